Background: an optimization exercise with open tools, aiming at small area, a short achievable clock period and few clock cycles. Do not read the settings as production practice. In this exercise RTL edits were held to simulation tests only and were not proved equivalent to the original. The runs stand in the order in which they began. Some may have run side by side, so a run need not build on the results above it, and the first need not be the original design. Some runs may be left out. An edit can pass the tests and still lose a function that they never use. Power figures rest on the tool's default switching activity, not on a simulated workload.

==> design/flow/design.v <==
package jvl_pkg;
  localparam int MAX_JOINTS_DEF = 8;
  localparam int JOINT_W  = 3;
  localparam int POS_W    = 32;
  localparam int VEL_W    = 20;
  localparam int DT_W     = 20;
  localparam int DELTA_W  = 21;
  localparam int COUNT_W  = 4;
  localparam int CFG_DATA_W = 20;
  localparam int CFG_IDX_W  = 1;
  localparam logic [CFG_IDX_W-1:0] CFG_NUM_JOINTS   = 1'd0;
  localparam logic [CFG_IDX_W-1:0] CFG_DEFAULT_STEP = 1'd1;
  localparam logic [COUNT_W-1:0] NUM_JOINTS_RST   = 4'd1;
  localparam logic [DT_W-1:0]    DEFAULT_STEP_RST = 20'd1049;
  localparam logic REQ_UPDATE = 1'b0;
  localparam logic REQ_SYNC   = 1'b1;
  localparam int VEL_MAX    = 393216;
  localparam int MARGIN     = 3277;
  localparam int ACCEL_NUM  = 30;
  localparam int ACCEL_SHIFT = 4;
  localparam int TIME_SHIFT = 20;
  localparam int IN_TDATA_W  = 160;
  localparam int OUT_TDATA_W = 56;
  typedef struct packed {
    logic signed [POS_W-1:0] lo;
    logic signed [POS_W-1:0] hi;
    logic                    lo_en;
    logic                    hi_en;
  } limit_t;
  typedef struct packed {
    logic [6:0]              pad;
    logic [DT_W-1:0]         step_time;
    logic                    upper_enabled;
    logic                    lower_enabled;
    logic signed [POS_W-1:0] upper_limit;
    logic signed [POS_W-1:0] lower_limit;
    logic signed [POS_W-1:0] measured_position;
    logic signed [POS_W-1:0] vel_cmd;
    logic [JOINT_W-1:0]      joint_index;
  } in_item_t;
  typedef struct packed {
    logic                    pad;
    logic signed [VEL_W-1:0] velocity_out;
    logic signed [POS_W-1:0] target_position;
    logic [JOINT_W-1:0]      joint_out;
  } out_item_t;
endpackage
module jvl_limit (
  input  logic signed [jvl_pkg::POS_W-1:0]   cmd,
  input  logic signed [jvl_pkg::VEL_W-1:0]   last,
  input  logic        [jvl_pkg::DELTA_W-1:0] delta,
  input  logic signed [jvl_pkg::POS_W-1:0]   pos,
  input  jvl_pkg::limit_t                    lim,
  output logic signed [jvl_pkg::VEL_W-1:0]   vel
);
  localparam int WW = jvl_pkg::POS_W + 1;
  localparam logic signed [WW-1:0] VmaxW   = WW'(jvl_pkg::VEL_MAX);
  localparam logic signed [WW-1:0] VminW   = -VmaxW;
  localparam logic signed [WW-1:0] MarginW = WW'(jvl_pkg::MARGIN);
  logic signed [WW-1:0] last_x, delta_x, cmd_x, pos_x, lo_x, hi_x;
  logic signed [WW-1:0] bound_lo, bound_hi, v_a, v_b, v_c, lo_m, hi_m;
  logic signed [jvl_pkg::VEL_W-1:0] v_sat;
  logic near_lo, near_hi;
  always_comb begin
    last_x  = {{(WW-jvl_pkg::VEL_W){last[jvl_pkg::VEL_W-1]}}, last};
    delta_x = {{(WW-jvl_pkg::DELTA_W){1'b0}}, delta};
    cmd_x   = {cmd[jvl_pkg::POS_W-1], cmd};
    pos_x   = {pos[jvl_pkg::POS_W-1], pos};
    lo_x    = {lim.lo[jvl_pkg::POS_W-1], lim.lo};
    hi_x    = {lim.hi[jvl_pkg::POS_W-1], lim.hi};
    bound_lo = last_x - delta_x;
    bound_hi = last_x + delta_x;
    v_a = (cmd_x < bound_lo) ? bound_lo : cmd_x;
    v_b = (v_a > bound_hi) ? bound_hi : v_a;
    v_c = (v_b > VmaxW) ? VmaxW : ((v_b < VminW) ? VminW : v_b);
    v_sat = v_c[jvl_pkg::VEL_W-1:0];
    lo_m = lo_x + MarginW;
    hi_m = hi_x - MarginW;
    near_lo = lim.lo_en && (pos_x <= lo_m) && v_sat[jvl_pkg::VEL_W-1];
    near_hi = lim.hi_en && (pos_x >= hi_m) && !v_sat[jvl_pkg::VEL_W-1] && (v_sat != '0);
    vel = (near_lo || near_hi) ? '0 : v_sat;
  end
endmodule
module jvl_integrate (
  input  logic signed [jvl_pkg::VEL_W-1:0] vel,
  input  logic        [jvl_pkg::DT_W-1:0]  dt,
  input  logic signed [jvl_pkg::POS_W-1:0] target,
  input  jvl_pkg::limit_t                  lim,
  output logic signed [jvl_pkg::POS_W-1:0] target_next
);
  localparam int PW = jvl_pkg::VEL_W + jvl_pkg::DT_W + 1;
  localparam int SW = jvl_pkg::POS_W + 1;
  localparam int STEP_W = PW - jvl_pkg::TIME_SHIFT;
  localparam logic signed [PW-1:0] HalfW = PW'(1) <<< (jvl_pkg::TIME_SHIFT - 1);
  logic signed [PW-1:0] prod, rounded, shifted;
  logic signed [STEP_W-1:0] step;
  logic signed [SW-1:0] sum;
  logic signed [jvl_pkg::POS_W-1:0] t_sat, t_lo;
  always_comb begin
    prod    = vel * $signed({1'b0, dt});
    rounded = prod + HalfW;
    shifted = rounded >>> jvl_pkg::TIME_SHIFT;
    step    = shifted[STEP_W-1:0];
    sum = {target[jvl_pkg::POS_W-1], target} + {{(SW-STEP_W){step[STEP_W-1]}}, step};
    if (sum[SW-1] != sum[SW-2]) begin
      t_sat = sum[SW-1] ? {1'b1, {(jvl_pkg::POS_W-1){1'b0}}}
                        : {1'b0, {(jvl_pkg::POS_W-1){1'b1}}};
    end else begin
      t_sat = sum[jvl_pkg::POS_W-1:0];
    end
    t_lo = (lim.lo_en && (t_sat < lim.lo)) ? lim.lo : t_sat;
    target_next = (lim.hi_en && (t_lo > lim.hi)) ? lim.hi : t_lo;
  end
endmodule
module joint_velocity_limiter_integrator #(
  parameter int MAX_JOINTS = jvl_pkg::MAX_JOINTS_DEF
) (
  input  logic clk,
  input  logic rst,
  input  logic                                s_axis_tvalid,
  output logic                                s_axis_tready,
  input  logic [jvl_pkg::IN_TDATA_W-1:0]      s_axis_tdata,
  input  logic                                s_axis_tuser,
  output logic                                m_axis_tvalid,
  input  logic                                m_axis_tready,
  output logic [jvl_pkg::OUT_TDATA_W-1:0]     m_axis_tdata,
  input  logic                                cfg_we,
  input  logic [jvl_pkg::CFG_IDX_W-1:0]       cfg_index,
  input  logic [jvl_pkg::CFG_DATA_W-1:0]      cfg_data
);
  localparam int IDX_W = (MAX_JOINTS > 1) ? $clog2(MAX_JOINTS) : 1;
  localparam int PW = jvl_pkg::POS_W;
  localparam int VW = jvl_pkg::VEL_W;
  localparam int ACC_W = jvl_pkg::DT_W + 5;
  logic [jvl_pkg::COUNT_W-1:0] num_joints;
  logic [jvl_pkg::DT_W-1:0]    default_step;
  logic count_wr;
  assign count_wr = cfg_we && (cfg_index == jvl_pkg::CFG_NUM_JOINTS);
  always_ff @(posedge clk) begin
    if (rst) begin
      num_joints   <= jvl_pkg::NUM_JOINTS_RST;
      default_step <= jvl_pkg::DEFAULT_STEP_RST;
    end else if (cfg_we) begin
      case (cfg_index)
        jvl_pkg::CFG_NUM_JOINTS:   num_joints   <= cfg_data[jvl_pkg::COUNT_W-1:0];
        jvl_pkg::CFG_DEFAULT_STEP: default_step <= cfg_data;
        default: ;
      endcase
    end
  end
  jvl_pkg::in_item_t in_item;
  logic [jvl_pkg::DT_W-1:0]    dt_in;
  logic [ACC_W-1:0]            accel_prod;
  logic [7:0]                  count_x, count_eff;
  logic                        in_act;
  always_comb begin
    in_item = jvl_pkg::in_item_t'(s_axis_tdata);
    dt_in = (in_item.step_time != '0) ? in_item.step_time : default_step;
    if (dt_in == '0) begin
      dt_in = jvl_pkg::DT_W'(1);
    end
    accel_prod = ACC_W'(dt_in) * ACC_W'(jvl_pkg::ACCEL_NUM);
    count_x   = 8'(num_joints);
    count_eff = (count_x > 8'(MAX_JOINTS)) ? 8'(MAX_JOINTS) : count_x;
    in_act    = 8'(in_item.joint_index) < count_eff;
  end
  logic                         s1_valid, s1_act, s1_sync, s1_go, s1_result;
  logic [jvl_pkg::JOINT_W-1:0]  s1_joint;
  logic signed [PW-1:0]         s1_cmd, s1_pos;
  jvl_pkg::limit_t              s1_lim;
  logic [jvl_pkg::DT_W-1:0]     s1_dt;
  logic [jvl_pkg::DELTA_W-1:0]  s1_delta;
  logic                         in_xfer;
  assign in_xfer       = s_axis_tvalid && s_axis_tready;
  assign s1_result     = s1_act && !s1_sync;
  assign s1_go         = s1_valid && (!s1_result || !m_axis_tvalid || m_axis_tready);
  assign s_axis_tready = !s1_valid || s1_go;
  always_ff @(posedge clk) begin
    if (rst) begin
      s1_valid <= 1'b0;
    end else if (in_xfer) begin
      s1_valid <= 1'b1;
    end else if (s1_go) begin
      s1_valid <= 1'b0;
    end
  end
  always_ff @(posedge clk) begin
    if (in_xfer) begin
      s1_act     <= in_act;
      s1_sync    <= (s_axis_tuser == jvl_pkg::REQ_SYNC);
      s1_joint   <= in_item.joint_index;
      s1_cmd     <= in_item.vel_cmd;
      s1_pos     <= in_item.measured_position;
      s1_lim.lo  <= in_item.lower_limit;
      s1_lim.hi  <= in_item.upper_limit;
      s1_lim.lo_en <= in_item.lower_enabled;
      s1_lim.hi_en <= in_item.upper_enabled;
      s1_dt      <= dt_in;
      s1_delta   <= accel_prod[jvl_pkg::ACCEL_SHIFT +: jvl_pkg::DELTA_W];
    end
  end
  logic signed [VW-1:0] vel_store [MAX_JOINTS];
  logic signed [PW-1:0] tgt_store [MAX_JOINTS];
  logic [MAX_JOINTS-1:0] vel_valid, tgt_valid;
  logic [jvl_pkg::JOINT_W+IDX_W-1:0] joint_x;
  logic [IDX_W-1:0] addr;
  logic signed [VW-1:0] last_vel, vel_new;
  logic signed [PW-1:0] last_tgt, tgt_new;
  logic upd_we, sync_we;
  assign joint_x  = {{IDX_W{1'b0}}, s1_joint};
  assign addr     = joint_x[IDX_W-1:0];
  assign last_vel = vel_valid[addr] ? vel_store[addr] : '0;
  assign last_tgt = tgt_valid[addr] ? tgt_store[addr] : '0;
  assign upd_we   = s1_go && s1_result;
  assign sync_we  = s1_go && s1_act && s1_sync;
  jvl_limit u_limit (
    .cmd   (s1_cmd),
    .last  (last_vel),
    .delta (s1_delta),
    .pos   (s1_pos),
    .lim   (s1_lim),
    .vel   (vel_new)
  );
  jvl_integrate u_integrate (
    .vel         (vel_new),
    .dt          (s1_dt),
    .target      (last_tgt),
    .lim         (s1_lim),
    .target_next (tgt_new)
  );
  always_ff @(posedge clk) begin
    if (upd_we) begin
      vel_store[addr] <= vel_new;
      tgt_store[addr] <= tgt_new;
    end else if (sync_we) begin
      tgt_store[addr] <= s1_pos;
    end
  end
  always_ff @(posedge clk) begin
    if (rst || count_wr) begin
      vel_valid <= '0;
      tgt_valid <= '0;
    end else begin
      if (upd_we) begin
        vel_valid[addr] <= 1'b1;
      end
      if (upd_we || sync_we) begin
        tgt_valid[addr] <= 1'b1;
      end
    end
  end
  jvl_pkg::out_item_t out_item;
  always_ff @(posedge clk) begin
    if (rst) begin
      m_axis_tvalid <= 1'b0;
    end else if (upd_we) begin
      m_axis_tvalid <= 1'b1;
    end else if (m_axis_tready) begin
      m_axis_tvalid <= 1'b0;
    end
  end
  always_ff @(posedge clk) begin
    if (upd_we) begin
      out_item.pad             <= 1'b0;
      out_item.joint_out       <= s1_joint;
      out_item.target_position <= tgt_new;
      out_item.velocity_out    <= vel_new;
    end
  end
  assign m_axis_tdata = out_item;
endmodule
==> design/flow/run.sh <==
#!/bin/bash
# synth_recipe.tcl (not shown) runs the flow's synth.tcl, then flattens the netlist and writes it again
# the make line also repeats each setting of config.mk as NAME=value (left out here)
make -C /OpenROAD-flow-scripts/flow DESIGN_CONFIG=/design/flow/config.mk WORK_HOME=/design/flow/orfs CLKGATE_MAP_FILE= SYNTH_SCRIPT=/design/flow/synth_recipe.tcl finish
==> design/flow/config.mk <==
export PLATFORM = sky130hd
export DESIGN_NAME = joint_velocity_limiter_integrator
export DESIGN_NICKNAME = joint_velocity_limiter_integrator
export VERILOG_FILES = /design/flow/design.v
export SDC_FILE = /design/flow/constraint.sdc
export NUM_CORES = 4
export LEC_CHECK = 0
export CAP_MARGIN = 20
export CORE_MARGIN = 2
export CORE_UTILIZATION = 40
export SLEW_MARGIN = 20
==> design/flow/constraint.sdc <==
create_clock -name core_clock -period 24.0 [get_ports {clk}]
set_input_delay 4.8000 -clock core_clock [delete_from_list [all_inputs] [get_ports {clk}]]
set_output_delay 4.8000 -clock core_clock [all_outputs]
set_load 0.01 [all_outputs]
==> results of run 1 <==
[tightest hold or removal path, stage by stage, from the launching register on]
cell and delay [ns]:
dfxtp_1 0.31, nand2_1 0.05, a21oi_1 0.05
[flip-flops by register name, summed over array words and instances (netlist names), 4 cells and up, named ones only]
register and cells:
default_step 20, s1_delta 21, vel_valid 8, num_joints 4, tgt_valid 8, out_item 55, s1_pos 32, vel_store 160
s1_lim 66, s1_cmd 32, s1_dt 20, tgt_store 256
[kinds of logic after synthesis]
family | count (synthesis)
muxes | 215
adders and majority gates | 849
buffers and inverters | 887
DFF | 692
and+or+nand+nor | 1338
AOI/OAI and AO/OA | 693
xor gates and xnor gates | 155
other | 1
[what timing repair did]
action	4_1_cts	5_1_grt
setup endpoints to repair	288	288
pin swaps	20	106
cloned	2	7
setup buffers	14	32
gates resized for setup	49	212
[metrics by stage]
stage               cell area, um2  worst slack [ns]  TNS [ns]  cells
floorplan                    54040           0.01271         0   4830
global placement             62670           -0.6182   -135.53   7212
detailed placement           62670           -0.8189   -181.27   7212
CTS                          65600          0.006237         0   7369
global route                 67000          -0.09687    -12.22   7405
finish                       67010            0.7717         0   7408
[final cells by class]
cell class              instances  area share [%]
multi-input cells            3251           46.79
clock inverters                48          0.7394
inverters                     621           3.495
repair buffers                932           12.31
well taps                    1768           3.301
flip-flops and latches        692           30.36
clock buffers                  93           2.997
diodes                          3         0.01120
[cells in the final DEF, fill, tap and decap left out, types with 16 or more instances in the layout]
| cell | n |
|---|---|
| edfxtp_1 | 647 |
| buf_4 | 635 |
| inv_1 | 616 |
| ha_1 | 458 |
| fa_1 | 357 |
| nand2_1 | 294 |
| nand4_1 | 255 |
| clkdlybuf4s50_1 | 236 |
| nor2_1 | 233 |
| a21oi_1 | 167 |
| xnor2_1 | 122 |
| nor3_1 | 113 |
| a21o_1 | 110 |
| mux4_2 | 106 |
| nor3_2 | 98 |
| o21ai_0 | 86 |
| clkbuf_16 | 85 |
| mux2i_1 | 73 |
| nand3_1 | 71 |
| o21a_1 | 48 |
| dfxtp_1 | 42 |
| or3_1 | 33 |
| nor2b_1 | 32 |
| nand2b_1 | 29 |
| nor4_1 | 29 |
| and3_1 | 28 |
| buf_12 | 28 |
| and4_1 | 27 |
| xor2_1 | 25 |
| a21oi_2 | 24 |
| o21ai_1 | 24 |
| mux2_2 | 22 |
| ha_4 | 19 |
| a31oi_1 | 18 |
| o211ai_1 | 18 |
| buf_6 | 18 |
| o21bai_1 | 16 |
[worst max path at each step]
stage	cells after the start	startpoint	endpoint	slack, ns
after floorplan	112	flop	tgt_store[0][0]	0.01
after detailed placement	101	s1_joint[1]	tgt_store[6][0]	-0.82
final	107	s1_joint[1]	tgt_store[5][23]	0.77
after CTS	106	s1_joint[1]	tgt_store[6][0]	0.006
after global placement	101	s1_joint[1]	tgt_store[4][0]	-0.62
after global routing	110	s1_joint[1]	tgt_store[4][1]	-0.1
[metal layers]
layer,vias to the layer above,global-route usage (%),share of wire (%)
met5,-,0,0
met1,19890,28.33,43
li1,18800,-,-
met4,0,6.922,3.1
met3,238,3.020,5.2
met2,1139,37.57,49
[power by group through the flow]
stage / Clock [uW] / Combinational [uW] / Sequential (uW)
after detailed placement: 0 / 3830 / 1620
after global routing: 1240 / 4560 / 1600
after global placement: 0 / 3760 / 1620
after CTS: 1200 / 3920 / 1600
after floorplan: 0 / 2190 / 1600
final: 1170 / 4130 / 1600
==> impl_metrics.yaml, run 1 <==
global_routing:
  antenna_found_initial: 1
  grt_pass1_vias: 40970
  grt_max_degree: 107
  grt_pass1_wl_mm: 232.3
  grt_remaining_overflow: 0
  grtUsageTotal_pct: 21.81
cells_and_area:
  area_growth_syn_to_layout_pct: 24.26
  regArea_mm2: 0.02034
  fin_nets: 6605
  fillers: 11830
  multi_input_area_mm2: 0.03135
  final_util_pct: 50.15
  final_layout_size_suffix_gt1_share_pct: 22.41
clock_tree:
  cts_sinks: 692
  cts_tree: "built"
  htree_levels: 3
  cts_made_buffers: 77
  cts.hold.buffers_added: 0
  clk_latency_ns: 0.69
  clock-root-buffer: "clkbuf_16"
  path_clk_slew_ns: 0.06
  clockBufferDepth: 3
setup_path:
  regToRegStartpoint: "s1_joint[1]"
  critPathBufInv: 23
  crit_top_cell: "buf_4"
  crit_required_ns: 24.42
  slowest_delay_ns: 0.59
  worstSetupPathType: "reg -> reg"
  cp_slowest_cell: "fa_1"
  crit_path_end_kind: "flop"
  cp-start-kind: "flop"
  worstPathArrival_ns: 23.65
  crit_fanout: 12
  rrSetupSlack_ns: 0.77
  r2r-end: "tgt_store[5][23]"
  crit_family: "compound AO/OA/AOI/OAI gates"
  r2r.worst_path.cells: 107
power:
  ir_drop_mv: 0.08135
  seqPwrFrac_pct: 23.1
  leakage_uw: 0.02851
  pwr_density_cell_mw_per_mm2: 103.0
  sw_frac_of_total_pct: 40.08
  internal-power_uw: 4137
  power_uw: 6904
  combinationalPowerShare_pct: 59.9
  power.switching_uw: 2767
  clkPwrFrac_pct: 17.0
timing:
  finClkSkew_ns: 0.04164
  hold_viol_final: 0
  slew_headroom_pct: 21.13
  period_share_pct: 96.78
  worst_pin_slew_ns: 1.183
  fin_crit_ns: 23.23
  setup_viol: 0
  slew_violations: 0
  holdWs_ns: 0.4522
  fmax_mhz: 43.05
synthesis:
  synthCells: 4830
  yosysSeqAreaShare_pct: 37.70
  ys_seq_elements: 692
  yosys.area.top_type_share_pct: 36.03
  syn_area_per_cell_um2: 11.16
  async_reset_ff_share_pct: 0
  synth_compound_area_share_pct: 8.706
  yosys.cell_count.top_type: "edfxtp_1"
  synth_xor_area_share_pct: 2.517
  synth_nets: 5860
  ys_top_cells_by_count: "647 x edfxtp_1, 619 x inv_1, 484 x ha_1"
  synthesis.area_mm2: 0.05393
  synth_mux_area_share_pct: 6.569
  synthSimpleGateAreaFrac_pct: 13.28
  yosys_warnings: 3
  synth-adder-area-share_pct: 24.67
  synth_edf_count: 647
  yosys-top-cells-area: "edfxtp_1 36%, fa_1 13%, ha_1 11%"
  synth_ff_type: "edfxtp_1"
  yosys.area.top_type: "edfxtp_1"
  synth_comb_area_leader: "adder cells"
  synth_cell_types: 103
worst_hold_path:
  hold_depth: 2
  min_from: "default_step[15]"
  whs_endpoint: "default_step[15]"
  min_path_type: "reg -> reg"
floorplanning:
  dieArea_mm2: 0.1378
  core_area_mm2: 0.1336
  rows: 134
  die_h_um: 371.2
  ios: 245
  die_x_um: 371.2
  initial_core_util_pct: 40.36
job:
  maxCapViolations: 0
drt:
  drt-total-wl_mm: 151.3
  wl_per_cell_um: 20.43
  drt_pass1_iterations: 6
  antenna_left: 0
  vias: 40070
  drc: 0
  via_per_inst: 5.409
  initialDrtViolationCount: 2665
run_status:
  status: "finished clean"
placed_design:
  dp_hpwl_mm: 112.6
  gp_congestion: 0.9231
  io_buffers: 236
Testbench counts, summed over its fixed seeds: cycles 32,080.
==> run 2: changes to the inputs <==
==> design/flow/design.v (replaced) <==
package jvl_pkg;
  localparam int MAX_JOINTS_DEF = 8;
  localparam int JOINT_W  = 3;
  localparam int POS_W    = 32;
  localparam int VEL_W    = 20;
  localparam int DT_W     = 20;
  localparam int DELTA_W  = 20;    
  localparam int COUNT_W  = 4;
  localparam int CFG_DATA_W = 20;
  localparam int CFG_IDX_W  = 1;
  localparam logic [CFG_IDX_W-1:0] CFG_NUM_JOINTS   = 1'd0;
  localparam logic [CFG_IDX_W-1:0] CFG_DEFAULT_STEP = 1'd1;
  localparam logic [COUNT_W-1:0] NUM_JOINTS_RST   = 4'd1;
  localparam logic [DT_W-1:0]    DEFAULT_STEP_RST = 20'd1049;
  localparam logic REQ_SYNC = 1'b1;
  localparam int VEL_MAX    = 393216;
  localparam int MARGIN     = 3277;
  localparam int TIME_SHIFT = 20;
  localparam int DT_SAT     = 419431;
  localparam int IN_TDATA_W  = 160;
  localparam int OUT_TDATA_W = 56;
endpackage
module jvl_limit (
  input  logic signed [jvl_pkg::VEL_W-1:0]   cmd,      
  input  logic signed [jvl_pkg::VEL_W-1:0]   last,     
  input  logic        [jvl_pkg::DELTA_W-1:0] delta,    
  input  logic                               near_lo,  
  input  logic                               near_hi,  
  output logic signed [jvl_pkg::VEL_W-1:0]   vel
);
  localparam int WW = jvl_pkg::VEL_W + 2;
  localparam logic signed [WW-1:0] VmaxW = WW'(jvl_pkg::VEL_MAX);
  localparam logic signed [WW-1:0] VminW = -VmaxW;
  logic signed [WW-1:0] last_x, delta_x, cmd_x, a, b, lo1, hi1, lo1c, hi1c;
  logic signed [jvl_pkg::VEL_W-1:0] v_sat;
  logic below, above, zero;
  always_comb begin
    last_x  = {{2{last[jvl_pkg::VEL_W-1]}}, last};
    delta_x = {2'b00, delta};
    cmd_x   = {{2{cmd[jvl_pkg::VEL_W-1]}}, cmd};
    a = cmd_x + delta_x;
    b = cmd_x - delta_x;
    below = last_x > a;
    above = last_x < b;
    lo1 = last_x - delta_x;
    hi1 = last_x + delta_x;
    lo1c = (lo1 < VminW) ? VminW : lo1;
    hi1c = (hi1 > VmaxW) ? VmaxW : hi1;
    v_sat = below ? lo1c[jvl_pkg::VEL_W-1:0] :
            above ? hi1c[jvl_pkg::VEL_W-1:0] : cmd;
    zero = (near_lo && v_sat[jvl_pkg::VEL_W-1]) ||
           (near_hi && !v_sat[jvl_pkg::VEL_W-1] && (v_sat != '0));
    vel = zero ? '0 : v_sat;
  end
endmodule
module jvl_integrate (
  input  logic signed [jvl_pkg::VEL_W-1:0] step,
  input  logic signed [jvl_pkg::POS_W-1:0] target,
  input  logic signed [jvl_pkg::POS_W-1:0] lo,
  input  logic signed [jvl_pkg::POS_W-1:0] hi,
  output logic signed [jvl_pkg::POS_W-1:0] target_next
);
  localparam int SW = jvl_pkg::POS_W + 1;
  logic signed [SW-1:0] sum, lo_x, hi_x;
  always_comb begin
    sum  = {target[jvl_pkg::POS_W-1], target} +
           {{(SW-jvl_pkg::VEL_W){step[jvl_pkg::VEL_W-1]}}, step};
    lo_x = {lo[jvl_pkg::POS_W-1], lo};
    hi_x = {hi[jvl_pkg::POS_W-1], hi};
    target_next = (sum < lo_x) ? lo : (sum > hi_x) ? hi : sum[jvl_pkg::POS_W-1:0];
  end
endmodule
module joint_velocity_limiter_integrator #(
  parameter int MAX_JOINTS = jvl_pkg::MAX_JOINTS_DEF
) (
  input  logic clk,
  input  logic rst,
  input  logic                                s_axis_tvalid,
  output logic                                s_axis_tready,
  input  logic [jvl_pkg::IN_TDATA_W-1:0]      s_axis_tdata,
  input  logic                                s_axis_tuser,
  output logic                                m_axis_tvalid,
  input  logic                                m_axis_tready,
  output logic [jvl_pkg::OUT_TDATA_W-1:0]     m_axis_tdata,
  input  logic                                cfg_we,
  input  logic [jvl_pkg::CFG_IDX_W-1:0]       cfg_index,
  input  logic [jvl_pkg::CFG_DATA_W-1:0]      cfg_data
);
  localparam int PW = jvl_pkg::POS_W;
  localparam int VW = jvl_pkg::VEL_W;
  localparam int DW = jvl_pkg::DT_W;
  localparam int JW = jvl_pkg::JOINT_W;
  localparam int CW = jvl_pkg::DELTA_W;
  localparam int NJ = 8;
  localparam logic [PW-1:0] CmdMax = PW'(jvl_pkg::VEL_MAX);
  localparam logic [PW-1:0] CmdMin = 32'hFFFA_0000;    
  logic [jvl_pkg::COUNT_W-1:0] num_joints;
  logic [DW-1:0]               default_step;
  logic                        count_wr, clear;
  assign count_wr = cfg_we && (cfg_index == jvl_pkg::CFG_NUM_JOINTS);
  assign clear    = rst || count_wr;
  always_ff @(posedge clk) begin
    if (rst) begin
      num_joints   <= jvl_pkg::NUM_JOINTS_RST;
      default_step <= jvl_pkg::DEFAULT_STEP_RST;
    end else if (cfg_we) begin
      if (cfg_index == jvl_pkg::CFG_NUM_JOINTS) begin
        num_joints <= cfg_data[jvl_pkg::COUNT_W-1:0];
      end else begin
        default_step <= cfg_data;
      end
    end
  end
  logic adv;
  logic          r0_v, r0_sync, r0_lo_en, r0_hi_en;
  logic [JW-1:0] r0_j;
  logic [PW-1:0] r0_cmd, r0_pos, r0_lo, r0_hi;
  logic [DW-1:0] r0_step;
  always_ff @(posedge clk) begin
    if (rst) begin
      r0_v <= 1'b0;
    end else if (adv) begin
      r0_v <= s_axis_tvalid;
    end
  end
  always_ff @(posedge clk) begin
    if (adv) begin
      r0_sync  <= (s_axis_tuser == jvl_pkg::REQ_SYNC);
      r0_j     <= s_axis_tdata[2:0];
      r0_cmd   <= s_axis_tdata[34:3];
      r0_pos   <= s_axis_tdata[66:35];
      r0_lo    <= s_axis_tdata[98:67];
      r0_hi    <= s_axis_tdata[130:99];
      r0_lo_en <= s_axis_tdata[131];
      r0_hi_en <= s_axis_tdata[132];
      r0_step  <= s_axis_tdata[152:133];
    end
  end
  logic              s1_act, s1_nlo, s1_nhi, s1_cross;
  logic [DW-1:0]     s1_dt;
  logic [DW+5:0]     s1_prod;
  logic [CW-1:0]     s1_dc;
  logic signed [VW-1:0] s1_cmd;
  logic [PW-1:0]     s1_lo, s1_hi;
  logic signed [PW:0] s1_pos_x, s1_lo_m, s1_hi_m;
  always_comb begin
    s1_act = num_joints[3] || (r0_j < num_joints[2:0]);
    s1_dt = (r0_step != '0) ? r0_step :
            (default_step != '0) ? default_step : DW'(1);
    s1_prod = {s1_dt, 5'b0} - {4'b0, s1_dt, 1'b0};
    s1_dc = (s1_dt >= DW'(jvl_pkg::DT_SAT)) ? CW'(2 * jvl_pkg::VEL_MAX) : s1_prod[4 +: CW];
    if (!r0_cmd[PW-1] && (r0_cmd > CmdMax)) begin
      s1_cmd = VW'(jvl_pkg::VEL_MAX);
    end else if (r0_cmd[PW-1] && (r0_cmd < CmdMin)) begin
      s1_cmd = CmdMin[VW-1:0];
    end else begin
      s1_cmd = r0_cmd[VW-1:0];
    end
    s1_pos_x = {r0_pos[PW-1], r0_pos};
    s1_lo_m  = {r0_lo[PW-1], r0_lo} + (PW+1)'(jvl_pkg::MARGIN);
    s1_hi_m  = {r0_hi[PW-1], r0_hi} - (PW+1)'(jvl_pkg::MARGIN);
    s1_nlo = r0_lo_en && (s1_pos_x <= s1_lo_m);
    s1_nhi = r0_hi_en && (s1_pos_x >= s1_hi_m);
    s1_cross = r0_lo_en && r0_hi_en && ($signed(r0_lo) > $signed(r0_hi));
    if (r0_sync) begin
      s1_lo = r0_pos;
      s1_hi = r0_pos;
    end else begin
      s1_lo = s1_cross ? r0_hi : r0_lo_en ? r0_lo : {1'b1, {(PW-1){1'b0}}};
      s1_hi = r0_hi_en ? r0_hi : {1'b0, {(PW-1){1'b1}}};
    end
  end
  logic          r1_v, r1_sync, r1_nlo, r1_nhi;
  logic [JW-1:0] r1_j;
  logic [DW-1:0] r1_dt;
  logic [CW-1:0] r1_dc;
  logic signed [VW-1:0] r1_cmd;
  logic [PW-1:0] r1_lo, r1_hi;
  always_ff @(posedge clk) begin
    if (rst) begin
      r1_v <= 1'b0;
    end else if (adv) begin
      r1_v <= r0_v && s1_act;
    end
  end
  always_ff @(posedge clk) begin
    if (adv) begin
      r1_sync <= r0_sync;
      r1_j    <= r0_j;
      r1_dt   <= s1_dt;
      r1_dc   <= s1_dc;
      r1_cmd  <= s1_cmd;
      r1_nlo  <= s1_nlo;
      r1_nhi  <= s1_nhi;
      r1_lo   <= s1_lo;
      r1_hi   <= s1_hi;
    end
  end
  logic signed [VW-1:0] vel_store [NJ];
  logic signed [VW-1:0] s2_last, s2_vel;
  assign s2_last = vel_store[r1_j];
  jvl_limit u_limit (
    .cmd     (r1_cmd),
    .last    (s2_last),
    .delta   (r1_dc),
    .near_lo (r1_nlo),
    .near_hi (r1_nhi),
    .vel     (s2_vel)
  );
  always_ff @(posedge clk) begin
    for (int k = 0; k < NJ; k++) begin
      if (clear) begin
        vel_store[k] <= '0;
      end else if (adv && r1_v && !r1_sync && (r1_j == JW'(k))) begin
        vel_store[k] <= s2_vel;
      end
    end
  end
  logic          r2_v, r2_sync;
  logic [JW-1:0] r2_j;
  logic signed [VW-1:0] r2_vel;
  logic [DW-1:0] r2_dt;
  logic [PW-1:0] r2_lo, r2_hi;
  always_ff @(posedge clk) begin
    if (rst) begin
      r2_v <= 1'b0;
    end else if (adv) begin
      r2_v <= r1_v;
    end
  end
  always_ff @(posedge clk) begin
    if (adv) begin
      r2_sync <= r1_sync;
      r2_j    <= r1_j;
      r2_vel  <= s2_vel;
      r2_dt   <= r1_dt;
      r2_lo   <= r1_lo;
      r2_hi   <= r1_hi;
    end
  end
  localparam int MW = VW + DW + 1;
  logic signed [MW-1:0] s3_prod;
  logic signed [VW-1:0] s3_step;
  always_comb begin
    s3_prod = r2_vel * $signed({1'b0, r2_dt});
    s3_prod = s3_prod + (MW'(1) <<< (jvl_pkg::TIME_SHIFT - 1));
    s3_step = s3_prod[jvl_pkg::TIME_SHIFT +: VW];
  end
  logic          r3_v, r3_sync;
  logic [JW-1:0] r3_j;
  logic signed [VW-1:0] r3_vel, r3_step;
  logic [PW-1:0] r3_lo, r3_hi;
  always_ff @(posedge clk) begin
    if (rst) begin
      r3_v <= 1'b0;
    end else if (adv) begin
      r3_v <= r2_v;
    end
  end
  always_ff @(posedge clk) begin
    if (adv) begin
      r3_sync <= r2_sync;
      r3_j    <= r2_j;
      r3_vel  <= r2_vel;
      r3_step <= s3_step;
      r3_lo   <= r2_lo;
      r3_hi   <= r2_hi;
    end
  end
  logic signed [PW-1:0] tgt_store [NJ];
  logic signed [PW-1:0] s4_last, s4_tgt;
  logic                 s4_res;
  assign s4_last = tgt_store[r3_j];
  assign s4_res  = adv && r3_v && !r3_sync;
  jvl_integrate u_integrate (
    .step        (r3_step),
    .target      (s4_last),
    .lo          (r3_lo),
    .hi          (r3_hi),
    .target_next (s4_tgt)
  );
  always_ff @(posedge clk) begin
    for (int k = 0; k < NJ; k++) begin
      if (clear) begin
        tgt_store[k] <= '0;
      end else if (adv && r3_v && (r3_j == JW'(k))) begin
        tgt_store[k] <= s4_tgt;
      end
    end
  end
  localparam int OW = VW + PW + JW;
  logic          out_v, skid_v, out_free;
  logic [OW-1:0] out_d, skid_d, s4_d;
  assign s4_d     = {r3_vel, s4_tgt, r3_j};
  assign out_free = !out_v || m_axis_tready;
  assign adv      = !skid_v;
  always_ff @(posedge clk) begin
    if (rst) begin
      out_v  <= 1'b0;
      skid_v <= 1'b0;
    end else if (out_free) begin
      out_v  <= skid_v || s4_res;
      skid_v <= 1'b0;
    end else if (s4_res) begin
      skid_v <= 1'b1;
    end
  end
  always_ff @(posedge clk) begin
    if (out_free) begin
      out_d <= skid_v ? skid_d : s4_d;
    end
  end
  always_ff @(posedge clk) begin
    if (!out_free && s4_res) begin
      skid_d <= s4_d;
    end
  end
  assign s_axis_tready = adv;
  assign m_axis_tvalid = out_v;
  assign m_axis_tdata  = {1'b0, out_d};
endmodule
==> run 2 against run 1 <==
Effect of this change: still clean; register-to-register slack improved by 13 ns; critical path depth decreased by 76; worst hold slack got worse by 0.057 ns; final cell count increased by 18%; design area increased by 9.7%; power increased by 14%; worst setup slack improved by 13 ns; via count increased by 18%.
==> impl_metrics.yaml, run 2 <==
drt:
  vias: 47390
  drt-total-wl_mm: 177.0
  antenna_left: 0
  drc: 0
  via_per_inst: 5.405
  drt_pass1_iterations: 6
  initialDrtViolationCount: 3978
  wl_per_cell_um: 20.19
timing:
  fin_setup_tns_ns: 0
  worst_pin_slew_ns: 1.242
  holdWs_ns: 0.3949
  fmax_mhz: 102.2
  slew_violations: 0
  rsz0062_at_grt: "no"
  finClkSkew_ns: 0.09190
  slew_headroom_pct: 17.20
  hold_viol_final: 0
  setup_viol: 0
  period_share_pct: 40.78
  fin_crit_ns: 9.786
setup_path:
  worstSetupStartpoint: "r3_j[2]"
  worstPathArrival_ns: 10.26
  crit_path_end_kind: "flop"
  r2r-end: "out_d[12]"
  regToRegStartpoint: "r3_j[2]"
  worstSetupPathType: "reg -> reg"
  crit_top_cell: "a21o_1"
  cp-start-kind: "flop"
  slowest_delay_ns: 0.90
  cp_slowest_cell: "a21oi_1"
  crit_fanout: 61
  crit_required_ns: 24.48
  r2r.worst_path.cells: 31
  rrSetupSlack_ns: 14.21
synthesis:
  ys_seq_elements: 1056
  synthesis.area_mm2: 0.06512
  yosys_warnings: 5
  yosysSeqAreaShare_pct: 41.84
  ys_top_cells_by_count: "643 x inv_1, 610 x edfxtp_1, 592 x nand2_1"
  yosys.area.top_type_share_pct: 28.13
  synth_ff_type: "edfxtp_1"
  yosys.cell_count.top_type: "inv_1"
  async_reset_ff_share_pct: 0
  yosys-top-cells-area: "edfxtp_1 28%, dfxtp_1 14%, fa_1 10%"
  synth_nets: 7417
  synth_cell_types: 99
  yosys.area.top_type: "edfxtp_1"
  synth_edf_count: 610
  syn_area_per_cell_um2: 10.20
  synthCells: 6384
clock_tree:
  cts_tree: "built"
  htree_levels: 3
  post_cts_resized: 0
  clock-root-buffer: "clkbuf_16"
  cts_sinks: 1056
  clk_latency_ns: 0.78
  cts_made_buffers: 111
  cts_setup_buffers: 0
  path_clk_slew_ns: 0.06
  clockBufferDepth: 3
  cts.hold.buffers_added: 0
cells_and_area:
  fillers: 15300
  design_area_mm2: 0.07348
  final_common_cell: "inv_1"
  area_growth_syn_to_layout_pct: 12.85
  n_antenna_cell: 0
  fin_nets: 7528
  largest_reg_flops: 256
  regMostFlops: "tgt_store"
  largestRegisters: "tgt_store (256), vel_store (160)"
  mostFrequentLayoutCells: "643 x inv_1, 610 x edfxtp_1, 586 x nand2_1"
  final_util_pct: 45.30
  multi_input_area_mm2: 0.03430
  final_layout_size_suffix_gt1_share_pct: 6.704
  stdcell_count: 8768
  regArea_mm2: 0.02725
worst_hold_path:
  hold_depth: 0
  whs_endpoint: "r2_lo[3]"
  min_from: "r1_lo[3]"
  min_path_type: "reg -> reg"
global_routing:
  grtUsageMet2_pct: 33.45
  antenna_found_initial: 7
  grt_pass1_vias: 47170
  grt.busiest_layer: "met2"
  grtUsageTotal_pct: 21.14
  grt_pass1_wl_mm: 276.2
  grt.met1_usage_pct: 30.21
  use_met3_pct: 2.762
  grt_remaining_overflow: 0
  grt_max_degree: 225
floorplanning:
  die_h_um: 407.5
  die_x_um: 407.5
  ios: 245
  initial_core_util_pct: 40.14
  dieArea_mm2: 0.1660
  rows: 148
  core_area_mm2: 0.1622
job:
  maxCapViolations: 0
power:
  combinationalPowerShare_pct: 48.3
  ir_drop_mv: 0.1988
  clkPwrFrac_pct: 22.5
  pwr_density_cell_mw_per_mm2: 107.1
  internal-power_uw: 4720
  leakage_uw: 0.03047
  power.switching_uw: 3153
  sw_frac_of_total_pct: 40.05
  seqPwrFrac_pct: 29.3
placed_design:
  placed_area_mm2: 0.06967
  dpl.cell_count: 8557
  io_buffers: 236
  dp_hpwl_mm: 127.6
  gp_congestion: 0.9037
run_status:
  status: "finished clean"
==> run 2: routing by layer <==
| metal | part of all wire [%] | wire, um | up-vias |
|---|---|---|---|
| met5 | 0.016 | 28 | - |
| met4 | 2.7 | 4695 | 4 |
| met3 | 5.9 | 10390 | 251 |
| met2 | 45 | 79730 | 1429 |
| met1 | 46 | 82190 | 23320 |
| li1 | - | - | 22380 |
==> run 2: worst max-delay path, delay by kind of cell, from the launching register on <==
| family | cells | cell delay [ns] |
|---|---|---|
| simple gates | 3 | 0.59 |
| compound gates | 22 | 5.48 |
| fa+ha+maj | 2 | 0.80 |
| mux | 1 | 0.32 |
| xor+xnor | 1 | 0.37 |
| buf+inv | 2 | 1.08 |
| flops | 1 | 0.75 |
==> run 2: layout make-up <==
type                            instances  share of cell area (%)
Clock buffer                          146                   4.085
Inverter                              645                   3.305
Clock inverter                         65                   1.071
Multi-Input combinational cell       4364                   46.67
Timing Repair Buffer                  317                   4.080
Sequential cell                      1056                   37.08
Tap cell                             2175                   3.703
==> run 2: kinds of logic (layout without fill, tap and decap cells) <==
family          count (synthesis)  in the layout  synth area share [%]
fa+ha+maj                     846            846                 20.01
mux                           209            209                 3.837
buf+inv                       964           1173                 5.674
flops                        1056           1056                 41.84
other cells                     1              1              0.005759
simple gates                 1812           1812                 13.05
xor+xnor                      189            189                 2.554
compound gates               1307           1307                 13.02
==> run 2: how the worst max path moves through the flow <==
stage,cells after the start,end
after CTS,31,out_d[20]
final,31,out_d[12]
after floorplan,4,skid_d[0]
after global routing,29,out_d[12]
after global placement,31,out_d[20]
after detailed placement,31,out_d[20]
==> run 2: power groups by stage <==
stage | Combinational (uW) | Clock, uW | Sequential, uW
finish | 3800 | 1770 | 2300
global route | 4320 | 1880 | 2320
CTS | 3830 | 1810 | 2310
detailed placement | 3790 | 0 | 2340
global placement | 3740 | 0 | 2340
floorplan | 2640 | 0 | 2290
==> run 2: per-stage QoR <==
step | setup WS (ns) | power (uW)
after floorplan | 12.49 | 4929
after global placement | 14.46 | 6078
after detailed placement | 14.41 | 6134
final | 14.21 | 7873
after global routing | 13.75 | 8519
after CTS | 14.33 | 7953
Testbench counts for the RTL of run 2, summed over its fixed seeds: cycles 32,200.
==> run 3: changes to the inputs <==
==> design/flow/design.v (replaced) <==
package jvl_pkg;
  localparam int MAX_JOINTS_DEF = 8;
  localparam int JOINT_W  = 3;
  localparam int POS_W    = 32;
  localparam int VEL_W    = 20;
  localparam int DT_W     = 20;
  localparam int DELTA_W  = 20;    
  localparam int COUNT_W  = 4;
  localparam int CFG_DATA_W = 20;
  localparam int CFG_IDX_W  = 1;
  localparam logic [CFG_IDX_W-1:0] CFG_NUM_JOINTS   = 1'd0;
  localparam logic [CFG_IDX_W-1:0] CFG_DEFAULT_STEP = 1'd1;
  localparam logic [COUNT_W-1:0] NUM_JOINTS_RST   = 4'd1;
  localparam logic [DT_W-1:0]    DEFAULT_STEP_RST = 20'd1049;
  localparam logic REQ_SYNC = 1'b1;
  localparam int VEL_MAX    = 393216;
  localparam int MARGIN     = 3277;
  localparam int TIME_SHIFT = 20;
  localparam int DT_SAT     = 419431;
  localparam int IN_TDATA_W  = 160;
  localparam int OUT_TDATA_W = 56;
endpackage
module jvl_limit (
  input  logic signed [jvl_pkg::VEL_W-1:0] cmd,      
  input  logic signed [jvl_pkg::VEL_W-1:0] last,     
  input  logic        [jvl_pkg::DT_W-1:0]  dt,       
  input  logic                             near_lo,  
  input  logic                             near_hi,  
  output logic signed [jvl_pkg::VEL_W-1:0] vel
);
  localparam int VW = jvl_pkg::VEL_W;
  localparam int SW = 28;
  logic signed [SW-1:0] x16, c16, d32, d2, s_dn, s_up;
  logic signed [VW+1:0] x_x, delta_x, dn, up;
  logic [VW+5:0]        d30;
  logic go_dn, go_up, neg_dn, pos_dn, neg_up, pos_up, neg_c, pos_c, zero;
  always_comb begin
    x16 = {{(SW-VW-4){last[VW-1]}}, last, 4'b0};
    c16 = {{(SW-VW-4){cmd[VW-1]}}, cmd, 4'b0};
    d32 = {{(SW-jvl_pkg::DT_W-5){1'b0}}, dt, 5'b0};
    d2  = {{(SW-jvl_pkg::DT_W-1){1'b0}}, dt, 1'b0};
    s_dn = x16 - c16 - d32 + d2 - SW'(1);
    s_up = c16 - x16 - d32 + d2 - SW'(1);
    go_dn = !s_dn[SW-1];
    go_up = !s_up[SW-1];
    d30 = {dt, 5'b0} - {4'b0, dt, 1'b0};
    delta_x = {1'b0, d30[VW+5:4]};
    x_x = {{2{last[VW-1]}}, last};
    dn = x_x - delta_x;
    up = x_x + delta_x;
    neg_dn = x_x < delta_x;
    pos_dn = x_x > delta_x;
    neg_up = x_x < -delta_x;
    pos_up = x_x > -delta_x;
    neg_c  = cmd[VW-1];
    pos_c  = !cmd[VW-1] && (cmd != '0);
    if (go_dn) begin
      zero = (near_lo && neg_dn) || (near_hi && pos_dn);
      vel  = zero ? '0 : dn[VW-1:0];
    end else if (go_up) begin
      zero = (near_lo && neg_up) || (near_hi && pos_up);
      vel  = zero ? '0 : up[VW-1:0];
    end else begin
      zero = (near_lo && neg_c) || (near_hi && pos_c);
      vel  = zero ? '0 : cmd;
    end
  end
endmodule
module jvl_integrate (
  input  logic signed [jvl_pkg::VEL_W-1:0] step,
  input  logic signed [jvl_pkg::POS_W-1:0] target,
  input  logic signed [jvl_pkg::POS_W-1:0] lo,
  input  logic signed [jvl_pkg::POS_W-1:0] hi,
  output logic signed [jvl_pkg::POS_W-1:0] target_next
);
  localparam int PW = jvl_pkg::POS_W;
  localparam int SW = PW + 2;
  logic signed [SW-1:0] t_x, s_x, lo_x, hi_x, sum, below, above;
  always_comb begin
    t_x  = {{2{target[PW-1]}}, target};
    s_x  = {{(SW-jvl_pkg::VEL_W){step[jvl_pkg::VEL_W-1]}}, step};
    lo_x = {{2{lo[PW-1]}}, lo};
    hi_x = {{2{hi[PW-1]}}, hi};
    sum   = t_x + s_x;
    below = t_x + s_x - lo_x;      
    above = hi_x - t_x - s_x;      
    target_next = below[SW-1] ? lo : above[SW-1] ? hi : sum[PW-1:0];
  end
endmodule
module jvl_mul (
  input  logic signed [19:0] v,
  input  logic        [19:0] dt,
  output logic signed [19:0] step
);
  logic one0;
  logic two0;
  logic neg0;
  logic pp0_0;
  logic pp0_1;
  logic pp0_2;
  logic pp0_3;
  logic pp0_4;
  logic pp0_5;
  logic pp0_6;
  logic pp0_7;
  logic pp0_8;
  logic pp0_9;
  logic pp0_10;
  logic pp0_11;
  logic pp0_12;
  logic pp0_13;
  logic pp0_14;
  logic pp0_15;
  logic pp0_16;
  logic pp0_17;
  logic pp0_18;
  logic pp0_19;
  logic pp0_20;
  logic ns0;
  logic one1;
  logic two1;
  logic neg1;
  logic pp1_0;
  logic pp1_1;
  logic pp1_2;
  logic pp1_3;
  logic pp1_4;
  logic pp1_5;
  logic pp1_6;
  logic pp1_7;
  logic pp1_8;
  logic pp1_9;
  logic pp1_10;
  logic pp1_11;
  logic pp1_12;
  logic pp1_13;
  logic pp1_14;
  logic pp1_15;
  logic pp1_16;
  logic pp1_17;
  logic pp1_18;
  logic pp1_19;
  logic pp1_20;
  logic ns1;
  logic one2;
  logic two2;
  logic neg2;
  logic pp2_0;
  logic pp2_1;
  logic pp2_2;
  logic pp2_3;
  logic pp2_4;
  logic pp2_5;
  logic pp2_6;
  logic pp2_7;
  logic pp2_8;
  logic pp2_9;
  logic pp2_10;
  logic pp2_11;
  logic pp2_12;
  logic pp2_13;
  logic pp2_14;
  logic pp2_15;
  logic pp2_16;
  logic pp2_17;
  logic pp2_18;
  logic pp2_19;
  logic pp2_20;
  logic ns2;
  logic one3;
  logic two3;
  logic neg3;
  logic pp3_0;
  logic pp3_1;
  logic pp3_2;
  logic pp3_3;
  logic pp3_4;
  logic pp3_5;
  logic pp3_6;
  logic pp3_7;
  logic pp3_8;
  logic pp3_9;
  logic pp3_10;
  logic pp3_11;
  logic pp3_12;
  logic pp3_13;
  logic pp3_14;
  logic pp3_15;
  logic pp3_16;
  logic pp3_17;
  logic pp3_18;
  logic pp3_19;
  logic pp3_20;
  logic ns3;
  logic one4;
  logic two4;
  logic neg4;
  logic pp4_0;
  logic pp4_1;
  logic pp4_2;
  logic pp4_3;
  logic pp4_4;
  logic pp4_5;
  logic pp4_6;
  logic pp4_7;
  logic pp4_8;
  logic pp4_9;
  logic pp4_10;
  logic pp4_11;
  logic pp4_12;
  logic pp4_13;
  logic pp4_14;
  logic pp4_15;
  logic pp4_16;
  logic pp4_17;
  logic pp4_18;
  logic pp4_19;
  logic pp4_20;
  logic ns4;
  logic one5;
  logic two5;
  logic neg5;
  logic pp5_0;
  logic pp5_1;
  logic pp5_2;
  logic pp5_3;
  logic pp5_4;
  logic pp5_5;
  logic pp5_6;
  logic pp5_7;
  logic pp5_8;
  logic pp5_9;
  logic pp5_10;
  logic pp5_11;
  logic pp5_12;
  logic pp5_13;
  logic pp5_14;
  logic pp5_15;
  logic pp5_16;
  logic pp5_17;
  logic pp5_18;
  logic pp5_19;
  logic pp5_20;
  logic ns5;
  logic one6;
  logic two6;
  logic neg6;
  logic pp6_0;
  logic pp6_1;
  logic pp6_2;
  logic pp6_3;
  logic pp6_4;
  logic pp6_5;
  logic pp6_6;
  logic pp6_7;
  logic pp6_8;
  logic pp6_9;
  logic pp6_10;
  logic pp6_11;
  logic pp6_12;
  logic pp6_13;
  logic pp6_14;
  logic pp6_15;
  logic pp6_16;
  logic pp6_17;
  logic pp6_18;
  logic pp6_19;
  logic pp6_20;
  logic ns6;
  logic one7;
  logic two7;
  logic neg7;
  logic pp7_0;
  logic pp7_1;
  logic pp7_2;
  logic pp7_3;
  logic pp7_4;
  logic pp7_5;
  logic pp7_6;
  logic pp7_7;
  logic pp7_8;
  logic pp7_9;
  logic pp7_10;
  logic pp7_11;
  logic pp7_12;
  logic pp7_13;
  logic pp7_14;
  logic pp7_15;
  logic pp7_16;
  logic pp7_17;
  logic pp7_18;
  logic pp7_19;
  logic pp7_20;
  logic ns7;
  logic one8;
  logic two8;
  logic neg8;
  logic pp8_0;
  logic pp8_1;
  logic pp8_2;
  logic pp8_3;
  logic pp8_4;
  logic pp8_5;
  logic pp8_6;
  logic pp8_7;
  logic pp8_8;
  logic pp8_9;
  logic pp8_10;
  logic pp8_11;
  logic pp8_12;
  logic pp8_13;
  logic pp8_14;
  logic pp8_15;
  logic pp8_16;
  logic pp8_17;
  logic pp8_18;
  logic pp8_19;
  logic pp8_20;
  logic ns8;
  logic one9;
  logic two9;
  logic neg9;
  logic pp9_0;
  logic pp9_1;
  logic pp9_2;
  logic pp9_3;
  logic pp9_4;
  logic pp9_5;
  logic pp9_6;
  logic pp9_7;
  logic pp9_8;
  logic pp9_9;
  logic pp9_10;
  logic pp9_11;
  logic pp9_12;
  logic pp9_13;
  logic pp9_14;
  logic pp9_15;
  logic pp9_16;
  logic pp9_17;
  logic pp9_18;
  logic pp9_19;
  logic pp9_20;
  logic ns9;
  logic hs0;
  logic hc0;
  logic hs1;
  logic hc1;
  logic fs2;
  logic fc2;
  logic hs3;
  logic hc3;
  logic fs4;
  logic fc4;
  logic fs5;
  logic fc5;
  logic fs6;
  logic fc6;
  logic hs7;
  logic hc7;
  logic fs8;
  logic fc8;
  logic fs9;
  logic fc9;
  logic fs10;
  logic fc10;
  logic hs11;
  logic hc11;
  logic fs12;
  logic fc12;
  logic hs13;
  logic hc13;
  logic hs14;
  logic hc14;
  logic hs15;
  logic hc15;
  logic fs16;
  logic fc16;
  logic hs17;
  logic hc17;
  logic fs18;
  logic fc18;
  logic hs19;
  logic hc19;
  logic fs20;
  logic fc20;
  logic fs21;
  logic fc21;
  logic hs22;
  logic hc22;
  logic fs23;
  logic fc23;
  logic fs24;
  logic fc24;
  logic hs25;
  logic hc25;
  logic fs26;
  logic fc26;
  logic fs27;
  logic fc27;
  logic fs28;
  logic fc28;
  logic fs29;
  logic fc29;
  logic fs30;
  logic fc30;
  logic fs31;
  logic fc31;
  logic fs32;
  logic fc32;
  logic fs33;
  logic fc33;
  logic fs34;
  logic fc34;
  logic fs35;
  logic fc35;
  logic fs36;
  logic fc36;
  logic fs37;
  logic fc37;
  logic fs38;
  logic fc38;
  logic fs39;
  logic fc39;
  logic fs40;
  logic fc40;
  logic fs41;
  logic fc41;
  logic fs42;
  logic fc42;
  logic fs43;
  logic fc43;
  logic fs44;
  logic fc44;
  logic fs45;
  logic fc45;
  logic fs46;
  logic fc46;
  logic fs47;
  logic fc47;
  logic fs48;
  logic fc48;
  logic fs49;
  logic fc49;
  logic fs50;
  logic fc50;
  logic fs51;
  logic fc51;
  logic fs52;
  logic fc52;
  logic fs53;
  logic fc53;
  logic fs54;
  logic fc54;
  logic fs55;
  logic fc55;
  logic fs56;
  logic fc56;
  logic fs57;
  logic fc57;
  logic hs58;
  logic hc58;
  logic fs59;
  logic fc59;
  logic fs60;
  logic fc60;
  logic fs61;
  logic fc61;
  logic hs62;
  logic hc62;
  logic fs63;
  logic fc63;
  logic hs64;
  logic hc64;
  logic hs65;
  logic hc65;
  logic hs66;
  logic hc66;
  logic fs67;
  logic fc67;
  logic hs68;
  logic hc68;
  logic fs69;
  logic fc69;
  logic hs70;
  logic hc70;
  logic fs71;
  logic fc71;
  logic fs72;
  logic fc72;
  logic fs73;
  logic fc73;
  logic fs74;
  logic fc74;
  logic fs75;
  logic fc75;
  logic fs76;
  logic fc76;
  logic fs77;
  logic fc77;
  logic fs78;
  logic fc78;
  logic fs79;
  logic fc79;
  logic fs80;
  logic fc80;
  logic fs81;
  logic fc81;
  logic fs82;
  logic fc82;
  logic fs83;
  logic fc83;
  logic fs84;
  logic fc84;
  logic fs85;
  logic fc85;
  logic fs86;
  logic fc86;
  logic fs87;
  logic fc87;
  logic fs88;
  logic fc88;
  logic fs89;
  logic fc89;
  logic fs90;
  logic fc90;
  logic fs91;
  logic fc91;
  logic fs92;
  logic fc92;
  logic fs93;
  logic fc93;
  logic fs94;
  logic fc94;
  logic fs95;
  logic fc95;
  logic fs96;
  logic fc96;
  logic fs97;
  logic fc97;
  logic fs98;
  logic fc98;
  logic fs99;
  logic fc99;
  logic fs100;
  logic fc100;
  logic fs101;
  logic fc101;
  logic fs102;
  logic fc102;
  logic fs103;
  logic fc103;
  logic fs104;
  logic fc104;
  logic fs105;
  logic fc105;
  logic fs106;
  logic fc106;
  logic fs107;
  logic fc107;
  logic fs108;
  logic fc108;
  logic fs109;
  logic fc109;
  logic fs110;
  logic fc110;
  logic fs111;
  logic fc111;
  logic fs112;
  logic fc112;
  logic fs113;
  logic fc113;
  logic fs114;
  logic fc114;
  logic fs115;
  logic fc115;
  logic hs116;
  logic hc116;
  logic fs117;
  logic fc117;
  logic hs118;
  logic hc118;
  logic hs119;
  logic hc119;
  logic hs120;
  logic hc120;
  logic fs121;
  logic fc121;
  logic fs122;
  logic fc122;
  logic fs123;
  logic fc123;
  logic fs124;
  logic fc124;
  logic fs125;
  logic fc125;
  logic fs126;
  logic fc126;
  logic fs127;
  logic fc127;
  logic fs128;
  logic fc128;
  logic fs129;
  logic fc129;
  logic fs130;
  logic fc130;
  logic fs131;
  logic fc131;
  logic fs132;
  logic fc132;
  logic fs133;
  logic fc133;
  logic fs134;
  logic fc134;
  logic fs135;
  logic fc135;
  logic fs136;
  logic fc136;
  logic fs137;
  logic fc137;
  logic fs138;
  logic fc138;
  logic fs139;
  logic fc139;
  logic fs140;
  logic fc140;
  logic fs141;
  logic fc141;
  logic fs142;
  logic fc142;
  logic fs143;
  logic fc143;
  logic fs144;
  logic fc144;
  logic fs145;
  logic fc145;
  logic fs146;
  logic fc146;
  logic fs147;
  logic fc147;
  logic fs148;
  logic fc148;
  logic fs149;
  logic fc149;
  logic fs150;
  logic fc150;
  logic hs151;
  logic hc151;
  logic hs152;
  logic hc152;
  logic hs153;
  logic hc153;
  logic fs154;
  logic fc154;
  logic fs155;
  logic fc155;
  logic fs156;
  logic fc156;
  logic fs157;
  logic fc157;
  logic fs158;
  logic fc158;
  logic fs159;
  logic fc159;
  logic fs160;
  logic fc160;
  logic fs161;
  logic fc161;
  logic fs162;
  logic fc162;
  logic fs163;
  logic fc163;
  logic fs164;
  logic fc164;
  logic fs165;
  logic fc165;
  logic fs166;
  logic fc166;
  logic fs167;
  logic fc167;
  logic fs168;
  logic fc168;
  logic fs169;
  logic fc169;
  logic fs170;
  logic fc170;
  logic fs171;
  logic fc171;
  logic fs172;
  logic fc172;
  logic fs173;
  logic fc173;
  logic fs174;
  logic fc174;
  logic fs175;
  logic fc175;
  logic fs176;
  logic fc176;
  logic fs177;
  logic fc177;
  logic fs178;
  logic fc178;
  logic fs179;
  logic fc179;
  logic fs180;
  logic fc180;
  logic fs181;
  logic fc181;
  logic fs182;
  logic fc182;
  logic fs183;
  logic fc183;
  logic fs184;
  logic fc184;
  logic fs185;
  logic fc185;
  logic fs186;
  logic fc186;
  logic fs187;
  logic fc187;
  logic hs188;
  logic hc188;
  logic [39:0] ra, rb, sum;
  assign one0 = v[0] ^ 1'b0;
  assign two0 = (v[1] & ~v[0] & ~1'b0) | (~v[1] & v[0] & 1'b0);
  assign neg0 = v[1];
  assign pp0_0 = ((one0 & dt[0])) ^ neg0;
  assign pp0_1 = ((one0 & dt[1]) | (two0 & dt[0])) ^ neg0;
  assign pp0_2 = ((one0 & dt[2]) | (two0 & dt[1])) ^ neg0;
  assign pp0_3 = ((one0 & dt[3]) | (two0 & dt[2])) ^ neg0;
  assign pp0_4 = ((one0 & dt[4]) | (two0 & dt[3])) ^ neg0;
  assign pp0_5 = ((one0 & dt[5]) | (two0 & dt[4])) ^ neg0;
  assign pp0_6 = ((one0 & dt[6]) | (two0 & dt[5])) ^ neg0;
  assign pp0_7 = ((one0 & dt[7]) | (two0 & dt[6])) ^ neg0;
  assign pp0_8 = ((one0 & dt[8]) | (two0 & dt[7])) ^ neg0;
  assign pp0_9 = ((one0 & dt[9]) | (two0 & dt[8])) ^ neg0;
  assign pp0_10 = ((one0 & dt[10]) | (two0 & dt[9])) ^ neg0;
  assign pp0_11 = ((one0 & dt[11]) | (two0 & dt[10])) ^ neg0;
  assign pp0_12 = ((one0 & dt[12]) | (two0 & dt[11])) ^ neg0;
  assign pp0_13 = ((one0 & dt[13]) | (two0 & dt[12])) ^ neg0;
  assign pp0_14 = ((one0 & dt[14]) | (two0 & dt[13])) ^ neg0;
  assign pp0_15 = ((one0 & dt[15]) | (two0 & dt[14])) ^ neg0;
  assign pp0_16 = ((one0 & dt[16]) | (two0 & dt[15])) ^ neg0;
  assign pp0_17 = ((one0 & dt[17]) | (two0 & dt[16])) ^ neg0;
  assign pp0_18 = ((one0 & dt[18]) | (two0 & dt[17])) ^ neg0;
  assign pp0_19 = ((one0 & dt[19]) | (two0 & dt[18])) ^ neg0;
  assign pp0_20 = ((two0 & dt[19])) ^ neg0;
  assign ns0 = ~neg0;
  assign one1 = v[2] ^ v[1];
  assign two1 = (v[3] & ~v[2] & ~v[1]) | (~v[3] & v[2] & v[1]);
  assign neg1 = v[3];
  assign pp1_0 = ((one1 & dt[0])) ^ neg1;
  assign pp1_1 = ((one1 & dt[1]) | (two1 & dt[0])) ^ neg1;
  assign pp1_2 = ((one1 & dt[2]) | (two1 & dt[1])) ^ neg1;
  assign pp1_3 = ((one1 & dt[3]) | (two1 & dt[2])) ^ neg1;
  assign pp1_4 = ((one1 & dt[4]) | (two1 & dt[3])) ^ neg1;
  assign pp1_5 = ((one1 & dt[5]) | (two1 & dt[4])) ^ neg1;
  assign pp1_6 = ((one1 & dt[6]) | (two1 & dt[5])) ^ neg1;
  assign pp1_7 = ((one1 & dt[7]) | (two1 & dt[6])) ^ neg1;
  assign pp1_8 = ((one1 & dt[8]) | (two1 & dt[7])) ^ neg1;
  assign pp1_9 = ((one1 & dt[9]) | (two1 & dt[8])) ^ neg1;
  assign pp1_10 = ((one1 & dt[10]) | (two1 & dt[9])) ^ neg1;
  assign pp1_11 = ((one1 & dt[11]) | (two1 & dt[10])) ^ neg1;
  assign pp1_12 = ((one1 & dt[12]) | (two1 & dt[11])) ^ neg1;
  assign pp1_13 = ((one1 & dt[13]) | (two1 & dt[12])) ^ neg1;
  assign pp1_14 = ((one1 & dt[14]) | (two1 & dt[13])) ^ neg1;
  assign pp1_15 = ((one1 & dt[15]) | (two1 & dt[14])) ^ neg1;
  assign pp1_16 = ((one1 & dt[16]) | (two1 & dt[15])) ^ neg1;
  assign pp1_17 = ((one1 & dt[17]) | (two1 & dt[16])) ^ neg1;
  assign pp1_18 = ((one1 & dt[18]) | (two1 & dt[17])) ^ neg1;
  assign pp1_19 = ((one1 & dt[19]) | (two1 & dt[18])) ^ neg1;
  assign pp1_20 = ((two1 & dt[19])) ^ neg1;
  assign ns1 = ~neg1;
  assign one2 = v[4] ^ v[3];
  assign two2 = (v[5] & ~v[4] & ~v[3]) | (~v[5] & v[4] & v[3]);
  assign neg2 = v[5];
  assign pp2_0 = ((one2 & dt[0])) ^ neg2;
  assign pp2_1 = ((one2 & dt[1]) | (two2 & dt[0])) ^ neg2;
  assign pp2_2 = ((one2 & dt[2]) | (two2 & dt[1])) ^ neg2;
  assign pp2_3 = ((one2 & dt[3]) | (two2 & dt[2])) ^ neg2;
  assign pp2_4 = ((one2 & dt[4]) | (two2 & dt[3])) ^ neg2;
  assign pp2_5 = ((one2 & dt[5]) | (two2 & dt[4])) ^ neg2;
  assign pp2_6 = ((one2 & dt[6]) | (two2 & dt[5])) ^ neg2;
  assign pp2_7 = ((one2 & dt[7]) | (two2 & dt[6])) ^ neg2;
  assign pp2_8 = ((one2 & dt[8]) | (two2 & dt[7])) ^ neg2;
  assign pp2_9 = ((one2 & dt[9]) | (two2 & dt[8])) ^ neg2;
  assign pp2_10 = ((one2 & dt[10]) | (two2 & dt[9])) ^ neg2;
  assign pp2_11 = ((one2 & dt[11]) | (two2 & dt[10])) ^ neg2;
  assign pp2_12 = ((one2 & dt[12]) | (two2 & dt[11])) ^ neg2;
  assign pp2_13 = ((one2 & dt[13]) | (two2 & dt[12])) ^ neg2;
  assign pp2_14 = ((one2 & dt[14]) | (two2 & dt[13])) ^ neg2;
  assign pp2_15 = ((one2 & dt[15]) | (two2 & dt[14])) ^ neg2;
  assign pp2_16 = ((one2 & dt[16]) | (two2 & dt[15])) ^ neg2;
  assign pp2_17 = ((one2 & dt[17]) | (two2 & dt[16])) ^ neg2;
  assign pp2_18 = ((one2 & dt[18]) | (two2 & dt[17])) ^ neg2;
  assign pp2_19 = ((one2 & dt[19]) | (two2 & dt[18])) ^ neg2;
  assign pp2_20 = ((two2 & dt[19])) ^ neg2;
  assign ns2 = ~neg2;
  assign one3 = v[6] ^ v[5];
  assign two3 = (v[7] & ~v[6] & ~v[5]) | (~v[7] & v[6] & v[5]);
  assign neg3 = v[7];
  assign pp3_0 = ((one3 & dt[0])) ^ neg3;
  assign pp3_1 = ((one3 & dt[1]) | (two3 & dt[0])) ^ neg3;
  assign pp3_2 = ((one3 & dt[2]) | (two3 & dt[1])) ^ neg3;
  assign pp3_3 = ((one3 & dt[3]) | (two3 & dt[2])) ^ neg3;
  assign pp3_4 = ((one3 & dt[4]) | (two3 & dt[3])) ^ neg3;
  assign pp3_5 = ((one3 & dt[5]) | (two3 & dt[4])) ^ neg3;
  assign pp3_6 = ((one3 & dt[6]) | (two3 & dt[5])) ^ neg3;
  assign pp3_7 = ((one3 & dt[7]) | (two3 & dt[6])) ^ neg3;
  assign pp3_8 = ((one3 & dt[8]) | (two3 & dt[7])) ^ neg3;
  assign pp3_9 = ((one3 & dt[9]) | (two3 & dt[8])) ^ neg3;
  assign pp3_10 = ((one3 & dt[10]) | (two3 & dt[9])) ^ neg3;
  assign pp3_11 = ((one3 & dt[11]) | (two3 & dt[10])) ^ neg3;
  assign pp3_12 = ((one3 & dt[12]) | (two3 & dt[11])) ^ neg3;
  assign pp3_13 = ((one3 & dt[13]) | (two3 & dt[12])) ^ neg3;
  assign pp3_14 = ((one3 & dt[14]) | (two3 & dt[13])) ^ neg3;
  assign pp3_15 = ((one3 & dt[15]) | (two3 & dt[14])) ^ neg3;
  assign pp3_16 = ((one3 & dt[16]) | (two3 & dt[15])) ^ neg3;
  assign pp3_17 = ((one3 & dt[17]) | (two3 & dt[16])) ^ neg3;
  assign pp3_18 = ((one3 & dt[18]) | (two3 & dt[17])) ^ neg3;
  assign pp3_19 = ((one3 & dt[19]) | (two3 & dt[18])) ^ neg3;
  assign pp3_20 = ((two3 & dt[19])) ^ neg3;
  assign ns3 = ~neg3;
  assign one4 = v[8] ^ v[7];
  assign two4 = (v[9] & ~v[8] & ~v[7]) | (~v[9] & v[8] & v[7]);
  assign neg4 = v[9];
  assign pp4_0 = ((one4 & dt[0])) ^ neg4;
  assign pp4_1 = ((one4 & dt[1]) | (two4 & dt[0])) ^ neg4;
  assign pp4_2 = ((one4 & dt[2]) | (two4 & dt[1])) ^ neg4;
  assign pp4_3 = ((one4 & dt[3]) | (two4 & dt[2])) ^ neg4;
  assign pp4_4 = ((one4 & dt[4]) | (two4 & dt[3])) ^ neg4;
  assign pp4_5 = ((one4 & dt[5]) | (two4 & dt[4])) ^ neg4;
  assign pp4_6 = ((one4 & dt[6]) | (two4 & dt[5])) ^ neg4;
  assign pp4_7 = ((one4 & dt[7]) | (two4 & dt[6])) ^ neg4;
  assign pp4_8 = ((one4 & dt[8]) | (two4 & dt[7])) ^ neg4;
  assign pp4_9 = ((one4 & dt[9]) | (two4 & dt[8])) ^ neg4;
  assign pp4_10 = ((one4 & dt[10]) | (two4 & dt[9])) ^ neg4;
  assign pp4_11 = ((one4 & dt[11]) | (two4 & dt[10])) ^ neg4;
  assign pp4_12 = ((one4 & dt[12]) | (two4 & dt[11])) ^ neg4;
  assign pp4_13 = ((one4 & dt[13]) | (two4 & dt[12])) ^ neg4;
  assign pp4_14 = ((one4 & dt[14]) | (two4 & dt[13])) ^ neg4;
  assign pp4_15 = ((one4 & dt[15]) | (two4 & dt[14])) ^ neg4;
  assign pp4_16 = ((one4 & dt[16]) | (two4 & dt[15])) ^ neg4;
  assign pp4_17 = ((one4 & dt[17]) | (two4 & dt[16])) ^ neg4;
  assign pp4_18 = ((one4 & dt[18]) | (two4 & dt[17])) ^ neg4;
  assign pp4_19 = ((one4 & dt[19]) | (two4 & dt[18])) ^ neg4;
  assign pp4_20 = ((two4 & dt[19])) ^ neg4;
  assign ns4 = ~neg4;
  assign one5 = v[10] ^ v[9];
  assign two5 = (v[11] & ~v[10] & ~v[9]) | (~v[11] & v[10] & v[9]);
  assign neg5 = v[11];
  assign pp5_0 = ((one5 & dt[0])) ^ neg5;
  assign pp5_1 = ((one5 & dt[1]) | (two5 & dt[0])) ^ neg5;
  assign pp5_2 = ((one5 & dt[2]) | (two5 & dt[1])) ^ neg5;
  assign pp5_3 = ((one5 & dt[3]) | (two5 & dt[2])) ^ neg5;
  assign pp5_4 = ((one5 & dt[4]) | (two5 & dt[3])) ^ neg5;
  assign pp5_5 = ((one5 & dt[5]) | (two5 & dt[4])) ^ neg5;
  assign pp5_6 = ((one5 & dt[6]) | (two5 & dt[5])) ^ neg5;
  assign pp5_7 = ((one5 & dt[7]) | (two5 & dt[6])) ^ neg5;
  assign pp5_8 = ((one5 & dt[8]) | (two5 & dt[7])) ^ neg5;
  assign pp5_9 = ((one5 & dt[9]) | (two5 & dt[8])) ^ neg5;
  assign pp5_10 = ((one5 & dt[10]) | (two5 & dt[9])) ^ neg5;
  assign pp5_11 = ((one5 & dt[11]) | (two5 & dt[10])) ^ neg5;
  assign pp5_12 = ((one5 & dt[12]) | (two5 & dt[11])) ^ neg5;
  assign pp5_13 = ((one5 & dt[13]) | (two5 & dt[12])) ^ neg5;
  assign pp5_14 = ((one5 & dt[14]) | (two5 & dt[13])) ^ neg5;
  assign pp5_15 = ((one5 & dt[15]) | (two5 & dt[14])) ^ neg5;
  assign pp5_16 = ((one5 & dt[16]) | (two5 & dt[15])) ^ neg5;
  assign pp5_17 = ((one5 & dt[17]) | (two5 & dt[16])) ^ neg5;
  assign pp5_18 = ((one5 & dt[18]) | (two5 & dt[17])) ^ neg5;
  assign pp5_19 = ((one5 & dt[19]) | (two5 & dt[18])) ^ neg5;
  assign pp5_20 = ((two5 & dt[19])) ^ neg5;
  assign ns5 = ~neg5;
  assign one6 = v[12] ^ v[11];
  assign two6 = (v[13] & ~v[12] & ~v[11]) | (~v[13] & v[12] & v[11]);
  assign neg6 = v[13];
  assign pp6_0 = ((one6 & dt[0])) ^ neg6;
  assign pp6_1 = ((one6 & dt[1]) | (two6 & dt[0])) ^ neg6;
  assign pp6_2 = ((one6 & dt[2]) | (two6 & dt[1])) ^ neg6;
  assign pp6_3 = ((one6 & dt[3]) | (two6 & dt[2])) ^ neg6;
  assign pp6_4 = ((one6 & dt[4]) | (two6 & dt[3])) ^ neg6;
  assign pp6_5 = ((one6 & dt[5]) | (two6 & dt[4])) ^ neg6;
  assign pp6_6 = ((one6 & dt[6]) | (two6 & dt[5])) ^ neg6;
  assign pp6_7 = ((one6 & dt[7]) | (two6 & dt[6])) ^ neg6;
  assign pp6_8 = ((one6 & dt[8]) | (two6 & dt[7])) ^ neg6;
  assign pp6_9 = ((one6 & dt[9]) | (two6 & dt[8])) ^ neg6;
  assign pp6_10 = ((one6 & dt[10]) | (two6 & dt[9])) ^ neg6;
  assign pp6_11 = ((one6 & dt[11]) | (two6 & dt[10])) ^ neg6;
  assign pp6_12 = ((one6 & dt[12]) | (two6 & dt[11])) ^ neg6;
  assign pp6_13 = ((one6 & dt[13]) | (two6 & dt[12])) ^ neg6;
  assign pp6_14 = ((one6 & dt[14]) | (two6 & dt[13])) ^ neg6;
  assign pp6_15 = ((one6 & dt[15]) | (two6 & dt[14])) ^ neg6;
  assign pp6_16 = ((one6 & dt[16]) | (two6 & dt[15])) ^ neg6;
  assign pp6_17 = ((one6 & dt[17]) | (two6 & dt[16])) ^ neg6;
  assign pp6_18 = ((one6 & dt[18]) | (two6 & dt[17])) ^ neg6;
  assign pp6_19 = ((one6 & dt[19]) | (two6 & dt[18])) ^ neg6;
  assign pp6_20 = ((two6 & dt[19])) ^ neg6;
  assign ns6 = ~neg6;
  assign one7 = v[14] ^ v[13];
  assign two7 = (v[15] & ~v[14] & ~v[13]) | (~v[15] & v[14] & v[13]);
  assign neg7 = v[15];
  assign pp7_0 = ((one7 & dt[0])) ^ neg7;
  assign pp7_1 = ((one7 & dt[1]) | (two7 & dt[0])) ^ neg7;
  assign pp7_2 = ((one7 & dt[2]) | (two7 & dt[1])) ^ neg7;
  assign pp7_3 = ((one7 & dt[3]) | (two7 & dt[2])) ^ neg7;
  assign pp7_4 = ((one7 & dt[4]) | (two7 & dt[3])) ^ neg7;
  assign pp7_5 = ((one7 & dt[5]) | (two7 & dt[4])) ^ neg7;
  assign pp7_6 = ((one7 & dt[6]) | (two7 & dt[5])) ^ neg7;
  assign pp7_7 = ((one7 & dt[7]) | (two7 & dt[6])) ^ neg7;
  assign pp7_8 = ((one7 & dt[8]) | (two7 & dt[7])) ^ neg7;
  assign pp7_9 = ((one7 & dt[9]) | (two7 & dt[8])) ^ neg7;
  assign pp7_10 = ((one7 & dt[10]) | (two7 & dt[9])) ^ neg7;
  assign pp7_11 = ((one7 & dt[11]) | (two7 & dt[10])) ^ neg7;
  assign pp7_12 = ((one7 & dt[12]) | (two7 & dt[11])) ^ neg7;
  assign pp7_13 = ((one7 & dt[13]) | (two7 & dt[12])) ^ neg7;
  assign pp7_14 = ((one7 & dt[14]) | (two7 & dt[13])) ^ neg7;
  assign pp7_15 = ((one7 & dt[15]) | (two7 & dt[14])) ^ neg7;
  assign pp7_16 = ((one7 & dt[16]) | (two7 & dt[15])) ^ neg7;
  assign pp7_17 = ((one7 & dt[17]) | (two7 & dt[16])) ^ neg7;
  assign pp7_18 = ((one7 & dt[18]) | (two7 & dt[17])) ^ neg7;
  assign pp7_19 = ((one7 & dt[19]) | (two7 & dt[18])) ^ neg7;
  assign pp7_20 = ((two7 & dt[19])) ^ neg7;
  assign ns7 = ~neg7;
  assign one8 = v[16] ^ v[15];
  assign two8 = (v[17] & ~v[16] & ~v[15]) | (~v[17] & v[16] & v[15]);
  assign neg8 = v[17];
  assign pp8_0 = ((one8 & dt[0])) ^ neg8;
  assign pp8_1 = ((one8 & dt[1]) | (two8 & dt[0])) ^ neg8;
  assign pp8_2 = ((one8 & dt[2]) | (two8 & dt[1])) ^ neg8;
  assign pp8_3 = ((one8 & dt[3]) | (two8 & dt[2])) ^ neg8;
  assign pp8_4 = ((one8 & dt[4]) | (two8 & dt[3])) ^ neg8;
  assign pp8_5 = ((one8 & dt[5]) | (two8 & dt[4])) ^ neg8;
  assign pp8_6 = ((one8 & dt[6]) | (two8 & dt[5])) ^ neg8;
  assign pp8_7 = ((one8 & dt[7]) | (two8 & dt[6])) ^ neg8;
  assign pp8_8 = ((one8 & dt[8]) | (two8 & dt[7])) ^ neg8;
  assign pp8_9 = ((one8 & dt[9]) | (two8 & dt[8])) ^ neg8;
  assign pp8_10 = ((one8 & dt[10]) | (two8 & dt[9])) ^ neg8;
  assign pp8_11 = ((one8 & dt[11]) | (two8 & dt[10])) ^ neg8;
  assign pp8_12 = ((one8 & dt[12]) | (two8 & dt[11])) ^ neg8;
  assign pp8_13 = ((one8 & dt[13]) | (two8 & dt[12])) ^ neg8;
  assign pp8_14 = ((one8 & dt[14]) | (two8 & dt[13])) ^ neg8;
  assign pp8_15 = ((one8 & dt[15]) | (two8 & dt[14])) ^ neg8;
  assign pp8_16 = ((one8 & dt[16]) | (two8 & dt[15])) ^ neg8;
  assign pp8_17 = ((one8 & dt[17]) | (two8 & dt[16])) ^ neg8;
  assign pp8_18 = ((one8 & dt[18]) | (two8 & dt[17])) ^ neg8;
  assign pp8_19 = ((one8 & dt[19]) | (two8 & dt[18])) ^ neg8;
  assign pp8_20 = ((two8 & dt[19])) ^ neg8;
  assign ns8 = ~neg8;
  assign one9 = v[18] ^ v[17];
  assign two9 = (v[19] & ~v[18] & ~v[17]) | (~v[19] & v[18] & v[17]);
  assign neg9 = v[19];
  assign pp9_0 = ((one9 & dt[0])) ^ neg9;
  assign pp9_1 = ((one9 & dt[1]) | (two9 & dt[0])) ^ neg9;
  assign pp9_2 = ((one9 & dt[2]) | (two9 & dt[1])) ^ neg9;
  assign pp9_3 = ((one9 & dt[3]) | (two9 & dt[2])) ^ neg9;
  assign pp9_4 = ((one9 & dt[4]) | (two9 & dt[3])) ^ neg9;
  assign pp9_5 = ((one9 & dt[5]) | (two9 & dt[4])) ^ neg9;
  assign pp9_6 = ((one9 & dt[6]) | (two9 & dt[5])) ^ neg9;
  assign pp9_7 = ((one9 & dt[7]) | (two9 & dt[6])) ^ neg9;
  assign pp9_8 = ((one9 & dt[8]) | (two9 & dt[7])) ^ neg9;
  assign pp9_9 = ((one9 & dt[9]) | (two9 & dt[8])) ^ neg9;
  assign pp9_10 = ((one9 & dt[10]) | (two9 & dt[9])) ^ neg9;
  assign pp9_11 = ((one9 & dt[11]) | (two9 & dt[10])) ^ neg9;
  assign pp9_12 = ((one9 & dt[12]) | (two9 & dt[11])) ^ neg9;
  assign pp9_13 = ((one9 & dt[13]) | (two9 & dt[12])) ^ neg9;
  assign pp9_14 = ((one9 & dt[14]) | (two9 & dt[13])) ^ neg9;
  assign pp9_15 = ((one9 & dt[15]) | (two9 & dt[14])) ^ neg9;
  assign pp9_16 = ((one9 & dt[16]) | (two9 & dt[15])) ^ neg9;
  assign pp9_17 = ((one9 & dt[17]) | (two9 & dt[16])) ^ neg9;
  assign pp9_18 = ((one9 & dt[18]) | (two9 & dt[17])) ^ neg9;
  assign pp9_19 = ((one9 & dt[19]) | (two9 & dt[18])) ^ neg9;
  assign pp9_20 = ((two9 & dt[19])) ^ neg9;
  assign ns9 = ~neg9;
  assign hs0 = pp0_16 ^ pp1_14;
  assign hc0 = pp0_16 & pp1_14;
  assign hs1 = pp0_17 ^ pp1_15;
  assign hc1 = pp0_17 & pp1_15;
  assign fs2 = pp0_18 ^ pp1_16 ^ pp2_14;
  assign fc2 = (pp0_18 & pp1_16) | (pp2_14 & (pp0_18 ^ pp1_16));
  assign hs3 = pp3_12 ^ pp4_10;
  assign hc3 = pp3_12 & pp4_10;
  assign fs4 = pp0_19 ^ pp1_17 ^ pp2_15;
  assign fc4 = (pp0_19 & pp1_17) | (pp2_15 & (pp0_19 ^ pp1_17));
  assign fs5 = pp3_13 ^ pp4_11 ^ pp5_9;
  assign fc5 = (pp3_13 & pp4_11) | (pp5_9 & (pp3_13 ^ pp4_11));
  assign fs6 = pp0_20 ^ pp1_18 ^ pp2_16;
  assign fc6 = (pp0_20 & pp1_18) | (pp2_16 & (pp0_20 ^ pp1_18));
  assign hs7 = pp3_14 ^ pp4_12;
  assign hc7 = pp3_14 & pp4_12;
  assign fs8 = ns0 ^ pp1_19 ^ pp2_17;
  assign fc8 = (ns0 & pp1_19) | (pp2_17 & (ns0 ^ pp1_19));
  assign fs9 = pp3_15 ^ pp4_13 ^ pp5_11;
  assign fc9 = (pp3_15 & pp4_13) | (pp5_11 & (pp3_15 ^ pp4_13));
  assign fs10 = pp1_20 ^ pp2_18 ^ pp3_16;
  assign fc10 = (pp1_20 & pp2_18) | (pp3_16 & (pp1_20 ^ pp2_18));
  assign hs11 = pp4_14 ^ pp5_12;
  assign hc11 = pp4_14 & pp5_12;
  assign fs12 = ns1 ^ pp2_19 ^ pp3_17;
  assign fc12 = (ns1 & pp2_19) | (pp3_17 & (ns1 ^ pp2_19));
  assign hs13 = pp2_20 ^ pp3_18;
  assign hc13 = pp2_20 & pp3_18;
  assign hs14 = pp0_10 ^ pp1_8;
  assign hc14 = pp0_10 & pp1_8;
  assign hs15 = pp0_11 ^ pp1_9;
  assign hc15 = pp0_11 & pp1_9;
  assign fs16 = pp0_12 ^ pp1_10 ^ pp2_8;
  assign fc16 = (pp0_12 & pp1_10) | (pp2_8 & (pp0_12 ^ pp1_10));
  assign hs17 = pp3_6 ^ pp4_4;
  assign hc17 = pp3_6 & pp4_4;
  assign fs18 = pp0_13 ^ pp1_11 ^ pp2_9;
  assign fc18 = (pp0_13 & pp1_11) | (pp2_9 & (pp0_13 ^ pp1_11));
  assign hs19 = pp3_7 ^ pp4_5;
  assign hc19 = pp3_7 & pp4_5;
  assign fs20 = pp0_14 ^ pp1_12 ^ pp2_10;
  assign fc20 = (pp0_14 & pp1_12) | (pp2_10 & (pp0_14 ^ pp1_12));
  assign fs21 = pp3_8 ^ pp4_6 ^ pp5_4;
  assign fc21 = (pp3_8 & pp4_6) | (pp5_4 & (pp3_8 ^ pp4_6));
  assign hs22 = pp6_2 ^ pp7_0;
  assign hc22 = pp6_2 & pp7_0;
  assign fs23 = pp0_15 ^ pp1_13 ^ pp2_11;
  assign fc23 = (pp0_15 & pp1_13) | (pp2_11 & (pp0_15 ^ pp1_13));
  assign fs24 = pp3_9 ^ pp4_7 ^ pp5_5;
  assign fc24 = (pp3_9 & pp4_7) | (pp5_5 & (pp3_9 ^ pp4_7));
  assign hs25 = pp6_3 ^ pp7_1;
  assign hc25 = pp6_3 & pp7_1;
  assign fs26 = hs0 ^ pp2_12 ^ pp3_10;
  assign fc26 = (hs0 & pp2_12) | (pp3_10 & (hs0 ^ pp2_12));
  assign fs27 = pp4_8 ^ pp5_6 ^ pp6_4;
  assign fc27 = (pp4_8 & pp5_6) | (pp6_4 & (pp4_8 ^ pp5_6));
  assign fs28 = pp7_2 ^ pp8_0 ^ neg8;
  assign fc28 = (pp7_2 & pp8_0) | (neg8 & (pp7_2 ^ pp8_0));
  assign fs29 = hs1 ^ pp2_13 ^ pp3_11;
  assign fc29 = (hs1 & pp2_13) | (pp3_11 & (hs1 ^ pp2_13));
  assign fs30 = pp4_9 ^ pp5_7 ^ pp6_5;
  assign fc30 = (pp4_9 & pp5_7) | (pp6_5 & (pp4_9 ^ pp5_7));
  assign fs31 = pp7_3 ^ pp8_1 ^ hc0;
  assign fc31 = (pp7_3 & pp8_1) | (hc0 & (pp7_3 ^ pp8_1));
  assign fs32 = fs2 ^ hs3 ^ pp5_8;
  assign fc32 = (fs2 & hs3) | (pp5_8 & (fs2 ^ hs3));
  assign fs33 = pp6_6 ^ pp7_4 ^ pp8_2;
  assign fc33 = (pp6_6 & pp7_4) | (pp8_2 & (pp6_6 ^ pp7_4));
  assign fs34 = pp9_0 ^ neg9 ^ hc1;
  assign fc34 = (pp9_0 & neg9) | (hc1 & (pp9_0 ^ neg9));
  assign fs35 = fs4 ^ fs5 ^ pp6_7;
  assign fc35 = (fs4 & fs5) | (pp6_7 & (fs4 ^ fs5));
  assign fs36 = pp7_5 ^ pp8_3 ^ pp9_1;
  assign fc36 = (pp7_5 & pp8_3) | (pp9_1 & (pp7_5 ^ pp8_3));
  assign fs37 = 1'b1 ^ fc2 ^ hc3;
  assign fc37 = (1'b1 & fc2) | (hc3 & (1'b1 ^ fc2));
  assign fs38 = fs6 ^ hs7 ^ pp5_10;
  assign fc38 = (fs6 & hs7) | (pp5_10 & (fs6 ^ hs7));
  assign fs39 = pp6_8 ^ pp7_6 ^ pp8_4;
  assign fc39 = (pp6_8 & pp7_6) | (pp8_4 & (pp6_8 ^ pp7_6));
  assign fs40 = pp9_2 ^ fc4 ^ fc5;
  assign fc40 = (pp9_2 & fc4) | (fc5 & (pp9_2 ^ fc4));
  assign fs41 = fs8 ^ fs9 ^ pp6_9;
  assign fc41 = (fs8 & fs9) | (pp6_9 & (fs8 ^ fs9));
  assign fs42 = pp7_7 ^ pp8_5 ^ pp9_3;
  assign fc42 = (pp7_7 & pp8_5) | (pp9_3 & (pp7_7 ^ pp8_5));
  assign fs43 = 1'b1 ^ fc6 ^ hc7;
  assign fc43 = (1'b1 & fc6) | (hc7 & (1'b1 ^ fc6));
  assign fs44 = fs10 ^ hs11 ^ pp6_10;
  assign fc44 = (fs10 & hs11) | (pp6_10 & (fs10 ^ hs11));
  assign fs45 = pp7_8 ^ pp8_6 ^ pp9_4;
  assign fc45 = (pp7_8 & pp8_6) | (pp9_4 & (pp7_8 ^ pp8_6));
  assign fs46 = 1'b1 ^ fc8 ^ fc9;
  assign fc46 = (1'b1 & fc8) | (fc9 & (1'b1 ^ fc8));
  assign fs47 = fs12 ^ pp4_15 ^ pp5_13;
  assign fc47 = (fs12 & pp4_15) | (pp5_13 & (fs12 ^ pp4_15));
  assign fs48 = pp6_11 ^ pp7_9 ^ pp8_7;
  assign fc48 = (pp6_11 & pp7_9) | (pp8_7 & (pp6_11 ^ pp7_9));
  assign fs49 = pp9_5 ^ fc10 ^ hc11;
  assign fc49 = (pp9_5 & fc10) | (hc11 & (pp9_5 ^ fc10));
  assign fs50 = hs13 ^ pp4_16 ^ pp5_14;
  assign fc50 = (hs13 & pp4_16) | (pp5_14 & (hs13 ^ pp4_16));
  assign fs51 = pp6_12 ^ pp7_10 ^ pp8_8;
  assign fc51 = (pp6_12 & pp7_10) | (pp8_8 & (pp6_12 ^ pp7_10));
  assign fs52 = pp9_6 ^ 1'b1 ^ fc12;
  assign fc52 = (pp9_6 & 1'b1) | (fc12 & (pp9_6 ^ 1'b1));
  assign fs53 = ns2 ^ pp3_19 ^ pp4_17;
  assign fc53 = (ns2 & pp3_19) | (pp4_17 & (ns2 ^ pp3_19));
  assign fs54 = pp5_15 ^ pp6_13 ^ pp7_11;
  assign fc54 = (pp5_15 & pp6_13) | (pp7_11 & (pp5_15 ^ pp6_13));
  assign fs55 = pp8_9 ^ pp9_7 ^ hc13;
  assign fc55 = (pp8_9 & pp9_7) | (hc13 & (pp8_9 ^ pp9_7));
  assign fs56 = pp3_20 ^ pp4_18 ^ pp5_16;
  assign fc56 = (pp3_20 & pp4_18) | (pp5_16 & (pp3_20 ^ pp4_18));
  assign fs57 = pp6_14 ^ pp7_12 ^ pp8_10;
  assign fc57 = (pp6_14 & pp7_12) | (pp8_10 & (pp6_14 ^ pp7_12));
  assign hs58 = pp9_8 ^ 1'b1;
  assign hc58 = pp9_8 & 1'b1;
  assign fs59 = ns3 ^ pp4_19 ^ pp5_17;
  assign fc59 = (ns3 & pp4_19) | (pp5_17 & (ns3 ^ pp4_19));
  assign fs60 = pp6_15 ^ pp7_13 ^ pp8_11;
  assign fc60 = (pp6_15 & pp7_13) | (pp8_11 & (pp6_15 ^ pp7_13));
  assign fs61 = pp4_20 ^ pp5_18 ^ pp6_16;
  assign fc61 = (pp4_20 & pp5_18) | (pp6_16 & (pp4_20 ^ pp5_18));
  assign hs62 = pp7_14 ^ pp8_12;
  assign hc62 = pp7_14 & pp8_12;
  assign fs63 = ns4 ^ pp5_19 ^ pp6_17;
  assign fc63 = (ns4 & pp5_19) | (pp6_17 & (ns4 ^ pp5_19));
  assign hs64 = pp5_20 ^ pp6_18;
  assign hc64 = pp5_20 & pp6_18;
  assign hs65 = pp0_6 ^ pp1_4;
  assign hc65 = pp0_6 & pp1_4;
  assign hs66 = pp0_7 ^ pp1_5;
  assign hc66 = pp0_7 & pp1_5;
  assign fs67 = pp0_8 ^ pp1_6 ^ pp2_4;
  assign fc67 = (pp0_8 & pp1_6) | (pp2_4 & (pp0_8 ^ pp1_6));
  assign hs68 = pp3_2 ^ pp4_0;
  assign hc68 = pp3_2 & pp4_0;
  assign fs69 = pp0_9 ^ pp1_7 ^ pp2_5;
  assign fc69 = (pp0_9 & pp1_7) | (pp2_5 & (pp0_9 ^ pp1_7));
  assign hs70 = pp3_3 ^ pp4_1;
  assign hc70 = pp3_3 & pp4_1;
  assign fs71 = hs14 ^ pp2_6 ^ pp3_4;
  assign fc71 = (hs14 & pp2_6) | (pp3_4 & (hs14 ^ pp2_6));
  assign fs72 = pp4_2 ^ pp5_0 ^ neg5;
  assign fc72 = (pp4_2 & pp5_0) | (neg5 & (pp4_2 ^ pp5_0));
  assign fs73 = hs15 ^ pp2_7 ^ pp3_5;
  assign fc73 = (hs15 & pp2_7) | (pp3_5 & (hs15 ^ pp2_7));
  assign fs74 = pp4_3 ^ pp5_1 ^ hc14;
  assign fc74 = (pp4_3 & pp5_1) | (hc14 & (pp4_3 ^ pp5_1));
  assign fs75 = fs16 ^ hs17 ^ pp5_2;
  assign fc75 = (fs16 & hs17) | (pp5_2 & (fs16 ^ hs17));
  assign fs76 = pp6_0 ^ neg6 ^ hc15;
  assign fc76 = (pp6_0 & neg6) | (hc15 & (pp6_0 ^ neg6));
  assign fs77 = fs18 ^ hs19 ^ pp5_3;
  assign fc77 = (fs18 & hs19) | (pp5_3 & (fs18 ^ hs19));
  assign fs78 = pp6_1 ^ fc16 ^ hc17;
  assign fc78 = (pp6_1 & fc16) | (hc17 & (pp6_1 ^ fc16));
  assign fs79 = fs20 ^ fs21 ^ hs22;
  assign fc79 = (fs20 & fs21) | (hs22 & (fs20 ^ fs21));
  assign fs80 = neg7 ^ fc18 ^ hc19;
  assign fc80 = (neg7 & fc18) | (hc19 & (neg7 ^ fc18));
  assign fs81 = fs23 ^ fs24 ^ hs25;
  assign fc81 = (fs23 & fs24) | (hs25 & (fs23 ^ fs24));
  assign fs82 = fc20 ^ fc21 ^ hc22;
  assign fc82 = (fc20 & fc21) | (hc22 & (fc20 ^ fc21));
  assign fs83 = fs26 ^ fs27 ^ fs28;
  assign fc83 = (fs26 & fs27) | (fs28 & (fs26 ^ fs27));
  assign fs84 = fc23 ^ fc24 ^ hc25;
  assign fc84 = (fc23 & fc24) | (hc25 & (fc23 ^ fc24));
  assign fs85 = fs29 ^ fs30 ^ fs31;
  assign fc85 = (fs29 & fs30) | (fs31 & (fs29 ^ fs30));
  assign fs86 = fc26 ^ fc27 ^ fc28;
  assign fc86 = (fc26 & fc27) | (fc28 & (fc26 ^ fc27));
  assign fs87 = fs32 ^ fs33 ^ fs34;
  assign fc87 = (fs32 & fs33) | (fs34 & (fs32 ^ fs33));
  assign fs88 = fc29 ^ fc30 ^ fc31;
  assign fc88 = (fc29 & fc30) | (fc31 & (fc29 ^ fc30));
  assign fs89 = fs35 ^ fs36 ^ fs37;
  assign fc89 = (fs35 & fs36) | (fs37 & (fs35 ^ fs36));
  assign fs90 = fc32 ^ fc33 ^ fc34;
  assign fc90 = (fc32 & fc33) | (fc34 & (fc32 ^ fc33));
  assign fs91 = fs38 ^ fs39 ^ fs40;
  assign fc91 = (fs38 & fs39) | (fs40 & (fs38 ^ fs39));
  assign fs92 = fc35 ^ fc36 ^ fc37;
  assign fc92 = (fc35 & fc36) | (fc37 & (fc35 ^ fc36));
  assign fs93 = fs41 ^ fs42 ^ fs43;
  assign fc93 = (fs41 & fs42) | (fs43 & (fs41 ^ fs42));
  assign fs94 = fc38 ^ fc39 ^ fc40;
  assign fc94 = (fc38 & fc39) | (fc40 & (fc38 ^ fc39));
  assign fs95 = fs44 ^ fs45 ^ fs46;
  assign fc95 = (fs44 & fs45) | (fs46 & (fs44 ^ fs45));
  assign fs96 = fc41 ^ fc42 ^ fc43;
  assign fc96 = (fc41 & fc42) | (fc43 & (fc41 ^ fc42));
  assign fs97 = fs47 ^ fs48 ^ fs49;
  assign fc97 = (fs47 & fs48) | (fs49 & (fs47 ^ fs48));
  assign fs98 = fc44 ^ fc45 ^ fc46;
  assign fc98 = (fc44 & fc45) | (fc46 & (fc44 ^ fc45));
  assign fs99 = fs50 ^ fs51 ^ fs52;
  assign fc99 = (fs50 & fs51) | (fs52 & (fs50 ^ fs51));
  assign fs100 = fc47 ^ fc48 ^ fc49;
  assign fc100 = (fc47 & fc48) | (fc49 & (fc47 ^ fc48));
  assign fs101 = fs53 ^ fs54 ^ fs55;
  assign fc101 = (fs53 & fs54) | (fs55 & (fs53 ^ fs54));
  assign fs102 = fc50 ^ fc51 ^ fc52;
  assign fc102 = (fc50 & fc51) | (fc52 & (fc50 ^ fc51));
  assign fs103 = fs56 ^ fs57 ^ hs58;
  assign fc103 = (fs56 & fs57) | (hs58 & (fs56 ^ fs57));
  assign fs104 = fc53 ^ fc54 ^ fc55;
  assign fc104 = (fc53 & fc54) | (fc55 & (fc53 ^ fc54));
  assign fs105 = fs59 ^ fs60 ^ pp9_9;
  assign fc105 = (fs59 & fs60) | (pp9_9 & (fs59 ^ fs60));
  assign fs106 = fc56 ^ fc57 ^ hc58;
  assign fc106 = (fc56 & fc57) | (hc58 & (fc56 ^ fc57));
  assign fs107 = fs61 ^ hs62 ^ pp9_10;
  assign fc107 = (fs61 & hs62) | (pp9_10 & (fs61 ^ hs62));
  assign fs108 = 1'b1 ^ fc59 ^ fc60;
  assign fc108 = (1'b1 & fc59) | (fc60 & (1'b1 ^ fc59));
  assign fs109 = fs63 ^ pp7_15 ^ pp8_13;
  assign fc109 = (fs63 & pp7_15) | (pp8_13 & (fs63 ^ pp7_15));
  assign fs110 = pp9_11 ^ fc61 ^ hc62;
  assign fc110 = (pp9_11 & fc61) | (hc62 & (pp9_11 ^ fc61));
  assign fs111 = hs64 ^ pp7_16 ^ pp8_14;
  assign fc111 = (hs64 & pp7_16) | (pp8_14 & (hs64 ^ pp7_16));
  assign fs112 = pp9_12 ^ 1'b1 ^ fc63;
  assign fc112 = (pp9_12 & 1'b1) | (fc63 & (pp9_12 ^ 1'b1));
  assign fs113 = ns5 ^ pp6_19 ^ pp7_17;
  assign fc113 = (ns5 & pp6_19) | (pp7_17 & (ns5 ^ pp6_19));
  assign fs114 = pp8_15 ^ pp9_13 ^ hc64;
  assign fc114 = (pp8_15 & pp9_13) | (hc64 & (pp8_15 ^ pp9_13));
  assign fs115 = pp6_20 ^ pp7_18 ^ pp8_16;
  assign fc115 = (pp6_20 & pp7_18) | (pp8_16 & (pp6_20 ^ pp7_18));
  assign hs116 = pp9_14 ^ 1'b1;
  assign hc116 = pp9_14 & 1'b1;
  assign fs117 = ns6 ^ pp7_19 ^ pp8_17;
  assign fc117 = (ns6 & pp7_19) | (pp8_17 & (ns6 ^ pp7_19));
  assign hs118 = pp7_20 ^ pp8_18;
  assign hc118 = pp7_20 & pp8_18;
  assign hs119 = pp0_4 ^ pp1_2;
  assign hc119 = pp0_4 & pp1_2;
  assign hs120 = pp0_5 ^ pp1_3;
  assign hc120 = pp0_5 & pp1_3;
  assign fs121 = hs65 ^ pp2_2 ^ pp3_0;
  assign fc121 = (hs65 & pp2_2) | (pp3_0 & (hs65 ^ pp2_2));
  assign fs122 = hs66 ^ pp2_3 ^ pp3_1;
  assign fc122 = (hs66 & pp2_3) | (pp3_1 & (hs66 ^ pp2_3));
  assign fs123 = fs67 ^ hs68 ^ neg4;
  assign fc123 = (fs67 & hs68) | (neg4 & (fs67 ^ hs68));
  assign fs124 = fs69 ^ hs70 ^ fc67;
  assign fc124 = (fs69 & hs70) | (fc67 & (fs69 ^ hs70));
  assign fs125 = fs71 ^ fs72 ^ fc69;
  assign fc125 = (fs71 & fs72) | (fc69 & (fs71 ^ fs72));
  assign fs126 = fs73 ^ fs74 ^ fc71;
  assign fc126 = (fs73 & fs74) | (fc71 & (fs73 ^ fs74));
  assign fs127 = fs75 ^ fs76 ^ fc73;
  assign fc127 = (fs75 & fs76) | (fc73 & (fs75 ^ fs76));
  assign fs128 = fs77 ^ fs78 ^ fc75;
  assign fc128 = (fs77 & fs78) | (fc75 & (fs77 ^ fs78));
  assign fs129 = fs79 ^ fs80 ^ fc77;
  assign fc129 = (fs79 & fs80) | (fc77 & (fs79 ^ fs80));
  assign fs130 = fs81 ^ fs82 ^ fc79;
  assign fc130 = (fs81 & fs82) | (fc79 & (fs81 ^ fs82));
  assign fs131 = fs83 ^ fs84 ^ fc81;
  assign fc131 = (fs83 & fs84) | (fc81 & (fs83 ^ fs84));
  assign fs132 = fs85 ^ fs86 ^ fc83;
  assign fc132 = (fs85 & fs86) | (fc83 & (fs85 ^ fs86));
  assign fs133 = fs87 ^ fs88 ^ fc85;
  assign fc133 = (fs87 & fs88) | (fc85 & (fs87 ^ fs88));
  assign fs134 = fs89 ^ fs90 ^ fc87;
  assign fc134 = (fs89 & fs90) | (fc87 & (fs89 ^ fs90));
  assign fs135 = fs91 ^ fs92 ^ fc89;
  assign fc135 = (fs91 & fs92) | (fc89 & (fs91 ^ fs92));
  assign fs136 = fs93 ^ fs94 ^ fc91;
  assign fc136 = (fs93 & fs94) | (fc91 & (fs93 ^ fs94));
  assign fs137 = fs95 ^ fs96 ^ fc93;
  assign fc137 = (fs95 & fs96) | (fc93 & (fs95 ^ fs96));
  assign fs138 = fs97 ^ fs98 ^ fc95;
  assign fc138 = (fs97 & fs98) | (fc95 & (fs97 ^ fs98));
  assign fs139 = fs99 ^ fs100 ^ fc97;
  assign fc139 = (fs99 & fs100) | (fc97 & (fs99 ^ fs100));
  assign fs140 = fs101 ^ fs102 ^ fc99;
  assign fc140 = (fs101 & fs102) | (fc99 & (fs101 ^ fs102));
  assign fs141 = fs103 ^ fs104 ^ fc101;
  assign fc141 = (fs103 & fs104) | (fc101 & (fs103 ^ fs104));
  assign fs142 = fs105 ^ fs106 ^ fc103;
  assign fc142 = (fs105 & fs106) | (fc103 & (fs105 ^ fs106));
  assign fs143 = fs107 ^ fs108 ^ fc105;
  assign fc143 = (fs107 & fs108) | (fc105 & (fs107 ^ fs108));
  assign fs144 = fs109 ^ fs110 ^ fc107;
  assign fc144 = (fs109 & fs110) | (fc107 & (fs109 ^ fs110));
  assign fs145 = fs111 ^ fs112 ^ fc109;
  assign fc145 = (fs111 & fs112) | (fc109 & (fs111 ^ fs112));
  assign fs146 = fs113 ^ fs114 ^ fc111;
  assign fc146 = (fs113 & fs114) | (fc111 & (fs113 ^ fs114));
  assign fs147 = fs115 ^ hs116 ^ fc113;
  assign fc147 = (fs115 & hs116) | (fc113 & (fs115 ^ hs116));
  assign fs148 = fs117 ^ pp9_15 ^ fc115;
  assign fc148 = (fs117 & pp9_15) | (fc115 & (fs117 ^ pp9_15));
  assign fs149 = hs118 ^ pp9_16 ^ 1'b1;
  assign fc149 = (hs118 & pp9_16) | (1'b1 & (hs118 ^ pp9_16));
  assign fs150 = ns7 ^ pp8_19 ^ pp9_17;
  assign fc150 = (ns7 & pp8_19) | (pp9_17 & (ns7 ^ pp8_19));
  assign hs151 = pp8_20 ^ pp9_18;
  assign hc151 = pp8_20 & pp9_18;
  assign hs152 = pp0_2 ^ pp1_0;
  assign hc152 = pp0_2 & pp1_0;
  assign hs153 = pp0_3 ^ pp1_1;
  assign hc153 = pp0_3 & pp1_1;
  assign fs154 = hs119 ^ pp2_0 ^ neg2;
  assign fc154 = (hs119 & pp2_0) | (neg2 & (hs119 ^ pp2_0));
  assign fs155 = hs120 ^ pp2_1 ^ hc119;
  assign fc155 = (hs120 & pp2_1) | (hc119 & (hs120 ^ pp2_1));
  assign fs156 = fs121 ^ neg3 ^ hc120;
  assign fc156 = (fs121 & neg3) | (hc120 & (fs121 ^ neg3));
  assign fs157 = fs122 ^ hc65 ^ fc121;
  assign fc157 = (fs122 & hc65) | (fc121 & (fs122 ^ hc65));
  assign fs158 = fs123 ^ hc66 ^ fc122;
  assign fc158 = (fs123 & hc66) | (fc122 & (fs123 ^ hc66));
  assign fs159 = fs124 ^ hc68 ^ fc123;
  assign fc159 = (fs124 & hc68) | (fc123 & (fs124 ^ hc68));
  assign fs160 = fs125 ^ hc70 ^ fc124;
  assign fc160 = (fs125 & hc70) | (fc124 & (fs125 ^ hc70));
  assign fs161 = fs126 ^ fc72 ^ fc125;
  assign fc161 = (fs126 & fc72) | (fc125 & (fs126 ^ fc72));
  assign fs162 = fs127 ^ fc74 ^ fc126;
  assign fc162 = (fs127 & fc74) | (fc126 & (fs127 ^ fc74));
  assign fs163 = fs128 ^ fc76 ^ fc127;
  assign fc163 = (fs128 & fc76) | (fc127 & (fs128 ^ fc76));
  assign fs164 = fs129 ^ fc78 ^ fc128;
  assign fc164 = (fs129 & fc78) | (fc128 & (fs129 ^ fc78));
  assign fs165 = fs130 ^ fc80 ^ fc129;
  assign fc165 = (fs130 & fc80) | (fc129 & (fs130 ^ fc80));
  assign fs166 = fs131 ^ fc82 ^ fc130;
  assign fc166 = (fs131 & fc82) | (fc130 & (fs131 ^ fc82));
  assign fs167 = fs132 ^ fc84 ^ fc131;
  assign fc167 = (fs132 & fc84) | (fc131 & (fs132 ^ fc84));
  assign fs168 = fs133 ^ fc86 ^ fc132;
  assign fc168 = (fs133 & fc86) | (fc132 & (fs133 ^ fc86));
  assign fs169 = fs134 ^ fc88 ^ fc133;
  assign fc169 = (fs134 & fc88) | (fc133 & (fs134 ^ fc88));
  assign fs170 = fs135 ^ fc90 ^ fc134;
  assign fc170 = (fs135 & fc90) | (fc134 & (fs135 ^ fc90));
  assign fs171 = fs136 ^ fc92 ^ fc135;
  assign fc171 = (fs136 & fc92) | (fc135 & (fs136 ^ fc92));
  assign fs172 = fs137 ^ fc94 ^ fc136;
  assign fc172 = (fs137 & fc94) | (fc136 & (fs137 ^ fc94));
  assign fs173 = fs138 ^ fc96 ^ fc137;
  assign fc173 = (fs138 & fc96) | (fc137 & (fs138 ^ fc96));
  assign fs174 = fs139 ^ fc98 ^ fc138;
  assign fc174 = (fs139 & fc98) | (fc138 & (fs139 ^ fc98));
  assign fs175 = fs140 ^ fc100 ^ fc139;
  assign fc175 = (fs140 & fc100) | (fc139 & (fs140 ^ fc100));
  assign fs176 = fs141 ^ fc102 ^ fc140;
  assign fc176 = (fs141 & fc102) | (fc140 & (fs141 ^ fc102));
  assign fs177 = fs142 ^ fc104 ^ fc141;
  assign fc177 = (fs142 & fc104) | (fc141 & (fs142 ^ fc104));
  assign fs178 = fs143 ^ fc106 ^ fc142;
  assign fc178 = (fs143 & fc106) | (fc142 & (fs143 ^ fc106));
  assign fs179 = fs144 ^ fc108 ^ fc143;
  assign fc179 = (fs144 & fc108) | (fc143 & (fs144 ^ fc108));
  assign fs180 = fs145 ^ fc110 ^ fc144;
  assign fc180 = (fs145 & fc110) | (fc144 & (fs145 ^ fc110));
  assign fs181 = fs146 ^ fc112 ^ fc145;
  assign fc181 = (fs146 & fc112) | (fc145 & (fs146 ^ fc112));
  assign fs182 = fs147 ^ fc114 ^ fc146;
  assign fc182 = (fs147 & fc114) | (fc146 & (fs147 ^ fc114));
  assign fs183 = fs148 ^ hc116 ^ fc147;
  assign fc183 = (fs148 & hc116) | (fc147 & (fs148 ^ hc116));
  assign fs184 = fs149 ^ fc117 ^ fc148;
  assign fc184 = (fs149 & fc117) | (fc148 & (fs149 ^ fc117));
  assign fs185 = fs150 ^ hc118 ^ fc149;
  assign fc185 = (fs150 & hc118) | (fc149 & (fs150 ^ hc118));
  assign fs186 = hs151 ^ 1'b1 ^ fc150;
  assign fc186 = (hs151 & 1'b1) | (fc150 & (hs151 ^ 1'b1));
  assign fs187 = ns8 ^ pp9_19 ^ hc151;
  assign fc187 = (ns8 & pp9_19) | (hc151 & (ns8 ^ pp9_19));
  assign hs188 = pp9_20 ^ 1'b1;
  assign hc188 = pp9_20 & 1'b1;
  assign ra = {ns9, hs188, fs187, fs186, fs185, fs184, fs183, fs182, fs181, fs180, fs179, fs178, fs177, fs176, fs175, fs174, fs173, fs172, fs171, fs170, fs169, fs168, fs167, fs166, fs165, fs164, fs163, fs162, fs161, fs160, fs159, fs158, fs157, fs156, fs155, fs154, hs153, hs152, pp0_1, pp0_0};
  assign rb = {hc188, fc187, fc186, fc185, fc184, fc183, fc182, fc181, fc180, fc179, fc178, fc177, fc176, fc175, fc174, fc173, fc172, fc171, fc170, fc169, fc168, fc167, fc166, fc165, fc164, fc163, fc162, fc161, fc160, fc159, fc158, fc157, fc156, fc155, fc154, hc153, hc152, neg1, 1'b0, neg0};
  assign sum = ra + rb;
  assign step = sum[39:20];
endmodule
module joint_velocity_limiter_integrator #(
  parameter int MAX_JOINTS = jvl_pkg::MAX_JOINTS_DEF
) (
  input  logic clk,
  input  logic rst,
  input  logic                                s_axis_tvalid,
  output logic                                s_axis_tready,
  input  logic [jvl_pkg::IN_TDATA_W-1:0]      s_axis_tdata,
  input  logic                                s_axis_tuser,
  output logic                                m_axis_tvalid,
  input  logic                                m_axis_tready,
  output logic [jvl_pkg::OUT_TDATA_W-1:0]     m_axis_tdata,
  input  logic                                cfg_we,
  input  logic [jvl_pkg::CFG_IDX_W-1:0]       cfg_index,
  input  logic [jvl_pkg::CFG_DATA_W-1:0]      cfg_data
);
  localparam int PW = jvl_pkg::POS_W;
  localparam int VW = jvl_pkg::VEL_W;
  localparam int DW = jvl_pkg::DT_W;
  localparam int JW = jvl_pkg::JOINT_W;
  localparam int NJ = 8;
  localparam logic [PW-1:0] CmdMax = PW'(jvl_pkg::VEL_MAX);
  localparam logic [PW-1:0] CmdMin = 32'hFFFA_0000;    
  localparam logic [PW-1:0] PosMin = {1'b1, {(PW-1){1'b0}}};
  localparam logic [PW-1:0] PosMax = {1'b0, {(PW-1){1'b1}}};
  logic [jvl_pkg::COUNT_W-1:0] num_joints;
  logic [DW-1:0]               default_step, default_dt;
  logic                        clear;
  always_ff @(posedge clk) begin
    if (rst) begin
      num_joints   <= jvl_pkg::NUM_JOINTS_RST;
      default_step <= jvl_pkg::DEFAULT_STEP_RST;
    end else if (cfg_we) begin
      if (cfg_index == jvl_pkg::CFG_NUM_JOINTS) begin
        num_joints <= cfg_data[jvl_pkg::COUNT_W-1:0];
      end else begin
        default_step <= cfg_data;
      end
    end
  end
  always_ff @(posedge clk) begin
    clear <= rst || (cfg_we && (cfg_index == jvl_pkg::CFG_NUM_JOINTS));
  end
  assign default_dt = (default_step != '0) ? default_step : DW'(1);
  logic adv;
  logic [JW-1:0] in_j;
  logic [PW-1:0] in_cmd;
  logic [DW-1:0] in_step, in_dt;
  logic          in_act, in_over, in_under;
  always_comb begin
    in_j     = s_axis_tdata[2:0];
    in_cmd   = s_axis_tdata[34:3];
    in_step  = s_axis_tdata[152:133];
    in_dt    = (in_step != '0) ? in_step : default_dt;
    in_act   = num_joints[3] || (in_j < num_joints[2:0]);
    in_over  = !in_cmd[PW-1] && (in_cmd > CmdMax);
    in_under = in_cmd[PW-1] && (in_cmd < CmdMin);
  end
  logic          r0_v, r0_sync, r0_lo_en, r0_hi_en, r0_over, r0_under;
  logic [JW-1:0] r0_j;
  logic [VW-1:0] r0_cmd;
  logic [DW-1:0] r0_dt;
  logic [PW-1:0] r0_pos, r0_lo, r0_hi;
  always_ff @(posedge clk) begin
    if (rst) begin
      r0_v <= 1'b0;
    end else if (adv) begin
      r0_v <= s_axis_tvalid && in_act;
    end
  end
  always_ff @(posedge clk) begin
    if (adv) begin
      r0_sync  <= (s_axis_tuser == jvl_pkg::REQ_SYNC);
      r0_j     <= in_j;
      r0_cmd   <= in_cmd[VW-1:0];
      r0_over  <= in_over;
      r0_under <= in_under;
      r0_dt    <= in_dt;
      r0_pos   <= s_axis_tdata[66:35];
      r0_lo    <= s_axis_tdata[98:67];
      r0_hi    <= s_axis_tdata[130:99];
      r0_lo_en <= s_axis_tdata[131];
      r0_hi_en <= s_axis_tdata[132];
    end
  end
  logic signed [VW-1:0] s2_cmd;
  logic signed [PW+1:0] s2_lo_gap, s2_hi_gap;
  logic                 s2_nlo, s2_nhi, s2_cross;
  logic [PW-1:0]        s2_lo, s2_hi;
  always_comb begin
    s2_cmd = r0_over ? CmdMax[VW-1:0] : r0_under ? CmdMin[VW-1:0] : r0_cmd;
    s2_lo_gap = {{2{r0_pos[PW-1]}}, r0_pos} - {{2{r0_lo[PW-1]}}, r0_lo}
              - (PW+2)'(jvl_pkg::MARGIN + 1);
    s2_hi_gap = {{2{r0_pos[PW-1]}}, r0_pos} - {{2{r0_hi[PW-1]}}, r0_hi}
              + (PW+2)'(jvl_pkg::MARGIN);
    s2_nlo = r0_lo_en && s2_lo_gap[PW+1];
    s2_nhi = r0_hi_en && !s2_hi_gap[PW+1];
    s2_cross = r0_lo_en && r0_hi_en && ($signed(r0_lo) > $signed(r0_hi));
    if (r0_sync) begin
      s2_lo = r0_pos;
      s2_hi = r0_pos;
    end else begin
      s2_lo = s2_cross ? r0_hi : r0_lo_en ? r0_lo : PosMin;
      s2_hi = r0_hi_en ? r0_hi : PosMax;
    end
  end
  logic signed [VW-1:0] vel_store [NJ];
  logic signed [VW-1:0] s2_last, s2_vel;
  assign s2_last = vel_store[r0_j];
  jvl_limit u_limit (
    .cmd     (s2_cmd),
    .last    (s2_last),
    .dt      (r0_dt),
    .near_lo (s2_nlo),
    .near_hi (s2_nhi),
    .vel     (s2_vel)
  );
  always_ff @(posedge clk) begin
    for (int k = 0; k < NJ; k++) begin
      if (clear) begin
        vel_store[k] <= '0;
      end else if (adv && r0_v && !r0_sync && (r0_j == JW'(k))) begin
        vel_store[k] <= s2_vel;
      end
    end
  end
  logic          r2_v, r2_sync;
  logic [JW-1:0] r2_j;
  logic signed [VW-1:0] r2_vel;
  logic [DW-1:0] r2_dt;
  logic [PW-1:0] r2_lo, r2_hi;
  always_ff @(posedge clk) begin
    if (rst) begin
      r2_v <= 1'b0;
    end else if (adv) begin
      r2_v <= r0_v;
    end
  end
  always_ff @(posedge clk) begin
    if (adv) begin
      r2_sync <= r0_sync;
      r2_j    <= r0_j;
      r2_vel  <= s2_vel;
      r2_dt   <= r0_dt;
      r2_lo   <= s2_lo;
      r2_hi   <= s2_hi;
    end
  end
  logic signed [VW-1:0] s3_step;
  jvl_mul u_mul (
    .v    (r2_vel),
    .dt   (r2_dt),
    .step (s3_step)
  );
  logic          r3_v, r3_sync;
  logic [JW-1:0] r3_j;
  logic signed [VW-1:0] r3_vel, r3_step;
  logic [PW-1:0] r3_lo, r3_hi;
  always_ff @(posedge clk) begin
    if (rst) begin
      r3_v <= 1'b0;
    end else if (adv) begin
      r3_v <= r2_v;
    end
  end
  always_ff @(posedge clk) begin
    if (adv) begin
      r3_sync <= r2_sync;
      r3_j    <= r2_j;
      r3_vel  <= r2_vel;
      r3_step <= s3_step;
      r3_lo   <= r2_lo;
      r3_hi   <= r2_hi;
    end
  end
  logic signed [PW-1:0] tgt_store [NJ];
  logic signed [PW-1:0] s4_last, s4_tgt;
  logic                 s4_res;
  assign s4_last = tgt_store[r3_j];
  assign s4_res  = adv && r3_v && !r3_sync;
  jvl_integrate u_integrate (
    .step        (r3_step),
    .target      (s4_last),
    .lo          (r3_lo),
    .hi          (r3_hi),
    .target_next (s4_tgt)
  );
  always_ff @(posedge clk) begin
    for (int k = 0; k < NJ; k++) begin
      if (clear) begin
        tgt_store[k] <= '0;
      end else if (adv && r3_v && (r3_j == JW'(k))) begin
        tgt_store[k] <= s4_tgt;
      end
    end
  end
  localparam int OW = VW + PW + JW;
  logic          out_v, skid_v, rdy, out_free, out_v_nx, skid_v_nx;
  logic [OW-1:0] out_d, skid_d, s4_d;
  assign s4_d     = {r3_vel, s4_tgt, r3_j};
  assign out_free = !out_v || m_axis_tready;
  assign adv      = !skid_v;
  always_comb begin
    if (out_free) begin
      out_v_nx  = skid_v || s4_res;
      skid_v_nx = 1'b0;
    end else begin
      out_v_nx  = 1'b1;
      skid_v_nx = skid_v || s4_res;
    end
  end
  always_ff @(posedge clk) begin
    if (rst) begin
      out_v  <= 1'b0;
      skid_v <= 1'b0;
      rdy    <= 1'b1;
    end else begin
      out_v  <= out_v_nx;
      skid_v <= skid_v_nx;
      rdy    <= !skid_v_nx;
    end
  end
  always_ff @(posedge clk) begin
    if (out_free) begin
      out_d <= skid_v ? skid_d : s4_d;
    end
  end
  always_ff @(posedge clk) begin
    if (!out_free && s4_res) begin
      skid_d <= s4_d;
    end
  end
  assign s_axis_tready = rdy;
  assign m_axis_tvalid = out_v;
  assign m_axis_tdata  = {1'b0, out_d};
endmodule
==> run 3 against run 2 <==
Effect of this change: still clean on timing, DRC and antenna; critical path depth decreased by 2; die area decreased by 3.8%; global-route usage increased by 2.4 points; synthesized area decreased by 3.9%; register-to-register slack improved by 0.08 ns; via count increased by 8.6%; design area decreased by 4.2%; critical path type unchanged; critical endpoint is now out_d[8].
==> impl_metrics.yaml, run 3 <==
global_routing:
  grtUsageTotal_pct: 23.58
  antenna_found_initial: 9
  grt_max_degree: 128
  grt_pass1_vias: 49120
  grt_remaining_overflow: 0
  grt_pass1_wl_mm: 293.7
timing:
  hold_viol_final: 0
  fin_setup_tns_ns: 0
  slew_violations: 0
  setup_viol: 0
  rsz0062_at_grt: "no"
  fmax_mhz: 103.1
  fin_crit_ns: 9.702
  period_share_pct: 40.42
  finClkSkew_ns: 0.06105
  slew_headroom_pct: 19.90
  worst_pin_slew_ns: 1.202
floorplanning:
  rows: 145
  ios: 245
  die_x_um: 399.6
  die_h_um: 399.6
  initial_core_util_pct: 40.16
  core_area_mm2: 0.1558
  dieArea_mm2: 0.1596
setup_path:
  slowest_delay_ns: 0.74
  cp-start-kind: "flop"
  worstSetupPathType: "reg -> reg"
  crit_required_ns: 24.37
  crit_fanout: 42
  rrSetupSlack_ns: 14.30
  worstPathArrival_ns: 10.07
  cp_slowest_cell: "a21oi_1"
  regToRegStartpoint: "r3_j[0]"
  worstSetupStartpoint: "r3_j[0]"
  crit_path_end_kind: "flop"
synthesis:
  yosys.cell_count.top_type: "nand2_1"
  yosysSeqAreaShare_pct: 36.85
  synthCells: 6882
  async_reset_ff_share_pct: 0
  synth_nets: 7828
  ys_seq_elements: 917
  synth_cell_types: 105
  syn_area_per_cell_um2: 9.094
  yosys-top-cells-area: "edfxtp_1 23%, dfxtp_1 14%, ha_1 11%"
  yosys.area.top_type_share_pct: 22.55
  ys_top_cells_by_count: "667 x nand2_1, 653 x inv_1, 611 x a21oi_1"
  synthesis.area_mm2: 0.06259
  synth_ff_type: "edfxtp_1"
  synth_edf_count: 470
  yosys_warnings: 5
  yosys.area.top_type: "edfxtp_1"
cells_and_area:
  final_common_cell: "nand2_1"
  regMostFlops: "tgt_store"
  mostFrequentLayoutCells: "667 x nand2_1, 653 x inv_1, 610 x a21oi_1"
  largestRegisters: "tgt_store (256), vel_store (160)"
  final_layout_size_suffix_gt1_share_pct: 6.867
  fin_nets: 7825
  area_growth_syn_to_layout_pct: 12.44
  largest_reg_flops: 256
clock_tree:
  cts.hold.buffers_added: 0
  clock-root-buffer: "clkbuf_16"
  path_clk_slew_ns: 0.06
  cts_setup_buffers: 0
  cts_tree: "built"
  clockBufferDepth: 3
  post_cts_resized: 0
  htree_levels: 3
  clk_latency_ns: 0.78
  cts_sinks: 917
  cts_made_buffers: 100
drt:
  initialDrtViolationCount: 4943
  drt_pass1_iterations: 6
  vias: 51480
  antenna_left: 0
  wl_per_cell_um: 21.24
  drt-total-wl_mm: 191.6
  drc: 0
  via_per_inst: 5.707
placed_design:
  io_buffers: 236
  gp_congestion: 0.9041
  dp_hpwl_mm: 135.8
worst_hold_path:
  min_from: "r2_hi[18]"
  min_path_type: "reg -> reg"
job:
  maxCapViolations: 0
run_status:
  status: "finished clean"
-- run 3: changes by cell type in the layout (fill, tap and decap cells not counted), sizes merged, moves of 110 or more --
cell | before | now
a21oi | 386 | 611
edfxtp | 610 | 470
and2 | 185 | 22
a22o | 172 | 34
o22ai | 22 | 135
a221oi | 20 | 172
o21ai | 366 | 547
nand3 | 266 | 55
fa | 326 | 216
nor2 | 397 | 575
-- run 3: cell type report --
class	count	area (um2)
clock buffers	139	2811
flip-flops and latches	917	23070
inverters	658	2480
repair buffers	368	3373
fillers	14910	85470
diodes	1	2.502
multi-input cells	4834	35410
clock inverters	45	648.1
well taps	2058	2575
-- run 3: worst max-delay path, delay by kind of cell, from the launching register on --
| family | cells | cell delay, ns |
|---|---|---|
| and+or+nand+nor | 4 | 1.23 |
| xor gates and xnor gates | 1 | 0.20 |
| AOI/OAI and AO/OA | 15 | 4.89 |
| DFF | 1 | 0.32 |
| buffers and inverters | 6 | 1.70 |
| adders and majority gates | 3 | 0.92 |
-- run 3: metrics by stage --
step / instances / util [%] / setup slack, ns / hold slack [ns] / area [um2]
after detailed placement: 8834 / 42.92 / 14.53 / 0.4052 / 66880
after global routing: 9019 / 45.15 / 13.67 / 0.4216 / 70370
after CTS: 9018 / 45.14 / 14.50 / 0.4197 / 70340
after global placement: 8833 / 42.91 / 14.56 / 0.4004 / 66870
after floorplan: 6882 / - / 13.34 / 0.4003 / 62590
final: 9020 / 45.15 / 14.30 / 0.4182 / 70370
-- run 3: kinds of logic (layout without fill, tap and decap cells) --
family	count (synthesis)	count (layout)	share of synthesized area, %
adder cells (fa/ha/maj)	777	777	18.05
other	1	2	0.005992
buffers and inverters	1131	1210	6.803
AND/OR/NAND/NOR	1668	1668	11.68
AO/OA/AOI/OAI	2046	2046	20.55
XOR/XNOR	163	163	2.293
flip-flops	917	917	36.85
multiplexers	179	179	3.762
-- run 3: final timing paths --
path	end	cells past startpoint
hold / removal	r3_hi[18]	0
hold reg to reg	r3_hi[18]	0
setup / recovery	out_d[8]	29
setup reg to reg	out_d[8]	29
-- run 3: layer usage --
metal | part of all wire, % | GRT usage, % | up-vias
li1 | - | - | 24300
met1 | 45 | 33.84 | 24920
met2 | 45 | 36.52 | 1991
met3 | 8.0 | 3.710 | 266
met4 | 2.7 | 6.901 | 4
met5 | 0.011 | 0 | -
Testbench counts for the RTL of run 3, summed over its fixed seeds: cycles 32,160.
Power of run 3 is left out: the tool's default activity adds up to more than one toggle a clock period on the data nets, which glitch-free logic cannot reach.
==> run 4: changes to the inputs <==
==> design/flow/flow/run.sh (new file) <==
#!/bin/bash
# The standard layout (standard.sh: standard synthesis, floorplan, power grid,
# placement, CTS, routing), with ORFS's timing repair asked to leave 17 ns of setup
# slack at the design's 24 ns clock, so it works on every path longer than 7 ns.
# The constraints (SDC) and clock period are the design's, unchanged.
set -o pipefail
bash standard.sh SETUP_SLACK_MARGIN=17 finish > standard_flow.log 2>&1
==> design/flow/standard.sh (new file) <==
#!/bin/bash
# synth_recipe.tcl (not shown) runs the flow's synth.tcl, then flattens the netlist and writes it again
# the make line also repeats each setting of config.mk as NAME=value (left out here)
make -C /OpenROAD-flow-scripts/flow DESIGN_CONFIG=/design/flow/config.mk WORK_HOME=/design/flow/orfs CLKGATE_MAP_FILE= SYNTH_SCRIPT=/design/flow/synth_recipe.tcl "${@:-finish}"
removed: design/flow/run.sh
==> run 4 against run 3 <==
Effect of this change: flip-flop and latch count did not move; core utilization rose by 3.0 points; count of clock-buffer cells in the layout fell by 16; fmax rose by 39%; critical endpoint is now vel_store[6][7]; largest cell class unchanged; highest routed layer unchanged.
==> impl_metrics.yaml, run 4 <==
drt:
  drt-total-wl_mm: 207.8
  vias: 53050
  antenna_left: 0
  via_per_inst: 5.750
  wl_per_cell_um: 22.52
  drt_pass1_iterations: 6
  drc: 0
  initialDrtViolationCount: 5310
clock_tree:
  path_clk_slew_ns: 0.07
  cts.hold.buffers_added: 0
  cts_tree: "built"
  htree_levels: 3
  cts_sinks: 917
  clk_latency_ns: 0.75
  clock-root-buffer: "clkbuf_16"
  cts_made_buffers: 97
  clockBufferDepth: 3
timing:
  worst_pin_slew_ns: 1.131
  fin_crit_ns: 6.962
  hold_viol_final: 0
  rsz0062_at_grt: "yes"
  finClkSkew_ns: 0.05887
  setup_viol: 0
  fin_setup_tns_ns: 0
  slew_headroom_pct: 24.40
  slew_violations: 0
  fmax_mhz: 143.6
  period_share_pct: 29.01
floorplanning:
  ios: 245
  rows: 145
  die_h_um: 399.6
  die_x_um: 399.6
  dieArea_mm2: 0.1596
  core_area_mm2: 0.1558
  initial_core_util_pct: 40.16
synthesis:
  yosys_warnings: 5
  synth_nets: 7828
  yosysSeqAreaShare_pct: 36.85
  synth_cell_types: 105
  syn_area_per_cell_um2: 9.094
  ys_seq_elements: 917
  synth_ff_type: "edfxtp_1"
  ys_top_cells_by_count: "667 x nand2_1, 653 x inv_1, 611 x a21oi_1"
  yosys-top-cells-area: "edfxtp_1 23%, dfxtp_1 14%, ha_1 11%"
  synthesis.area_mm2: 0.06259
  yosys.area.top_type_share_pct: 22.55
  async_reset_ff_share_pct: 0
  yosys.cell_count.top_type: "nand2_1"
  synth_edf_count: 470
  yosys.area.top_type: "edfxtp_1"
  synthCells: 6882
placed_design:
  io_buffers: 236
  placed_area_mm2: 0.06687
  dp_hpwl_mm: 141.1
  gp_congestion: 0.9223
setup_path:
  worstSetupStartpoint: "r0_j[0]"
  cp_slowest_cell: "edfxtp_1"
  crit_end: "vel_store[6][7]"
  slowest_delay_ns: 0.50
  crit_required_ns: 24.67
  crit_top_cell: "buf_12"
  crit_fanout: 8
  regToRegStartpoint: "r0_j[0]"
  cp-start-kind: "flop"
  r2r.worst_path.cells: 30
  rrSetupSlack_ns: 17.04
  r2r-end: "vel_store[6][7]"
  crit_path_end_kind: "flop"
  worstPathArrival_ns: 7.63
  worstSetupPathType: "reg -> reg"
global_routing:
  grt_remaining_overflow: 0
  antenna_found_initial: 5
  grt_pass1_wl_mm: 307.3
  grtUsageTotal_pct: 24.98
  grt_max_degree: 152
  grt_pass1_vias: 49890
cells_and_area:
  regArea_mm2: 0.02307
  largestRegisters: "tgt_store (256), vel_store (160)"
  regMostFlops: "tgt_store"
  fillers: 14380
  final_layout_size_suffix_gt1_share_pct: 13.35
  mostFrequentLayoutCells: "646 x nand2_1, 640 x inv_1, 564 x a21oi_1"
  multi_input_area_mm2: 0.03741
  final_util_pct: 48.13
  design_area_mm2: 0.07501
  area_growth_syn_to_layout_pct: 19.85
  fin_nets: 8032
  final_common_cell: "nand2_1"
  largest_reg_flops: 256
run_status:
  status: "finished clean"
job:
  maxCapViolations: 0
worst_hold_path:
  min_path_type: "reg -> reg"
## run 4: critical path, delay by kind of cell, from the launching register on
kind,cells,cell delay (ns)
muxes,1,0.50
adders and majority gates,3,1.13
xor gates and xnor gates,1,0.22
AOI/OAI and AO/OA,12,2.56
buffers and inverters,6,0.83
DFF,1,0.50
and+or+nand+nor,7,1.11
## run 4: layer usage
metal	global-route usage [%]	share of wire, %
met5	0	0.012
met4	8.432	3.4
met3	4.097	7.5
met2	39.85	46
met1	34.33	43
## run 4: cells by family after synthesis
| group | count (synthesis) | synth area share, % |
|---|---|---|
| AOI/OAI and AO/OA | 2046 | 20.55 |
| and+or+nand+nor | 1668 | 11.68 |
| buffers and inverters | 1131 | 6.803 |
| DFF | 917 | 36.85 |
| adders and majority gates | 777 | 18.05 |
| muxes | 179 | 3.762 |
| xor gates and xnor gates | 163 | 2.293 |
| other | 1 | 0.005992 |
## run 4: worst min-delay path by stage
stage | depth (start not counted) | from | slack, ns | endpoint
5_1_grt | 0 | r2_lo[17] | 0.39 | r3_lo[17]
3_5_place_dp | 0 | r2_hi[19] | 0.40 | r3_hi[19]
2_1_floorplan | 0 | r2_hi[0] | 0.40 | r3_hi[0]
3_3_place_gp | 0 | r2_sync | 0.40 | r3_sync
6_report | 0 | r2_hi[10] | 0.40 | r3_hi[10]
4_1_cts | 0 | r2_lo[17] | 0.39 | r3_lo[17]
## run 4: stage by stage
step	std cells	setup WS, ns	hold WS, ns
6_report	9226	17.04	0.3964
3_5_place_dp	8833	14.62	0.4045
4_1_cts	9115	17.00	0.3873
3_3_place_gp	8832	14.55	0.4008
5_1_grt	9225	16.89	0.3860
2_1_floorplan	6882	16.87	0.4003
## run 4: repair_timing
action                                 CTS  global route
resized for setup                      285           261
setup buffers                           86            97
pin swaps                               41           104
endpoints found under the hold margin    0             0
cloned                                  16            13
setup endpoints to repair              520           449
## run 4: final cells by class
type | count | area share [%]
Clock inverter | 57 | 0.8657
Timing Repair Buffer | 575 | 8.162
Sequential cell | 917 | 30.75
Multi-Input combinational cell | 4837 | 49.87
Antenna cell | 1 | 0.003336
Tap cell | 2058 | 3.433
Inverter | 658 | 3.356
Clock buffer | 123 | 3.560
Power of run 4 is left out for the same reason.
==> run 5: changes to the inputs <==
--- a/design/flow/design.v
+++ b/design/flow/design.v
@@ -1394,9 +1394,7 @@
       end
     end
   end
-  always_ff @(posedge clk) begin
-    clear <= rst || (cfg_we && (cfg_index == jvl_pkg::CFG_NUM_JOINTS));
-  end
+  assign clear = rst || (cfg_we && (cfg_index == jvl_pkg::CFG_NUM_JOINTS));
   assign default_dt = (default_step != '0) ? default_step : DW'(1);
   logic adv;
   logic [JW-1:0] in_j;
@@ -1414,6 +1412,7 @@
   end
   logic          r0_v, r0_sync, r0_lo_en, r0_hi_en, r0_over, r0_under;
   logic [JW-1:0] r0_j;
+  logic signed [VW-1:0] r0_last, in_last;
   logic [VW-1:0] r0_cmd;
   logic [DW-1:0] r0_dt;
   logic [PW-1:0] r0_pos, r0_lo, r0_hi;
@@ -1437,6 +1436,7 @@
       r0_hi    <= s_axis_tdata[130:99];
       r0_lo_en <= s_axis_tdata[131];
       r0_hi_en <= s_axis_tdata[132];
+      r0_last  <= in_last;
     end
   end
   logic signed [VW-1:0] s2_cmd;
@@ -1461,23 +1461,35 @@
     end
   end
   logic signed [VW-1:0] vel_store [NJ];
-  logic signed [VW-1:0] s2_last, s2_vel;
-  assign s2_last = vel_store[r0_j];
+  logic [NJ-1:0]        vel_ok;
+  logic signed [VW-1:0] s2_vel, in_read;
+  logic                 s2_we;
+  always_comb begin
+    in_read = '0;
+    for (int k = 0; k < NJ; k++) begin
+      in_read = in_read | (vel_store[k] & {VW{vel_ok[k] && (in_j == JW'(k))}});
+    end
+  end
+  assign s2_we   = adv && r0_v && !r0_sync;
+  assign in_last = (r0_v && !r0_sync && (in_j == r0_j)) ? s2_vel : in_read;
   jvl_limit u_limit (
     .cmd     (s2_cmd),
-    .last    (s2_last),
+    .last    (r0_last),
     .dt      (r0_dt),
     .near_lo (s2_nlo),
     .near_hi (s2_nhi),
     .vel     (s2_vel)
   );
   always_ff @(posedge clk) begin
-    for (int k = 0; k < NJ; k++) begin
-      if (clear) begin
-        vel_store[k] <= '0;
-      end else if (adv && r0_v && !r0_sync && (r0_j == JW'(k))) begin
-        vel_store[k] <= s2_vel;
-      end
+    if (s2_we) begin
+      vel_store[r0_j] <= s2_vel;
+    end
+  end
+  always_ff @(posedge clk) begin
+    if (clear) begin
+      vel_ok <= '0;
+    end else if (s2_we) begin
+      vel_ok[r0_j] <= 1'b1;
     end
   end
   logic          r2_v, r2_sync;
@@ -1503,6 +1515,7 @@
     end
   end
   logic signed [VW-1:0] s3_step;
+  logic signed [PW-1:0] s3_read, s3_last, s4_tgt;
   jvl_mul u_mul (
     .v    (r2_vel),
     .dt   (r2_dt),
@@ -1511,6 +1524,7 @@
   logic          r3_v, r3_sync;
   logic [JW-1:0] r3_j;
   logic signed [VW-1:0] r3_vel, r3_step;
+  logic signed [PW-1:0] r3_last;
   logic [PW-1:0] r3_lo, r3_hi;
   always_ff @(posedge clk) begin
     if (rst) begin
@@ -1525,29 +1539,40 @@
       r3_j    <= r2_j;
       r3_vel  <= r2_vel;
       r3_step <= s3_step;
+      r3_last <= s3_last;
       r3_lo   <= r2_lo;
       r3_hi   <= r2_hi;
     end
   end
   logic signed [PW-1:0] tgt_store [NJ];
-  logic signed [PW-1:0] s4_last, s4_tgt;
-  logic                 s4_res;
-  assign s4_last = tgt_store[r3_j];
-  assign s4_res  = adv && r3_v && !r3_sync;
+  logic [NJ-1:0]        tgt_ok;
+  logic                 s4_res, s4_we;
+  always_comb begin
+    s3_read = '0;
+    for (int k = 0; k < NJ; k++) begin
+      s3_read = s3_read | (tgt_store[k] & {PW{tgt_ok[k] && (r2_j == JW'(k))}});
+    end
+  end
+  assign s4_we   = adv && r3_v;
+  assign s4_res  = s4_we && !r3_sync;
+  assign s3_last = (r3_v && (r2_j == r3_j)) ? s4_tgt : s3_read;
   jvl_integrate u_integrate (
     .step        (r3_step),
-    .target      (s4_last),
+    .target      (r3_last),
     .lo          (r3_lo),
     .hi          (r3_hi),
     .target_next (s4_tgt)
   );
   always_ff @(posedge clk) begin
-    for (int k = 0; k < NJ; k++) begin
-      if (clear) begin
-        tgt_store[k] <= '0;
-      end else if (adv && r3_v && (r3_j == JW'(k))) begin
-        tgt_store[k] <= s4_tgt;
-      end
+    if (s4_we) begin
+      tgt_store[r3_j] <= s4_tgt;
+    end
+  end
+  always_ff @(posedge clk) begin
+    if (clear) begin
+      tgt_ok <= '0;
+    end else if (s4_we) begin
+      tgt_ok[r3_j] <= 1'b1;
     end
   end
   localparam int OW = VW + PW + JW;
@@ -1582,7 +1607,7 @@
     end
   end
   always_ff @(posedge clk) begin
-    if (!out_free && s4_res) begin
+    if (adv) begin
       skid_d <= s4_d;
     end
   end
==> design/flow/flow/run.sh (replaced) <==
#!/bin/bash
# The standard layout (standard.sh: standard synthesis, floorplan, power grid,
# placement, CTS, routing), with ORFS's timing repair asked to leave 18 ns of setup
# slack at the design's 24 ns clock, so it works on every path longer than 6 ns.
# The constraints (SDC) and clock period are the design's, unchanged.
set -o pipefail
bash standard.sh SETUP_SLACK_MARGIN=18 finish > standard_flow.log 2>&1
==> run 5 against run 4 <==
Effect of this change: via count down 7.3%; first-iteration DRC count down 20%; core utilization about the same; worst setup slack better by 0.36 ns; largest cell class unchanged; flip-flop and latch count grew 67; non-clock buffer count increased by 3; count of clock-buffer cells in the layout increased by 16; worst hold slack got worse by 0.030 ns; critical endpoint is now r3_step[13]; fmax increased by 5.5%; wire length is 4.3% lower; highest routed layer is now met4; design area is 1.7% higher; die area grew 1.9%.
==> impl_metrics.yaml, run 5 <==
setup_path:
  cp_slowest_cell: "fa_2"
  crit_family: "adder cells"
  crit_required_ns: 24.45
  cp-start-kind: "flop"
  crit_top_cell: "buf_6"
  critPathBufInv: 9
  worstSetupPathType: "reg -> reg"
  regToRegStartpoint: "r2_vel[7]"
  slowest_delay_ns: 0.57
  worstPathArrival_ns: 7.05
  crit_path_end_kind: "flop"
  worstSetupStartpoint: "r2_vel[7]"
  crit_fanout: 6
global_routing:
  grtUsageTotal_pct: 23.58
  grt_remaining_overflow: 0
  grt_max_degree: 183
  grt_pass1_wl_mm: 294.5
  antenna_found_initial: 4
  grt_pass1_vias: 47450
cells_and_area:
  final_common_cell: "edfxtp_1"
  largest_reg_flops: 256
  final_layout_size_suffix_gt1_share_pct: 15.70
  design_area_mm2: 0.07631
  largestRegisters: "tgt_store (256), vel_store (160)"
  regMostFlops: "tgt_store"
  area_growth_syn_to_layout_pct: 19.62
  mostFrequentLayoutCells: "883 x edfxtp_1, 521 x ha_1, 489 x nor2_1"
  fin_nets: 7265
synthesis:
  synthCells: 6018
  yosys_warnings: 3
  synth_nets: 6972
  synth_cell_types: 93
  async_reset_ff_share_pct: 0
  ys_top_cells_by_count: "883 x edfxtp_1, 551 x ha_1, 521 x nor2_1"
  yosys.area.top_type: "edfxtp_1"
  ys_seq_elements: 984
  yosys.cell_count.top_type: "edfxtp_1"
  syn_area_per_cell_um2: 10.60
  yosys-top-cells-area: "edfxtp_1 42%, ha_1 11%, fa_1 6.8%"
  yosys.area.top_type_share_pct: 41.57
  synth_ff_type: "edfxtp_1"
  synth_edf_count: 883
  yosysSeqAreaShare_pct: 44.74
  synthesis.area_mm2: 0.06379
clock_tree:
  clock-root-buffer: "clkbuf_16"
  path_clk_slew_ns: 0.07
  cts_made_buffers: 103
  clk_latency_ns: 0.76
  htree_levels: 3
  clockBufferDepth: 3
  cts_sinks: 984
  cts_tree: "built"
timing:
  period_share_pct: 27.50
  hold_viol_final: 0
  rsz0062_at_grt: "yes"
  fin_setup_tns_ns: 0
  slew_headroom_pct: 36.36
  setup_viol: 0
  finClkSkew_ns: 0.07585
  fin_ws_ns: 17.40
  worst_pin_slew_ns: 0.9546
  slew_violations: 0
  fmax_mhz: 151.5
  fin_crit_ns: 6.601
drt:
  drt-total-wl_mm: 198.9
  via_per_inst: 5.802
  drt_pass1_iterations: 5
  initialDrtViolationCount: 4222
  drc: 0
  wl_per_cell_um: 23.46
  antenna_left: 0
  vias: 49180
floorplanning:
  rows: 146
  die_h_um: 403.3
  dieArea_mm2: 0.1627
  core_area_mm2: 0.1584
  ios: 245
  initial_core_util_pct: 40.28
  die_x_um: 403.3
placed_design:
  preCtsSetupSlack_ns: 15.23
  io_buffers: 236
  dp_hpwl_mm: 133.6
  gp_congestion: 0.9070
  placed_area_mm2: 0.06863
job:
  maxCapViolations: 0
run_status:
  status: "finished clean"
worst_hold_path:
  min_path_type: "reg -> reg"
  min_from: "r2_lo[23]"
-- run 5: repair_timing --
item | CTS | global route
cloned | 14 | 15
pin swaps | 78 | 98
hold buffers | 0 | 0
endpoints found under the setup margin | 630 | 639
setup buffers | 145 | 63
resized for setup | 556 | 189
-- run 5: metrics by stage --
stage | std cells | hold WS (ns) | util, %
CTS | 8395 | 0.3622 | 47.18
finish | 8476 | 0.3666 | 48.18
global route | 8474 | 0.3665 | 48.18
global placement | 8041 | 0.4016 | 43.33
detailed placement | 8041 | 0.4045 | 43.33
floorplan | 6018 | 0.4003 | -
-- run 5: layout make-up --
class                   instances  area (um2)
inverters                     491        1877
multi-input cells            4153       34130
repair buffers                578        5670
clock inverters                56       633.1
fillers                     14200       82070
clock buffers                 139        2854
flip-flops and latches        984       28540
diodes                          3       7.507
well taps                    2072        2592
-- run 5: cells by family after synthesis --
group | share of synthesized area [%]
adder cells (fa/ha/maj) | 18.32
AO/OA/AOI/OAI | 16.71
other | 0.005879
AND/OR/NAND/NOR | 10.76
multiplexers | 1.889
buffers and inverters | 5.257
XOR/XNOR | 2.318
flip-flops | 44.74
-- run 5: path summary, 6_finish.rpt --
kind,end,slack (ns),depth (start not counted)
max,r3_step[13],17.40,27
min,r3_lo[23],0.37,0
max reg2reg,r3_step[13],17.40,27
min reg2reg,r3_lo[23],0.37,0
-- run 5: layer usage --
layer | track usage, % | vias up | share of wire, % | routed length (um)
met5 | 0 | - | 0 | 0
met4 | 7.044 | 0 | 3.0 | 5971
met3 | 2.868 | 319 | 6.8 | 13430
met2 | 38.85 | 1869 | 47 | 93320
met1 | 32.54 | 24370 | 43 | 86160
li1 | - | 22620 | - | -
Testbench counts for the RTL of run 5, summed over its fixed seeds: cycles 32,160.
Power of run 5 is not shown: the default activity estimate is doubtful for this run.
==> run 6: changes to the inputs <==
==> design/flow/flow/run.sh (replaced) <==
#!/bin/bash
# The standard layout (standard.sh: standard synthesis, floorplan, power grid,
# placement, CTS, routing), with ORFS's timing repair asked to leave 17 ns of setup
# slack at the design's 24 ns clock, so it works on every path longer than 7 ns.
# The constraints (SDC) and clock period are the design's, unchanged.
set -o pipefail
bash standard.sh SETUP_SLACK_MARGIN=17 finish > standard_flow.log 2>&1
==> run 6 against run 5 <==
Effect of this change: still clean; global-route usage fell by 0.42 points; design area shrank 3.6%; count of clock-buffer cells in the layout decreased by 14; flip-flop and latch count unchanged; worst hold slack improved by 0.035 ns; register-to-register slack got worse by 0.27 ns; critical path type is now in -> reg.
==> impl_metrics.yaml, run 6 <==
run_status:
  status: "finished clean"
synthesis:
  yosys_warnings: 3
  synthesis.area_mm2: 0.06379
  synth_nets: 6972
  yosys.area.top_type: "edfxtp_1"
  syn_area_per_cell_um2: 10.60
  yosys.cell_count.top_type: "edfxtp_1"
  synthCells: 6018
  synth_ff_type: "edfxtp_1"
  yosys-top-cells-area: "edfxtp_1 42%, ha_1 11%, fa_1 6.8%"
  ys_top_cells_by_count: "883 x edfxtp_1, 551 x ha_1, 521 x nor2_1"
  ys_seq_elements: 984
  yosys.area.top_type_share_pct: 41.57
  async_reset_ff_share_pct: 0
  synth_edf_count: 883
  yosysSeqAreaShare_pct: 44.74
  synth_cell_types: 93
cells_and_area:
  mostFrequentLayoutCells: "883 x edfxtp_1, 547 x ha_1, 495 x nor2_1"
  largestRegisters: "tgt_store (256), vel_store (160)"
  fillers: 14430
  largest_reg_flops: 256
  final_util_pct: 46.44
  area_growth_syn_to_layout_pct: 15.31
  final_common_cell: "edfxtp_1"
  fin_nets: 7121
  multi_input_area_mm2: 0.03277
  regMostFlops: "tgt_store"
  regArea_mm2: 0.02854
  final_layout_size_suffix_gt1_share_pct: 9.559
clock_tree:
  cts_tree: "built"
  cts_sinks: 984
  cts_made_buffers: 102
  path_clk_slew_ns: 0.06
  clockBufferDepth: 3
  clock-root-buffer: "clkbuf_16"
  htree_levels: 3
  clk_latency_ns: 0.75
setup_path:
  crit_required_ns: 24.60
  worstPathArrival_ns: 7.52
  cp_slowest_cell: "nor3_2"
  cp-start-kind: "primary input"
  crit_path_end_kind: "flop"
  crit_family: "simple AND/OR/NAND/NOR gates"
  crit_fanout: 11
  critPathBufInv: 1
  worstSetupPathType: "in -> reg"
  rrSetupSlack_ns: 17.13
  slowest_delay_ns: 0.91
  path_cells: "clkdlybuf4s50_1, nand2_1, nor3_2, a221oi_1, nand3_1, mux2_2"
drt:
  drt-total-wl_mm: 194.8
  via_per_inst: 5.789
  antenna_left: 0
  drc: 0
  drt_pass1_iterations: 8
  vias: 48220
  initialDrtViolationCount: 5015
  wl_per_cell_um: 23.38
timing:
  fin_crit_ns: 6.918
  slew_violations: 0
  setup_viol: 0
  fmax_mhz: 144.5
  fin_setup_tns_ns: 0
  worst_pin_slew_ns: 1.047
  period_share_pct: 28.83
  slew_headroom_pct: 29.81
  hold_viol_final: 0
  rsz0062_at_grt: "yes"
  finClkSkew_ns: 0.07593
floorplanning:
  ios: 245
  die_h_um: 403.3
  dieArea_mm2: 0.1627
  die_x_um: 403.3
  initial_core_util_pct: 40.28
  rows: 146
  core_area_mm2: 0.1584
global_routing:
  grt_pass1_vias: 46320
  grt_remaining_overflow: 0
  grt_pass1_wl_mm: 288.9
  grtUsageTotal_pct: 23.16
  antenna_found_initial: 6
  grt_max_degree: 147
placed_design:
  gp_congestion: 0.9178
  io_buffers: 236
  dp_hpwl_mm: 134.8
job:
  maxCapViolations: 0
worst_hold_path:
  min_path_type: "reg -> reg"
==> run 6: final timing paths <==
| kind | startpoint | endpoint | cells past startpoint |
|---|---|---|---|
| hold / removal | r2_hi[11] | r3_hi[11] | 0 |
| setup reg to reg | r2_vel[4] | r3_step[13] | 23 |
| setup / recovery | s_axis_tdata[1] | r0_last[10] | 6 |
| hold reg to reg | r2_hi[11] | r3_hi[11] | 0 |
==> run 6: cell families (layout without fill, tap and decap cells) <==
logic type,count (synthesis),count (layout),synth area share [%]
buffers and inverters,890,1125,5.257
other,1,3,0.005879
XOR/XNOR,168,168,2.318
AND/OR/NAND/NOR,1465,1468,10.76
flip-flops,984,984,44.74
adder cells (fa/ha/maj),814,814,18.32
AO/OA/AOI/OAI,1584,1584,16.71
multiplexers,112,112,1.889
==> run 6: per-stage QoR <==
stage / cells / area [um2] / worst slack, ns / hold slack, ns
2_1_floorplan: 6018 / 63800 / 17.13 / 0.4003
3_3_place_gp: 8044 / 68350 / 15.33 / 0.4014
3_5_place_dp: 8044 / 68350 / 15.31 / 0.4045
4_1_cts: 8285 / 72640 / 16.88 / 0.4007
5_1_grt: 8328 / 73550 / 16.95 / 0.4194
6_report: 8330 / 73560 / 17.08 / 0.4017
==> run 6: cell type report <==
class                      count  area share, %
timing repair buffer         441          5.853
tap                         2072          3.524
inverter                     491          2.531
clock buffer                 125          3.742
clock inverter                68         0.9849
antenna                        2       0.006804
sequential                   984          38.80
multi-input combinational   4147          44.56
==> run 6: timing repair <==
| item | CTS | global route |
|---|---|---|
| resized for setup | 96 | 105 |
| pin swaps | 24 | 41 |
| gates cloned | 2 | 11 |
| setup buffers | 46 | 32 |
| hold buffers | 0 | 0 |
| setup endpoints to repair | 289 | 439 |
==> run 6: worst register-to-register path: cells and delay by family, from the launching register on <==
family                     cells  cell delay [ns]
DFF                            1             0.42
adders and majority gates      6             2.71
xor gates and xnor gates       2             0.28
buffers and inverters          4             0.70
AOI/OAI and AO/OA              6             1.44
and+or+nand+nor                5             1.01
==> run 6: metal layers <==
metal	GRT usage, %	wire length (um)
met4	6.636	5392
met5	0	23
met2	36.07	86940
met3	2.971	14640
met1	33.75	87780
Power of run 6 is not shown: the default activity estimate is doubtful for this run.
==> run 7: changes to the inputs <==
==> design/flow/design.v (replaced) <==
package jvl_pkg;
  localparam int MAX_JOINTS_DEF = 8;
  localparam int JOINT_W  = 3;
  localparam int POS_W    = 32;
  localparam int VEL_W    = 20;
  localparam int DT_W     = 20;
  localparam int DELTA_W  = 20;    
  localparam int COUNT_W  = 4;
  localparam int CFG_DATA_W = 20;
  localparam int CFG_IDX_W  = 1;
  localparam logic [CFG_IDX_W-1:0] CFG_NUM_JOINTS   = 1'd0;
  localparam logic [CFG_IDX_W-1:0] CFG_DEFAULT_STEP = 1'd1;
  localparam logic [COUNT_W-1:0] NUM_JOINTS_RST   = 4'd1;
  localparam logic [DT_W-1:0]    DEFAULT_STEP_RST = 20'd1049;
  localparam logic REQ_SYNC = 1'b1;
  localparam int VEL_MAX    = 393216;
  localparam int MARGIN     = 3277;
  localparam int TIME_SHIFT = 20;
  localparam int DT_SAT     = 419431;
  localparam int IN_TDATA_W  = 160;
  localparam int OUT_TDATA_W = 56;
endpackage
module jvl_limit (
  input  logic signed [jvl_pkg::VEL_W-1:0] cmd,      
  input  logic signed [jvl_pkg::VEL_W-1:0] last,     
  input  logic        [jvl_pkg::DT_W-1:0]  dt,       
  input  logic                             near_lo,  
  input  logic                             near_hi,  
  output logic signed [jvl_pkg::VEL_W-1:0] vel
);
  localparam int VW = jvl_pkg::VEL_W;
  localparam int DW = jvl_pkg::DT_W;
  localparam int SW = 28;
  logic signed [SW-1:0] x16, c16, d32, d2, s_dn, s_up, e_dn, e_up;
  logic signed [VW-1:0] dn, up;
  logic go_dn, go_up, neg_dn, pos_dn, neg_up, pos_up, neg_c, pos_c, zero;
  always_comb begin
    x16 = {{(SW-VW-4){last[VW-1]}}, last, 4'b0};
    c16 = {{(SW-VW-4){cmd[VW-1]}}, cmd, 4'b0};
    d32 = {{(SW-DW-5){1'b0}}, dt, 5'b0};
    d2  = {{(SW-DW-1){1'b0}}, dt, 1'b0};
    s_dn = x16 - c16 - d32 + d2 - SW'(1);
    s_up = c16 - x16 - d32 + d2 - SW'(1);
    e_dn = x16 - d32 + d2 + SW'(15);
    e_up = x16 + d32 - d2;
    go_dn = !s_dn[SW-1];
    go_up = !s_up[SW-1];
    dn = e_dn[4 +: VW];
    up = e_up[4 +: VW];
    neg_dn = e_dn[SW-1];
    pos_dn = !e_dn[SW-1] && (dn != '0);
    neg_up = e_up[SW-1];
    pos_up = !e_up[SW-1] && (up != '0);
    neg_c  = cmd[VW-1];
    pos_c  = !cmd[VW-1] && (cmd != '0);
    if (go_dn) begin
      zero = (near_lo && neg_dn) || (near_hi && pos_dn);
      vel  = zero ? '0 : dn;
    end else if (go_up) begin
      zero = (near_lo && neg_up) || (near_hi && pos_up);
      vel  = zero ? '0 : up;
    end else begin
      zero = (near_lo && neg_c) || (near_hi && pos_c);
      vel  = zero ? '0 : cmd;
    end
  end
endmodule
module jvl_integrate (
  input  logic signed [jvl_pkg::VEL_W-1:0] step,
  input  logic signed [jvl_pkg::POS_W-1:0] target,
  input  logic signed [jvl_pkg::POS_W-1:0] lo,
  input  logic signed [jvl_pkg::POS_W-1:0] hi,
  output logic signed [jvl_pkg::POS_W-1:0] target_next
);
  localparam int PW = jvl_pkg::POS_W;
  localparam int SW = PW + 2;
  logic signed [SW-1:0] t_x, s_x, lo_x, hi_x, sum, below, above;
  always_comb begin
    t_x  = {{2{target[PW-1]}}, target};
    s_x  = {{(SW-jvl_pkg::VEL_W){step[jvl_pkg::VEL_W-1]}}, step};
    lo_x = {{2{lo[PW-1]}}, lo};
    hi_x = {{2{hi[PW-1]}}, hi};
    sum   = t_x + s_x;
    below = t_x + s_x - lo_x;      
    above = hi_x - t_x - s_x;      
    target_next = below[SW-1] ? lo : above[SW-1] ? hi : sum[PW-1:0];
  end
endmodule
module jvl_booth (
  input  logic [19:0] dt,
  output logic [10:0] one,
  output logic [10:0] two,
  output logic [10:0] neg
);
  assign one[0] = dt[0] ^ 1'b0;
  assign two[0] = (dt[1] & ~dt[0] & ~1'b0) | (~dt[1] & dt[0] & 1'b0);
  assign neg[0] = dt[1];
  assign one[1] = dt[2] ^ dt[1];
  assign two[1] = (dt[3] & ~dt[2] & ~dt[1]) | (~dt[3] & dt[2] & dt[1]);
  assign neg[1] = dt[3];
  assign one[2] = dt[4] ^ dt[3];
  assign two[2] = (dt[5] & ~dt[4] & ~dt[3]) | (~dt[5] & dt[4] & dt[3]);
  assign neg[2] = dt[5];
  assign one[3] = dt[6] ^ dt[5];
  assign two[3] = (dt[7] & ~dt[6] & ~dt[5]) | (~dt[7] & dt[6] & dt[5]);
  assign neg[3] = dt[7];
  assign one[4] = dt[8] ^ dt[7];
  assign two[4] = (dt[9] & ~dt[8] & ~dt[7]) | (~dt[9] & dt[8] & dt[7]);
  assign neg[4] = dt[9];
  assign one[5] = dt[10] ^ dt[9];
  assign two[5] = (dt[11] & ~dt[10] & ~dt[9]) | (~dt[11] & dt[10] & dt[9]);
  assign neg[5] = dt[11];
  assign one[6] = dt[12] ^ dt[11];
  assign two[6] = (dt[13] & ~dt[12] & ~dt[11]) | (~dt[13] & dt[12] & dt[11]);
  assign neg[6] = dt[13];
  assign one[7] = dt[14] ^ dt[13];
  assign two[7] = (dt[15] & ~dt[14] & ~dt[13]) | (~dt[15] & dt[14] & dt[13]);
  assign neg[7] = dt[15];
  assign one[8] = dt[16] ^ dt[15];
  assign two[8] = (dt[17] & ~dt[16] & ~dt[15]) | (~dt[17] & dt[16] & dt[15]);
  assign neg[8] = dt[17];
  assign one[9] = dt[18] ^ dt[17];
  assign two[9] = (dt[19] & ~dt[18] & ~dt[17]) | (~dt[19] & dt[18] & dt[17]);
  assign neg[9] = dt[19];
  assign one[10] = dt[19];
  assign two[10] = 1'b0;
  assign neg[10] = 1'b0;
endmodule
module jvl_mul (
  input  logic signed [19:0] v,
  input  logic        [10:0] one,
  input  logic        [10:0] two,
  input  logic        [10:0] neg,
  output logic signed [19:0] step
);
  logic pp0_0;
  logic pp0_1;
  logic pp0_2;
  logic pp0_3;
  logic pp0_4;
  logic pp0_5;
  logic pp0_6;
  logic pp0_7;
  logic pp0_8;
  logic pp0_9;
  logic pp0_10;
  logic pp0_11;
  logic pp0_12;
  logic pp0_13;
  logic pp0_14;
  logic pp0_15;
  logic pp0_16;
  logic pp0_17;
  logic pp0_18;
  logic pp0_19;
  logic pp0_20;
  logic ns0;
  logic pp1_0;
  logic pp1_1;
  logic pp1_2;
  logic pp1_3;
  logic pp1_4;
  logic pp1_5;
  logic pp1_6;
  logic pp1_7;
  logic pp1_8;
  logic pp1_9;
  logic pp1_10;
  logic pp1_11;
  logic pp1_12;
  logic pp1_13;
  logic pp1_14;
  logic pp1_15;
  logic pp1_16;
  logic pp1_17;
  logic pp1_18;
  logic pp1_19;
  logic pp1_20;
  logic ns1;
  logic pp2_0;
  logic pp2_1;
  logic pp2_2;
  logic pp2_3;
  logic pp2_4;
  logic pp2_5;
  logic pp2_6;
  logic pp2_7;
  logic pp2_8;
  logic pp2_9;
  logic pp2_10;
  logic pp2_11;
  logic pp2_12;
  logic pp2_13;
  logic pp2_14;
  logic pp2_15;
  logic pp2_16;
  logic pp2_17;
  logic pp2_18;
  logic pp2_19;
  logic pp2_20;
  logic ns2;
  logic pp3_0;
  logic pp3_1;
  logic pp3_2;
  logic pp3_3;
  logic pp3_4;
  logic pp3_5;
  logic pp3_6;
  logic pp3_7;
  logic pp3_8;
  logic pp3_9;
  logic pp3_10;
  logic pp3_11;
  logic pp3_12;
  logic pp3_13;
  logic pp3_14;
  logic pp3_15;
  logic pp3_16;
  logic pp3_17;
  logic pp3_18;
  logic pp3_19;
  logic pp3_20;
  logic ns3;
  logic pp4_0;
  logic pp4_1;
  logic pp4_2;
  logic pp4_3;
  logic pp4_4;
  logic pp4_5;
  logic pp4_6;
  logic pp4_7;
  logic pp4_8;
  logic pp4_9;
  logic pp4_10;
  logic pp4_11;
  logic pp4_12;
  logic pp4_13;
  logic pp4_14;
  logic pp4_15;
  logic pp4_16;
  logic pp4_17;
  logic pp4_18;
  logic pp4_19;
  logic pp4_20;
  logic ns4;
  logic pp5_0;
  logic pp5_1;
  logic pp5_2;
  logic pp5_3;
  logic pp5_4;
  logic pp5_5;
  logic pp5_6;
  logic pp5_7;
  logic pp5_8;
  logic pp5_9;
  logic pp5_10;
  logic pp5_11;
  logic pp5_12;
  logic pp5_13;
  logic pp5_14;
  logic pp5_15;
  logic pp5_16;
  logic pp5_17;
  logic pp5_18;
  logic pp5_19;
  logic pp5_20;
  logic ns5;
  logic pp6_0;
  logic pp6_1;
  logic pp6_2;
  logic pp6_3;
  logic pp6_4;
  logic pp6_5;
  logic pp6_6;
  logic pp6_7;
  logic pp6_8;
  logic pp6_9;
  logic pp6_10;
  logic pp6_11;
  logic pp6_12;
  logic pp6_13;
  logic pp6_14;
  logic pp6_15;
  logic pp6_16;
  logic pp6_17;
  logic pp6_18;
  logic pp6_19;
  logic pp6_20;
  logic ns6;
  logic pp7_0;
  logic pp7_1;
  logic pp7_2;
  logic pp7_3;
  logic pp7_4;
  logic pp7_5;
  logic pp7_6;
  logic pp7_7;
  logic pp7_8;
  logic pp7_9;
  logic pp7_10;
  logic pp7_11;
  logic pp7_12;
  logic pp7_13;
  logic pp7_14;
  logic pp7_15;
  logic pp7_16;
  logic pp7_17;
  logic pp7_18;
  logic pp7_19;
  logic pp7_20;
  logic ns7;
  logic pp8_0;
  logic pp8_1;
  logic pp8_2;
  logic pp8_3;
  logic pp8_4;
  logic pp8_5;
  logic pp8_6;
  logic pp8_7;
  logic pp8_8;
  logic pp8_9;
  logic pp8_10;
  logic pp8_11;
  logic pp8_12;
  logic pp8_13;
  logic pp8_14;
  logic pp8_15;
  logic pp8_16;
  logic pp8_17;
  logic pp8_18;
  logic pp8_19;
  logic pp8_20;
  logic ns8;
  logic pp9_0;
  logic pp9_1;
  logic pp9_2;
  logic pp9_3;
  logic pp9_4;
  logic pp9_5;
  logic pp9_6;
  logic pp9_7;
  logic pp9_8;
  logic pp9_9;
  logic pp9_10;
  logic pp9_11;
  logic pp9_12;
  logic pp9_13;
  logic pp9_14;
  logic pp9_15;
  logic pp9_16;
  logic pp9_17;
  logic pp9_18;
  logic pp9_19;
  logic pp9_20;
  logic ns9;
  logic pp10_0;
  logic pp10_1;
  logic pp10_2;
  logic pp10_3;
  logic pp10_4;
  logic pp10_5;
  logic pp10_6;
  logic pp10_7;
  logic pp10_8;
  logic pp10_9;
  logic pp10_10;
  logic pp10_11;
  logic pp10_12;
  logic pp10_13;
  logic pp10_14;
  logic pp10_15;
  logic pp10_16;
  logic pp10_17;
  logic pp10_18;
  logic pp10_19;
  logic hs0;
  logic hc0;
  logic hs1;
  logic hc1;
  logic fs2;
  logic fc2;
  logic hs3;
  logic hc3;
  logic fs4;
  logic fc4;
  logic fs5;
  logic fc5;
  logic fs6;
  logic fc6;
  logic fs7;
  logic fc7;
  logic hs8;
  logic hc8;
  logic fs9;
  logic fc9;
  logic fs10;
  logic fc10;
  logic fs11;
  logic fc11;
  logic fs12;
  logic fc12;
  logic fs13;
  logic fc13;
  logic hs14;
  logic hc14;
  logic fs15;
  logic fc15;
  logic fs16;
  logic fc16;
  logic fs17;
  logic fc17;
  logic hs18;
  logic hc18;
  logic fs19;
  logic fc19;
  logic hs20;
  logic hc20;
  logic hs21;
  logic hc21;
  logic hs22;
  logic hc22;
  logic fs23;
  logic fc23;
  logic hs24;
  logic hc24;
  logic fs25;
  logic fc25;
  logic hs26;
  logic hc26;
  logic fs27;
  logic fc27;
  logic fs28;
  logic fc28;
  logic hs29;
  logic hc29;
  logic fs30;
  logic fc30;
  logic fs31;
  logic fc31;
  logic hs32;
  logic hc32;
  logic fs33;
  logic fc33;
  logic fs34;
  logic fc34;
  logic fs35;
  logic fc35;
  logic fs36;
  logic fc36;
  logic fs37;
  logic fc37;
  logic fs38;
  logic fc38;
  logic fs39;
  logic fc39;
  logic fs40;
  logic fc40;
  logic fs41;
  logic fc41;
  logic fs42;
  logic fc42;
  logic fs43;
  logic fc43;
  logic fs44;
  logic fc44;
  logic fs45;
  logic fc45;
  logic fs46;
  logic fc46;
  logic fs47;
  logic fc47;
  logic fs48;
  logic fc48;
  logic fs49;
  logic fc49;
  logic fs50;
  logic fc50;
  logic fs51;
  logic fc51;
  logic fs52;
  logic fc52;
  logic fs53;
  logic fc53;
  logic fs54;
  logic fc54;
  logic fs55;
  logic fc55;
  logic fs56;
  logic fc56;
  logic fs57;
  logic fc57;
  logic fs58;
  logic fc58;
  logic fs59;
  logic fc59;
  logic fs60;
  logic fc60;
  logic fs61;
  logic fc61;
  logic fs62;
  logic fc62;
  logic fs63;
  logic fc63;
  logic fs64;
  logic fc64;
  logic fs65;
  logic fc65;
  logic fs66;
  logic fc66;
  logic fs67;
  logic fc67;
  logic fs68;
  logic fc68;
  logic fs69;
  logic fc69;
  logic fs70;
  logic fc70;
  logic hs71;
  logic hc71;
  logic fs72;
  logic fc72;
  logic fs73;
  logic fc73;
  logic fs74;
  logic fc74;
  logic hs75;
  logic hc75;
  logic fs76;
  logic fc76;
  logic hs77;
  logic hc77;
  logic hs78;
  logic hc78;
  logic hs79;
  logic hc79;
  logic fs80;
  logic fc80;
  logic hs81;
  logic hc81;
  logic fs82;
  logic fc82;
  logic hs83;
  logic hc83;
  logic fs84;
  logic fc84;
  logic fs85;
  logic fc85;
  logic fs86;
  logic fc86;
  logic fs87;
  logic fc87;
  logic fs88;
  logic fc88;
  logic fs89;
  logic fc89;
  logic fs90;
  logic fc90;
  logic fs91;
  logic fc91;
  logic fs92;
  logic fc92;
  logic fs93;
  logic fc93;
  logic fs94;
  logic fc94;
  logic fs95;
  logic fc95;
  logic fs96;
  logic fc96;
  logic fs97;
  logic fc97;
  logic fs98;
  logic fc98;
  logic fs99;
  logic fc99;
  logic fs100;
  logic fc100;
  logic fs101;
  logic fc101;
  logic fs102;
  logic fc102;
  logic fs103;
  logic fc103;
  logic fs104;
  logic fc104;
  logic fs105;
  logic fc105;
  logic fs106;
  logic fc106;
  logic fs107;
  logic fc107;
  logic fs108;
  logic fc108;
  logic fs109;
  logic fc109;
  logic fs110;
  logic fc110;
  logic fs111;
  logic fc111;
  logic fs112;
  logic fc112;
  logic fs113;
  logic fc113;
  logic fs114;
  logic fc114;
  logic fs115;
  logic fc115;
  logic fs116;
  logic fc116;
  logic fs117;
  logic fc117;
  logic fs118;
  logic fc118;
  logic fs119;
  logic fc119;
  logic fs120;
  logic fc120;
  logic fs121;
  logic fc121;
  logic fs122;
  logic fc122;
  logic fs123;
  logic fc123;
  logic fs124;
  logic fc124;
  logic fs125;
  logic fc125;
  logic fs126;
  logic fc126;
  logic fs127;
  logic fc127;
  logic fs128;
  logic fc128;
  logic fs129;
  logic fc129;
  logic fs130;
  logic fc130;
  logic fs131;
  logic fc131;
  logic fs132;
  logic fc132;
  logic hs133;
  logic hc133;
  logic fs134;
  logic fc134;
  logic hs135;
  logic hc135;
  logic hs136;
  logic hc136;
  logic hs137;
  logic hc137;
  logic fs138;
  logic fc138;
  logic fs139;
  logic fc139;
  logic fs140;
  logic fc140;
  logic fs141;
  logic fc141;
  logic fs142;
  logic fc142;
  logic fs143;
  logic fc143;
  logic fs144;
  logic fc144;
  logic fs145;
  logic fc145;
  logic fs146;
  logic fc146;
  logic fs147;
  logic fc147;
  logic fs148;
  logic fc148;
  logic fs149;
  logic fc149;
  logic fs150;
  logic fc150;
  logic fs151;
  logic fc151;
  logic fs152;
  logic fc152;
  logic fs153;
  logic fc153;
  logic fs154;
  logic fc154;
  logic fs155;
  logic fc155;
  logic fs156;
  logic fc156;
  logic fs157;
  logic fc157;
  logic fs158;
  logic fc158;
  logic fs159;
  logic fc159;
  logic fs160;
  logic fc160;
  logic fs161;
  logic fc161;
  logic fs162;
  logic fc162;
  logic fs163;
  logic fc163;
  logic fs164;
  logic fc164;
  logic fs165;
  logic fc165;
  logic fs166;
  logic fc166;
  logic fs167;
  logic fc167;
  logic fs168;
  logic fc168;
  logic fs169;
  logic fc169;
  logic hs170;
  logic hc170;
  logic hs171;
  logic hc171;
  logic hs172;
  logic hc172;
  logic fs173;
  logic fc173;
  logic fs174;
  logic fc174;
  logic fs175;
  logic fc175;
  logic fs176;
  logic fc176;
  logic fs177;
  logic fc177;
  logic fs178;
  logic fc178;
  logic fs179;
  logic fc179;
  logic fs180;
  logic fc180;
  logic fs181;
  logic fc181;
  logic fs182;
  logic fc182;
  logic fs183;
  logic fc183;
  logic fs184;
  logic fc184;
  logic fs185;
  logic fc185;
  logic fs186;
  logic fc186;
  logic fs187;
  logic fc187;
  logic fs188;
  logic fc188;
  logic fs189;
  logic fc189;
  logic fs190;
  logic fc190;
  logic fs191;
  logic fc191;
  logic fs192;
  logic fc192;
  logic fs193;
  logic fc193;
  logic fs194;
  logic fc194;
  logic fs195;
  logic fc195;
  logic fs196;
  logic fc196;
  logic fs197;
  logic fc197;
  logic fs198;
  logic fc198;
  logic fs199;
  logic fc199;
  logic fs200;
  logic fc200;
  logic fs201;
  logic fc201;
  logic fs202;
  logic fc202;
  logic fs203;
  logic fc203;
  logic fs204;
  logic fc204;
  logic fs205;
  logic fc205;
  logic fs206;
  logic fc206;
  logic fs207;
  logic fc207;
  logic fs208;
  logic fc208;
  logic [39:0] ra, rb, sum;
  assign pp0_0 = ((one[0] & v[0])) ^ neg[0];
  assign pp0_1 = ((one[0] & v[1]) | (two[0] & v[0])) ^ neg[0];
  assign pp0_2 = ((one[0] & v[2]) | (two[0] & v[1])) ^ neg[0];
  assign pp0_3 = ((one[0] & v[3]) | (two[0] & v[2])) ^ neg[0];
  assign pp0_4 = ((one[0] & v[4]) | (two[0] & v[3])) ^ neg[0];
  assign pp0_5 = ((one[0] & v[5]) | (two[0] & v[4])) ^ neg[0];
  assign pp0_6 = ((one[0] & v[6]) | (two[0] & v[5])) ^ neg[0];
  assign pp0_7 = ((one[0] & v[7]) | (two[0] & v[6])) ^ neg[0];
  assign pp0_8 = ((one[0] & v[8]) | (two[0] & v[7])) ^ neg[0];
  assign pp0_9 = ((one[0] & v[9]) | (two[0] & v[8])) ^ neg[0];
  assign pp0_10 = ((one[0] & v[10]) | (two[0] & v[9])) ^ neg[0];
  assign pp0_11 = ((one[0] & v[11]) | (two[0] & v[10])) ^ neg[0];
  assign pp0_12 = ((one[0] & v[12]) | (two[0] & v[11])) ^ neg[0];
  assign pp0_13 = ((one[0] & v[13]) | (two[0] & v[12])) ^ neg[0];
  assign pp0_14 = ((one[0] & v[14]) | (two[0] & v[13])) ^ neg[0];
  assign pp0_15 = ((one[0] & v[15]) | (two[0] & v[14])) ^ neg[0];
  assign pp0_16 = ((one[0] & v[16]) | (two[0] & v[15])) ^ neg[0];
  assign pp0_17 = ((one[0] & v[17]) | (two[0] & v[16])) ^ neg[0];
  assign pp0_18 = ((one[0] & v[18]) | (two[0] & v[17])) ^ neg[0];
  assign pp0_19 = ((one[0] & v[19]) | (two[0] & v[18])) ^ neg[0];
  assign pp0_20 = ((one[0] & v[19]) | (two[0] & v[19])) ^ neg[0];
  assign ns0 = ~(((one[0] & v[19]) | (two[0] & v[19])) ^ neg[0]);
  assign pp1_0 = ((one[1] & v[0])) ^ neg[1];
  assign pp1_1 = ((one[1] & v[1]) | (two[1] & v[0])) ^ neg[1];
  assign pp1_2 = ((one[1] & v[2]) | (two[1] & v[1])) ^ neg[1];
  assign pp1_3 = ((one[1] & v[3]) | (two[1] & v[2])) ^ neg[1];
  assign pp1_4 = ((one[1] & v[4]) | (two[1] & v[3])) ^ neg[1];
  assign pp1_5 = ((one[1] & v[5]) | (two[1] & v[4])) ^ neg[1];
  assign pp1_6 = ((one[1] & v[6]) | (two[1] & v[5])) ^ neg[1];
  assign pp1_7 = ((one[1] & v[7]) | (two[1] & v[6])) ^ neg[1];
  assign pp1_8 = ((one[1] & v[8]) | (two[1] & v[7])) ^ neg[1];
  assign pp1_9 = ((one[1] & v[9]) | (two[1] & v[8])) ^ neg[1];
  assign pp1_10 = ((one[1] & v[10]) | (two[1] & v[9])) ^ neg[1];
  assign pp1_11 = ((one[1] & v[11]) | (two[1] & v[10])) ^ neg[1];
  assign pp1_12 = ((one[1] & v[12]) | (two[1] & v[11])) ^ neg[1];
  assign pp1_13 = ((one[1] & v[13]) | (two[1] & v[12])) ^ neg[1];
  assign pp1_14 = ((one[1] & v[14]) | (two[1] & v[13])) ^ neg[1];
  assign pp1_15 = ((one[1] & v[15]) | (two[1] & v[14])) ^ neg[1];
  assign pp1_16 = ((one[1] & v[16]) | (two[1] & v[15])) ^ neg[1];
  assign pp1_17 = ((one[1] & v[17]) | (two[1] & v[16])) ^ neg[1];
  assign pp1_18 = ((one[1] & v[18]) | (two[1] & v[17])) ^ neg[1];
  assign pp1_19 = ((one[1] & v[19]) | (two[1] & v[18])) ^ neg[1];
  assign pp1_20 = ((one[1] & v[19]) | (two[1] & v[19])) ^ neg[1];
  assign ns1 = ~(((one[1] & v[19]) | (two[1] & v[19])) ^ neg[1]);
  assign pp2_0 = ((one[2] & v[0])) ^ neg[2];
  assign pp2_1 = ((one[2] & v[1]) | (two[2] & v[0])) ^ neg[2];
  assign pp2_2 = ((one[2] & v[2]) | (two[2] & v[1])) ^ neg[2];
  assign pp2_3 = ((one[2] & v[3]) | (two[2] & v[2])) ^ neg[2];
  assign pp2_4 = ((one[2] & v[4]) | (two[2] & v[3])) ^ neg[2];
  assign pp2_5 = ((one[2] & v[5]) | (two[2] & v[4])) ^ neg[2];
  assign pp2_6 = ((one[2] & v[6]) | (two[2] & v[5])) ^ neg[2];
  assign pp2_7 = ((one[2] & v[7]) | (two[2] & v[6])) ^ neg[2];
  assign pp2_8 = ((one[2] & v[8]) | (two[2] & v[7])) ^ neg[2];
  assign pp2_9 = ((one[2] & v[9]) | (two[2] & v[8])) ^ neg[2];
  assign pp2_10 = ((one[2] & v[10]) | (two[2] & v[9])) ^ neg[2];
  assign pp2_11 = ((one[2] & v[11]) | (two[2] & v[10])) ^ neg[2];
  assign pp2_12 = ((one[2] & v[12]) | (two[2] & v[11])) ^ neg[2];
  assign pp2_13 = ((one[2] & v[13]) | (two[2] & v[12])) ^ neg[2];
  assign pp2_14 = ((one[2] & v[14]) | (two[2] & v[13])) ^ neg[2];
  assign pp2_15 = ((one[2] & v[15]) | (two[2] & v[14])) ^ neg[2];
  assign pp2_16 = ((one[2] & v[16]) | (two[2] & v[15])) ^ neg[2];
  assign pp2_17 = ((one[2] & v[17]) | (two[2] & v[16])) ^ neg[2];
  assign pp2_18 = ((one[2] & v[18]) | (two[2] & v[17])) ^ neg[2];
  assign pp2_19 = ((one[2] & v[19]) | (two[2] & v[18])) ^ neg[2];
  assign pp2_20 = ((one[2] & v[19]) | (two[2] & v[19])) ^ neg[2];
  assign ns2 = ~(((one[2] & v[19]) | (two[2] & v[19])) ^ neg[2]);
  assign pp3_0 = ((one[3] & v[0])) ^ neg[3];
  assign pp3_1 = ((one[3] & v[1]) | (two[3] & v[0])) ^ neg[3];
  assign pp3_2 = ((one[3] & v[2]) | (two[3] & v[1])) ^ neg[3];
  assign pp3_3 = ((one[3] & v[3]) | (two[3] & v[2])) ^ neg[3];
  assign pp3_4 = ((one[3] & v[4]) | (two[3] & v[3])) ^ neg[3];
  assign pp3_5 = ((one[3] & v[5]) | (two[3] & v[4])) ^ neg[3];
  assign pp3_6 = ((one[3] & v[6]) | (two[3] & v[5])) ^ neg[3];
  assign pp3_7 = ((one[3] & v[7]) | (two[3] & v[6])) ^ neg[3];
  assign pp3_8 = ((one[3] & v[8]) | (two[3] & v[7])) ^ neg[3];
  assign pp3_9 = ((one[3] & v[9]) | (two[3] & v[8])) ^ neg[3];
  assign pp3_10 = ((one[3] & v[10]) | (two[3] & v[9])) ^ neg[3];
  assign pp3_11 = ((one[3] & v[11]) | (two[3] & v[10])) ^ neg[3];
  assign pp3_12 = ((one[3] & v[12]) | (two[3] & v[11])) ^ neg[3];
  assign pp3_13 = ((one[3] & v[13]) | (two[3] & v[12])) ^ neg[3];
  assign pp3_14 = ((one[3] & v[14]) | (two[3] & v[13])) ^ neg[3];
  assign pp3_15 = ((one[3] & v[15]) | (two[3] & v[14])) ^ neg[3];
  assign pp3_16 = ((one[3] & v[16]) | (two[3] & v[15])) ^ neg[3];
  assign pp3_17 = ((one[3] & v[17]) | (two[3] & v[16])) ^ neg[3];
  assign pp3_18 = ((one[3] & v[18]) | (two[3] & v[17])) ^ neg[3];
  assign pp3_19 = ((one[3] & v[19]) | (two[3] & v[18])) ^ neg[3];
  assign pp3_20 = ((one[3] & v[19]) | (two[3] & v[19])) ^ neg[3];
  assign ns3 = ~(((one[3] & v[19]) | (two[3] & v[19])) ^ neg[3]);
  assign pp4_0 = ((one[4] & v[0])) ^ neg[4];
  assign pp4_1 = ((one[4] & v[1]) | (two[4] & v[0])) ^ neg[4];
  assign pp4_2 = ((one[4] & v[2]) | (two[4] & v[1])) ^ neg[4];
  assign pp4_3 = ((one[4] & v[3]) | (two[4] & v[2])) ^ neg[4];
  assign pp4_4 = ((one[4] & v[4]) | (two[4] & v[3])) ^ neg[4];
  assign pp4_5 = ((one[4] & v[5]) | (two[4] & v[4])) ^ neg[4];
  assign pp4_6 = ((one[4] & v[6]) | (two[4] & v[5])) ^ neg[4];
  assign pp4_7 = ((one[4] & v[7]) | (two[4] & v[6])) ^ neg[4];
  assign pp4_8 = ((one[4] & v[8]) | (two[4] & v[7])) ^ neg[4];
  assign pp4_9 = ((one[4] & v[9]) | (two[4] & v[8])) ^ neg[4];
  assign pp4_10 = ((one[4] & v[10]) | (two[4] & v[9])) ^ neg[4];
  assign pp4_11 = ((one[4] & v[11]) | (two[4] & v[10])) ^ neg[4];
  assign pp4_12 = ((one[4] & v[12]) | (two[4] & v[11])) ^ neg[4];
  assign pp4_13 = ((one[4] & v[13]) | (two[4] & v[12])) ^ neg[4];
  assign pp4_14 = ((one[4] & v[14]) | (two[4] & v[13])) ^ neg[4];
  assign pp4_15 = ((one[4] & v[15]) | (two[4] & v[14])) ^ neg[4];
  assign pp4_16 = ((one[4] & v[16]) | (two[4] & v[15])) ^ neg[4];
  assign pp4_17 = ((one[4] & v[17]) | (two[4] & v[16])) ^ neg[4];
  assign pp4_18 = ((one[4] & v[18]) | (two[4] & v[17])) ^ neg[4];
  assign pp4_19 = ((one[4] & v[19]) | (two[4] & v[18])) ^ neg[4];
  assign pp4_20 = ((one[4] & v[19]) | (two[4] & v[19])) ^ neg[4];
  assign ns4 = ~(((one[4] & v[19]) | (two[4] & v[19])) ^ neg[4]);
  assign pp5_0 = ((one[5] & v[0])) ^ neg[5];
  assign pp5_1 = ((one[5] & v[1]) | (two[5] & v[0])) ^ neg[5];
  assign pp5_2 = ((one[5] & v[2]) | (two[5] & v[1])) ^ neg[5];
  assign pp5_3 = ((one[5] & v[3]) | (two[5] & v[2])) ^ neg[5];
  assign pp5_4 = ((one[5] & v[4]) | (two[5] & v[3])) ^ neg[5];
  assign pp5_5 = ((one[5] & v[5]) | (two[5] & v[4])) ^ neg[5];
  assign pp5_6 = ((one[5] & v[6]) | (two[5] & v[5])) ^ neg[5];
  assign pp5_7 = ((one[5] & v[7]) | (two[5] & v[6])) ^ neg[5];
  assign pp5_8 = ((one[5] & v[8]) | (two[5] & v[7])) ^ neg[5];
  assign pp5_9 = ((one[5] & v[9]) | (two[5] & v[8])) ^ neg[5];
  assign pp5_10 = ((one[5] & v[10]) | (two[5] & v[9])) ^ neg[5];
  assign pp5_11 = ((one[5] & v[11]) | (two[5] & v[10])) ^ neg[5];
  assign pp5_12 = ((one[5] & v[12]) | (two[5] & v[11])) ^ neg[5];
  assign pp5_13 = ((one[5] & v[13]) | (two[5] & v[12])) ^ neg[5];
  assign pp5_14 = ((one[5] & v[14]) | (two[5] & v[13])) ^ neg[5];
  assign pp5_15 = ((one[5] & v[15]) | (two[5] & v[14])) ^ neg[5];
  assign pp5_16 = ((one[5] & v[16]) | (two[5] & v[15])) ^ neg[5];
  assign pp5_17 = ((one[5] & v[17]) | (two[5] & v[16])) ^ neg[5];
  assign pp5_18 = ((one[5] & v[18]) | (two[5] & v[17])) ^ neg[5];
  assign pp5_19 = ((one[5] & v[19]) | (two[5] & v[18])) ^ neg[5];
  assign pp5_20 = ((one[5] & v[19]) | (two[5] & v[19])) ^ neg[5];
  assign ns5 = ~(((one[5] & v[19]) | (two[5] & v[19])) ^ neg[5]);
  assign pp6_0 = ((one[6] & v[0])) ^ neg[6];
  assign pp6_1 = ((one[6] & v[1]) | (two[6] & v[0])) ^ neg[6];
  assign pp6_2 = ((one[6] & v[2]) | (two[6] & v[1])) ^ neg[6];
  assign pp6_3 = ((one[6] & v[3]) | (two[6] & v[2])) ^ neg[6];
  assign pp6_4 = ((one[6] & v[4]) | (two[6] & v[3])) ^ neg[6];
  assign pp6_5 = ((one[6] & v[5]) | (two[6] & v[4])) ^ neg[6];
  assign pp6_6 = ((one[6] & v[6]) | (two[6] & v[5])) ^ neg[6];
  assign pp6_7 = ((one[6] & v[7]) | (two[6] & v[6])) ^ neg[6];
  assign pp6_8 = ((one[6] & v[8]) | (two[6] & v[7])) ^ neg[6];
  assign pp6_9 = ((one[6] & v[9]) | (two[6] & v[8])) ^ neg[6];
  assign pp6_10 = ((one[6] & v[10]) | (two[6] & v[9])) ^ neg[6];
  assign pp6_11 = ((one[6] & v[11]) | (two[6] & v[10])) ^ neg[6];
  assign pp6_12 = ((one[6] & v[12]) | (two[6] & v[11])) ^ neg[6];
  assign pp6_13 = ((one[6] & v[13]) | (two[6] & v[12])) ^ neg[6];
  assign pp6_14 = ((one[6] & v[14]) | (two[6] & v[13])) ^ neg[6];
  assign pp6_15 = ((one[6] & v[15]) | (two[6] & v[14])) ^ neg[6];
  assign pp6_16 = ((one[6] & v[16]) | (two[6] & v[15])) ^ neg[6];
  assign pp6_17 = ((one[6] & v[17]) | (two[6] & v[16])) ^ neg[6];
  assign pp6_18 = ((one[6] & v[18]) | (two[6] & v[17])) ^ neg[6];
  assign pp6_19 = ((one[6] & v[19]) | (two[6] & v[18])) ^ neg[6];
  assign pp6_20 = ((one[6] & v[19]) | (two[6] & v[19])) ^ neg[6];
  assign ns6 = ~(((one[6] & v[19]) | (two[6] & v[19])) ^ neg[6]);
  assign pp7_0 = ((one[7] & v[0])) ^ neg[7];
  assign pp7_1 = ((one[7] & v[1]) | (two[7] & v[0])) ^ neg[7];
  assign pp7_2 = ((one[7] & v[2]) | (two[7] & v[1])) ^ neg[7];
  assign pp7_3 = ((one[7] & v[3]) | (two[7] & v[2])) ^ neg[7];
  assign pp7_4 = ((one[7] & v[4]) | (two[7] & v[3])) ^ neg[7];
  assign pp7_5 = ((one[7] & v[5]) | (two[7] & v[4])) ^ neg[7];
  assign pp7_6 = ((one[7] & v[6]) | (two[7] & v[5])) ^ neg[7];
  assign pp7_7 = ((one[7] & v[7]) | (two[7] & v[6])) ^ neg[7];
  assign pp7_8 = ((one[7] & v[8]) | (two[7] & v[7])) ^ neg[7];
  assign pp7_9 = ((one[7] & v[9]) | (two[7] & v[8])) ^ neg[7];
  assign pp7_10 = ((one[7] & v[10]) | (two[7] & v[9])) ^ neg[7];
  assign pp7_11 = ((one[7] & v[11]) | (two[7] & v[10])) ^ neg[7];
  assign pp7_12 = ((one[7] & v[12]) | (two[7] & v[11])) ^ neg[7];
  assign pp7_13 = ((one[7] & v[13]) | (two[7] & v[12])) ^ neg[7];
  assign pp7_14 = ((one[7] & v[14]) | (two[7] & v[13])) ^ neg[7];
  assign pp7_15 = ((one[7] & v[15]) | (two[7] & v[14])) ^ neg[7];
  assign pp7_16 = ((one[7] & v[16]) | (two[7] & v[15])) ^ neg[7];
  assign pp7_17 = ((one[7] & v[17]) | (two[7] & v[16])) ^ neg[7];
  assign pp7_18 = ((one[7] & v[18]) | (two[7] & v[17])) ^ neg[7];
  assign pp7_19 = ((one[7] & v[19]) | (two[7] & v[18])) ^ neg[7];
  assign pp7_20 = ((one[7] & v[19]) | (two[7] & v[19])) ^ neg[7];
  assign ns7 = ~(((one[7] & v[19]) | (two[7] & v[19])) ^ neg[7]);
  assign pp8_0 = ((one[8] & v[0])) ^ neg[8];
  assign pp8_1 = ((one[8] & v[1]) | (two[8] & v[0])) ^ neg[8];
  assign pp8_2 = ((one[8] & v[2]) | (two[8] & v[1])) ^ neg[8];
  assign pp8_3 = ((one[8] & v[3]) | (two[8] & v[2])) ^ neg[8];
  assign pp8_4 = ((one[8] & v[4]) | (two[8] & v[3])) ^ neg[8];
  assign pp8_5 = ((one[8] & v[5]) | (two[8] & v[4])) ^ neg[8];
  assign pp8_6 = ((one[8] & v[6]) | (two[8] & v[5])) ^ neg[8];
  assign pp8_7 = ((one[8] & v[7]) | (two[8] & v[6])) ^ neg[8];
  assign pp8_8 = ((one[8] & v[8]) | (two[8] & v[7])) ^ neg[8];
  assign pp8_9 = ((one[8] & v[9]) | (two[8] & v[8])) ^ neg[8];
  assign pp8_10 = ((one[8] & v[10]) | (two[8] & v[9])) ^ neg[8];
  assign pp8_11 = ((one[8] & v[11]) | (two[8] & v[10])) ^ neg[8];
  assign pp8_12 = ((one[8] & v[12]) | (two[8] & v[11])) ^ neg[8];
  assign pp8_13 = ((one[8] & v[13]) | (two[8] & v[12])) ^ neg[8];
  assign pp8_14 = ((one[8] & v[14]) | (two[8] & v[13])) ^ neg[8];
  assign pp8_15 = ((one[8] & v[15]) | (two[8] & v[14])) ^ neg[8];
  assign pp8_16 = ((one[8] & v[16]) | (two[8] & v[15])) ^ neg[8];
  assign pp8_17 = ((one[8] & v[17]) | (two[8] & v[16])) ^ neg[8];
  assign pp8_18 = ((one[8] & v[18]) | (two[8] & v[17])) ^ neg[8];
  assign pp8_19 = ((one[8] & v[19]) | (two[8] & v[18])) ^ neg[8];
  assign pp8_20 = ((one[8] & v[19]) | (two[8] & v[19])) ^ neg[8];
  assign ns8 = ~(((one[8] & v[19]) | (two[8] & v[19])) ^ neg[8]);
  assign pp9_0 = ((one[9] & v[0])) ^ neg[9];
  assign pp9_1 = ((one[9] & v[1]) | (two[9] & v[0])) ^ neg[9];
  assign pp9_2 = ((one[9] & v[2]) | (two[9] & v[1])) ^ neg[9];
  assign pp9_3 = ((one[9] & v[3]) | (two[9] & v[2])) ^ neg[9];
  assign pp9_4 = ((one[9] & v[4]) | (two[9] & v[3])) ^ neg[9];
  assign pp9_5 = ((one[9] & v[5]) | (two[9] & v[4])) ^ neg[9];
  assign pp9_6 = ((one[9] & v[6]) | (two[9] & v[5])) ^ neg[9];
  assign pp9_7 = ((one[9] & v[7]) | (two[9] & v[6])) ^ neg[9];
  assign pp9_8 = ((one[9] & v[8]) | (two[9] & v[7])) ^ neg[9];
  assign pp9_9 = ((one[9] & v[9]) | (two[9] & v[8])) ^ neg[9];
  assign pp9_10 = ((one[9] & v[10]) | (two[9] & v[9])) ^ neg[9];
  assign pp9_11 = ((one[9] & v[11]) | (two[9] & v[10])) ^ neg[9];
  assign pp9_12 = ((one[9] & v[12]) | (two[9] & v[11])) ^ neg[9];
  assign pp9_13 = ((one[9] & v[13]) | (two[9] & v[12])) ^ neg[9];
  assign pp9_14 = ((one[9] & v[14]) | (two[9] & v[13])) ^ neg[9];
  assign pp9_15 = ((one[9] & v[15]) | (two[9] & v[14])) ^ neg[9];
  assign pp9_16 = ((one[9] & v[16]) | (two[9] & v[15])) ^ neg[9];
  assign pp9_17 = ((one[9] & v[17]) | (two[9] & v[16])) ^ neg[9];
  assign pp9_18 = ((one[9] & v[18]) | (two[9] & v[17])) ^ neg[9];
  assign pp9_19 = ((one[9] & v[19]) | (two[9] & v[18])) ^ neg[9];
  assign pp9_20 = ((one[9] & v[19]) | (two[9] & v[19])) ^ neg[9];
  assign ns9 = ~(((one[9] & v[19]) | (two[9] & v[19])) ^ neg[9]);
  assign pp10_0 = ((one[10] & v[0])) ^ neg[10];
  assign pp10_1 = ((one[10] & v[1]) | (two[10] & v[0])) ^ neg[10];
  assign pp10_2 = ((one[10] & v[2]) | (two[10] & v[1])) ^ neg[10];
  assign pp10_3 = ((one[10] & v[3]) | (two[10] & v[2])) ^ neg[10];
  assign pp10_4 = ((one[10] & v[4]) | (two[10] & v[3])) ^ neg[10];
  assign pp10_5 = ((one[10] & v[5]) | (two[10] & v[4])) ^ neg[10];
  assign pp10_6 = ((one[10] & v[6]) | (two[10] & v[5])) ^ neg[10];
  assign pp10_7 = ((one[10] & v[7]) | (two[10] & v[6])) ^ neg[10];
  assign pp10_8 = ((one[10] & v[8]) | (two[10] & v[7])) ^ neg[10];
  assign pp10_9 = ((one[10] & v[9]) | (two[10] & v[8])) ^ neg[10];
  assign pp10_10 = ((one[10] & v[10]) | (two[10] & v[9])) ^ neg[10];
  assign pp10_11 = ((one[10] & v[11]) | (two[10] & v[10])) ^ neg[10];
  assign pp10_12 = ((one[10] & v[12]) | (two[10] & v[11])) ^ neg[10];
  assign pp10_13 = ((one[10] & v[13]) | (two[10] & v[12])) ^ neg[10];
  assign pp10_14 = ((one[10] & v[14]) | (two[10] & v[13])) ^ neg[10];
  assign pp10_15 = ((one[10] & v[15]) | (two[10] & v[14])) ^ neg[10];
  assign pp10_16 = ((one[10] & v[16]) | (two[10] & v[15])) ^ neg[10];
  assign pp10_17 = ((one[10] & v[17]) | (two[10] & v[16])) ^ neg[10];
  assign pp10_18 = ((one[10] & v[18]) | (two[10] & v[17])) ^ neg[10];
  assign pp10_19 = ((one[10] & v[19]) | (two[10] & v[18])) ^ neg[10];
  assign hs0 = pp0_16 ^ pp1_14;
  assign hc0 = pp0_16 & pp1_14;
  assign hs1 = pp0_17 ^ pp1_15;
  assign hc1 = pp0_17 & pp1_15;
  assign fs2 = pp0_18 ^ pp1_16 ^ pp2_14;
  assign fc2 = (pp0_18 & pp1_16) | (pp2_14 & (pp0_18 ^ pp1_16));
  assign hs3 = pp3_12 ^ pp4_10;
  assign hc3 = pp3_12 & pp4_10;
  assign fs4 = pp0_19 ^ pp1_17 ^ pp2_15;
  assign fc4 = (pp0_19 & pp1_17) | (pp2_15 & (pp0_19 ^ pp1_17));
  assign fs5 = pp3_13 ^ pp4_11 ^ pp5_9;
  assign fc5 = (pp3_13 & pp4_11) | (pp5_9 & (pp3_13 ^ pp4_11));
  assign fs6 = pp0_20 ^ pp1_18 ^ pp2_16;
  assign fc6 = (pp0_20 & pp1_18) | (pp2_16 & (pp0_20 ^ pp1_18));
  assign fs7 = pp3_14 ^ pp4_12 ^ pp5_10;
  assign fc7 = (pp3_14 & pp4_12) | (pp5_10 & (pp3_14 ^ pp4_12));
  assign hs8 = pp6_8 ^ pp7_6;
  assign hc8 = pp6_8 & pp7_6;
  assign fs9 = ns0 ^ pp1_19 ^ pp2_17;
  assign fc9 = (ns0 & pp1_19) | (pp2_17 & (ns0 ^ pp1_19));
  assign fs10 = pp3_15 ^ pp4_13 ^ pp5_11;
  assign fc10 = (pp3_15 & pp4_13) | (pp5_11 & (pp3_15 ^ pp4_13));
  assign fs11 = pp6_9 ^ pp7_7 ^ pp8_5;
  assign fc11 = (pp6_9 & pp7_7) | (pp8_5 & (pp6_9 ^ pp7_7));
  assign fs12 = pp1_20 ^ pp2_18 ^ pp3_16;
  assign fc12 = (pp1_20 & pp2_18) | (pp3_16 & (pp1_20 ^ pp2_18));
  assign fs13 = pp4_14 ^ pp5_12 ^ pp6_10;
  assign fc13 = (pp4_14 & pp5_12) | (pp6_10 & (pp4_14 ^ pp5_12));
  assign hs14 = pp7_8 ^ pp8_6;
  assign hc14 = pp7_8 & pp8_6;
  assign fs15 = ns1 ^ pp2_19 ^ pp3_17;
  assign fc15 = (ns1 & pp2_19) | (pp3_17 & (ns1 ^ pp2_19));
  assign fs16 = pp4_15 ^ pp5_13 ^ pp6_11;
  assign fc16 = (pp4_15 & pp5_13) | (pp6_11 & (pp4_15 ^ pp5_13));
  assign fs17 = pp2_20 ^ pp3_18 ^ pp4_16;
  assign fc17 = (pp2_20 & pp3_18) | (pp4_16 & (pp2_20 ^ pp3_18));
  assign hs18 = pp5_14 ^ pp6_12;
  assign hc18 = pp5_14 & pp6_12;
  assign fs19 = ns2 ^ pp3_19 ^ pp4_17;
  assign fc19 = (ns2 & pp3_19) | (pp4_17 & (ns2 ^ pp3_19));
  assign hs20 = pp3_20 ^ pp4_18;
  assign hc20 = pp3_20 & pp4_18;
  assign hs21 = pp0_10 ^ pp1_8;
  assign hc21 = pp0_10 & pp1_8;
  assign hs22 = pp0_11 ^ pp1_9;
  assign hc22 = pp0_11 & pp1_9;
  assign fs23 = pp0_12 ^ pp1_10 ^ pp2_8;
  assign fc23 = (pp0_12 & pp1_10) | (pp2_8 & (pp0_12 ^ pp1_10));
  assign hs24 = pp3_6 ^ pp4_4;
  assign hc24 = pp3_6 & pp4_4;
  assign fs25 = pp0_13 ^ pp1_11 ^ pp2_9;
  assign fc25 = (pp0_13 & pp1_11) | (pp2_9 & (pp0_13 ^ pp1_11));
  assign hs26 = pp3_7 ^ pp4_5;
  assign hc26 = pp3_7 & pp4_5;
  assign fs27 = pp0_14 ^ pp1_12 ^ pp2_10;
  assign fc27 = (pp0_14 & pp1_12) | (pp2_10 & (pp0_14 ^ pp1_12));
  assign fs28 = pp3_8 ^ pp4_6 ^ pp5_4;
  assign fc28 = (pp3_8 & pp4_6) | (pp5_4 & (pp3_8 ^ pp4_6));
  assign hs29 = pp6_2 ^ pp7_0;
  assign hc29 = pp6_2 & pp7_0;
  assign fs30 = pp0_15 ^ pp1_13 ^ pp2_11;
  assign fc30 = (pp0_15 & pp1_13) | (pp2_11 & (pp0_15 ^ pp1_13));
  assign fs31 = pp3_9 ^ pp4_7 ^ pp5_5;
  assign fc31 = (pp3_9 & pp4_7) | (pp5_5 & (pp3_9 ^ pp4_7));
  assign hs32 = pp6_3 ^ pp7_1;
  assign hc32 = pp6_3 & pp7_1;
  assign fs33 = hs0 ^ pp2_12 ^ pp3_10;
  assign fc33 = (hs0 & pp2_12) | (pp3_10 & (hs0 ^ pp2_12));
  assign fs34 = pp4_8 ^ pp5_6 ^ pp6_4;
  assign fc34 = (pp4_8 & pp5_6) | (pp6_4 & (pp4_8 ^ pp5_6));
  assign fs35 = pp7_2 ^ pp8_0 ^ neg[8];
  assign fc35 = (pp7_2 & pp8_0) | (neg[8] & (pp7_2 ^ pp8_0));
  assign fs36 = hs1 ^ pp2_13 ^ pp3_11;
  assign fc36 = (hs1 & pp2_13) | (pp3_11 & (hs1 ^ pp2_13));
  assign fs37 = pp4_9 ^ pp5_7 ^ pp6_5;
  assign fc37 = (pp4_9 & pp5_7) | (pp6_5 & (pp4_9 ^ pp5_7));
  assign fs38 = pp7_3 ^ pp8_1 ^ hc0;
  assign fc38 = (pp7_3 & pp8_1) | (hc0 & (pp7_3 ^ pp8_1));
  assign fs39 = fs2 ^ hs3 ^ pp5_8;
  assign fc39 = (fs2 & hs3) | (pp5_8 & (fs2 ^ hs3));
  assign fs40 = pp6_6 ^ pp7_4 ^ pp8_2;
  assign fc40 = (pp6_6 & pp7_4) | (pp8_2 & (pp6_6 ^ pp7_4));
  assign fs41 = pp9_0 ^ neg[9] ^ hc1;
  assign fc41 = (pp9_0 & neg[9]) | (hc1 & (pp9_0 ^ neg[9]));
  assign fs42 = fs4 ^ fs5 ^ pp6_7;
  assign fc42 = (fs4 & fs5) | (pp6_7 & (fs4 ^ fs5));
  assign fs43 = pp7_5 ^ pp8_3 ^ pp9_1;
  assign fc43 = (pp7_5 & pp8_3) | (pp9_1 & (pp7_5 ^ pp8_3));
  assign fs44 = 1'b1 ^ fc2 ^ hc3;
  assign fc44 = (1'b1 & fc2) | (hc3 & (1'b1 ^ fc2));
  assign fs45 = fs6 ^ fs7 ^ hs8;
  assign fc45 = (fs6 & fs7) | (hs8 & (fs6 ^ fs7));
  assign fs46 = pp8_4 ^ pp9_2 ^ pp10_0;
  assign fc46 = (pp8_4 & pp9_2) | (pp10_0 & (pp8_4 ^ pp9_2));
  assign fs47 = neg[10] ^ fc4 ^ fc5;
  assign fc47 = (neg[10] & fc4) | (fc5 & (neg[10] ^ fc4));
  assign fs48 = fs9 ^ fs10 ^ fs11;
  assign fc48 = (fs9 & fs10) | (fs11 & (fs9 ^ fs10));
  assign fs49 = pp9_3 ^ pp10_1 ^ 1'b1;
  assign fc49 = (pp9_3 & pp10_1) | (1'b1 & (pp9_3 ^ pp10_1));
  assign fs50 = fc6 ^ fc7 ^ hc8;
  assign fc50 = (fc6 & fc7) | (hc8 & (fc6 ^ fc7));
  assign fs51 = fs12 ^ fs13 ^ hs14;
  assign fc51 = (fs12 & fs13) | (hs14 & (fs12 ^ fs13));
  assign fs52 = pp9_4 ^ pp10_2 ^ 1'b1;
  assign fc52 = (pp9_4 & pp10_2) | (1'b1 & (pp9_4 ^ pp10_2));
  assign fs53 = fc9 ^ fc10 ^ fc11;
  assign fc53 = (fc9 & fc10) | (fc11 & (fc9 ^ fc10));
  assign fs54 = fs15 ^ fs16 ^ pp7_9;
  assign fc54 = (fs15 & fs16) | (pp7_9 & (fs15 ^ fs16));
  assign fs55 = pp8_7 ^ pp9_5 ^ pp10_3;
  assign fc55 = (pp8_7 & pp9_5) | (pp10_3 & (pp8_7 ^ pp9_5));
  assign fs56 = fc12 ^ fc13 ^ hc14;
  assign fc56 = (fc12 & fc13) | (hc14 & (fc12 ^ fc13));
  assign fs57 = fs17 ^ hs18 ^ pp7_10;
  assign fc57 = (fs17 & hs18) | (pp7_10 & (fs17 ^ hs18));
  assign fs58 = pp8_8 ^ pp9_6 ^ pp10_4;
  assign fc58 = (pp8_8 & pp9_6) | (pp10_4 & (pp8_8 ^ pp9_6));
  assign fs59 = 1'b1 ^ fc15 ^ fc16;
  assign fc59 = (1'b1 & fc15) | (fc16 & (1'b1 ^ fc15));
  assign fs60 = fs19 ^ pp5_15 ^ pp6_13;
  assign fc60 = (fs19 & pp5_15) | (pp6_13 & (fs19 ^ pp5_15));
  assign fs61 = pp7_11 ^ pp8_9 ^ pp9_7;
  assign fc61 = (pp7_11 & pp8_9) | (pp9_7 & (pp7_11 ^ pp8_9));
  assign fs62 = pp10_5 ^ fc17 ^ hc18;
  assign fc62 = (pp10_5 & fc17) | (hc18 & (pp10_5 ^ fc17));
  assign fs63 = hs20 ^ pp5_16 ^ pp6_14;
  assign fc63 = (hs20 & pp5_16) | (pp6_14 & (hs20 ^ pp5_16));
  assign fs64 = pp7_12 ^ pp8_10 ^ pp9_8;
  assign fc64 = (pp7_12 & pp8_10) | (pp9_8 & (pp7_12 ^ pp8_10));
  assign fs65 = pp10_6 ^ 1'b1 ^ fc19;
  assign fc65 = (pp10_6 & 1'b1) | (fc19 & (pp10_6 ^ 1'b1));
  assign fs66 = ns3 ^ pp4_19 ^ pp5_17;
  assign fc66 = (ns3 & pp4_19) | (pp5_17 & (ns3 ^ pp4_19));
  assign fs67 = pp6_15 ^ pp7_13 ^ pp8_11;
  assign fc67 = (pp6_15 & pp7_13) | (pp8_11 & (pp6_15 ^ pp7_13));
  assign fs68 = pp9_9 ^ pp10_7 ^ hc20;
  assign fc68 = (pp9_9 & pp10_7) | (hc20 & (pp9_9 ^ pp10_7));
  assign fs69 = pp4_20 ^ pp5_18 ^ pp6_16;
  assign fc69 = (pp4_20 & pp5_18) | (pp6_16 & (pp4_20 ^ pp5_18));
  assign fs70 = pp7_14 ^ pp8_12 ^ pp9_10;
  assign fc70 = (pp7_14 & pp8_12) | (pp9_10 & (pp7_14 ^ pp8_12));
  assign hs71 = pp10_8 ^ 1'b1;
  assign hc71 = pp10_8 & 1'b1;
  assign fs72 = ns4 ^ pp5_19 ^ pp6_17;
  assign fc72 = (ns4 & pp5_19) | (pp6_17 & (ns4 ^ pp5_19));
  assign fs73 = pp7_15 ^ pp8_13 ^ pp9_11;
  assign fc73 = (pp7_15 & pp8_13) | (pp9_11 & (pp7_15 ^ pp8_13));
  assign fs74 = pp5_20 ^ pp6_18 ^ pp7_16;
  assign fc74 = (pp5_20 & pp6_18) | (pp7_16 & (pp5_20 ^ pp6_18));
  assign hs75 = pp8_14 ^ pp9_12;
  assign hc75 = pp8_14 & pp9_12;
  assign fs76 = ns5 ^ pp6_19 ^ pp7_17;
  assign fc76 = (ns5 & pp6_19) | (pp7_17 & (ns5 ^ pp6_19));
  assign hs77 = pp6_20 ^ pp7_18;
  assign hc77 = pp6_20 & pp7_18;
  assign hs78 = pp0_6 ^ pp1_4;
  assign hc78 = pp0_6 & pp1_4;
  assign hs79 = pp0_7 ^ pp1_5;
  assign hc79 = pp0_7 & pp1_5;
  assign fs80 = pp0_8 ^ pp1_6 ^ pp2_4;
  assign fc80 = (pp0_8 & pp1_6) | (pp2_4 & (pp0_8 ^ pp1_6));
  assign hs81 = pp3_2 ^ pp4_0;
  assign hc81 = pp3_2 & pp4_0;
  assign fs82 = pp0_9 ^ pp1_7 ^ pp2_5;
  assign fc82 = (pp0_9 & pp1_7) | (pp2_5 & (pp0_9 ^ pp1_7));
  assign hs83 = pp3_3 ^ pp4_1;
  assign hc83 = pp3_3 & pp4_1;
  assign fs84 = hs21 ^ pp2_6 ^ pp3_4;
  assign fc84 = (hs21 & pp2_6) | (pp3_4 & (hs21 ^ pp2_6));
  assign fs85 = pp4_2 ^ pp5_0 ^ neg[5];
  assign fc85 = (pp4_2 & pp5_0) | (neg[5] & (pp4_2 ^ pp5_0));
  assign fs86 = hs22 ^ pp2_7 ^ pp3_5;
  assign fc86 = (hs22 & pp2_7) | (pp3_5 & (hs22 ^ pp2_7));
  assign fs87 = pp4_3 ^ pp5_1 ^ hc21;
  assign fc87 = (pp4_3 & pp5_1) | (hc21 & (pp4_3 ^ pp5_1));
  assign fs88 = fs23 ^ hs24 ^ pp5_2;
  assign fc88 = (fs23 & hs24) | (pp5_2 & (fs23 ^ hs24));
  assign fs89 = pp6_0 ^ neg[6] ^ hc22;
  assign fc89 = (pp6_0 & neg[6]) | (hc22 & (pp6_0 ^ neg[6]));
  assign fs90 = fs25 ^ hs26 ^ pp5_3;
  assign fc90 = (fs25 & hs26) | (pp5_3 & (fs25 ^ hs26));
  assign fs91 = pp6_1 ^ fc23 ^ hc24;
  assign fc91 = (pp6_1 & fc23) | (hc24 & (pp6_1 ^ fc23));
  assign fs92 = fs27 ^ fs28 ^ hs29;
  assign fc92 = (fs27 & fs28) | (hs29 & (fs27 ^ fs28));
  assign fs93 = neg[7] ^ fc25 ^ hc26;
  assign fc93 = (neg[7] & fc25) | (hc26 & (neg[7] ^ fc25));
  assign fs94 = fs30 ^ fs31 ^ hs32;
  assign fc94 = (fs30 & fs31) | (hs32 & (fs30 ^ fs31));
  assign fs95 = fc27 ^ fc28 ^ hc29;
  assign fc95 = (fc27 & fc28) | (hc29 & (fc27 ^ fc28));
  assign fs96 = fs33 ^ fs34 ^ fs35;
  assign fc96 = (fs33 & fs34) | (fs35 & (fs33 ^ fs34));
  assign fs97 = fc30 ^ fc31 ^ hc32;
  assign fc97 = (fc30 & fc31) | (hc32 & (fc30 ^ fc31));
  assign fs98 = fs36 ^ fs37 ^ fs38;
  assign fc98 = (fs36 & fs37) | (fs38 & (fs36 ^ fs37));
  assign fs99 = fc33 ^ fc34 ^ fc35;
  assign fc99 = (fc33 & fc34) | (fc35 & (fc33 ^ fc34));
  assign fs100 = fs39 ^ fs40 ^ fs41;
  assign fc100 = (fs39 & fs40) | (fs41 & (fs39 ^ fs40));
  assign fs101 = fc36 ^ fc37 ^ fc38;
  assign fc101 = (fc36 & fc37) | (fc38 & (fc36 ^ fc37));
  assign fs102 = fs42 ^ fs43 ^ fs44;
  assign fc102 = (fs42 & fs43) | (fs44 & (fs42 ^ fs43));
  assign fs103 = fc39 ^ fc40 ^ fc41;
  assign fc103 = (fc39 & fc40) | (fc41 & (fc39 ^ fc40));
  assign fs104 = fs45 ^ fs46 ^ fs47;
  assign fc104 = (fs45 & fs46) | (fs47 & (fs45 ^ fs46));
  assign fs105 = fc42 ^ fc43 ^ fc44;
  assign fc105 = (fc42 & fc43) | (fc44 & (fc42 ^ fc43));
  assign fs106 = fs48 ^ fs49 ^ fs50;
  assign fc106 = (fs48 & fs49) | (fs50 & (fs48 ^ fs49));
  assign fs107 = fc45 ^ fc46 ^ fc47;
  assign fc107 = (fc45 & fc46) | (fc47 & (fc45 ^ fc46));
  assign fs108 = fs51 ^ fs52 ^ fs53;
  assign fc108 = (fs51 & fs52) | (fs53 & (fs51 ^ fs52));
  assign fs109 = fc48 ^ fc49 ^ fc50;
  assign fc109 = (fc48 & fc49) | (fc50 & (fc48 ^ fc49));
  assign fs110 = fs54 ^ fs55 ^ fs56;
  assign fc110 = (fs54 & fs55) | (fs56 & (fs54 ^ fs55));
  assign fs111 = fc51 ^ fc52 ^ fc53;
  assign fc111 = (fc51 & fc52) | (fc53 & (fc51 ^ fc52));
  assign fs112 = fs57 ^ fs58 ^ fs59;
  assign fc112 = (fs57 & fs58) | (fs59 & (fs57 ^ fs58));
  assign fs113 = fc54 ^ fc55 ^ fc56;
  assign fc113 = (fc54 & fc55) | (fc56 & (fc54 ^ fc55));
  assign fs114 = fs60 ^ fs61 ^ fs62;
  assign fc114 = (fs60 & fs61) | (fs62 & (fs60 ^ fs61));
  assign fs115 = fc57 ^ fc58 ^ fc59;
  assign fc115 = (fc57 & fc58) | (fc59 & (fc57 ^ fc58));
  assign fs116 = fs63 ^ fs64 ^ fs65;
  assign fc116 = (fs63 & fs64) | (fs65 & (fs63 ^ fs64));
  assign fs117 = fc60 ^ fc61 ^ fc62;
  assign fc117 = (fc60 & fc61) | (fc62 & (fc60 ^ fc61));
  assign fs118 = fs66 ^ fs67 ^ fs68;
  assign fc118 = (fs66 & fs67) | (fs68 & (fs66 ^ fs67));
  assign fs119 = fc63 ^ fc64 ^ fc65;
  assign fc119 = (fc63 & fc64) | (fc65 & (fc63 ^ fc64));
  assign fs120 = fs69 ^ fs70 ^ hs71;
  assign fc120 = (fs69 & fs70) | (hs71 & (fs69 ^ fs70));
  assign fs121 = fc66 ^ fc67 ^ fc68;
  assign fc121 = (fc66 & fc67) | (fc68 & (fc66 ^ fc67));
  assign fs122 = fs72 ^ fs73 ^ pp10_9;
  assign fc122 = (fs72 & fs73) | (pp10_9 & (fs72 ^ fs73));
  assign fs123 = fc69 ^ fc70 ^ hc71;
  assign fc123 = (fc69 & fc70) | (hc71 & (fc69 ^ fc70));
  assign fs124 = fs74 ^ hs75 ^ pp10_10;
  assign fc124 = (fs74 & hs75) | (pp10_10 & (fs74 ^ hs75));
  assign fs125 = 1'b1 ^ fc72 ^ fc73;
  assign fc125 = (1'b1 & fc72) | (fc73 & (1'b1 ^ fc72));
  assign fs126 = fs76 ^ pp8_15 ^ pp9_13;
  assign fc126 = (fs76 & pp8_15) | (pp9_13 & (fs76 ^ pp8_15));
  assign fs127 = pp10_11 ^ fc74 ^ hc75;
  assign fc127 = (pp10_11 & fc74) | (hc75 & (pp10_11 ^ fc74));
  assign fs128 = hs77 ^ pp8_16 ^ pp9_14;
  assign fc128 = (hs77 & pp8_16) | (pp9_14 & (hs77 ^ pp8_16));
  assign fs129 = pp10_12 ^ 1'b1 ^ fc76;
  assign fc129 = (pp10_12 & 1'b1) | (fc76 & (pp10_12 ^ 1'b1));
  assign fs130 = ns6 ^ pp7_19 ^ pp8_17;
  assign fc130 = (ns6 & pp7_19) | (pp8_17 & (ns6 ^ pp7_19));
  assign fs131 = pp9_15 ^ pp10_13 ^ hc77;
  assign fc131 = (pp9_15 & pp10_13) | (hc77 & (pp9_15 ^ pp10_13));
  assign fs132 = pp7_20 ^ pp8_18 ^ pp9_16;
  assign fc132 = (pp7_20 & pp8_18) | (pp9_16 & (pp7_20 ^ pp8_18));
  assign hs133 = pp10_14 ^ 1'b1;
  assign hc133 = pp10_14 & 1'b1;
  assign fs134 = ns7 ^ pp8_19 ^ pp9_17;
  assign fc134 = (ns7 & pp8_19) | (pp9_17 & (ns7 ^ pp8_19));
  assign hs135 = pp8_20 ^ pp9_18;
  assign hc135 = pp8_20 & pp9_18;
  assign hs136 = pp0_4 ^ pp1_2;
  assign hc136 = pp0_4 & pp1_2;
  assign hs137 = pp0_5 ^ pp1_3;
  assign hc137 = pp0_5 & pp1_3;
  assign fs138 = hs78 ^ pp2_2 ^ pp3_0;
  assign fc138 = (hs78 & pp2_2) | (pp3_0 & (hs78 ^ pp2_2));
  assign fs139 = hs79 ^ pp2_3 ^ pp3_1;
  assign fc139 = (hs79 & pp2_3) | (pp3_1 & (hs79 ^ pp2_3));
  assign fs140 = fs80 ^ hs81 ^ neg[4];
  assign fc140 = (fs80 & hs81) | (neg[4] & (fs80 ^ hs81));
  assign fs141 = fs82 ^ hs83 ^ fc80;
  assign fc141 = (fs82 & hs83) | (fc80 & (fs82 ^ hs83));
  assign fs142 = fs84 ^ fs85 ^ fc82;
  assign fc142 = (fs84 & fs85) | (fc82 & (fs84 ^ fs85));
  assign fs143 = fs86 ^ fs87 ^ fc84;
  assign fc143 = (fs86 & fs87) | (fc84 & (fs86 ^ fs87));
  assign fs144 = fs88 ^ fs89 ^ fc86;
  assign fc144 = (fs88 & fs89) | (fc86 & (fs88 ^ fs89));
  assign fs145 = fs90 ^ fs91 ^ fc88;
  assign fc145 = (fs90 & fs91) | (fc88 & (fs90 ^ fs91));
  assign fs146 = fs92 ^ fs93 ^ fc90;
  assign fc146 = (fs92 & fs93) | (fc90 & (fs92 ^ fs93));
  assign fs147 = fs94 ^ fs95 ^ fc92;
  assign fc147 = (fs94 & fs95) | (fc92 & (fs94 ^ fs95));
  assign fs148 = fs96 ^ fs97 ^ fc94;
  assign fc148 = (fs96 & fs97) | (fc94 & (fs96 ^ fs97));
  assign fs149 = fs98 ^ fs99 ^ fc96;
  assign fc149 = (fs98 & fs99) | (fc96 & (fs98 ^ fs99));
  assign fs150 = fs100 ^ fs101 ^ fc98;
  assign fc150 = (fs100 & fs101) | (fc98 & (fs100 ^ fs101));
  assign fs151 = fs102 ^ fs103 ^ fc100;
  assign fc151 = (fs102 & fs103) | (fc100 & (fs102 ^ fs103));
  assign fs152 = fs104 ^ fs105 ^ fc102;
  assign fc152 = (fs104 & fs105) | (fc102 & (fs104 ^ fs105));
  assign fs153 = fs106 ^ fs107 ^ fc104;
  assign fc153 = (fs106 & fs107) | (fc104 & (fs106 ^ fs107));
  assign fs154 = fs108 ^ fs109 ^ fc106;
  assign fc154 = (fs108 & fs109) | (fc106 & (fs108 ^ fs109));
  assign fs155 = fs110 ^ fs111 ^ fc108;
  assign fc155 = (fs110 & fs111) | (fc108 & (fs110 ^ fs111));
  assign fs156 = fs112 ^ fs113 ^ fc110;
  assign fc156 = (fs112 & fs113) | (fc110 & (fs112 ^ fs113));
  assign fs157 = fs114 ^ fs115 ^ fc112;
  assign fc157 = (fs114 & fs115) | (fc112 & (fs114 ^ fs115));
  assign fs158 = fs116 ^ fs117 ^ fc114;
  assign fc158 = (fs116 & fs117) | (fc114 & (fs116 ^ fs117));
  assign fs159 = fs118 ^ fs119 ^ fc116;
  assign fc159 = (fs118 & fs119) | (fc116 & (fs118 ^ fs119));
  assign fs160 = fs120 ^ fs121 ^ fc118;
  assign fc160 = (fs120 & fs121) | (fc118 & (fs120 ^ fs121));
  assign fs161 = fs122 ^ fs123 ^ fc120;
  assign fc161 = (fs122 & fs123) | (fc120 & (fs122 ^ fs123));
  assign fs162 = fs124 ^ fs125 ^ fc122;
  assign fc162 = (fs124 & fs125) | (fc122 & (fs124 ^ fs125));
  assign fs163 = fs126 ^ fs127 ^ fc124;
  assign fc163 = (fs126 & fs127) | (fc124 & (fs126 ^ fs127));
  assign fs164 = fs128 ^ fs129 ^ fc126;
  assign fc164 = (fs128 & fs129) | (fc126 & (fs128 ^ fs129));
  assign fs165 = fs130 ^ fs131 ^ fc128;
  assign fc165 = (fs130 & fs131) | (fc128 & (fs130 ^ fs131));
  assign fs166 = fs132 ^ hs133 ^ fc130;
  assign fc166 = (fs132 & hs133) | (fc130 & (fs132 ^ hs133));
  assign fs167 = fs134 ^ pp10_15 ^ fc132;
  assign fc167 = (fs134 & pp10_15) | (fc132 & (fs134 ^ pp10_15));
  assign fs168 = hs135 ^ pp10_16 ^ 1'b1;
  assign fc168 = (hs135 & pp10_16) | (1'b1 & (hs135 ^ pp10_16));
  assign fs169 = ns8 ^ pp9_19 ^ pp10_17;
  assign fc169 = (ns8 & pp9_19) | (pp10_17 & (ns8 ^ pp9_19));
  assign hs170 = pp9_20 ^ pp10_18;
  assign hc170 = pp9_20 & pp10_18;
  assign hs171 = pp0_2 ^ pp1_0;
  assign hc171 = pp0_2 & pp1_0;
  assign hs172 = pp0_3 ^ pp1_1;
  assign hc172 = pp0_3 & pp1_1;
  assign fs173 = hs136 ^ pp2_0 ^ neg[2];
  assign fc173 = (hs136 & pp2_0) | (neg[2] & (hs136 ^ pp2_0));
  assign fs174 = hs137 ^ pp2_1 ^ hc136;
  assign fc174 = (hs137 & pp2_1) | (hc136 & (hs137 ^ pp2_1));
  assign fs175 = fs138 ^ neg[3] ^ hc137;
  assign fc175 = (fs138 & neg[3]) | (hc137 & (fs138 ^ neg[3]));
  assign fs176 = fs139 ^ hc78 ^ fc138;
  assign fc176 = (fs139 & hc78) | (fc138 & (fs139 ^ hc78));
  assign fs177 = fs140 ^ hc79 ^ fc139;
  assign fc177 = (fs140 & hc79) | (fc139 & (fs140 ^ hc79));
  assign fs178 = fs141 ^ hc81 ^ fc140;
  assign fc178 = (fs141 & hc81) | (fc140 & (fs141 ^ hc81));
  assign fs179 = fs142 ^ hc83 ^ fc141;
  assign fc179 = (fs142 & hc83) | (fc141 & (fs142 ^ hc83));
  assign fs180 = fs143 ^ fc85 ^ fc142;
  assign fc180 = (fs143 & fc85) | (fc142 & (fs143 ^ fc85));
  assign fs181 = fs144 ^ fc87 ^ fc143;
  assign fc181 = (fs144 & fc87) | (fc143 & (fs144 ^ fc87));
  assign fs182 = fs145 ^ fc89 ^ fc144;
  assign fc182 = (fs145 & fc89) | (fc144 & (fs145 ^ fc89));
  assign fs183 = fs146 ^ fc91 ^ fc145;
  assign fc183 = (fs146 & fc91) | (fc145 & (fs146 ^ fc91));
  assign fs184 = fs147 ^ fc93 ^ fc146;
  assign fc184 = (fs147 & fc93) | (fc146 & (fs147 ^ fc93));
  assign fs185 = fs148 ^ fc95 ^ fc147;
  assign fc185 = (fs148 & fc95) | (fc147 & (fs148 ^ fc95));
  assign fs186 = fs149 ^ fc97 ^ fc148;
  assign fc186 = (fs149 & fc97) | (fc148 & (fs149 ^ fc97));
  assign fs187 = fs150 ^ fc99 ^ fc149;
  assign fc187 = (fs150 & fc99) | (fc149 & (fs150 ^ fc99));
  assign fs188 = fs151 ^ fc101 ^ fc150;
  assign fc188 = (fs151 & fc101) | (fc150 & (fs151 ^ fc101));
  assign fs189 = fs152 ^ fc103 ^ fc151;
  assign fc189 = (fs152 & fc103) | (fc151 & (fs152 ^ fc103));
  assign fs190 = fs153 ^ fc105 ^ fc152;
  assign fc190 = (fs153 & fc105) | (fc152 & (fs153 ^ fc105));
  assign fs191 = fs154 ^ fc107 ^ fc153;
  assign fc191 = (fs154 & fc107) | (fc153 & (fs154 ^ fc107));
  assign fs192 = fs155 ^ fc109 ^ fc154;
  assign fc192 = (fs155 & fc109) | (fc154 & (fs155 ^ fc109));
  assign fs193 = fs156 ^ fc111 ^ fc155;
  assign fc193 = (fs156 & fc111) | (fc155 & (fs156 ^ fc111));
  assign fs194 = fs157 ^ fc113 ^ fc156;
  assign fc194 = (fs157 & fc113) | (fc156 & (fs157 ^ fc113));
  assign fs195 = fs158 ^ fc115 ^ fc157;
  assign fc195 = (fs158 & fc115) | (fc157 & (fs158 ^ fc115));
  assign fs196 = fs159 ^ fc117 ^ fc158;
  assign fc196 = (fs159 & fc117) | (fc158 & (fs159 ^ fc117));
  assign fs197 = fs160 ^ fc119 ^ fc159;
  assign fc197 = (fs160 & fc119) | (fc159 & (fs160 ^ fc119));
  assign fs198 = fs161 ^ fc121 ^ fc160;
  assign fc198 = (fs161 & fc121) | (fc160 & (fs161 ^ fc121));
  assign fs199 = fs162 ^ fc123 ^ fc161;
  assign fc199 = (fs162 & fc123) | (fc161 & (fs162 ^ fc123));
  assign fs200 = fs163 ^ fc125 ^ fc162;
  assign fc200 = (fs163 & fc125) | (fc162 & (fs163 ^ fc125));
  assign fs201 = fs164 ^ fc127 ^ fc163;
  assign fc201 = (fs164 & fc127) | (fc163 & (fs164 ^ fc127));
  assign fs202 = fs165 ^ fc129 ^ fc164;
  assign fc202 = (fs165 & fc129) | (fc164 & (fs165 ^ fc129));
  assign fs203 = fs166 ^ fc131 ^ fc165;
  assign fc203 = (fs166 & fc131) | (fc165 & (fs166 ^ fc131));
  assign fs204 = fs167 ^ hc133 ^ fc166;
  assign fc204 = (fs167 & hc133) | (fc166 & (fs167 ^ hc133));
  assign fs205 = fs168 ^ fc134 ^ fc167;
  assign fc205 = (fs168 & fc134) | (fc167 & (fs168 ^ fc134));
  assign fs206 = fs169 ^ hc135 ^ fc168;
  assign fc206 = (fs169 & hc135) | (fc168 & (fs169 ^ hc135));
  assign fs207 = hs170 ^ 1'b1 ^ fc169;
  assign fc207 = (hs170 & 1'b1) | (fc169 & (hs170 ^ 1'b1));
  assign fs208 = ns9 ^ pp10_19 ^ hc170;
  assign fc208 = (ns9 & pp10_19) | (hc170 & (ns9 ^ pp10_19));
  assign ra = {fs208, fs207, fs206, fs205, fs204, fs203, fs202, fs201, fs200, fs199, fs198, fs197, fs196, fs195, fs194, fs193, fs192, fs191, fs190, fs189, fs188, fs187, fs186, fs185, fs184, fs183, fs182, fs181, fs180, fs179, fs178, fs177, fs176, fs175, fs174, fs173, hs172, hs171, pp0_1, pp0_0};
  assign rb = {fc207, fc206, fc205, fc204, fc203, fc202, fc201, fc200, fc199, fc198, fc197, fc196, fc195, fc194, fc193, fc192, fc191, fc190, fc189, fc188, fc187, fc186, fc185, fc184, fc183, fc182, fc181, fc180, fc179, fc178, fc177, fc176, fc175, fc174, fc173, hc172, hc171, neg[1], 1'b0, neg[0]};
  assign sum = ra + rb;
  assign step = sum[39:20];
endmodule
module joint_velocity_limiter_integrator #(
  parameter int MAX_JOINTS = jvl_pkg::MAX_JOINTS_DEF
) (
  input  logic clk,
  input  logic rst,
  input  logic                                s_axis_tvalid,
  output logic                                s_axis_tready,
  input  logic [jvl_pkg::IN_TDATA_W-1:0]      s_axis_tdata,
  input  logic                                s_axis_tuser,
  output logic                                m_axis_tvalid,
  input  logic                                m_axis_tready,
  output logic [jvl_pkg::OUT_TDATA_W-1:0]     m_axis_tdata,
  input  logic                                cfg_we,
  input  logic [jvl_pkg::CFG_IDX_W-1:0]       cfg_index,
  input  logic [jvl_pkg::CFG_DATA_W-1:0]      cfg_data
);
  localparam int PW = jvl_pkg::POS_W;
  localparam int VW = jvl_pkg::VEL_W;
  localparam int DW = jvl_pkg::DT_W;
  localparam int JW = jvl_pkg::JOINT_W;
  localparam int NJ = 8;
  localparam logic [PW-1:0] CmdMax = PW'(jvl_pkg::VEL_MAX);
  localparam logic [PW-1:0] CmdMin = 32'hFFFA_0000;    
  localparam logic [PW-1:0] PosMin = {1'b1, {(PW-1){1'b0}}};
  localparam logic [PW-1:0] PosMax = {1'b0, {(PW-1){1'b1}}};
  logic [jvl_pkg::COUNT_W-1:0] num_joints;
  logic [DW-1:0]               default_step, default_dt;
  logic                        clear;
  always_ff @(posedge clk) begin
    if (rst) begin
      num_joints   <= jvl_pkg::NUM_JOINTS_RST;
      default_step <= jvl_pkg::DEFAULT_STEP_RST;
    end else if (cfg_we) begin
      if (cfg_index == jvl_pkg::CFG_NUM_JOINTS) begin
        num_joints <= cfg_data[jvl_pkg::COUNT_W-1:0];
      end else begin
        default_step <= cfg_data;
      end
    end
  end
  assign clear = rst || (cfg_we && (cfg_index == jvl_pkg::CFG_NUM_JOINTS));
  assign default_dt = (default_step != '0) ? default_step : DW'(1);
  logic          adv, skid_v;
  logic [JW-1:0] skid_j;
  logic [JW-1:0] in_j;
  logic [PW-1:0] in_cmd;
  logic [DW-1:0] in_step, in_dt;
  logic          in_act, in_over, in_under;
  always_comb begin
    in_j     = s_axis_tdata[2:0];
    in_cmd   = s_axis_tdata[34:3];
    in_step  = s_axis_tdata[152:133];
    in_dt    = (in_step != '0) ? in_step : default_dt;
    in_act   = num_joints[3] || (in_j < num_joints[2:0]);
    in_over  = !in_cmd[PW-1] && (in_cmd > CmdMax);
    in_under = in_cmd[PW-1] && (in_cmd < CmdMin);
  end
  logic          r0_v, r0_sync, r0_lo_en, r0_hi_en, r0_over, r0_under;
  logic [JW-1:0] r0_j;
  logic signed [VW-1:0] r0_last, in_last;
  logic [VW-1:0] r0_cmd;
  logic [DW-1:0] r0_dt;
  logic [PW-1:0] r0_pos, r0_lo, r0_hi;
  always_ff @(posedge clk) begin
    if (rst) begin
      r0_v <= 1'b0;
    end else if (adv) begin
      r0_v <= s_axis_tvalid && in_act;
    end
  end
  always_ff @(posedge clk) begin
    if (adv) begin
      r0_sync  <= (s_axis_tuser == jvl_pkg::REQ_SYNC);
      r0_j     <= in_j;
      r0_cmd   <= in_cmd[VW-1:0];
      r0_over  <= in_over;
      r0_under <= in_under;
      r0_dt    <= in_dt;
      r0_pos   <= s_axis_tdata[66:35];
      r0_lo    <= s_axis_tdata[98:67];
      r0_hi    <= s_axis_tdata[130:99];
      r0_lo_en <= s_axis_tdata[131];
      r0_hi_en <= s_axis_tdata[132];
      r0_last  <= in_last;
    end
  end
  logic signed [VW-1:0] s2_cmd;
  logic signed [PW+1:0] s2_lo_gap, s2_hi_gap;
  logic                 s2_nlo, s2_nhi, s2_cross;
  logic [PW-1:0]        s2_lo, s2_hi;
  always_comb begin
    s2_cmd = r0_over ? CmdMax[VW-1:0] : r0_under ? CmdMin[VW-1:0] : r0_cmd;
    s2_lo_gap = {{2{r0_pos[PW-1]}}, r0_pos} - {{2{r0_lo[PW-1]}}, r0_lo}
              - (PW+2)'(jvl_pkg::MARGIN + 1);
    s2_hi_gap = {{2{r0_pos[PW-1]}}, r0_pos} - {{2{r0_hi[PW-1]}}, r0_hi}
              + (PW+2)'(jvl_pkg::MARGIN);
    s2_nlo = r0_lo_en && s2_lo_gap[PW+1];
    s2_nhi = r0_hi_en && !s2_hi_gap[PW+1];
    s2_cross = r0_lo_en && r0_hi_en && ($signed(r0_lo) > $signed(r0_hi));
    if (r0_sync) begin
      s2_lo = r0_pos;
      s2_hi = r0_pos;
    end else begin
      s2_lo = s2_cross ? r0_hi : r0_lo_en ? r0_lo : PosMin;
      s2_hi = r0_hi_en ? r0_hi : PosMax;
    end
  end
  logic signed [VW-1:0] vel_store [NJ];
  logic [NJ-1:0]        vel_ok;
  logic signed [VW-1:0] s2_vel, in_read;
  logic                 s2_we;
  always_comb begin
    in_read = '0;
    for (int k = 0; k < NJ; k++) begin
      in_read = in_read | (vel_store[k] & {VW{vel_ok[k] && (in_j == JW'(k))}});
    end
  end
  assign s2_we   = adv && r0_v && !r0_sync;
  assign in_last = (r0_v && !r0_sync && (in_j == r0_j)) ? s2_vel : in_read;
  jvl_limit u_limit (
    .cmd     (s2_cmd),
    .last    (r0_last),
    .dt      (r0_dt),
    .near_lo (s2_nlo),
    .near_hi (s2_nhi),
    .vel     (s2_vel)
  );
  always_ff @(posedge clk) begin
    if (s2_we) begin
      vel_store[r0_j] <= s2_vel;
    end
  end
  always_ff @(posedge clk) begin
    if (clear) begin
      vel_ok <= '0;
    end else if (s2_we) begin
      vel_ok[r0_j] <= 1'b1;
    end
  end
  jvl_booth u_booth (
    .dt  (r0_dt),
    .one (s2_one),
    .two (s2_two),
    .neg (s2_neg)
  );
  logic          r2_v, r2_sync;
  logic [JW-1:0] r2_j;
  logic signed [VW-1:0] r2_vel;
  logic [10:0]   s2_one, s2_two, s2_neg, r2_one;
  logic [9:0]    r2_two, r2_neg;
  logic [PW-1:0] r2_lo, r2_hi;
  always_ff @(posedge clk) begin
    if (rst) begin
      r2_v <= 1'b0;
    end else if (adv) begin
      r2_v <= r0_v;
    end
  end
  always_ff @(posedge clk) begin
    if (adv) begin
      r2_sync <= r0_sync;
      r2_j    <= r0_j;
      r2_vel  <= s2_vel;
      r2_one  <= s2_one;
      r2_two  <= s2_two[9:0];
      r2_neg  <= s2_neg[9:0];
      r2_lo   <= s2_lo;
      r2_hi   <= s2_hi;
    end
  end
  logic signed [VW-1:0] s3_step;
  logic signed [PW-1:0] s3_read, s3_last, s4_tgt;
  logic [JW-1:0]        s3_addr;
  jvl_mul u_mul (
    .v    (r2_vel),
    .one  (r2_one),
    .two  ({1'b0, r2_two}),
    .neg  ({1'b0, r2_neg}),
    .step (s3_step)
  );
  logic          r3_v, r3_sync;
  logic [JW-1:0] r3_j;
  logic signed [VW-1:0] r3_vel, r3_step;
  logic signed [PW-1:0] r3_last;
  logic [PW-1:0] r3_lo, r3_hi;
  always_ff @(posedge clk) begin
    if (rst) begin
      r3_v <= 1'b0;
    end else if (adv) begin
      r3_v <= r2_v;
    end
  end
  always_ff @(posedge clk) begin
    if (adv) begin
      r3_sync <= r2_sync;
      r3_j    <= r2_j;
      r3_vel  <= r2_vel;
      r3_step <= s3_step;
      r3_last <= s3_last;
      r3_lo   <= r2_lo;
      r3_hi   <= r2_hi;
    end
  end
  logic signed [PW-1:0] tgt_store [NJ];
  logic [NJ-1:0]        tgt_ok;
  logic                 s4_res, s4_we;
  assign s3_addr = skid_v ? skid_j : r2_j;
  always_comb begin
    s3_read = '0;
    for (int k = 0; k < NJ; k++) begin
      s3_read = s3_read | (tgt_store[k] & {PW{tgt_ok[k] && (s3_addr == JW'(k))}});
    end
  end
  assign s4_we   = adv && r3_v;
  assign s4_res  = s4_we && !r3_sync;
  assign s3_last = (r3_v && (r2_j == r3_j)) ? s4_tgt : s3_read;
  jvl_integrate u_integrate (
    .step        (r3_step),
    .target      (r3_last),
    .lo          (r3_lo),
    .hi          (r3_hi),
    .target_next (s4_tgt)
  );
  always_ff @(posedge clk) begin
    if (s4_we) begin
      tgt_store[r3_j] <= s4_tgt;
    end
  end
  always_ff @(posedge clk) begin
    if (clear) begin
      tgt_ok <= '0;
    end else if (s4_we) begin
      tgt_ok[r3_j] <= 1'b1;
    end
  end
  localparam int OW = VW + PW + JW;
  logic          out_v, rdy, out_free, out_v_nx, skid_v_nx;
  logic [OW-1:0] out_d;
  logic signed [VW-1:0] skid_vel;
  assign out_free = !out_v || m_axis_tready;
  assign adv      = !skid_v;
  always_comb begin
    if (out_free) begin
      out_v_nx  = skid_v || s4_res;
      skid_v_nx = 1'b0;
    end else begin
      out_v_nx  = 1'b1;
      skid_v_nx = skid_v || s4_res;
    end
  end
  always_ff @(posedge clk) begin
    if (rst) begin
      out_v  <= 1'b0;
      skid_v <= 1'b0;
      rdy    <= 1'b1;
    end else begin
      out_v  <= out_v_nx;
      skid_v <= skid_v_nx;
      rdy    <= !skid_v_nx;
    end
  end
  always_ff @(posedge clk) begin
    if (out_free) begin
      out_d <= skid_v ? {skid_vel, s3_read, skid_j} : {r3_vel, s4_tgt, r3_j};
    end
  end
  always_ff @(posedge clk) begin
    if (adv) begin
      skid_j   <= r3_j;
      skid_vel <= r3_vel;
    end
  end
  assign s_axis_tready = rdy;
  assign m_axis_tvalid = out_v;
  assign m_axis_tdata  = {1'b0, out_d};
endmodule
==> design/flow/flow/run.sh (replaced) <==
#!/bin/bash
# The standard layout (standard.sh: standard synthesis, floorplan, power grid,
# placement, CTS, routing) with two changes to how it is made:
#  - ORFS's timing repair is asked to leave 18 ns of setup slack at the design's
#    24 ns clock, so it works on every path longer than 6 ns;
#  - the buffers that placement puts on every input and output port are buf_2 cells
#    instead of the delay-buffer cells it picks by default.
# The constraints (SDC) and clock period are the design's, unchanged.
set -o pipefail
bash standard.sh SETUP_SLACK_MARGIN=18 "BUFFER_PORTS_ARGS=-buffer_cell sky130_fd_sc_hd__buf_2" finish > standard_flow.log 2>&1
--- a/design/flow/config.mk
+++ b/design/flow/config.mk
@@ -7,5 +7,6 @@
 export LEC_CHECK = 0
 export CAP_MARGIN = 20
 export CORE_MARGIN = 2
-export CORE_UTILIZATION = 40
+export CORE_UTILIZATION = 55
+export CTS_BUF_LIST = sky130_fd_sc_hd__clkbuf_4 sky130_fd_sc_hd__clkbuf_8
 export SLEW_MARGIN = 20
==> run 7 against run 6 <==
Effect of this change: wire length fell by 11%; non-clock buffer count up 101; worst setup slack better by 0.41 ns; critical endpoint is now vel_store[4][18]; highest routed layer is now met4; largest cell class unchanged; flip-flop and latch count decreased by 22; die area is 31% lower; global-route usage increased by 7.6 points.
==> impl_metrics.yaml, run 7 <==
setup_path:
  cp-start-kind: "flop"
  r2r.worst_path.cells: 33
  slowest_delay_ns: 0.62
  worstPathArrival_ns: 7.22
  r2r-end: "vel_store[4][18]"
  cp_slowest_cell: "or4_4"
  worstSetupPathType: "reg -> reg"
  regToRegStartpoint: "r0_under"
  crit_fanout: 6
  rrSetupSlack_ns: 17.49
  crit_required_ns: 24.70
  crit_path_end_kind: "flop"
  crit_top_cell: "o21a_1"
drt:
  wl_per_cell_um: 23.85
  initialDrtViolationCount: 4371
  drt_pass1_iterations: 7
  vias: 44140
  drt-total-wl_mm: 173.6
  drc: 0
  antenna_left: 0
  via_per_inst: 6.065
worst_hold_path:
  min_path_type: "reg -> reg"
  min_from: "r2_lo[26]"
  hold_depth: 0
  whs_endpoint: "r3_lo[26]"
synthesis:
  yosys.area.top_type_share_pct: 45.41
  yosysSeqAreaShare_pct: 46.93
  yosys.area.top_type: "edfxtp_1"
  synth_cell_types: 87
  ys_seq_elements: 962
  synth_nets: 6221
  synth_ff_type: "edfxtp_1"
  async_reset_ff_share_pct: 0
  ys_top_cells_by_count: "916 x edfxtp_1, 533 x ha_1, 533 x inv_1"
  synthCells: 5268
  syn_area_per_cell_um2: 11.50
  yosys-top-cells-area: "edfxtp_1 45%, ha_1 11%, fa_1 7.7%"
  yosys_warnings: 3
  synthesis.area_mm2: 0.06057
  synth_edf_count: 916
  yosys.cell_count.top_type: "edfxtp_1"
placed_design:
  io_buffers: 236
  dpl.cell_count: 6779
  dp_hpwl_mm: 113.9
  gp_congestion: 0.9127
clock_tree:
  path_clk_slew_ns: 0.06
  clock-root-buffer: "clkbuf_8"
  cts_made_buffers: 159
  clockBufferDepth: 3
  cts.hold.buffers_added: 0
  cts_sinks: 962
  clk_latency_ns: 0.86
  htree_levels: 4
  cts_tree: "built"
cells_and_area:
  fillers: 8477
  stdcell_count: 7277
  final_layout_size_suffix_gt1_share_pct: 20.46
  fin_nets: 6684
  mostFrequentLayoutCells: "916 x edfxtp_1, 509 x inv_1, 502 x ha_1"
  area_growth_syn_to_layout_pct: 18.00
  regMostFlops: "tgt_store"
  largest_reg_flops: 256
  largestRegisters: "tgt_store (256), vel_store (160), out_d (55)"
  final_common_cell: "edfxtp_1"
run_status:
  status: "finished clean"
floorplanning:
  core_area_mm2: 0.1090
  initial_core_util_pct: 55.57
  rows: 121
  die_h_um: 335.9
  die_x_um: 335.9
  ios: 245
  dieArea_mm2: 0.1128
timing:
  period_share_pct: 27.13
  rsz0062_at_grt: "yes"
  fmax_mhz: 153.6
  slew_violations: 0
  worst_pin_slew_ns: 1.021
  finClkSkew_ns: 0.05748
  hold_viol_final: 0
  fin_crit_ns: 6.512
  fin_setup_tns_ns: 0
  slew_headroom_pct: 31.77
  setup_viol: 0
global_routing:
  grt_remaining_overflow: 0
  grt_pass1_wl_mm: 261.2
  grtUsageMet2_pct: 44.86
  use_met3_pct: 4.193
  grt.met1_usage_pct: 47.29
  grt_max_degree: 111
  grt_pass1_vias: 42860
  grtUsageTotal_pct: 30.72
  antenna_found_initial: 4
  grt.busiest_layer: "met1"
job:
  maxCapViolations: 0
## run 7: cell count changes after synthesis, sizes merged, moves of 111 or more
| cell | delta |
|---|---|
| nand2 | -159 |
| xnor2 | +162 |
| clkbuf | -114 |
| nor2 | -200 |
| a21oi | -187 |
| a22oi | +214 |
| a221oi | -111 |
## run 7: stage by stage
| step | utilization (%) | setup WS (ns) | area, um2 | hold slack [ns] |
|---|---|---|---|---|
| final | 65.57 | 17.49 | 71470 | 0.4171 |
| after global routing | 65.57 | 17.32 | 71470 | 0.4217 |
| after CTS | 64.68 | 17.58 | 70510 | 0.4190 |
| after detailed placement | 58.57 | 16.11 | 63840 | 0.4045 |
| after global placement | 58.55 | 16.17 | 63820 | 0.4018 |
| after floorplan | - | 15.48 | 61080 | 0.4003 |
## run 7: layer usage
metal | vias to the layer above | routed length [um]
met2 | 1820 | 74890
met4 | 0 | 5088
met1 | 21800 | 80130
met5 | - | 0
met3 | 311 | 13440
li1 | 20200 | -
## run 7: worst max path at each step
stage	from	to	slack (ns)	cells after the start
floorplan	skid_v	tgt_store[0][0]	15.48	4
global placement	r0_under	vel_store[2][10]	16.17	24
detailed placement	r0_under	r0_last[16]	16.11	27
CTS	out_d[4]	m_axis_tdata[4]	17.58	1
global route	r0_under	vel_store[2][18]	17.32	33
finish	r0_under	vel_store[4][18]	17.49	33
## run 7: worst max-delay path, delay by kind of cell (launching register included)
family                   cells  cell delay [ns]
AO/OA/AOI/OAI               11             2.23
adder cells (fa/ha/maj)      4             0.99
buffers and inverters        6             0.77
flip-flops                   1             0.42
multiplexers                 1             0.15
AND/OR/NAND/NOR             11             1.79
## run 7: final cells by class
type,count,area [um2],share of cell area [%]
Multi-Input combinational cell,3530,31670,44.30
Sequential cell,962,28430,39.78
Timing Repair Buffer,542,4287,5.997
Clock buffer,215,2640,3.694
Inverter,536,2018,2.824
Tap cell,1414,1769,2.475
Clock inverter,74,651.9,0.9120
Antenna cell,4,10.01,0.01400
## run 7: kinds of logic after synthesis
group / Yosys count / share of synthesized area, %
muxes: 92 / 1.589
AOI/OAI and AO/OA: 1276 / 14.47
adders and majority gates: 766 / 18.71
DFF: 962 / 46.93
and+or+nand+nor: 1008 / 8.027
other: 1 / 0.006191
xor gates and xnor gates: 367 / 5.307
buffers and inverters: 796 / 4.960
## run 7: repair_timing
action	4_1_cts	5_1_grt
resized for setup	426	115
pin swaps	156	108
gates cloned	34	1
endpoints found under the setup margin	597	591
setup buffers	120	50
Testbench counts for the RTL of run 7, summed over its fixed seeds: cycles 32,160.
Power of run 7 is left out: the tool's default activity adds up to more than one toggle a clock period on the data nets, which glitch-free logic cannot reach.
==> run 8: changes to the inputs <==
--- a/design/flow/config.mk
+++ b/design/flow/config.mk
@@ -8,5 +8,4 @@
 export CAP_MARGIN = 20
 export CORE_MARGIN = 2
 export CORE_UTILIZATION = 55
-export CTS_BUF_LIST = sky130_fd_sc_hd__clkbuf_4 sky130_fd_sc_hd__clkbuf_8
 export SLEW_MARGIN = 20
==> run 8 against run 7 <==
Effect of this change: still clean on timing, DRC and antenna; critical path depth fell by 3; flip-flop and latch count unchanged; register-to-register slack improved by 0.05 ns; critical path type unchanged.
==> impl_metrics.yaml, run 8 <==
worst_hold_path:
  min_path_type: "reg -> reg"
  min_from: "r2_hi[10]"
  whs_endpoint: "r3_hi[10]"
  hold_depth: 0
cells_and_area:
  largestRegisters: "tgt_store (256), vel_store (160), out_d (55)"
  fin_nets: 6608
  final_util_pct: 65.29
  regArea_mm2: 0.02843
  stdcell_count: 7152
  fillers: 8471
  multi_input_area_mm2: 0.03157
  largest_reg_flops: 256
  regMostFlops: "tgt_store"
  final_common_cell: "edfxtp_1"
  mostFrequentLayoutCells: "916 x edfxtp_1, 517 x inv_1, 504 x ha_1"
  final_layout_size_suffix_gt1_share_pct: 18.57
  area_growth_syn_to_layout_pct: 17.49
placed_design:
  dp_hpwl_mm: 113.9
  gp_congestion: 0.9127
  preCtsSetupSlack_ns: 16.11
  dpl.cell_count: 6779
  io_buffers: 236
clock_tree:
  clockBufferDepth: 3
  htree_levels: 3
  cts.hold.buffers_added: 0
  cts_made_buffers: 98
  cts_sinks: 962
  path_clk_slew_ns: 0.06
  clk_latency_ns: 0.72
  cts_tree: "built"
  clock-root-buffer: "clkbuf_16"
synthesis:
  syn_area_per_cell_um2: 11.50
  synth_edf_count: 916
  ys_top_cells_by_count: "916 x edfxtp_1, 533 x ha_1, 533 x inv_1"
  synth_cell_types: 87
  yosys_warnings: 3
  synthCells: 5268
  yosys.cell_count.top_type: "edfxtp_1"
  ys_seq_elements: 962
  async_reset_ff_share_pct: 0
  synth_ff_type: "edfxtp_1"
  synthesis.area_mm2: 0.06057
  yosys-top-cells-area: "edfxtp_1 45%, ha_1 11%, fa_1 7.7%"
  yosys.area.top_type_share_pct: 45.41
  yosysSeqAreaShare_pct: 46.93
  yosys.area.top_type: "edfxtp_1"
  synth_nets: 6221
timing:
  finClkSkew_ns: 0.06470
  fin_crit_ns: 6.460
  hold_viol_final: 0
  fin_setup_tns_ns: 0
  rsz0062_at_grt: "yes"
  slew_violations: 0
  fin_ws_ns: 17.54
  slew_headroom_pct: 26.74
  fmax_mhz: 154.8
  period_share_pct: 26.92
  worst_pin_slew_ns: 1.096
  setup_viol: 0
global_routing:
  grt_max_degree: 111
  grt_pass1_vias: 41960
  grtUsageTotal_pct: 30.19
  grt_remaining_overflow: 0
  grt_pass1_wl_mm: 257.3
  antenna_found_initial: 5
floorplanning:
  rows: 121
  core_area_mm2: 0.1090
  dieArea_mm2: 0.1128
  die_h_um: 335.9
  initial_core_util_pct: 55.57
  ios: 245
  die_x_um: 335.9
setup_path:
  crit_required_ns: 24.55
  r2r.worst_path.cells: 30
  crit_family: "compound AO/OA/AOI/OAI gates"
  r2r-end: "r0_last[5]"
  crit_path_end_kind: "flop"
  rrSetupSlack_ns: 17.54
  regToRegStartpoint: "r0_under"
  worstPathArrival_ns: 7.01
  crit_top_cell: "o21a_1"
  slowest_delay_ns: 0.46
  cp_slowest_cell: "a311o_2"
  cp-start-kind: "flop"
  critPathBufInv: 5
  crit_fanout: 9
  worstSetupPathType: "reg -> reg"
drt:
  initialDrtViolationCount: 4223
  wl_per_cell_um: 23.94
  via_per_inst: 6.093
  drt-total-wl_mm: 171.2
  drt_pass1_iterations: 8
  vias: 43580
  drc: 0
  antenna_left: 0
run_status:
  status: "finished clean"
job:
  maxCapViolations: 0
run 8: cell counts after synthesis:
Identical to the previous run, type by type.
run 8: final cells by class:
cell class                      count  area share (%)
Antenna cell                        2        0.007033
Clock buffer                      112           3.550
Clock inverter                     69           1.029
Inverter                          536           2.845
Multi-Input combinational cell   3529           44.36
Sequential cell                   962           39.95
Tap cell                         1414           2.486
Timing Repair Buffer              528           5.767
run 8: worst max-delay path by stage:
stage          cells after the start                to  slack, ns      from
2_1_floorplan                      4   tgt_store[0][0]      15.48    skid_v
3_3_place_gp                      24  vel_store[2][10]      16.17  r0_under
3_5_place_dp                      27       r0_last[16]      16.11  r0_under
4_1_cts                           31       r0_last[16]      17.67   r0_over
5_1_grt                           32        r0_last[5]      17.34  r0_under
6_report                          30        r0_last[5]      17.54  r0_under
run 8: timing repair:
item	in CTS	in global routing
pin swaps	136	101
setup endpoints to repair	587	577
setup buffers	101	56
resized for setup	354	140
cloned	30	3
run 8: worst reg2reg max path: cells and delay by family, from the launching register on:
kind | cells | cell delay, ns
AND/OR/NAND/NOR | 11 | 1.91
flip-flops | 1 | 0.42
multiplexers | 1 | 0.15
adder cells (fa/ha/maj) | 3 | 0.76
AO/OA/AOI/OAI | 10 | 2.34
buffers and inverters | 5 | 0.71
run 8: cell families after synthesis:
logic type / synth area share, %
adders and majority gates: 18.71
muxes: 1.589
other: 0.006191
buffers and inverters: 4.960
and+or+nand+nor: 8.027
DFF: 46.93
xor gates and xnor gates: 5.307
AOI/OAI and AO/OA: 14.47
run 8: routing by layer:
metal | global-route usage [%] | vias to the layer above | wire, um
li1 | - | 20020 | -
met1 | 46.52 | 21630 | 79780
met2 | 44.73 | 1683 | 74570
met3 | 4.394 | 243 | 12970
met4 | 7.738 | 0 | 3915
met5 | 0 | - | 0
run 8: stage by stage:
| step | instance area, um2 | hold slack, ns |
|---|---|---|
| 2_1_floorplan | 61080 | 0.4003 |
| 3_3_place_gp | 63820 | 0.4018 |
| 3_5_place_dp | 63840 | 0.4045 |
| 4_1_cts | 69970 | 0.3951 |
| 5_1_grt | 71160 | 0.4070 |
| 6_report | 71160 | 0.3942 |
Power of run 8 is left out for the same reason.
==> run 9: changes to the inputs <==
--- a/design/flow/design.v
+++ b/design/flow/design.v
@@ -1502,20 +1502,26 @@
   logic [JW-1:0] in_j;
   logic [PW-1:0] in_cmd;
   logic [DW-1:0] in_step, in_dt;
-  logic          in_act, in_over, in_under;
+  logic          in_act;
+  logic signed [VW-1:0] in_cmd_c;
   always_comb begin
     in_j     = s_axis_tdata[2:0];
     in_cmd   = s_axis_tdata[34:3];
     in_step  = s_axis_tdata[152:133];
     in_dt    = (in_step != '0) ? in_step : default_dt;
     in_act   = num_joints[3] || (in_j < num_joints[2:0]);
-    in_over  = !in_cmd[PW-1] && (in_cmd > CmdMax);
-    in_under = in_cmd[PW-1] && (in_cmd < CmdMin);
+    if (!in_cmd[PW-1] && (in_cmd > CmdMax)) begin
+      in_cmd_c = CmdMax[VW-1:0];
+    end else if (in_cmd[PW-1] && (in_cmd < CmdMin)) begin
+      in_cmd_c = CmdMin[VW-1:0];
+    end else begin
+      in_cmd_c = in_cmd[VW-1:0];
+    end
   end
-  logic          r0_v, r0_sync, r0_lo_en, r0_hi_en, r0_over, r0_under;
+  logic          r0_v, r0_sync, r0_lo_en, r0_hi_en;
   logic [JW-1:0] r0_j;
   logic signed [VW-1:0] r0_last, in_last;
-  logic [VW-1:0] r0_cmd;
+  logic signed [VW-1:0] r0_cmd;
   logic [DW-1:0] r0_dt;
   logic [PW-1:0] r0_pos, r0_lo, r0_hi;
   always_ff @(posedge clk) begin
@@ -1529,9 +1535,7 @@
     if (adv) begin
       r0_sync  <= (s_axis_tuser == jvl_pkg::REQ_SYNC);
       r0_j     <= in_j;
-      r0_cmd   <= in_cmd[VW-1:0];
-      r0_over  <= in_over;
-      r0_under <= in_under;
+      r0_cmd   <= in_cmd_c;
       r0_dt    <= in_dt;
       r0_pos   <= s_axis_tdata[66:35];
       r0_lo    <= s_axis_tdata[98:67];
@@ -1541,12 +1545,10 @@
       r0_last  <= in_last;
     end
   end
-  logic signed [VW-1:0] s2_cmd;
   logic signed [PW+1:0] s2_lo_gap, s2_hi_gap;
   logic                 s2_nlo, s2_nhi, s2_cross;
   logic [PW-1:0]        s2_lo, s2_hi;
   always_comb begin
-    s2_cmd = r0_over ? CmdMax[VW-1:0] : r0_under ? CmdMin[VW-1:0] : r0_cmd;
     s2_lo_gap = {{2{r0_pos[PW-1]}}, r0_pos} - {{2{r0_lo[PW-1]}}, r0_lo}
               - (PW+2)'(jvl_pkg::MARGIN + 1);
     s2_hi_gap = {{2{r0_pos[PW-1]}}, r0_pos} - {{2{r0_hi[PW-1]}}, r0_hi}
@@ -1575,7 +1577,7 @@
   assign s2_we   = adv && r0_v && !r0_sync;
   assign in_last = (r0_v && !r0_sync && (in_j == r0_j)) ? s2_vel : in_read;
   jvl_limit u_limit (
-    .cmd     (s2_cmd),
+    .cmd     (r0_cmd),
     .last    (r0_last),
     .dt      (r0_dt),
     .near_lo (s2_nlo),
==> run 9 against run 8 <==
Effect of this change: final cell count up 1.8%; core utilization down 0.86 points; synthesized cell count up 2.0%; die area up 1.7%; first-iteration DRC count up 2.3%; fmax up 5.2%; flip-flop and latch count down 2; critical endpoint is now m_axis_tdata[15]; largest cell class unchanged.
==> impl_metrics.yaml, run 9 <==
timing:
  setup_viol: 0
  slew_headroom_pct: 16.92
  worst_pin_slew_ns: 1.238
  slew_violations: 0
  finClkSkew_ns: 0.05500
  fin_crit_ns: 6.138
  fmax_mhz: 162.9
  fin_ws_ns: 17.86
  hold_viol_final: 0
  holdWs_ns: 0.4139
  fin_setup_tns_ns: 0
  period_share_pct: 25.57
  rsz0062_at_grt: "yes"
setup_path:
  cp-start-kind: "flop"
  worstSetupPathType: "reg -> out"
  cp_slowest_cell: "edfxtp_1"
  crit_path_end_kind: "output port"
  crit_family: "flip-flops"
  path_cells: "buf_2"
  crit_required_ns: 19.20
  critPathBufInv: 1
  slowest_delay_ns: 0.44
  worstPathArrival_ns: 1.34
  crit_fanout: 1
synthesis:
  yosys_warnings: 3
  syn_area_per_cell_um2: 11.46
  synth_nets: 6328
  synth_ff_type: "edfxtp_1"
  yosysSeqAreaShare_pct: 46.04
  yosys.area.top_type: "edfxtp_1"
  synth_cell_types: 98
  synth_edf_count: 914
  ys_top_cells_by_count: "914 x edfxtp_1, 535 x inv_1, 533 x ha_1"
  async_reset_ff_share_pct: 0
  ys_seq_elements: 960
  synthCells: 5375
  yosys.area.top_type_share_pct: 44.55
  yosys.cell_count.top_type: "edfxtp_1"
  yosys-top-cells-area: "edfxtp_1 45%, ha_1 11%, fa_1 7.6%"
  synthesis.area_mm2: 0.06161
cells_and_area:
  regMostFlops: "tgt_store"
  fin_nets: 6658
  final_common_cell: "edfxtp_1"
  fillers: 8718
  largest_reg_flops: 256
  mostFrequentLayoutCells: "914 x edfxtp_1, 525 x inv_1, 507 x ha_1"
  largestRegisters: "tgt_store (256), vel_store (160), out_d (55)"
  area_growth_syn_to_layout_pct: 15.89
  final_layout_size_suffix_gt1_share_pct: 18.16
global_routing:
  grt_pass1_vias: 43240
  grtUsageTotal_pct: 31.12
  grt_remaining_overflow: 0
  antenna_found_initial: 3
  grt_max_degree: 192
  grt_pass1_wl_mm: 270.8
drt:
  initialDrtViolationCount: 4319
  via_per_inst: 6.130
  vias: 44620
  wl_per_cell_um: 25.02
  drt_pass1_iterations: 6
  drc: 0
  antenna_left: 0
  drt-total-wl_mm: 182.1
floorplanning:
  dieArea_mm2: 0.1147
  initial_core_util_pct: 55.60
  die_x_um: 338.7
  ios: 245
  core_area_mm2: 0.1108
  die_h_um: 338.7
  rows: 122
clock_tree:
  path_clk_slew_ns: 0.07
  clock-root-buffer: "clkbuf_16"
  cts_tree: "built"
  clockBufferDepth: 3
  cts_sinks: 960
  cts_made_buffers: 98
  clk_latency_ns: 0.72
  htree_levels: 3
job:
  maxCapViolations: 0
placed_design:
  preCtsSetupSlack_ns: 16.70
  dp_hpwl_mm: 123.3
  io_buffers: 236
  gp_congestion: 0.9249
worst_hold_path:
  min_path_type: "reg -> reg"
run_status:
  status: "finished clean"
## run 9: stage by stage
step	std cells	util [%]	cell area, um2
after floorplan	5375	-	62140
after global placement	6919	58.35	64670
after detailed placement	6919	58.36	64680
after CTS	7214	63.25	70090
after global routing	7278	64.43	71400
final	7279	64.43	71400
## run 9: area by class of cell
type / instances / area, um2 / share of cell area, %
multi-input cells: 3602 / 32200 / 45.09
flip-flops and latches: 960 / 28370 / 39.74
repair buffers: 507 / 3732 / 5.227
clock buffers: 118 / 2618 / 3.666
inverters: 536 / 2029 / 2.842
well taps: 1488 / 1862 / 2.607
clock inverters: 65 / 584.3 / 0.8183
diodes: 3 / 7.507 / 0.01051
## run 9: final timing paths
kind / to / cells past startpoint / start / slack [ns]
worst min register to register: r3_hi[30] / 0 / r2_hi[30] / 0.41
worst max-delay path: m_axis_tdata[15] / 1 / out_d[15] / 17.86
worst max register to register: r3_step[19] / 20 / r2_vel[12] / 17.96
worst min-delay path: r3_hi[30] / 0 / r2_hi[30] / 0.41
## run 9: routing by layer
layer  vias up  global-route usage, %  share of wire, %
met3       332                  5.585               8.7
met2      1950                  45.71                43
li1      20370                      -                 -
met4         0                  9.398               3.3
met5         -                      0                 0
met1     21960                  47.00                45
## run 9: repair_timing
action                     CTS  global route
pin swaps                   78           102
setup endpoints to repair  610           491
gates cloned                10             7
hold buffers                 0             0
resized for setup          243           168
setup buffers              102            55
## run 9: kinds of logic after synthesis
group                      Yosys count  synth area share [%]
AOI/OAI and AO/OA                 1405                 15.98
and+or+nand+nor                    994                 8.096
DFF                                960                 46.04
buffers and inverters              821                 5.186
adders and majority gates          766                 18.39
xor gates and xnor gates           358                 5.089
muxes                               70                 1.208
other                                1              0.006086
Testbench counts for the RTL of run 9, summed over its fixed seeds: cycles 32,160.
Power of run 9 is not shown: the default activity estimate is doubtful for this run.
==> run 10: changes to the inputs <==
--- a/design/flow/config.mk
+++ b/design/flow/config.mk
@@ -8,4 +8,6 @@
 export CAP_MARGIN = 20
 export CORE_MARGIN = 2
 export CORE_UTILIZATION = 55
+export CTS_CLUSTER_DIAMETER = 100
+export CTS_CLUSTER_SIZE = 30
 export SLEW_MARGIN = 20
==> run 10 against run 9 <==
Effect of this change: wire length fell by 1.3%; highest routed layer is now met5; design area fell by 3.0%; clock skew fell by 0.0053 ns.
==> impl_metrics.yaml, run 10 <==
setup_path:
  crit_family: "flip-flops"
  crit_path_end_kind: "output port"
  cp_slowest_cell: "edfxtp_1"
  critPathBufInv: 1
  regToRegStartpoint: "r2_one[0]"
  r2r-end: "r3_step[19]"
  rrSetupSlack_ns: 17.89
  slowest_delay_ns: 0.46
  cp-start-kind: "flop"
  crit_fanout: 1
  crit_required_ns: 19.20
  path_cells: "buf_2"
  r2r.worst_path.cells: 21
  worst-path-stages: 1
  worstPathArrival_ns: 1.33
  crit_end: "m_axis_tdata[15]"
  worstSetupStartpoint: "out_d[15]"
  worstSetupPathType: "reg -> out"
cells_and_area:
  fin_nets: 6577
  regMostFlops: "tgt_store"
  largest_reg_flops: 256
  area_growth_syn_to_layout_pct: 12.38
  final_layout_size_suffix_gt1_share_pct: 16.08
  regArea_mm2: 0.02837
  mostFrequentLayoutCells: "914 x edfxtp_1, 525 x inv_1, 507 x ha_1"
  multi_input_area_mm2: 0.03207
  final_common_cell: "edfxtp_1"
  largestRegisters: "tgt_store (256), vel_store (160), out_d (55)"
  fillers: 8937
synthesis:
  synth_ff_type: "edfxtp_1"
  yosys_warnings: 3
  yosys.area.top_type: "edfxtp_1"
  async_reset_ff_share_pct: 0
  yosys.cell_count.top_type: "edfxtp_1"
  ys_top_cells_by_count: "914 x edfxtp_1, 535 x inv_1, 533 x ha_1"
  synthCells: 5375
  synth_edf_count: 914
  yosys-top-cells-area: "edfxtp_1 45%, ha_1 11%, fa_1 7.6%"
  yosys.area.top_type_share_pct: 44.55
  syn_area_per_cell_um2: 11.46
  ys_seq_elements: 960
  yosysSeqAreaShare_pct: 46.04
  synthesis.area_mm2: 0.06161
  synth_nets: 6328
  synth_cell_types: 98
drt:
  initialDrtViolationCount: 4398
  via_per_inst: 6.153
  vias: 44010
  drc: 0
  drt-total-wl_mm: 179.8
  wl_per_cell_um: 25.14
  drt_pass1_iterations: 6
  antenna_left: 0
floorplanning:
  die_h_um: 338.7
  ios: 245
  initial_core_util_pct: 55.60
  rows: 122
  core_area_mm2: 0.1108
  die_x_um: 338.7
  dieArea_mm2: 0.1147
global_routing:
  antenna_found_initial: 5
  grt_pass1_wl_mm: 266.5
  grtUsageTotal_pct: 30.59
  grt_remaining_overflow: 0
  grt_pass1_vias: 42210
  grt_max_degree: 192
clock_tree:
  cts_tree: "built"
  path_clk_slew_ns: 0.11
  cts_made_buffers: 44
  clk_latency_ns: 0.70
  clock-root-buffer: "clkbuf_16"
  cts_sinks: 960
  htree_levels: 2
  clockBufferDepth: 3
  cts.hold.buffers_added: 0
worst_hold_path:
  hold_depth: 0
  min_path_type: "reg -> reg"
run_status:
  status: "finished clean"
timing:
  finClkSkew_ns: 0.04975
  hold_viol_final: 0
  slew_violations: 0
  rsz0062_at_grt: "yes"
  period_share_pct: 25.56
  fin_setup_tns_ns: 0
  setup_viol: 0
  fmax_mhz: 163.0
  worst_pin_slew_ns: 1.205
  slew_headroom_pct: 19.10
  fin_crit_ns: 6.134
job:
  maxCapViolations: 0
placed_design:
  gp_congestion: 0.9249
  io_buffers: 236
  dp_hpwl_mm: 123.3
==> run 10: cell count changes in the layout (fill, tap and decap cells not counted), moves of 10 or more <==
cell       previous run  this run
clkinv_2             19         0
a22oi_2              42        32
a22oi_1             338       348
buf_4               227       205
clkbuf_1             11        21
clkinv_1             23         0
clkbuf_16            98        46
==> run 10: cell type report <==
cell class | instances | share of cell area (%)
Antenna cell | 5 | 0.01807
Clock buffer | 65 | 1.704
Clock inverter | 17 | 0.4771
Inverter | 536 | 2.931
Multi-Input combinational cell | 3599 | 46.32
Sequential cell | 960 | 40.98
Tap cell | 1488 | 2.689
Timing Repair Buffer | 483 | 4.883
==> run 10: logic make-up (layout without fill, tap and decap cells) <==
family	count (synthesis)	after routing	synth area share, %
buffers and inverters	821	1101	5.186
AOI/OAI and AO/OA	1405	1408	15.98
and+or+nand+nor	994	996	8.096
muxes	70	70	1.208
adders and majority gates	766	766	18.39
other	1	6	0.006086
xor gates and xnor gates	358	358	5.089
DFF	960	960	46.04
==> run 10: routing by layer <==
| layer | share of wire (%) | wire length, um | track usage [%] |
|---|---|---|---|
| met5 | 0.014 | 26 | 0 |
| met4 | 3.2 | 5799 | 8.370 |
| met3 | 8.4 | 15160 | 5.305 |
| met2 | 43 | 77160 | 45.17 |
| met1 | 45 | 81710 | 46.46 |
==> run 10: worst reg2reg max path: cells and delay by family, from the launching register on <==
kind            cells  cell delay [ns]
fa+ha+maj           6             2.79
compound gates      9             1.95
flops               1             0.54
buf+inv             4             0.36
xor+xnor            2             0.24
==> run 10: worst min path at each step <==
stage,startpoint,endpoint,slack (ns)
3_3_place_gp,r2_sync,r3_sync,0.40
3_5_place_dp,r2_hi[23],r3_hi[23],0.40
5_1_grt,r2_hi[10],r3_hi[10],0.44
6_report,r2_hi[6],r3_hi[6],0.42
2_1_floorplan,r2_hi[0],r3_hi[0],0.40
4_1_cts,r2_lo[16],r3_lo[16],0.43
==> run 10: stage by stage <==
step                      utilization [%]  hold WS [ns]  instance area, um2  instances  setup slack [ns]
after floorplan                         -        0.4003               62140       5375             15.65
after global placement              58.35        0.4013               64670       6919             16.77
after detailed placement            58.36        0.4045               64680       6919             16.70
after CTS                           61.27        0.4295               67900       7085             17.82
after global routing                62.48        0.4377               69240       7151             17.69
final                               62.48        0.4207               69240       7153             17.87
==> run 10: timing repair <==
| action | 4_1_cts | 5_1_grt |
|---|---|---|
| cloned | 4 | 7 |
| pin swaps | 64 | 92 |
| setup buffers | 80 | 56 |
| resized for setup | 219 | 158 |
| setup endpoints to repair | 611 | 528 |
Power of run 10 is not shown: the default activity estimate is doubtful for this run.
==> run 11: changes to the inputs <==
==> design/flow/flow/run.sh (replaced) <==
#!/bin/bash
# The standard layout (standard.sh: standard synthesis, floorplan, power grid,
# placement, CTS, routing) with two changes to how it is made:
#  - ORFS's timing repair is asked to leave 17.8 ns of setup slack at the design's
#    24 ns clock, so it works on every path longer than 6.2 ns;
#  - the buffers that placement puts on every input and output port are buf_2 cells
#    instead of the delay-buffer cells it picks by default.
# The constraints (SDC) and clock period are the design's, unchanged.
set -o pipefail
bash standard.sh SETUP_SLACK_MARGIN=17.8 "BUFFER_PORTS_ARGS=-buffer_cell sky130_fd_sc_hd__buf_2" finish > standard_flow.log 2>&1
==> run 11 against run 10 <==
Effect of this change: highest routed layer is now met4; core utilization decreased by 1.1 points; worst setup slack got worse by 0.16 ns; global-route usage fell by 0.20 points; flip-flop and latch count did not move; via count fell by 0.50%; design area is 1.8% lower; wire length shrank 1.1%; synthesized cell count unchanged; die area unchanged; synthesized area unchanged; register-to-register slack worse by 0.18 ns; clock skew down 0.0040 ns.
==> impl_metrics.yaml, run 11 <==
setup_path:
  cp-start-kind: "flop"
  worstPathArrival_ns: 6.71
  slowest_delay_ns: 0.58
  crit_required_ns: 24.42
  crit_path_end_kind: "flop"
  critPathBufInv: 4
  r2r.worst_path.cells: 22
  crit_fanout: 7
  crit_top_cell: "fa_1"
  crit_family: "adder cells"
  path_cells: "buf_6, a22oi_2, xor2_1, fa_1, inv_2, fa_1, fa_1, inv_2, fa_1, fa_1, inv_2, ha_4, a21o_1, a21o_1, a21o_1, a221o_1, a21oi_4, o2111ai_4, a31oi_4, o41ai_4, a21oi_2, xnor2_2"
  worstSetupPathType: "reg -> reg"
  cp_slowest_cell: "edfxtp_1"
  worst-path-stages: 22
global_routing:
  grt_pass1_vias: 42310
  antenna_found_initial: 5
  grt_remaining_overflow: 0
  grt_pass1_wl_mm: 265.3
  grtUsageTotal_pct: 30.38
  grt_max_degree: 200
clock_tree:
  cts_tree: "built"
  cts_made_buffers: 43
  clockBufferDepth: 3
  clock-root-buffer: "clkbuf_16"
  htree_levels: 2
  clk_latency_ns: 0.71
  path_clk_slew_ns: 0.11
  cts_sinks: 960
floorplanning:
  die_x_um: 338.7
  dieArea_mm2: 0.1147
  ios: 245
  initial_core_util_pct: 55.60
  rows: 122
  core_area_mm2: 0.1108
  die_h_um: 338.7
cells_and_area:
  final_layout_size_suffix_gt1_share_pct: 13.96
  final_common_cell: "edfxtp_1"
  largestRegisters: "tgt_store (256), vel_store (160), out_d (55)"
  regMostFlops: "tgt_store"
  mostFrequentLayoutCells: "914 x edfxtp_1, 523 x inv_1, 521 x ha_1"
  largest_reg_flops: 256
  area_growth_syn_to_layout_pct: 10.33
  fin_nets: 6536
timing:
  finClkSkew_ns: 0.04579
  fin_ws_ns: 17.71
  slew_headroom_pct: 16.64
  fin_setup_tns_ns: 0
  slew_violations: 0
  period_share_pct: 26.21
  setup_viol: 0
  fmax_mhz: 159.0
  rsz0062_at_grt: "yes"
  worst_pin_slew_ns: 1.250
  fin_crit_ns: 6.291
  hold_viol_final: 0
synthesis:
  synth_edf_count: 914
  yosys.area.top_type: "edfxtp_1"
  synth_cell_types: 98
  yosysSeqAreaShare_pct: 46.04
  synthesis.area_mm2: 0.06161
  synthCells: 5375
  ys_seq_elements: 960
  synth_ff_type: "edfxtp_1"
  yosys.area.top_type_share_pct: 44.55
  synth_nets: 6328
  syn_area_per_cell_um2: 11.46
  yosys_warnings: 3
  async_reset_ff_share_pct: 0
  yosys-top-cells-area: "edfxtp_1 45%, ha_1 11%, fa_1 7.6%"
  ys_top_cells_by_count: "914 x edfxtp_1, 535 x inv_1, 533 x ha_1"
  yosys.cell_count.top_type: "edfxtp_1"
drt:
  via_per_inst: 6.164
  wl_per_cell_um: 25.04
  vias: 43790
  drt-total-wl_mm: 177.9
  antenna_left: 0
  initialDrtViolationCount: 4170
  drt_pass1_iterations: 6
  drc: 0
worst_hold_path:
  hold_depth: 0
  min_path_type: "reg -> reg"
run_status:
  status: "finished clean"
placed_design:
  io_buffers: 236
  preCtsSetupSlack_ns: 16.59
  gp_congestion: 0.8984
  dp_hpwl_mm: 123.2
job:
  maxCapViolations: 0
## run 11: cell counts after synthesis
No cell type changed its count.
## run 11: worst paths after layout
| path | slack (ns) | startpoint | end |
|---|---|---|---|
| setup / recovery | 17.71 | r2_vel[17] | r3_step[19] |
| hold / removal | 0.43 | r2_hi[15] | r3_hi[15] |
| setup reg to reg | 17.71 | r2_vel[17] | r3_step[19] |
| hold reg to reg | 0.43 | r2_hi[15] | r3_hi[15] |
## run 11: kinds of logic (layout without fill, tap and decap cells)
group / count (synthesis) / after routing / synth area share (%)
other cells: 1 / 2 / 0.006086
simple gates: 994 / 997 / 8.096
xor+xnor: 358 / 358 / 5.089
fa+ha+maj: 766 / 766 / 18.39
mux: 70 / 70 / 1.208
compound gates: 1405 / 1407 / 15.98
buf+inv: 821 / 1056 / 5.186
flops: 960 / 960 / 46.04
## run 11: repair_timing
| item | in CTS | in global routing |
|---|---|---|
| hold buffers | 0 | 0 |
| pin swaps | 18 | 54 |
| endpoints found under the setup margin | 538 | 519 |
| gates cloned | 3 | 5 |
| resized for setup | 135 | 120 |
| setup buffers | 67 | 42 |
## run 11: layout make-up
| type | count | area [um2] |
|---|---|---|
| Antenna cell | 1 | 2.502 |
| Clock buffer | 57 | 1129 |
| Clock inverter | 20 | 300.3 |
| Fill cell | 9152 | 42840 |
| Inverter | 536 | 2031 |
| Multi-Input combinational cell | 3599 | 31390 |
| Sequential cell | 960 | 28370 |
| Tap cell | 1488 | 1862 |
| Timing Repair Buffer | 443 | 2895 |
## run 11: through the flow
stage / cells / util, % / hold WS (ns) / cell area, um2
after global placement: 6909 / 58.19 / 0.4034 / 64490
after CTS: 7056 / 60.55 / 0.4295 / 67100
after detailed placement: 6909 / 58.19 / 0.4045 / 64490
after floorplan: 5375 / - / 0.4003 / 61870
after global routing: 7103 / 61.34 / 0.4360 / 67980
final: 7104 / 61.34 / 0.4275 / 67980
## run 11: layer usage
| layer | routed length [um] | vias up | GRT usage (%) |
|---|---|---|---|
| met5 | 0 | - | 0 |
| met4 | 4657 | 0 | 7.731 |
| met3 | 12840 | 222 | 3.533 |
| met2 | 77950 | 1637 | 45.85 |
| met1 | 82460 | 21860 | 46.67 |
| li1 | - | 20070 | - |
Power of run 11 is not shown: the default activity estimate is doubtful for this run.
==> run 12: changes to the inputs <==
--- a/design/flow/config.mk
+++ b/design/flow/config.mk
@@ -7,7 +7,7 @@
 export LEC_CHECK = 0
 export CAP_MARGIN = 20
 export CORE_MARGIN = 2
-export CORE_UTILIZATION = 55
-export CTS_CLUSTER_DIAMETER = 100
-export CTS_CLUSTER_SIZE = 30
+export CORE_UTILIZATION = 70
+export CTS_CLUSTER_DIAMETER = 80
+export CTS_CLUSTER_SIZE = 25
 export SLEW_MARGIN = 20
==> run 12 against run 11 <==
Effect of this change: count of clock-buffer cells in the layout rose by 17; register-to-register slack better by 0.03 ns; die area is 21% lower; worst setup slack better by 0.028 ns; still clean; largest cell class unchanged; wire length fell by 2.6%; worst hold slack got worse by 0.0012 ns.
==> impl_metrics.yaml, run 12 <==
synthesis:
  yosys_warnings: 3
  synth-adder-area-share_pct: 18.39
  syn_area_per_cell_um2: 11.46
  synth_ff_type: "edfxtp_1"
  synth_nets: 6328
  async_reset_ff_share_pct: 0
  yosysSeqAreaShare_pct: 46.04
  synth_edf_count: 914
  synth_cell_types: 98
  synthSimpleGateAreaFrac_pct: 8.096
  ys_seq_elements: 960
  yosys-top-cells-area: "edfxtp_1 45%, ha_1 11%, fa_1 7.6%"
  synth_xor_area_share_pct: 5.089
  yosys.area.top_type_share_pct: 44.55
  synthCells: 5375
  yosys.cell_count.top_type: "edfxtp_1"
  synth_compound_area_share_pct: 15.98
  ys_top_cells_by_count: "914 x edfxtp_1, 535 x inv_1, 533 x ha_1"
  synth_comb_area_leader: "adder cells"
  yosys.area.top_type: "edfxtp_1"
  synth_mux_area_share_pct: 1.208
  synthesis.area_mm2: 0.06161
global_routing:
  grt.met1_usage_pct: 55.73
  grt_pass1_vias: 43240
  grtUsageMet2_pct: 54.76
  grt.busiest_layer: "met1"
  grt_max_degree: 116
  grt_pass1_wl_mm: 255.3
  grt_remaining_overflow: 0
  grtUsageTotal_pct: 37.32
  antenna_found_initial: 5
  use_met3_pct: 7.973
setup_path:
  slowest_delay_ns: 0.55
  worstPathArrival_ns: 6.69
  crit_family: "adder cells"
  crit_top_cell: "fa_1"
  crit_path_end_kind: "flop"
  cp-start-kind: "flop"
  critPathBufInv: 5
  path_cells: "buf_4, a22oi_2, xor2_1, fa_1, inv_1, fa_1, fa_1, inv_1, fa_1, fa_1, inv_1, ha_4, a21o_1, a21o_1, a221o_1, a21oi_4, o2111ai_4, a31oi_4, o41ai_4, buf_4, xor2_1"
  worstSetupPathType: "reg -> reg"
  crit_required_ns: 24.43
  cp_slowest_cell: "fa_1"
  crit_fanout: 4
clock_tree:
  cts_made_buffers: 51
  path_clk_slew_ns: 0.11
  clock-root-buffer: "clkbuf_16"
  clockBufferDepth: 3
  clk_latency_ns: 0.70
  cts_sinks: 960
  cts.hold.buffers_added: 0
  cts_tree: "built"
  htree_levels: 2
floorplanning:
  rows: 108
  dieArea_mm2: 0.09041
  die_x_um: 300.7
  ios: 245
  initial_core_util_pct: 70.80
  core_area_mm2: 0.08702
  die_h_um: 300.7
timing:
  slew_headroom_pct: 16.97
  setup_viol: 0
  period_share_pct: 26.09
  hold_viol_final: 0
  fin_setup_tns_ns: 0
  rsz0062_at_grt: "yes"
  fmax_mhz: 159.7
  slew_violations: 0
  fin_crit_ns: 6.262
  finClkSkew_ns: 0.03690
  worst_pin_slew_ns: 1.237
cells_and_area:
  final_layout_size_suffix_gt1_share_pct: 14.80
  fin_nets: 6568
  mostFrequentLayoutCells: "914 x edfxtp_1, 523 x ha_1, 522 x inv_1"
  regMostFlops: "tgt_store"
  area_growth_syn_to_layout_pct: 10.94
  final_common_cell: "edfxtp_1"
  largestRegisters: "tgt_store (256), vel_store (160), out_d (55)"
  fillers: 5352
  largest_reg_flops: 256
worst_hold_path:
  min_path_type: "reg -> reg"
drt:
  initialDrtViolationCount: 5359
  drc: 0
  drt-total-wl_mm: 173.3
  wl_per_cell_um: 25.44
  via_per_inst: 6.705
  vias: 45680
  antenna_left: 0
  drt_pass1_iterations: 6
placed_design:
  dp_hpwl_mm: 115.9
  gp_congestion: 0.9675
  io_buffers: 236
job:
  maxCapViolations: 0
run_status:
  status: "finished clean"
-- run 12: cell counts after synthesis --
Identical to the previous run, type by type.
-- run 12: repair_timing --
item                       4_1_cts  5_1_grt
pin swaps                       23       67
setup endpoints to repair      506      552
gates resized for setup        136      143
setup buffers                   75       62
cloned                           6        7
-- run 12: routing by layer --
layer | vias up | part of all wire, % | wire length [um]
met1 | 22300 | 41 | 70240
li1 | 20160 | - | -
met5 | - | 0.045 | 78
met3 | 411 | 12 | 21230
met2 | 2800 | 43 | 74890
met4 | 6 | 4.0 | 6907
-- run 12: worst paths after layout --
check                              endpoint  slack, ns  cells past startpoint       from
worst max-delay path            r3_step[18]      17.74                     21  r2_one[0]
worst min-delay path              r3_lo[24]       0.43                      0  r2_lo[24]
worst max register to register  r3_step[18]      17.74                     21  r2_one[0]
worst min register to register    r3_lo[24]       0.43                      0  r2_lo[24]
-- run 12: kinds of logic after synthesis --
| kind of cell | Yosys count |
|---|---|
| AOI/OAI and AO/OA | 1405 |
| and+or+nand+nor | 994 |
| DFF | 960 |
| buffers and inverters | 821 |
| adders and majority gates | 766 |
| xor gates and xnor gates | 358 |
| muxes | 70 |
| other | 1 |
-- run 12: final cells by class --
cell class                 count  area [um2]  area share [%]
multi-input combinational   3601       31580           46.20
sequential                   960       28370           41.51
timing repair buffer         465        3237           4.735
inverter                     536        2031           2.971
tap                         1155        1445           2.114
clock buffer                  74        1384           2.025
clock inverter                19       300.3          0.4393
antenna                        3       7.507         0.01098
-- run 12: stage by stage --
stage	util (%)	area [um2]	setup slack, ns	cells	hold slack [ns]
finish	78.55	68350	17.74	6813	0.4263
global route	78.55	68350	17.67	6813	0.4291
CTS	77.05	67050	17.76	6741	0.4262
detailed placement	73.53	63990	16.23	6567	0.4045
global placement	73.53	63990	16.30	6567	0.4014
floorplan	-	61870	15.65	5375	0.4003
Power of run 12 is not shown: the default activity estimate is doubtful for this run.

-- static timing again, ports no longer ideal --
The flow's constraints put no driver on any port. The routed layouts listed below were extracted and timed again, unchanged, in two steps.
Step 1 assumes that a clkbuf_16 drives the clock port and a buf_2 every other input.
Step 2, shift: input delay + t, output delay - t, t = (earliest + latest rising clock arrival at the registers) / 2. This alone moves slack from input paths to output paths.
Slacks: ideal ports / drivers / drivers and shift; pairs: ideal ports / drivers.
| run | t (ns) | setup WS [ns] | worst setup path after step 2 | latest minus earliest clock arrival (ns) | worst register clock-pin slew, ns |
|---|---|---|---|---|---|
| run 1 | 0.747 | 0.772 / 0.772 / 0.772 | register to register | 0.042 / 0.042 | 0.06 / 0.06 |
| run 2 | 0.817 | 14.214 / 14.214 / 14.214 | register to register | 0.092 / 0.093 | 0.07 / 0.07 |
| run 3 | 0.827 | 14.298 / 14.298 / 14.298 | register to register | 0.079 / 0.079 | 0.07 / 0.07 |
| run 4 | 0.807 | 17.038 / 17.038 / 16.904 | input to register | 0.063 / 0.063 | 0.07 / 0.07 |
| run 5 | 0.803 | 17.399 / 17.399 / 17.174 | input to register | 0.076 / 0.076 | 0.07 / 0.07 |
| run 6 | 0.794 | 17.082 / 17.090 / 16.295 | input to register | 0.077 / 0.077 | 0.08 / 0.08 |
| run 7 | 0.909 | 17.488 / 17.488 / 17.111 | input to register | 0.058 / 0.057 | 0.07 / 0.07 |
| run 8 | 0.760 | 17.540 / 17.540 / 17.167 | input to register | 0.066 / 0.066 | 0.07 / 0.07 |
| run 9 | 0.774 | 17.862 / 17.784 / 17.295 | input to register | 0.055 / 0.055 | 0.08 / 0.08 |
| run 10 | 0.752 | 17.866 / 17.788 / 17.278 | input to register | 0.051 / 0.051 | 0.12 / 0.12 |
| run 11 | 0.762 | 17.709 / 17.709 / 17.102 | input to register | 0.046 / 0.046 | 0.12 / 0.12 |
| run 12 | 0.758 | 17.738 / 17.738 / 17.086 | input to register | 0.037 / 0.037 | 0.11 / 0.11 |
After both steps setup and hold are still met in every run listed. For run 6, which loses most, drivers alone change the setup slack by +0.008 ns; drivers and shift together by -0.787 ns.
